This is an optimization exercise on Yosys and OpenROAD, whose aim is small area, not a production implementation.
Where RTL was checked, it was by simulation tests only, not by an equivalence proof against the original.
Runs are listed by start time; runs that overlapped did not see each other's results, and the first one shown may already differ from the original design.
The series may have gaps, and a smaller design here may also do less where the tests do not look.
For runs 8 to 11, only the layout was checked, not whether the RTL still works.
Power figures rest on the tool's default switching activity, not on a simulated workload.

File: design/flow/design.v
`default_nettype none
package pwm_pkg;
  localparam int DATA_W = 16;
  localparam int ADDR_W = 8;
  localparam int PWM_NUM  = 4;
  localparam int TACH_NUM = 2;
  localparam int TACH_PRE_W = 4;
  localparam int TACH_DIV_W = 11;
  localparam logic [ADDR_W-3:0] REG_PRESCALE     = 6'h00;
  localparam logic [ADDR_W-3:0] REG_PERIOD       = 6'h01;
  localparam logic [ADDR_W-3:0] REG_ENABLE       = 6'h02;
  localparam logic [ADDR_W-3:0] REG_POSEDGE_BASE = 6'h04;
  localparam logic [ADDR_W-3:0] REG_NEGEDGE_BASE = 6'h05;
  localparam logic [ADDR_W-3:0] REG_TACHPRESCALE = 6'h25;
  localparam logic [ADDR_W-3:0] REG_TACHSTATUS   = 6'h26;
  localparam logic [ADDR_W-3:0] REG_TACHIRQMASK  = 6'h27;
  localparam logic [ADDR_W-3:0] REG_TACHMODE     = 6'h28;
  localparam logic [ADDR_W-3:0] REG_TACHDUR_BASE = 6'h29;
endpackage
`default_nettype wire
`timescale 1ns/1ps
`default_nettype none
import pwm_pkg::*;
module pwm_apb_regs
(
  input  logic                             PCLK,
  input  logic                             PRESETN,
  input  logic                             PSEL,
  input  logic                             PENABLE,
  input  logic                             PWRITE,
  input  logic [ADDR_W-1:0]                PADDR,
  input  logic [DATA_W-1:0]                PWDATA,
  output logic [DATA_W-1:0]                PRDATA,
  output logic [DATA_W-1:0]                prescale,
  output logic [DATA_W-1:0]                period,
  output logic [PWM_NUM-1:0]               pwm_enable,
  output logic [PWM_NUM-1:0][DATA_W-1:0]   pwm_posedge,
  output logic [PWM_NUM-1:0][DATA_W-1:0]   pwm_negedge,
  output logic [TACH_PRE_W-1:0]            tach_prescale,
  output logic [TACH_NUM-1:0]              tach_irq_mask,
  output logic [TACH_NUM-1:0]              tach_mode,
  output logic [TACH_NUM-1:0]              status_clear,
  input  logic [TACH_NUM-1:0]              tach_status,
  input  logic [TACH_NUM-1:0][DATA_W-1:0]  tach_dur
);
  logic [ADDR_W-3:0] word_idx;
  logic              wr_en;
  assign word_idx = PADDR[ADDR_W-1:2];
  assign wr_en    = PSEL & PENABLE & PWRITE;
  assign status_clear = (wr_en && (word_idx == REG_TACHSTATUS)) ?
                        PWDATA[TACH_NUM-1:0] : '0;
  always_ff @(posedge PCLK)
  begin
    if (!PRESETN)
    begin
      prescale      <= '0;
      period        <= '0;
      pwm_enable    <= '0;
      pwm_posedge   <= '0;
      pwm_negedge   <= '0;
      tach_prescale <= '0;
      tach_irq_mask <= '0;
      tach_mode     <= '0;
    end
    else if (wr_en)
    begin
      case (word_idx)
        REG_PRESCALE:     prescale      <= PWDATA;
        REG_PERIOD:       period        <= PWDATA;
        REG_ENABLE:       pwm_enable    <= PWDATA[PWM_NUM-1:0];
        REG_TACHPRESCALE: tach_prescale <= PWDATA[TACH_PRE_W-1:0];
        REG_TACHIRQMASK:  tach_irq_mask <= PWDATA[TACH_NUM-1:0];
        REG_TACHMODE:     tach_mode     <= PWDATA[TACH_NUM-1:0];
        default:
        begin
          for (int n = 0; n < PWM_NUM; n++)
          begin
            if (int'(word_idx) == int'(REG_POSEDGE_BASE) + 2 * n)
              pwm_posedge[n] <= PWDATA;
            if (int'(word_idx) == int'(REG_NEGEDGE_BASE) + 2 * n)
              pwm_negedge[n] <= PWDATA;
          end
        end
      endcase
    end
  end
  always_comb
  begin
    PRDATA = '0;
    case (word_idx)
      REG_PRESCALE:     PRDATA = prescale;
      REG_PERIOD:       PRDATA = period;
      REG_ENABLE:       PRDATA[PWM_NUM-1:0] = pwm_enable;
      REG_TACHPRESCALE: PRDATA[TACH_PRE_W-1:0] = tach_prescale;
      REG_TACHSTATUS:   PRDATA[TACH_NUM-1:0] = tach_status;
      REG_TACHIRQMASK:  PRDATA[TACH_NUM-1:0] = tach_irq_mask;
      REG_TACHMODE:     PRDATA[TACH_NUM-1:0] = tach_mode;
      default:
      begin
        for (int n = 0; n < PWM_NUM; n++)
        begin
          if (int'(word_idx) == int'(REG_POSEDGE_BASE) + 2 * n)
            PRDATA = pwm_posedge[n];
          if (int'(word_idx) == int'(REG_NEGEDGE_BASE) + 2 * n)
            PRDATA = pwm_negedge[n];
        end
        for (int t = 0; t < TACH_NUM; t++)
        begin
          if (int'(word_idx) == int'(REG_TACHDUR_BASE) + t)
            PRDATA = tach_dur[t];
        end
      end
    endcase
  end
endmodule
`default_nettype wire
`timescale 1ns/1ps
`default_nettype none
import pwm_pkg::*;
module pwm_timebase
(
  input  logic              PCLK,
  input  logic              PRESETN,
  input  logic [DATA_W-1:0] prescale,
  input  logic [DATA_W-1:0] period,
  output logic [DATA_W-1:0] period_cnt,
  output logic              sync_pulse
);
  logic [DATA_W-1:0] pre_cnt;
  logic              tick;
  logic              wrap;
  assign tick = (pre_cnt >= prescale);
  assign wrap = tick && (period_cnt >= period);
  always_ff @(posedge PCLK)
  begin
    if (!PRESETN)
    begin
      pre_cnt    <= '0;
      period_cnt <= '0;
      sync_pulse <= 1'b0;
    end
    else
    begin
      if (tick)
        pre_cnt <= '0;
      else
        pre_cnt <= pre_cnt + 1'b1;
      if (wrap)
        period_cnt <= '0;
      else if (tick)
        period_cnt <= period_cnt + 1'b1;
      sync_pulse <= wrap;
    end
  end
endmodule
`default_nettype wire
`timescale 1ns/1ps
`default_nettype none
import pwm_pkg::*;
module pwm_channels
(
  input  logic                           PCLK,
  input  logic                           PRESETN,
  input  logic [DATA_W-1:0]              period_cnt,
  input  logic [PWM_NUM-1:0]             pwm_enable,
  input  logic [PWM_NUM-1:0][DATA_W-1:0] pwm_posedge,
  input  logic [PWM_NUM-1:0][DATA_W-1:0] pwm_negedge,
  output logic [PWM_NUM-1:0]             PWM
);
  logic [PWM_NUM-1:0] in_window;
  always_comb
  begin
    for (int n = 0; n < PWM_NUM; n++)
    begin
      if (pwm_posedge[n] < pwm_negedge[n])
      begin
        in_window[n] = (period_cnt >= pwm_posedge[n]) &&
                       (period_cnt < pwm_negedge[n]);
      end
      else if (pwm_posedge[n] > pwm_negedge[n])
      begin
        in_window[n] = (period_cnt >= pwm_posedge[n]) ||
                       (period_cnt < pwm_negedge[n]);
      end
      else
      begin
        in_window[n] = 1'b0;
      end
    end
  end
  always_ff @(posedge PCLK)
  begin
    if (!PRESETN)
      PWM <= '0;
    else
      PWM <= pwm_enable & in_window;
  end
endmodule
`default_nettype wire
`timescale 1ns/1ps
`default_nettype none
import pwm_pkg::*;
module tach_capture
(
  input  logic              PCLK,
  input  logic              PRESETN,
  input  logic              tach_in,
  input  logic              tach_tick,
  input  logic              accept,
  output logic [DATA_W-1:0] tach_dur,
  output logic              update
);
  logic [1:0]        sync_q;
  logic              prev_q;
  logic              armed;
  logic              rise;
  logic [DATA_W-1:0] tick_cnt;
  assign rise = sync_q[1] & ~prev_q;
  assign update = rise & armed;
  always_ff @(posedge PCLK)
  begin
    if (!PRESETN)
    begin
      sync_q   <= '0;
      prev_q   <= 1'b0;
      armed    <= 1'b0;
      tick_cnt <= '0;
      tach_dur <= '0;
    end
    else
    begin
      sync_q <= {sync_q[0], tach_in};
      prev_q <= sync_q[1];
      if (rise)
      begin
        armed    <= 1'b1;
        tick_cnt <= '0;
      end
      else if (tach_tick && (tick_cnt != '1))
      begin
        tick_cnt <= tick_cnt + 1'b1;
      end
      if (update && accept)
        tach_dur <= tick_cnt;
    end
  end
endmodule
`default_nettype wire
`timescale 1ns/1ps
`default_nettype none
import pwm_pkg::*;
module tach_block
(
  input  logic                            PCLK,
  input  logic                            PRESETN,
  input  logic [TACH_NUM-1:0]             TACHIN,
  input  logic [TACH_PRE_W-1:0]           tach_prescale,
  input  logic [TACH_NUM-1:0]             tach_irq_mask,
  input  logic [TACH_NUM-1:0]             tach_mode,
  input  logic [TACH_NUM-1:0]             status_clear,
  output logic [TACH_NUM-1:0]             tach_status,
  output logic [TACH_NUM-1:0][DATA_W-1:0] tach_dur,
  output logic                            TACHINT
);
  logic [TACH_DIV_W-1:0] div_val;
  logic [TACH_DIV_W-1:0] div_cnt;
  logic                  tach_tick;
  logic [TACH_NUM-1:0]   update;
  logic [TACH_NUM-1:0]   accept;
  always_comb
  begin
    if (tach_prescale >= TACH_PRE_W'(TACH_DIV_W))
      div_val = '1;
    else
      div_val = TACH_DIV_W'((1 << tach_prescale) - 1);
  end
  always_ff @(posedge PCLK)
  begin
    if (!PRESETN)
    begin
      div_cnt   <= '0;
      tach_tick <= 1'b0;
    end
    else if (div_cnt >= div_val)
    begin
      div_cnt   <= '0;
      tach_tick <= 1'b1;
    end
    else
    begin
      div_cnt   <= div_cnt + 1'b1;
      tach_tick <= 1'b0;
    end
  end
  assign accept = ~tach_mode | ~tach_status;
  for (genvar t = 0; t < TACH_NUM; t++)
  begin : g_tach
    tach_capture u_capture (
      .PCLK      (PCLK),
      .PRESETN   (PRESETN),
      .tach_in   (TACHIN[t]),
      .tach_tick (tach_tick),
      .accept    (accept[t]),
      .tach_dur  (tach_dur[t]),
      .update    (update[t])
    );
  end
  always_ff @(posedge PCLK)
  begin
    if (!PRESETN)
    begin
      tach_status <= '0;
      TACHINT     <= 1'b0;
    end
    else
    begin
      tach_status <= (tach_status | (update & accept)) & ~status_clear;
      TACHINT     <= |(tach_status & tach_irq_mask);
    end
  end
endmodule
`default_nettype wire
`timescale 1ns/1ps
`default_nettype none
import pwm_pkg::*;
module pwm_core
(
  input  logic                PCLK,
  input  logic                PRESETN,
  input  logic                PSEL,
  input  logic                PENABLE,
  input  logic                PWRITE,
  input  logic [ADDR_W-1:0]   PADDR,
  input  logic [DATA_W-1:0]   PWDATA,
  output logic [DATA_W-1:0]   PRDATA,
  output logic                PREADY,
  output logic                PSLVERR,
  input  logic [TACH_NUM-1:0] TACHIN,
  output logic                TACHINT,
  output logic [PWM_NUM-1:0]  PWM
);
  logic [DATA_W-1:0]              prescale;
  logic [DATA_W-1:0]              period;
  logic [PWM_NUM-1:0]             pwm_enable;
  logic [PWM_NUM-1:0][DATA_W-1:0] pwm_posedge;
  logic [PWM_NUM-1:0][DATA_W-1:0] pwm_negedge;
  logic [DATA_W-1:0]              period_cnt;
  logic                           sync_pulse;
  logic [TACH_PRE_W-1:0]            tach_prescale;
  logic [TACH_NUM-1:0]              tach_irq_mask;
  logic [TACH_NUM-1:0]              tach_mode;
  logic [TACH_NUM-1:0]              status_clear;
  logic [TACH_NUM-1:0]              tach_status;
  logic [TACH_NUM-1:0][DATA_W-1:0]  tach_dur;
  assign PREADY  = 1'b1;
  assign PSLVERR = 1'b0;
  pwm_apb_regs u_regs (
    .PCLK          (PCLK),
    .PRESETN       (PRESETN),
    .PSEL          (PSEL),
    .PENABLE       (PENABLE),
    .PWRITE        (PWRITE),
    .PADDR         (PADDR),
    .PWDATA        (PWDATA),
    .PRDATA        (PRDATA),
    .prescale      (prescale),
    .period        (period),
    .pwm_enable    (pwm_enable),
    .pwm_posedge   (pwm_posedge),
    .pwm_negedge   (pwm_negedge),
    .tach_prescale (tach_prescale),
    .tach_irq_mask (tach_irq_mask),
    .tach_mode     (tach_mode),
    .status_clear  (status_clear),
    .tach_status   (tach_status),
    .tach_dur      (tach_dur)
  );
  pwm_timebase u_timebase (
    .PCLK       (PCLK),
    .PRESETN    (PRESETN),
    .prescale   (prescale),
    .period     (period),
    .period_cnt (period_cnt),
    .sync_pulse (sync_pulse)
  );
  pwm_channels u_channels (
    .PCLK        (PCLK),
    .PRESETN     (PRESETN),
    .period_cnt  (period_cnt),
    .pwm_enable  (pwm_enable),
    .pwm_posedge (pwm_posedge),
    .pwm_negedge (pwm_negedge),
    .PWM         (PWM)
  );
  tach_block u_tach (
    .PCLK          (PCLK),
    .PRESETN       (PRESETN),
    .TACHIN        (TACHIN),
    .tach_prescale (tach_prescale),
    .tach_irq_mask (tach_irq_mask),
    .tach_mode     (tach_mode),
    .status_clear  (status_clear),
    .tach_status   (tach_status),
    .tach_dur      (tach_dur),
    .TACHINT       (TACHINT)
  );
endmodule
`default_nettype wire
File: design/flow/run.sh
#!/bin/bash
# synth_recipe.tcl (not shown) runs the flow's synth.tcl, then flattens the netlist and writes it again
# the make line also repeats each setting of config.mk as NAME=value (left out here)
make -C /OpenROAD-flow-scripts/flow DESIGN_CONFIG=/design/flow/config.mk WORK_HOME=/design/flow/orfs CLKGATE_MAP_FILE= SYNTH_SCRIPT=/design/flow/synth_recipe.tcl finish
File: design/flow/config.mk
export PLATFORM = sky130hd
export DESIGN_NAME = pwm_core
export DESIGN_NICKNAME = pwm_core
export VERILOG_FILES = /design/flow/design.v
export SDC_FILE = /design/flow/constraint.sdc
export NUM_CORES = 4
export LEC_CHECK = 0
export CAP_MARGIN = 20
export CORE_MARGIN = 2
export CORE_UTILIZATION = 40
export SLEW_MARGIN = 20
File: design/flow/constraint.sdc
create_clock -name core_clock -period 10.0 [get_ports {PCLK}]
set_input_delay 2.0000 -clock core_clock [delete_from_list [all_inputs] [get_ports {PCLK}]]
set_output_delay 2.0000 -clock core_clock [all_outputs]
set_load 0.01 [all_outputs]
==> results of run 1 <==
-- power groups by stage --
stage	clock network [mW]	logic (mW)	registers, mW
after global routing	1.45	0.115	1.18
final	1.38	0.107	1.18
after CTS	1.40	0.107	1.18
after global placement	0	0.105	1.21
after detailed placement	0	0.106	1.21
after floorplan	0	0.0655	1.21
-- kinds of logic (layout without fill, tap and decap cells) --
logic type / count (synthesis) / count (layout) / synth area share (%)
adder cells (fa/ha/maj): 237 / 237 / 16.2
AND/OR/NAND/NOR: 731 / 731 / 18.1
multiplexers: 157 / 157 / 9.67
XOR/XNOR: 56 / 56 / 2.67
flip-flops: 295 / 295 / 32.2
buffers and inverters: 286 / 308 / 6.20
other: 2 / 3 / 0.0410
AO/OA/AOI/OAI: 444 / 444 / 15.0
-- final timing paths --
check / start / endpoint / slack [ns] / cells after the start
max reg2reg: u_timebase.period_cnt[4] / u_timebase.period_cnt[8] / 6.15 / 8
min: u_tach.g_tach[0].u_capture.sync_q[0] / u_tach.g_tach[0].u_capture.sync_q[1] / 0.43 / 1
min reg2reg: u_tach.g_tach[0].u_capture.sync_q[0] / u_tach.g_tach[0].u_capture.sync_q[1] / 0.43 / 1
max: PADDR[7] / PRDATA[4] / 2.92 / 7
-- cells in the final DEF (no fill, tap or decap), types with 7 or more instances in the layout --
cell type | Yosys | layout
a2111oi_0 | 10 | 10
a211oi_1 | 12 | 12
a21o_1 | 23 | 23
a21oi_1 | 181 | 181
a221o_1 | 9 | 9
a22o_1 | 9 | 9
a22oi_1 | 17 | 17
a31oi_1 | 11 | 11
and2_1 | 11 | 11
and3_1 | 26 | 26
and4_1 | 10 | 10
buf_4 | 8 | 16
clkbuf_16 | 0 | 36
clkbuf_8 | 0 | 9
clkdlybuf4s50_1 | 0 | 47
dfxtp_1 | 295 | 295
ha_1 | 237 | 237
inv_1 | 178 | 177
mux2i_1 | 140 | 140
mux4_2 | 16 | 16
nand2_1 | 254 | 253
nand2b_1 | 11 | 11
nand3_1 | 80 | 80
nand4_1 | 28 | 28
nor2_1 | 236 | 236
nor2b_1 | 20 | 20
nor3_1 | 17 | 15
nor4_1 | 7 | 7
o211ai_1 | 9 | 9
o21a_1 | 12 | 12
o21ai_0 | 87 | 87
o22ai_1 | 17 | 17
or3_1 | 8 | 8
xnor2_1 | 19 | 19
xor2_1 | 37 | 37
-- layout make-up --
type                    count  area, µm²
diodes                      1       2.50
clock buffers              48       1040
clock inverters            16        221
fillers                  4420      24800
inverters                 179        677
multi-input cells        1627      11300
flip-flops and latches    295       5910
well taps                 600        751
repair buffers             65        601
-- per-layer routing --
layer	part of all wire (%)	up-vias	global-route usage (%)
li1	-	7736	-
met1	44	7612	31.0
met2	46	506	38.3
met3	5.8	131	3.08
met4	3.7	2	9.84
met5	0.020	-	0
-- sequential cells by signal, indices dropped and copies added (netlist names), 11 cells and up --
name / count
u_regs.period: 16
u_regs.pwm_posedge: 64
u_tach.div_cnt: 11
u_regs.pwm_negedge: 64
u_timebase.pre_cnt: 16
u_tach.g_tach.u_capture.tick_cnt: 32
u_timebase.period_cnt: 16
u_regs.prescale: 16
u_tach.g_tach.u_capture.tach_dur: 32
-- worst register-to-register path, cell delays in order, from the launching register on --
cell and delay [ns]:
dfxtp_1 0.71, ha_1 0.37, a21o_1 0.18, a2111oi_0 0.36, o21ai_0 0.28, a21oi_1 0.53
nand2_1 0.49, nor2_1 0.65, a22o_1 0.23
-- through the flow --
stage,worst slack (ns),area [µm²],hold slack [ns],power [mW]
4_1_cts,2.95,20500,0.435,2.69
5_1_grt,2.69,20500,0.453,2.75
2_1_floorplan,4.42,18300,0.412,1.27
3_5_place_dp,2.96,19200,0.421,1.32
3_3_place_gp,3.00,19200,0.420,1.31
6_report,2.92,20500,0.432,2.67
==> flow_metrics.py, run 1 <==
metrics = {
    "cells_and_area": {
        "drive_gt1_share_pct": 5.20,
        "area_growth_pct": 11.8,
        "fin_nets": 2472,
        "final_core_util_pct": 45.3,
        "instances_no_fill": 2831,
    },
    "global_routing": {
        "antenna_found_initial": 3,
        "grt_overflow": 0,
        "grt_pass1_vias": 15400,
        "grtUsageTotal_pct": 23.4,
        "grt_max_degree": 87,
        "grt_pass1_wl_um": 86900,
    },
    "logic_synthesis": {
        "synth_ff_type": "dfxtp_1",
        "synth_nets": 2476,
        "synth_top_cells_by_area": "dfxtp_1, ha_1, mux2i_1, nand2_1, a21oi_1",
        "synth_cell_types": 74,
        "synth_edf_count": 0,
        "netlist.area_leader.share_pct": 32.2,
        "ys_seq_area_share_pct": 32.2,
        "syn_area_um2": 18300,
        "synthCells": 2208,
        "syn_area_per_cell_um2": 8.31,
        "async_reset_ff_share_pct": 0,
        "yosys_warnings": 5,
        "synth_common_cells": "dfxtp_1, nand2_1, ha_1",
        "synth_seq_cells": 295,
        "yosysTopAreaCell": "dfxtp_1",
        "synth.most_common_cell": "dfxtp_1",
    },
    "setup_path": {
        "crit_required_ns": 8.00,
        "cp_cell_sequence": "clkdlybuf4s50_1 -> nor3_1 -> and2_1 -> a22oi_1 -> a21oi_1 -> a221o_1 -> clkdlybuf4s50_1",
        "arrival_ns": 5.08,
        "end_kind": "primary output",
        "cp_slowest_cell": "and2_1",
        "start_kind": "primary input",
        "crit_buf_inv": 2,
        "crit_top_cell": "clkdlybuf4s50_1",
        "path_class": "in2out",
        "crit_fanout": 17,
        "critical_path.max_stage_delay_ns": 0.79,
        "critical-path-top-delay-family": "simple AND/OR/NAND/NOR gates",
    },
    "routing": {
        "drt-total-wl_um": 55700,
        "detail_route.wl_per_cell_um": 19.7,
        "drtAntennaViolNets": 0,
        "drtIter0Drc": 1180,
        "viasPerCell": 5.65,
        "drc_errors": 0,
        "vias": 16000,
        "drt_pre_antenna_iters": 8,
    },
    "timing": {
        "period_minus_slack_ns": 7.08,
        "hold_viol": 0,
        "finalMaxSlewViolations": 0,
        "setup_viol": 0,
        "tightestPinTransition_ns": 1.12,
        "rsz0062_at_grt": "no",
        "slew_headroom_pct": 25.1,
        "fin_worst_skew_ns": 0.00902,
        "setup_tns_ns": 0,
        "min_period_over_period_pct": 70.8,
        "clock.fmax_mhz": 141,
    },
    "cts": {
        "cts_root_buf": "clkbuf_16",
        "clock_path_buffers": 3,
        "post-cts-setup-buffer-count": 0,
        "htree_num_levels": 2,
        "ctsResizeCount": 0,
        "numCtsBuffers": 36,
        "clock_latency_ns": 0.56,
        "cts_hold_buf": 0,
        "cts_tree": "built",
        "clkTransAtPathRegs_ns": 0.05,
        "cts.sinks": 295,
    },
    "pwr": {
        "vdd_drop_max_mv": 0.160,
        "p_sw_uw": 627,
        "intPower_mw": 2.05,
        "p_seq_share_pct": 44.3,
        "combPwrFrac_pct": 4.0,
        "clockPowerShare_pct": 51.7,
        "switching_share_pct": 23.4,
        "leakagePower_nw": 8.62,
        "power_density_nw_per_um2": 130,
    },
    "min_path": {
        "min_path_type": "reg2reg",
    },
    "flow_run": {
        "max_cap_violations": 0,
    },
    "status": {
        "status": "timing/DRC/antenna clean",
    },
    "place": {
        "placedCellCount": 2766,
        "io_buffers": 49,
        "place.gp.congestion": 0.937,
        "place_hpwl_um": 42300,
    },
    "die": {
        "coreArea_um2": 45300,
        "fp.dieW_um": 218,
        "initial_core_util_pct": 40.5,
        "rows": 78,
        "chipHeight_um": 218,
        "io-pin-count": 54,
        "die-area_um2": 47600,
    },
}
==> inputs of run 2 (changes only) <==
==> design/flow/design.v (replaced) <==
`default_nettype none
package pwm_pkg;
  localparam int DATA_W = 16;
  localparam int ADDR_W = 8;
  localparam int PWM_NUM  = 4;
  localparam int TACH_NUM = 2;
  localparam int TACH_PRE_W = 4;
  localparam int TACH_DIV_W = 11;
  localparam logic [ADDR_W-3:0] REG_PRESCALE     = 6'h00;
  localparam logic [ADDR_W-3:0] REG_PERIOD       = 6'h01;
  localparam logic [ADDR_W-3:0] REG_ENABLE       = 6'h02;
  localparam logic [ADDR_W-3:0] REG_POSEDGE_BASE = 6'h04;
  localparam logic [ADDR_W-3:0] REG_NEGEDGE_BASE = 6'h05;
  localparam logic [ADDR_W-3:0] REG_TACHPRESCALE = 6'h25;
  localparam logic [ADDR_W-3:0] REG_TACHSTATUS   = 6'h26;
  localparam logic [ADDR_W-3:0] REG_TACHIRQMASK  = 6'h27;
  localparam logic [ADDR_W-3:0] REG_TACHMODE     = 6'h28;
  localparam logic [ADDR_W-3:0] REG_TACHDUR_BASE = 6'h29;
endpackage
`default_nettype wire
`timescale 1ns/1ps
`default_nettype none
import pwm_pkg::*;
module pwm_core
(
  input  logic                PCLK,
  input  logic                PRESETN,
  input  logic                PSEL,
  input  logic                PENABLE,
  input  logic                PWRITE,
  input  logic [ADDR_W-1:0]   PADDR,
  input  logic [DATA_W-1:0]   PWDATA,
  output logic [DATA_W-1:0]   PRDATA,
  output logic                PREADY,
  output logic                PSLVERR,
  input  logic [TACH_NUM-1:0] TACHIN,
  output logic                TACHINT,
  output logic [PWM_NUM-1:0]  PWM
);
  function automatic logic cmp_chain(input logic [15:0] a,
                                     input logic [15:0] b,
                                     input logic        cin);
    logic c;
    c = cin;
    for (int i = 0; i < 16; i++)
      c = (a[i] & ~b[i]) | ((a[i] | ~b[i]) & c);
    cmp_chain = c;
  endfunction
  assign PREADY  = 1'b1;
  assign PSLVERR = 1'b0;
  logic [5:0]  word_idx;
  logic        wr_en;
  logic [15:0] wdata;    
  logic        rst;
  assign word_idx = PADDR[7:2];
  assign wr_en    = PSEL & PENABLE & PWRITE;
  assign rst      = ~PRESETN;
  assign wdata    = PWDATA & {16{PRESETN}};
  logic [15:0]      prescale;
  logic [15:0]      period;
  logic [3:0]       pwm_enable;
  logic [3:0][15:0] pwm_posedge;
  logic [3:0][15:0] pwm_negedge;
  logic [3:0]       edge_gt;        
  logic [3:0]       tach_prescale;
  logic [1:0]       tach_irq_mask;
  logic [1:0]       tach_mode;
  logic [1:0]       tach_status;
  logic [1:0][15:0] tach_dur;
  logic [1:0]       status_clear;
  function automatic logic wr_to(input logic [5:0] idx, input logic [5:0] w);
    wr_to = (idx == w);
  endfunction
  always_ff @(posedge PCLK)
  begin
    if (rst | (wr_en & wr_to(word_idx, REG_PRESCALE)))     prescale      <= wdata;
    if (rst | (wr_en & wr_to(word_idx, REG_PERIOD)))       period        <= wdata;
    if (rst | (wr_en & wr_to(word_idx, REG_ENABLE)))       pwm_enable    <= wdata[3:0];
    if (rst | (wr_en & wr_to(word_idx, REG_TACHPRESCALE))) tach_prescale <= wdata[3:0];
    if (rst | (wr_en & wr_to(word_idx, REG_TACHIRQMASK)))  tach_irq_mask <= wdata[1:0];
    if (rst | (wr_en & wr_to(word_idx, REG_TACHMODE)))     tach_mode     <= wdata[1:0];
  end
  logic [5:0]  rd_idx;
  logic [15:0] rd_data;
  assign rd_idx = {word_idx[5:1], word_idx[0] ^ PWRITE};
  always_comb
  begin
    rd_data = '0;
    case (rd_idx)
      6'h00: rd_data = prescale;
      6'h01: rd_data = period;
      6'h02: rd_data[3:0] = pwm_enable;
      6'h04: rd_data = pwm_posedge[0];
      6'h05: rd_data = pwm_negedge[0];
      6'h06: rd_data = pwm_posedge[1];
      6'h07: rd_data = pwm_negedge[1];
      6'h08: rd_data = pwm_posedge[2];
      6'h09: rd_data = pwm_negedge[2];
      6'h0a: rd_data = pwm_posedge[3];
      6'h0b: rd_data = pwm_negedge[3];
      6'h25: rd_data[3:0] = tach_prescale;
      6'h26: rd_data[1:0] = tach_status;
      6'h27: rd_data[1:0] = tach_irq_mask;
      6'h28: rd_data[1:0] = tach_mode;
      6'h29: rd_data = tach_dur[0];
      6'h2a: rd_data = tach_dur[1];
      default: rd_data = '0;
    endcase
  end
  assign PRDATA = rd_data;
  logic gt_new;
  assign gt_new = cmp_chain(rd_data, PWDATA, ~word_idx[0]) ^ ~word_idx[0];
  for (genvar n = 0; n < 4; n++)
  begin : g_edge
    always_ff @(posedge PCLK)
    begin
      if (rst | (wr_en & wr_to(word_idx, 6'(4 + 2 * n)))) pwm_posedge[n] <= wdata;
      if (rst | (wr_en & wr_to(word_idx, 6'(5 + 2 * n)))) pwm_negedge[n] <= wdata;
      if (rst | (wr_en & (word_idx[5:1] == 5'(2 + n))))   edge_gt[n]     <= gt_new & PRESETN;
    end
  end
  assign status_clear = (wr_en & wr_to(word_idx, REG_TACHSTATUS)) ? PWDATA[1:0] : 2'b00;
  logic [15:0] pre_cnt;
  logic [15:0] period_cnt;
  logic        tick;
  logic        wrap;
  assign tick = cmp_chain(pre_cnt, prescale, 1'b1);
  assign wrap = tick & cmp_chain(period_cnt, period, 1'b1);
  always_ff @(posedge PCLK)
  begin
    if (rst | tick)
      pre_cnt <= '0;
    else
      pre_cnt <= pre_cnt + 1'b1;
    if (rst | wrap)
      period_cnt <= '0;
    else if (tick)
      period_cnt <= period_cnt + 1'b1;
  end
  logic [3:0] in_window;
  logic [3:0] after_pos;     
  logic [3:0] before_neg;    
  for (genvar n = 0; n < 4; n++)
  begin : g_win
    assign after_pos[n]  = cmp_chain(period_cnt, pwm_posedge[n], 1'b1);
    assign before_neg[n] = ~cmp_chain(period_cnt, pwm_negedge[n], 1'b1);
    assign in_window[n]  = edge_gt[n] ? (after_pos[n] | before_neg[n])
                                      : (after_pos[n] & before_neg[n]);
  end
  always_ff @(posedge PCLK)
    PWM <= pwm_enable & in_window & {4{PRESETN}};
  logic [10:0] div_cnt;
  logic [10:0] div_val;
  logic        tach_tick;
  always_comb
  begin
    if (tach_prescale >= 4'd11)
      div_val = '1;
    else
      div_val = 11'((1 << tach_prescale) - 1);
  end
  assign tach_tick = (div_cnt == '0);
  always_ff @(posedge PCLK)
  begin
    if (rst | (div_cnt >= div_val))
      div_cnt <= '0;
    else
      div_cnt <= div_cnt + 1'b1;
  end
  logic [1:0] update;
  logic [1:0] accept;
  assign accept = ~tach_mode | ~tach_status;
  for (genvar t = 0; t < 2; t++)
  begin : g_tach
    logic [1:0]  sync_q;
    logic        prev_q;
    logic        armed;
    logic        rise;
    logic [15:0] tick_cnt;
    assign rise      = sync_q[1] & ~prev_q;
    assign update[t] = rise & armed;
    always_ff @(posedge PCLK)
    begin
      sync_q <= {sync_q[0], TACHIN[t]} & {2{PRESETN}};
      prev_q <= sync_q[1] & PRESETN;
      armed  <= (armed | rise) & PRESETN;
      if (rise)
        tick_cnt <= '0;
      else if (tach_tick && (tick_cnt != '1))
        tick_cnt <= tick_cnt + 1'b1;
      if (rst | (update[t] & accept[t]))
        tach_dur[t] <= tick_cnt & {16{PRESETN}};
    end
  end
  always_ff @(posedge PCLK)
  begin
    tach_status <= (tach_status | (update & accept)) & ~status_clear & {2{PRESETN}};
    TACHINT     <= |(tach_status & tach_irq_mask) & PRESETN;
  end
endmodule
`default_nettype wire
--- a/design/flow/config.mk
+++ b/design/flow/config.mk
@@ -5,7 +5,8 @@
 export SDC_FILE = /design/flow/constraint.sdc
 export NUM_CORES = 4
 export LEC_CHECK = 0
+export ABC_AREA = 1
 export CAP_MARGIN = 20
 export CORE_MARGIN = 2
-export CORE_UTILIZATION = 40
+export CORE_UTILIZATION = 70
 export SLEW_MARGIN = 20
==> flow_metrics.py, run 2 <==
metrics = {
    "cells_and_area": {
        "fin_nets": 1851,
        "num-fill-cells": 1456,
        "final_common_cell": "nand2_1",
        "area_growth_pct": 11.6,
        "drive_gt1_share_pct": 8.32,
        "layout_common_cells": "nand2_1, inv_1, edfxtp_1",
        "multiInputGateArea_um2": 6030,
        "regArea_um2": 8050,
        "diodes": 0,
        "reg_top3": "pwm_negedge x64, pwm_posedge x64",
        "instances_no_fill": 2107,
    },
    "routing": {
        "drtIter0Drc": 1638,
        "detail_route.wl_per_cell_um": 20.5,
        "drtAntennaViolNets": 0,
        "vias": 13100,
        "drc_errors": 0,
        "viasPerCell": 6.24,
        "drt_pre_antenna_iters": 7,
        "drt-total-wl_um": 43300,
    },
    "logic_synthesis": {
        "synth_cell_types": 54,
        "synth_nets": 1814,
        "synth.most_common_cell": "nand2_1",
        "ys_seq_area_share_pct": 52.0,
        "synth_common_cells": "nand2_1, inv_1, edfxtp_1",
        "async_reset_ff_share_pct": 0,
        "netlist.area_leader.share_pct": 40.3,
        "synth_ff_type": "edfxtp_1",
        "synth_top_cells_by_area": "edfxtp_1, dfxtp_1, nand2_1, inv_1, o22ai_1",
        "synth_seq_cells": 298,
        "syn_area_per_cell_um2": 8.77,
        "synth_edf_count": 208,
        "synthCells": 1765,
        "yosysTopAreaCell": "edfxtp_1",
        "yosys_warnings": 1,
        "syn_area_um2": 15500,
    },
    "pwr": {
        "vdd_drop_max_mv": 0.153,
        "power_density_nw_per_um2": 174,
        "leakagePower_nw": 7.37,
    },
    "die": {
        "rows": 54,
        "io-pin-count": 54,
        "initial_core_util_pct": 71.2,
        "fp.dieW_um": 153,
        "chipHeight_um": 153,
        "die-area_um2": 23300,
        "coreArea_um2": 21800,
    },
    "global_routing": {
        "grtUsageTotal_pct": 37.0,
        "grt_max_degree": 76,
        "grt_overflow": 0,
        "antenna_found_initial": 0,
        "grt_pass1_wl_um": 67300,
        "grt_pass1_vias": 12600,
    },
    "place": {
        "place_hpwl_um": 30900,
        "io_buffers": 49,
        "placedCellCount": 2049,
        "place.gp.congestion": 0.956,
    },
    "setup_path": {
        "crit_fanout": 12,
        "crit_required_ns": 8.00,
        "arrival_ns": 5.73,
        "end_kind": "primary output",
        "path_class": "in2out",
        "start_kind": "primary input",
    },
    "cts": {
        "post-cts-setup-buffer-count": 0,
        "htree_num_levels": 1,
        "cts_root_buf": "clkbuf_16",
        "clock_latency_ns": 0.58,
        "clock_path_buffers": 3,
        "clkTransAtPathRegs_ns": 0.06,
        "cts_tree": "built",
        "cts_hold_buf": 0,
        "ctsResizeCount": 0,
        "cts.sinks": 298,
        "numCtsBuffers": 31,
    },
    "timing": {
        "slew_headroom_pct": 20.4,
        "tightestPinTransition_ns": 1.19,
        "min_period_over_period_pct": 77.3,
        "hold_viol": 0,
        "setup_viol": 0,
        "period_minus_slack_ns": 7.73,
        "finalMaxSlewViolations": 0,
        "clock.fmax_mhz": 129,
        "rsz0062_at_grt": "no",
        "fin_worst_skew_ns": 0.0156,
        "setup_tns_ns": 0,
    },
    "min_path": {
        "min_path_type": "reg2reg",
    },
    "status": {
        "status": "timing/DRC/antenna clean",
    },
    "flow_run": {
        "max_cap_violations": 0,
    },
}
==> run 2: kinds of logic (layout without fill, tap and decap cells) <==
| logic type | after synthesis | after routing | share of synthesized area [%] |
|---|---|---|---|
| adder cells (fa/ha/maj) | 19 | 19 | 1.52 |
| other | 2 | 2 | 0.0485 |
| XOR/XNOR | 25 | 25 | 1.41 |
| AO/OA/AOI/OAI | 351 | 351 | 14.6 |
| buffers and inverters | 368 | 430 | 9.41 |
| AND/OR/NAND/NOR | 702 | 702 | 21.1 |
| flip-flops | 298 | 298 | 52.0 |
==> run 2: worst max-delay path, stage by stage <==
cell and delay (ns):
clkdlybuf4s50_1 0.82, inv_1 0.26, nand2_1 0.18, nand2_4 0.10, nand2_4 0.14, nor2_4 0.08, inv_1 0.40, o22ai_1 0.22
a221oi_1 0.73, nand3_1 0.24, clkdlybuf4s50_1 0.54
==> run 2: final cells by class <==
cell class,count,area share [%]
inverters,313,6.84
clock buffers,44,5.49
multi-input cells,1099,34.9
flip-flops and latches,298,46.6
repair buffers,59,3.26
well taps,280,2.03
clock inverters,14,0.927
==> run 2: through the flow <==
stage | total power, mW | setup slack [ns] | util, % | hold WS [ns] | cell area [µm²]
6_report | 3.00 | 2.27 | 79.4 | 0.414 | 17300
5_1_grt | 3.09 | 2.05 | 79.4 | 0.435 | 17300
4_1_cts | 2.99 | 2.41 | 79.4 | 0.416 | 17300
3_5_place_dp | 1.78 | 2.51 | 74.3 | 0.401 | 16200
3_3_place_gp | 1.77 | 2.55 | 74.3 | 0.392 | 16200
2_1_floorplan | 1.68 | 4.77 | - | 0.390 | 15500
==> run 2: worst paths after layout <==
| check | endpoint | cells after the start | start | slack [ns] |
|---|---|---|---|---|
| setup / recovery | PRDATA[9] | 11 | PADDR[2] | 2.27 |
| hold / removal | g_tach[0].sync_q[1] | 2 | g_tach[0].sync_q[0] | 0.41 |
| setup reg to reg | div_cnt[2] | 15 | tach_prescale[3] | 6.40 |
| hold reg to reg | g_tach[0].sync_q[1] | 2 | g_tach[0].sync_q[0] | 0.41 |
==> run 2: where the power goes <==
group | internal [mW] | switching, mW | leakage (nW) | total [mW]
clock network | 0.739 | 0.495 | 0.543 | 1.23
registers | 1.43 | 0.0673 | 2.76 | 1.49
logic | 0.0903 | 0.185 | 4.07 | 0.276
total | 2.25 | 0.748 | 7.37 | 3.00
==> run 2: routing by layer <==
layer | part of all wire [%] | routed length [µm] | global-route usage, %
met5 | 0 | 0 | 0
met2 | 48 | 20700 | 62.3
met3 | 11 | 4840 | 6.66
met4 | 3.8 | 1670 | 13.3
met1 | 37 | 16000 | 48.4
==> inputs of run 3 (changes only) <==
--- a/design/flow/design.v
+++ b/design/flow/design.v
@@ -83,30 +83,27 @@
   logic [5:0]  rd_idx;
   logic [15:0] rd_data;
   assign rd_idx = {word_idx[5:1], word_idx[0] ^ PWRITE};
-  always_comb
-  begin
-    rd_data = '0;
-    case (rd_idx)
-      6'h00: rd_data = prescale;
-      6'h01: rd_data = period;
-      6'h02: rd_data[3:0] = pwm_enable;
-      6'h04: rd_data = pwm_posedge[0];
-      6'h05: rd_data = pwm_negedge[0];
-      6'h06: rd_data = pwm_posedge[1];
-      6'h07: rd_data = pwm_negedge[1];
-      6'h08: rd_data = pwm_posedge[2];
-      6'h09: rd_data = pwm_negedge[2];
-      6'h0a: rd_data = pwm_posedge[3];
-      6'h0b: rd_data = pwm_negedge[3];
-      6'h25: rd_data[3:0] = tach_prescale;
-      6'h26: rd_data[1:0] = tach_status;
-      6'h27: rd_data[1:0] = tach_irq_mask;
-      6'h28: rd_data[1:0] = tach_mode;
-      6'h29: rd_data = tach_dur[0];
-      6'h2a: rd_data = tach_dur[1];
-      default: rd_data = '0;
-    endcase
-  end
+  function automatic logic [15:0] sel16(input logic [5:0] idx, input logic [5:0] w,
+                                        input logic [15:0] v);
+    sel16 = (idx == w) ? v : 16'h0000;
+  endfunction
+  assign rd_data = sel16(rd_idx, 6'h00, prescale)
+                 | sel16(rd_idx, 6'h01, period)
+                 | sel16(rd_idx, 6'h02, {12'h000, pwm_enable})
+                 | sel16(rd_idx, 6'h04, pwm_posedge[0])
+                 | sel16(rd_idx, 6'h05, pwm_negedge[0])
+                 | sel16(rd_idx, 6'h06, pwm_posedge[1])
+                 | sel16(rd_idx, 6'h07, pwm_negedge[1])
+                 | sel16(rd_idx, 6'h08, pwm_posedge[2])
+                 | sel16(rd_idx, 6'h09, pwm_negedge[2])
+                 | sel16(rd_idx, 6'h0a, pwm_posedge[3])
+                 | sel16(rd_idx, 6'h0b, pwm_negedge[3])
+                 | sel16(rd_idx, 6'h25, {12'h000, tach_prescale})
+                 | sel16(rd_idx, 6'h26, {14'h0000, tach_status})
+                 | sel16(rd_idx, 6'h27, {14'h0000, tach_irq_mask})
+                 | sel16(rd_idx, 6'h28, {14'h0000, tach_mode})
+                 | sel16(rd_idx, 6'h29, tach_dur[0])
+                 | sel16(rd_idx, 6'h2a, tach_dur[1]);
   assign PRDATA = rd_data;
   logic gt_new;
   assign gt_new = cmp_chain(rd_data, PWDATA, ~word_idx[0]) ^ ~word_idx[0];
@@ -154,15 +151,13 @@
   logic        tach_tick;
   always_comb
   begin
-    if (tach_prescale >= 4'd11)
-      div_val = '1;
-    else
-      div_val = 11'((1 << tach_prescale) - 1);
+    for (int i = 0; i < 11; i++)
+      div_val[i] = (tach_prescale > 4'(i));
   end
   assign tach_tick = (div_cnt == '0);
   always_ff @(posedge PCLK)
   begin
-    if (rst | (div_cnt >= div_val))
+    if (rst | (|(div_cnt & ~div_val)) | (&(div_cnt | ~div_val)))
       div_cnt <= '0;
     else
       div_cnt <= div_cnt + 1'b1;
==> design/flow/flow/run.sh (new file) <==
#!/bin/bash
set -euo pipefail
here=$(pwd)
rm -rf "$here/scripts_mod"
cp -r "$FLOW_HOME/scripts" "$here/scripts_mod"
cp "$here/flow/abc_area.script" "$here/scripts_mod/abc_area.script"
cts="-sink_clustering_enable -repair_clock_nets -buf_list sky130_fd_sc_hd__clkbuf_4"
cts="$cts -sink_clustering_size 9 -sink_clustering_max_diameter 40 -dont_use_dummy_load"
bash standard.sh SCRIPTS_DIR="$here/scripts_mod" \
  BUFFER_PORTS_ARGS="-buffer_cell sky130_fd_sc_hd__buf_1" \
  CTS_ARGS="$cts" \
  finish > "$here/make_flow.log" 2>&1
==> design/flow/flow/abc_area.script (new file) <==
strash
balance
rewrite
refactor
balance
rewrite
rewrite -z
balance
refactor -z
rewrite -z
balance
&get -n
&dch -f
&nf -R 1000 -p
&put
topo
==> design/flow/standard.sh (new file) <==
#!/bin/bash
# synth_recipe.tcl (not shown) runs the flow's synth.tcl, then flattens the netlist and writes it again
# the make line also repeats each setting of config.mk as NAME=value (left out here)
make -C /OpenROAD-flow-scripts/flow DESIGN_CONFIG=/design/flow/config.mk WORK_HOME=/design/flow/orfs CLKGATE_MAP_FILE= SYNTH_SCRIPT=/design/flow/synth_recipe.tcl "${@:-finish}"
--- a/design/flow/config.mk
+++ b/design/flow/config.mk
@@ -6,7 +6,8 @@
 export NUM_CORES = 4
 export LEC_CHECK = 0
 export ABC_AREA = 1
-export CAP_MARGIN = 20
+export CAP_MARGIN = 5
 export CORE_MARGIN = 2
-export CORE_UTILIZATION = 70
-export SLEW_MARGIN = 20
+export CORE_UTILIZATION = 55
+export GPL_TIMING_DRIVEN = 0
+export SLEW_MARGIN = 5
removed: design/flow/run.sh
==> flow_metrics.py, run 3 <==
metrics = {
    "status": {
        "status": "timing/DRC/antenna clean",
    },
    "cells_and_area": {
        "final_core_util_pct": 62.3,
        "design_area_um2": 14700,
        "num-fill-cells": 1949,
        "area_growth_pct": 10.2,
        "drive_gt1_share_pct": 8.02,
        "final_common_cell": "edfxtp_1",
        "layout_common_cells": "edfxtp_1, maj3_1, dfxtp_1",
        "fin_nets": 1249,
        "reg_top3": "pwm_negedge x64, pwm_posedge x64",
    },
    "logic_synthesis": {
        "synth_edf_count": 208,
        "ys_seq_area_share_pct": 60.3,
        "async_reset_ff_share_pct": 0,
        "syn_area_per_cell_um2": 12.2,
        "yosysTopAreaCell": "edfxtp_1",
        "synth_nets": 1131,
        "synth_ff_type": "edfxtp_1",
        "syn_area_um2": 13300,
        "synthCells": 1094,
        "synth_top_cells_by_area": "edfxtp_1, dfxtp_1, maj3_1, a222oi_1, and2_0",
        "synth_seq_cells": 298,
        "synth.most_common_cell": "edfxtp_1",
        "netlist.area_leader.share_pct": 46.8,
        "synth_common_cells": "edfxtp_1, maj3_1, dfxtp_1",
        "yosys_warnings": 1,
        "synth_cell_types": 47,
    },
    "die": {
        "fp.dieW_um": 160,
        "io-pin-count": 54,
        "initial_core_util_pct": 56.5,
        "chipHeight_um": 160,
        "coreArea_um2": 23600,
        "die-area_um2": 25500,
        "rows": 56,
    },
    "timing": {
        "rsz0062_at_grt": "no",
        "fin_worst_skew_ns": 0.0775,
        "setup_viol": 0,
        "slew_headroom_pct": 13.6,
        "hold_viol": 0,
        "setup_tns_ns": 0,
        "min_period_over_period_pct": 97.5,
        "clock.fmax_mhz": 103,
        "finalMaxSlewViolations": 0,
        "tightestPinTransition_ns": 1.29,
        "period_minus_slack_ns": 9.75,
    },
    "routing": {
        "vias": 9707,
        "drtIter0Drc": 1165,
        "wl_met1_um": 15600,
        "drt-total-wl_um": 36000,
        "drtAntennaViolNets": 0,
        "detail_route.wl_per_cell_um": 23.6,
        "dr_wl_met3_um": 2890,
        "viasPerCell": 6.34,
        "drc_errors": 0,
        "wl_met2_um": 16600,
        "topRoutingLayerUsed": "met4",
        "drt_pre_antenna_iters": 9,
    },
    "setup_path": {
        "arrival_ns": 10.16,
        "crit_required_ns": 10.41,
        "critical_path.max_stage_delay_ns": 0.44,
        "start_kind": "primary input",
        "crit_fanout": 12,
        "cp_slowest_cell": "maj3_1",
        "path_class": "in2reg",
        "crit_top_cell": "maj3_1",
        "end_kind": "register",
    },
    "cts": {
        "cts.sinks": 298,
        "cts_root_buf": "clkbuf_4",
        "clkTransAtPathRegs_ns": 0.10,
        "htree_num_levels": 2,
        "clock_path_buffers": 3,
        "cts_tree": "built",
        "numCtsBuffers": 47,
        "clock_latency_ns": 0.69,
    },
    "flow_run": {
        "max_cap_violations": 0,
    },
    "min_path": {
        "min_path_type": "reg2reg",
    },
    "global_routing": {
        "grtUsageTotal_pct": 28.4,
        "grt_pass1_wl_um": 55300,
        "grt_overflow": 0,
        "antenna_found_initial": 1,
        "grt_max_degree": 51,
        "grt_pass1_vias": 9373,
    },
    "pwr": {
        "power_density_nw_per_um2": 157,
        "leakagePower_nw": 4.56,
        "total_power_mw": 2.31,
        "vdd_drop_max_mv": 0.144,
    },
    "place": {
        "placed_cell_area_um2": 14300,
        "io_buffers": 49,
        "place_hpwl_um": 26300,
        "place.gp.congestion": 0.895,
    },
}
-- run 3: changes by cell type after synthesis, sizes merged, moves of 76 or more --
cell,before,now
nor2,140,51
nand3,91,15
inv,306,0
nand2,378,67
maj3,1,154
o22ai,82,6
-- run 3: area by class of cell --
cell class                 count  area (µm²)  area share, %
sequential                   298        8050           54.7
buffer                         2        15.0          0.102
tap                          319         399           2.72
clock buffer                  47         353           2.40
inverter                      58         218           1.48
antenna                        1        2.50         0.0170
timing repair buffer          69         509           3.46
multi-input combinational    736        5150           35.1
-- run 3: repair_timing --
action | in CTS | in global routing
setup endpoints to repair | 4 | 4
setup buffers | 0 | 0
hold endpoints to repair | 0 | 0
hold buffers | 0 | 0
resized for setup | 2 | 7
-- run 3: routing by layer --
layer,GRT usage [%],vias up
li1,-,4488
met3,4.96,72
met1,39.8,4688
met2,45.4,459
met4,8.72,0
met5,0,-
-- run 3: cell families after synthesis --
group | Yosys count | synth area share (%)
AOI/OAI and AO/OA | 221 | 11.4
xor gates and xnor gates | 10 | 0.657
adders and majority gates | 160 | 12.1
buffers and inverters | 60 | 1.74
DFF | 298 | 60.3
muxes | 1 | 0.0751
other | 2 | 0.0563
and+or+nand+nor | 342 | 13.6
-- run 3: worst max-delay path: cells and delay by family --
family	cells	cell delay, ns
AND/OR/NAND/NOR	5	0.93
XOR/XNOR	1	0.28
adder cells (fa/ha/maj)	15	5.88
buffers and inverters	2	0.42
AO/OA/AOI/OAI	4	0.62
-- run 3: through the flow --
step	hold slack, ns	setup slack [ns]	cells
after floorplan	0.413	0.632	1094
after global placement	0.423	-0.926	1462
after detailed placement	0.427	-0.957	1482
after CTS	0.451	0.0272	1529
after global routing	0.479	0.000484	1530
final	0.442	0.252	1530
-- run 3: power by group --
group / leakage [nW] / switching, mW / total [mW] / internal, mW
logic: 1.59 / 0.125 / 0.198 / 0.0737
clock network: 0.216 / 0.397 / 0.612 / 0.215
registers: 2.76 / 0.0766 / 1.50 / 1.42
-- run 3: path summary, 6_finish.rpt --
path,end,depth (start not counted),from,slack (ns)
worst max-delay path,edge_gt[3],27,PADDR[2],0.25
worst min-delay path,g_tach[1].sync_q[1],1,g_tach[1].sync_q[0],0.44
worst max register to register,period_cnt[14],24,prescale[0],1.92
worst min register to register,g_tach[1].sync_q[1],1,g_tach[1].sync_q[0],0.44
==> inputs of run 4 (changes only) <==
==> design/flow/flow/run.sh (replaced) <==
#!/bin/bash
set -euo pipefail
here=$(pwd)
rm -rf "$here/scripts_mod"
cp -r "$FLOW_HOME/scripts" "$here/scripts_mod"
cp "$here/flow/abc_area.script" "$here/scripts_mod/abc_area.script"
cts="-sink_clustering_enable -repair_clock_nets -buf_list sky130_fd_sc_hd__clkbuf_16"
cts="$cts -sink_clustering_size 28 -sink_clustering_max_diameter 80 -dont_use_dummy_load"
bash standard.sh SCRIPTS_DIR="$here/scripts_mod" \
  BUFFER_PORTS_ARGS="-buffer_cell sky130_fd_sc_hd__buf_1" \
  CTS_ARGS="$cts" \
  finish > "$here/make_flow.log" 2>&1
--- a/design/flow/config.mk
+++ b/design/flow/config.mk
@@ -6,8 +6,8 @@
 export NUM_CORES = 4
 export LEC_CHECK = 0
 export ABC_AREA = 1
-export CAP_MARGIN = 5
+export CAP_MARGIN = 20
 export CORE_MARGIN = 2
 export CORE_UTILIZATION = 55
 export GPL_TIMING_DRIVEN = 0
-export SLEW_MARGIN = 5
+export SLEW_MARGIN = 20
==> flow_metrics.py, run 4 <==
metrics = {
    "die": {
        "rows": 56,
        "initial_core_util_pct": 56.5,
        "io-pin-count": 54,
        "fp.dieW_um": 160,
        "coreArea_um2": 23600,
        "die-area_um2": 25500,
        "chipHeight_um": 160,
    },
    "flow_run": {
        "max_cap_violations": 0,
    },
    "timing": {
        "period_minus_slack_ns": 9.78,
        "slew_headroom_pct": 36.9,
        "clock.fmax_mhz": 102,
        "min_period_over_period_pct": 97.8,
        "hold_viol": 0,
        "setup_viol": 0,
        "fin_worst_skew_ns": 0.0367,
        "tightestPinTransition_ns": 0.944,
        "rsz0062_at_grt": "no",
        "finalMaxSlewViolations": 0,
    },
    "setup_path": {
        "start_kind": "primary input",
        "crit_required_ns": 10.24,
        "rr_startpoint": "prescale[0]",
        "crit_fanout": 14,
        "r2r_end": "period_cnt[14]",
        "reg2reg_depth": 23,
        "reg2reg_slack_ns": 1.98,
        "end_kind": "register",
        "path_class": "in2reg",
        "arrival_ns": 10.02,
    },
    "cells_and_area": {
        "diodes": 0,
        "area_growth_pct": 11.0,
        "design_area_um2": 14800,
        "reg_top3": "pwm_negedge x64, pwm_posedge x64",
        "final_common_cell": "edfxtp_1",
        "layout_common_cells": "edfxtp_1, maj3_1, dfxtp_1",
        "fin_nets": 1221,
        "instances_no_fill": 1501,
        "drive_gt1_share_pct": 6.26,
    },
    "cts": {
        "clock_path_buffers": 3,
        "numCtsBuffers": 15,
        "clkTransAtPathRegs_ns": 0.10,
        "cts_tree": "built",
        "cts.sinks": 298,
        "cts_root_buf": "clkbuf_16",
        "clock_latency_ns": 0.50,
        "htree_num_levels": 1,
    },
    "routing": {
        "drt-total-wl_um": 35500,
        "viasPerCell": 6.28,
        "drc_errors": 0,
        "vias": 9431,
        "drt_pre_antenna_iters": 6,
        "detail_route.wl_per_cell_um": 23.6,
        "drtAntennaViolNets": 0,
        "drtIter0Drc": 1050,
    },
    "logic_synthesis": {
        "yosysTopAreaCell": "edfxtp_1",
        "synth_nets": 1131,
        "yosys_warnings": 1,
        "async_reset_ff_share_pct": 0,
        "synth_ff_type": "edfxtp_1",
        "synth_cell_types": 47,
        "syn_area_um2": 13300,
        "synth_common_cells": "edfxtp_1, maj3_1, dfxtp_1",
        "synth_top_cells_by_area": "edfxtp_1, dfxtp_1, maj3_1, a222oi_1, and2_0",
        "synth_seq_cells": 298,
        "synth_edf_count": 208,
        "synth.most_common_cell": "edfxtp_1",
        "syn_area_per_cell_um2": 12.2,
        "ys_seq_area_share_pct": 60.3,
        "synthCells": 1094,
        "netlist.area_leader.share_pct": 46.8,
    },
    "pwr": {
        "combPwrFrac_pct": 8.7,
        "p_seq_share_pct": 64.2,
        "switching_share_pct": 24.3,
        "intPower_mw": 1.77,
        "vdd_drop_max_mv": 0.154,
        "power_density_nw_per_um2": 158,
        "p_sw_uw": 568,
        "leakagePower_nw": 4.58,
        "clockPowerShare_pct": 27.2,
    },
    "global_routing": {
        "antenna_found_initial": 0,
        "grt_overflow": 0,
        "grt_max_degree": 36,
        "grt_pass1_wl_um": 54300,
        "grtUsageTotal_pct": 27.9,
        "grt_pass1_vias": 9101,
    },
    "place": {
        "place_hpwl_um": 26400,
        "placedCellCount": 1485,
        "placed_cell_area_um2": 14400,
        "place.gp.congestion": 0.895,
        "io_buffers": 49,
    },
    "min_path": {
        "min_path_type": "reg2reg",
        "holdPathStages": 1,
        "holdPathEnd": "g_tach[1].sync_q[1]",
        "hp-start": "g_tach[1].sync_q[0]",
    },
    "status": {
        "status": "timing/DRC/antenna clean",
    },
}
[run 4: cell counts after synthesis]
Identical to the previous run, type by type.
[run 4: cell families after synthesis]
| group | Yosys count | share of synthesized area, % |
|---|---|---|
| and+or+nand+nor | 342 | 13.6 |
| DFF | 298 | 60.3 |
| AOI/OAI and AO/OA | 221 | 11.4 |
| adders and majority gates | 160 | 12.1 |
| buffers and inverters | 60 | 1.74 |
| xor gates and xnor gates | 10 | 0.657 |
| other | 2 | 0.0563 |
| muxes | 1 | 0.0751 |
[run 4: what timing repair did]
action	in CTS	in global routing
setup buffers	0	1
resized for setup	7	6
gates cloned	0	0
setup endpoints to repair	4	4
hold buffers	0	0
pin swaps	1	1
[run 4: layout make-up]
cell class / instances / area, µm²
multi-input combinational: 736 / 5220
inverter: 58 / 218
tap: 319 / 399
buffer: 2 / 15.0
fill: 1921 / 8800
clock buffer: 15 / 375
timing repair buffer: 73 / 537
sequential: 298 / 8050
[run 4: worst max-delay path by stage]
stage               cells after the start  slack (ns)     start    endpoint
floorplan                              25        0.63    PWRITE  edge_gt[0]
global placement                       26       -0.93  PADDR[2]  edge_gt[0]
detailed placement                     27       -1.03  PADDR[2]  edge_gt[0]
CTS                                    27        0.03  PADDR[2]  edge_gt[3]
global route                           28        0.02    PWRITE  edge_gt[3]
finish                                 28        0.22    PWRITE  edge_gt[3]
[run 4: power groups by stage]
stage,logic [mW],registers (mW),clock network (mW)
2_1_floorplan,0.120,1.50,0
3_3_place_gp,0.180,1.53,0
3_5_place_dp,0.200,1.53,0
4_1_cts,0.202,1.50,0.653
5_1_grt,0.226,1.51,0.689
6_report,0.203,1.50,0.635
[run 4: worst max-delay path: stages]
cell and delay (ns):
buf_2 0.17, xor2_4 0.21, buf_4 0.17, nand2_1 0.16, nor2_2 0.14, buf_6 0.19
a222oi_1 0.33, and4_1 0.24, nand4_1 0.18, nor2_1 0.14, a21oi_1 0.05, maj3_2 0.36
maj3_1 0.40, maj3_1 0.37, maj3_1 0.42, maj3_1 0.39, maj3_1 0.38, maj3_1 0.37
maj3_1 0.37, maj3_1 0.37, maj3_2 0.36, maj3_1 0.38, maj3_1 0.40, maj3_1 0.38
maj3_1 0.37, maj3_1 0.43, o21ai_0 0.17, a21oi_1 0.10
[run 4: stage by stage]
| step | total power [mW] | hold slack [ns] | utilization, % | worst slack [ns] | setup TNS [ns] |
|---|---|---|---|---|---|
| 3_5_place_dp | 1.73 | 0.427 | 60.9 | -1.03 | -4.11 |
| 6_report | 2.34 | 0.447 | 62.7 | 0.223 | 0 |
| 4_1_cts | 2.35 | 0.454 | 62.6 | 0.0316 | 0 |
| 2_1_floorplan | 1.62 | 0.413 | - | 0.632 | 0 |
| 5_1_grt | 2.43 | 0.486 | 62.7 | 0.0152 | 0 |
| 3_3_place_gp | 1.71 | 0.423 | 58.9 | -0.926 | -3.70 |
[run 4: routing by layer]
layer / track usage [%] / vias to the layer above / part of all wire, %
met5: 0 / - / 0
met4: 6.82 / 0 / 2.5
met3: 4.57 / 50 / 7.7
met2: 44.8 / 373 / 46
met1: 39.9 / 4596 / 44
li1: - / 4412 / -
==> inputs of run 5 (changes only) <==
==> design/flow/flow/run.sh (replaced) <==
#!/bin/bash
set -euo pipefail
here=$(pwd)
rm -rf "$here/scripts_mod"
cp -r "$FLOW_HOME/scripts" "$here/scripts_mod"
cp "$here/flow/abc_area.script" "$here/scripts_mod/abc_area.script"
cts="-sink_clustering_enable -repair_clock_nets -buf_list sky130_fd_sc_hd__clkbuf_8"
cts="$cts -sink_clustering_size 16 -sink_clustering_max_diameter 50 -dont_use_dummy_load"
bash standard.sh SCRIPTS_DIR="$here/scripts_mod" \
  BUFFER_PORTS_ARGS="-buffer_cell sky130_fd_sc_hd__buf_1" \
  CTS_ARGS="$cts" \
  finish > "$here/make_flow.log" 2>&1
--- a/design/flow/config.mk
+++ b/design/flow/config.mk
@@ -9,5 +9,4 @@
 export CAP_MARGIN = 20
 export CORE_MARGIN = 2
 export CORE_UTILIZATION = 55
-export GPL_TIMING_DRIVEN = 0
 export SLEW_MARGIN = 20
==> flow_metrics.py, run 5 <==
metrics = {
    "status": {
        "status": "timing/DRC/antenna clean",
    },
    "flow_run": {
        "max_cap_violations": 0,
    },
    "global_routing": {
        "grt_max_degree": 57,
        "grt_pass1_vias": 9183,
        "grtUsageTotal_pct": 28.0,
        "grt_pass1_wl_um": 54600,
        "antenna_found_initial": 0,
        "grt_overflow": 0,
    },
    "routing": {
        "drtAntennaViolNets": 0,
        "drt-total-wl_um": 35600,
        "drc_errors": 0,
        "drt_pre_antenna_iters": 7,
        "drtIter0Drc": 989,
        "detail_route.wl_per_cell_um": 23.3,
        "viasPerCell": 6.17,
        "vias": 9408,
    },
    "logic_synthesis": {
        "yosys_warnings": 1,
        "synth_common_cells": "edfxtp_1, maj3_1, dfxtp_1",
        "synth_ff_type": "edfxtp_1",
        "netlist.area_leader.share_pct": 46.8,
        "synth_seq_cells": 298,
        "synth_edf_count": 208,
        "syn_area_per_cell_um2": 12.2,
        "synth.most_common_cell": "edfxtp_1",
        "yosysTopAreaCell": "edfxtp_1",
        "synth_nets": 1131,
        "async_reset_ff_share_pct": 0,
        "syn_area_um2": 13300,
        "synth_top_cells_by_area": "edfxtp_1, dfxtp_1, maj3_1, a222oi_1, and2_0",
        "synth_cell_types": 47,
        "ys_seq_area_share_pct": 60.3,
        "synthCells": 1094,
    },
    "place": {
        "place_hpwl_um": 25800,
        "placed_cell_area_um2": 14200,
        "place.gp.congestion": 0.893,
        "io_buffers": 49,
    },
    "timing": {
        "min_period_over_period_pct": 94.1,
        "clock.fmax_mhz": 106,
        "tightestPinTransition_ns": 1.17,
        "finalMaxSlewViolations": 0,
        "rsz0062_at_grt": "no",
        "period_minus_slack_ns": 9.41,
        "hold_viol": 0,
        "setup_tns_ns": 0,
        "fin_worst_skew_ns": 0.0419,
        "slew_headroom_pct": 22.0,
        "setup_viol": 0,
        "whs_ns": 0.455,
    },
    "cells_and_area": {
        "area_growth_pct": 10.2,
        "reg_top3": "pwm_negedge x64, pwm_posedge x64",
        "fin_nets": 1246,
        "drive_gt1_share_pct": 6.55,
        "diodes": 0,
        "design_area_um2": 14700,
        "layout_common_cells": "edfxtp_1, maj3_1, dfxtp_1",
        "final_common_cell": "edfxtp_1",
        "final_core_util_pct": 62.2,
    },
    "setup_path": {
        "reg2reg_slack_ns": 1.89,
        "end_kind": "register",
        "startpoint": "PADDR[2]",
        "crit_cells": 27,
        "critical_path.max_stage_delay_ns": 0.41,
        "path_class": "in2reg",
        "arrival_ns": 9.70,
        "cp_slowest_cell": "maj3_1",
        "reg2reg_depth": 24,
        "critical-path-top-delay-family": "adder cells",
        "crit_fanout": 6,
        "crit_top_cell": "maj3_1",
        "crit_required_ns": 10.28,
        "crit_end": "edge_gt[3]",
        "start_kind": "primary input",
        "rr_startpoint": "prescale[0]",
        "crit_buf_inv": 2,
        "r2r_end": "period_cnt[14]",
    },
    "cts": {
        "cts_hold_buf": 0,
        "ctsResizeCount": 0,
        "numCtsBuffers": 36,
        "clkTransAtPathRegs_ns": 0.09,
        "cts_root_buf": "clkbuf_8",
        "post-cts-setup-buffer-count": 0,
        "cts_tree": "built",
        "clock_path_buffers": 3,
        "clock_latency_ns": 0.55,
        "cts.sinks": 298,
        "htree_num_levels": 2,
    },
    "die": {
        "fp.dieW_um": 160,
        "io-pin-count": 54,
        "die-area_um2": 25500,
        "coreArea_um2": 23600,
        "chipHeight_um": 160,
        "rows": 56,
        "initial_core_util_pct": 56.5,
    },
    "pwr": {
        "power_density_nw_per_um2": 164,
        "leakagePower_nw": 4.57,
        "vdd_drop_max_mv": 0.125,
        "total_power_mw": 2.42,
    },
    "min_path": {
        "min_path_type": "reg2reg",
    },
}
run 5: changes by cell type in the layout (fill, tap and decap cells not counted), moves of 7 or more:
cell	change
nor2_1	+8
buf_8	-7
buf_4	+22
nor2_2	-7
clkbuf_8	+36
clkbuf_16	-15
run 5: area by class of cell:
type | instances | area (µm²)
timing repair buffer | 79 | 410
tap | 319 | 399
fill | 1957 | 8920
inverter | 58 | 218
sequential | 298 | 8050
multi-input combinational | 736 | 5120
clock buffer | 36 | 495
run 5: kinds of logic (layout without fill, tap and decap cells):
| logic type | count (synthesis) | in the layout | synth area share [%] |
|---|---|---|---|
| buf+inv | 60 | 173 | 1.74 |
| flops | 298 | 298 | 60.3 |
| compound gates | 221 | 221 | 11.4 |
| fa+ha+maj | 160 | 160 | 12.1 |
| other cells | 2 | 2 | 0.0563 |
| simple gates | 342 | 342 | 13.6 |
| mux | 1 | 1 | 0.0751 |
| xor+xnor | 10 | 10 | 0.657 |
run 5: where the power goes:
group	total [mW]	internal, mW	leakage, nW	switching, mW
Clock	0.722	0.321	0.259	0.402
Sequential	1.51	1.43	2.76	0.0788
Combinational	0.188	0.0683	1.56	0.120
Total	2.42	1.82	4.57	0.601
run 5: worst min path at each step:
stage | from | endpoint | slack [ns] | depth (start not counted)
floorplan | g_tach[0].sync_q[0] | g_tach[0].sync_q[1] | 0.41 | 1
global placement | g_tach[0].sync_q[0] | g_tach[0].sync_q[1] | 0.44 | 1
detailed placement | g_tach[0].sync_q[0] | g_tach[0].sync_q[1] | 0.44 | 1
CTS | g_tach[0].sync_q[0] | g_tach[0].sync_q[1] | 0.46 | 1
global route | g_tach[0].sync_q[0] | g_tach[0].sync_q[1] | 0.48 | 1
finish | g_tach[0].sync_q[0] | g_tach[0].sync_q[1] | 0.45 | 1
run 5: layer usage:
layer,wire length (µm),GRT usage [%],vias to the layer above
met1,16000,39.5,4589
met3,2210,3.79,55
met4,764,7.07,0
met2,16700,46.3,320
met5,0,0,-
li1,-,-,4444
run 5: stage by stage:
step,std cells,setup WS [ns]
floorplan,1094,0.632
global placement,1490,0.137
detailed placement,1490,0.0894
CTS,1526,0.667
global route,1526,0.383
finish,1526,0.586
==> inputs of run 6 (changes only) <==
==> design/flow/flow/run.sh (replaced) <==
#!/bin/bash
set -euo pipefail
here=$(pwd)
rm -rf "$here/scripts_mod"
cp -r "$FLOW_HOME/scripts" "$here/scripts_mod"
cp "$here/flow/abc_area.script" "$here/scripts_mod/abc_area.script"
cts="-sink_clustering_enable -repair_clock_nets -buf_list sky130_fd_sc_hd__clkbuf_4"
cts="$cts -sink_clustering_size 9 -sink_clustering_max_diameter 40 -dont_use_dummy_load"
bash standard.sh SCRIPTS_DIR="$here/scripts_mod" \
  BUFFER_PORTS_ARGS="-buffer_cell sky130_fd_sc_hd__buf_1" \
  CTS_ARGS="$cts" \
  finish > "$here/make_flow.log" 2>&1
--- a/design/flow/flow/abc_area.script
+++ b/design/flow/flow/abc_area.script
@@ -14,3 +14,7 @@
 &nf -R 1000 -p
 &put
 topo
+stime -c
+buffer -c
+upsize -c
+dnsize -c
--- a/design/flow/config.mk
+++ b/design/flow/config.mk
@@ -6,7 +6,7 @@
 export NUM_CORES = 4
 export LEC_CHECK = 0
 export ABC_AREA = 1
-export CAP_MARGIN = 20
+export CAP_MARGIN = 0
 export CORE_MARGIN = 2
 export CORE_UTILIZATION = 55
-export SLEW_MARGIN = 20
+export SLEW_MARGIN = 0
==> flow_metrics.py, run 6 <==
metrics = {
    "logic_synthesis": {
        "synth_common_cells": "edfxtp_1, maj3_1, dfxtp_1",
        "synth_nets": 1168,
        "synthXorXnorAreaFrac_pct": 0.703,
        "synth_top_cells_by_area": "edfxtp_1, dfxtp_1, maj3_1, a222oi_1, and2_1",
        "yosysTopAreaCell": "edfxtp_1",
        "synthMuxAreaShare_pct": 0.0740,
        "syn_area_um2": 13500,
        "async_reset_ff_share_pct": 0,
        "netlist.area_leader.share_pct": 46.2,
        "synth_compound_area_share_pct": 11.3,
        "synth.most_common_cell": "edfxtp_1",
        "synth_ff_type": "edfxtp_1",
        "ys_seq_area_share_pct": 59.5,
        "synthSimpleGateAreaFrac_pct": 13.5,
        "synth_seq_cells": 298,
        "yosys_warnings": 1,
        "synthCells": 1131,
        "syn_area_per_cell_um2": 12.0,
        "synth_comb_area_leader": "simple AND/OR/NAND/NOR gates",
        "synth_edf_count": 208,
        "synth_fa_ha_area_share_pct": 12.2,
        "synth_cell_types": 57,
    },
    "timing": {
        "rsz0062_at_grt": "no",
        "tightestPinTransition_ns": 1.19,
        "setup_viol": 0,
        "finalMaxSlewViolations": 0,
        "hold_viol": 0,
        "slew_headroom_pct": 20.9,
        "setup_tns_ns": 0,
        "clock.fmax_mhz": 116,
        "fin_worst_skew_ns": 0.0520,
        "period_minus_slack_ns": 8.64,
        "min_period_over_period_pct": 86.4,
    },
    "cells_and_area": {
        "final_core_util_pct": 60.0,
        "drive_gt1_share_pct": 9.90,
        "reg_top3": "pwm_negedge x64, pwm_posedge x64",
        "final_common_cell": "edfxtp_1",
        "layout_common_cells": "edfxtp_1, maj3_1, dfxtp_1",
        "fin_nets": 1251,
        "area_growth_pct": 7.60,
    },
    "routing": {
        "drtIter0Drc": 1076,
        "viasPerCell": 6.24,
        "drt-total-wl_um": 37000,
        "drc_errors": 0,
        "detail_route.wl_per_cell_um": 24.0,
        "drtAntennaViolNets": 0,
        "vias": 9603,
        "drt_pre_antenna_iters": 6,
    },
    "place": {
        "io_buffers": 49,
        "place_hpwl_um": 25900,
        "place.gp.congestion": 0.906,
    },
    "setup_path": {
        "path_class": "in2reg",
        "arrival_ns": 9.03,
        "crit_required_ns": 10.39,
        "start_kind": "primary input",
        "end_kind": "register",
        "crit_fanout": 8,
    },
    "die": {
        "initial_core_util_pct": 55.8,
        "die-area_um2": 25900,
        "rows": 57,
        "coreArea_um2": 24200,
        "fp.dieW_um": 161,
        "chipHeight_um": 161,
        "io-pin-count": 54,
    },
    "cts": {
        "clock_path_buffers": 3,
        "htree_num_levels": 2,
        "cts.sinks": 298,
        "cts_hold_buf": 0,
        "numCtsBuffers": 47,
        "cts_tree": "built",
        "clkTransAtPathRegs_ns": 0.07,
        "clock_latency_ns": 0.69,
        "cts_root_buf": "clkbuf_4",
        "post-cts-setup-buffer-count": 0,
        "ctsResizeCount": 0,
    },
    "pwr": {
        "combPwrFrac_pct": 8.3,
        "switching_share_pct": 25.8,
        "intPower_mw": 1.71,
        "p_seq_share_pct": 65.4,
        "leakagePower_nw": 4.77,
        "vdd_drop_max_mv": 0.108,
        "p_sw_uw": 594,
        "power_density_nw_per_um2": 158,
        "total_power_mw": 2.30,
        "clockPowerShare_pct": 26.3,
    },
    "global_routing": {
        "grt_overflow": 0,
        "grt_pass1_wl_um": 56200,
        "grt_pass1_vias": 9489,
        "grtUsageTotal_pct": 29.1,
        "antenna_found_initial": 1,
        "grt_max_degree": 88,
    },
    "status": {
        "status": "timing/DRC/antenna clean",
    },
    "min_path": {
        "min_path_type": "reg2reg",
    },
    "flow_run": {
        "max_cap_violations": 0,
    },
}
run 6: final timing paths:
kind,slack (ns),cells after the start,from,end
setup / recovery,1.36,26,PADDR[2],edge_gt[3]
setup reg to reg,2.73,18,period_cnt[1],PWM[2]
hold / removal,0.44,1,g_tach[1].sync_q[0],g_tach[1].sync_q[1]
hold reg to reg,0.44,1,g_tach[1].sync_q[0],g_tach[1].sync_q[1]
run 6: layout make-up:
cell class | instances | area [µm²]
Timing Repair Buffer | 73 | 365
Tap cell | 324 | 405
Sequential cell | 298 | 8050
Antenna cell | 4 | 10.0
Fill cell | 2017 | 9690
Clock buffer | 47 | 353
Multi-Input combinational cell | 736 | 5160
Inverter | 58 | 218
run 6: cells by family after synthesis:
group,count (synthesis)
AOI/OAI and AO/OA,221
xor gates and xnor gates,10
adders and majority gates,160
buffers and inverters,97
DFF,298
muxes,1
other,2
and+or+nand+nor,342
run 6: power groups by stage:
stage	registers [mW]	logic, mW	clock network [mW]
after floorplan	1.49	0.131	0
final	1.51	0.191	0.606
after detailed placement	1.53	0.192	0
after global routing	1.52	0.215	0.670
after CTS	1.50	0.193	0.625
after global placement	1.53	0.189	0
run 6: worst max-delay path, stage by stage:
cell,delay [ns]
buf_1,0.33
xor2_2,0.40
or2b_2,0.23
nor2_1,0.07
a221oi_2,0.30
and4_1,0.24
nand4_1,0.14
nor2_1,0.13
a21oi_1,0.07
maj3_2,0.36
maj3_2,0.33
maj3_2,0.33
maj3_2,0.32
maj3_2,0.32
maj3_2,0.31
maj3_2,0.32
maj3_2,0.36
maj3_2,0.32
maj3_2,0.32
maj3_2,0.33
maj3_2,0.32
maj3_2,0.31
maj3_2,0.35
maj3_2,0.33
o21ai_1,0.12
a21oi_1,0.09
run 6: layer usage:
metal / wire [µm] / up-vias / track usage [%]
li1: - / 4487 / -
met1: 15700 / 4636 / 40.3
met2: 16900 / 400 / 46.3
met3: 2930 / 80 / 4.62
met4: 1430 / 0 / 11.7
met5: 0 / - / 0
run 6: stage by stage:
step | setup WS [ns] | cells | instance area (µm²) | hold WS, ns
finish | 1.36 | 1540 | 14600 | 0.445
global route | 1.04 | 1540 | 14600 | 0.470
CTS | 1.41 | 1536 | 14600 | 0.450
detailed placement | 0.727 | 1489 | 14200 | 0.431
global placement | 0.710 | 1489 | 14200 | 0.418
floorplan | 1.46 | 1131 | 13500 | 0.412
==> inputs of run 7 (changes only) <==
==> design/flow/flow/abc_area.script (replaced) <==
strash
balance
rewrite
refactor
balance
rewrite
rewrite -z
balance
refactor -z
rewrite -z
balance
&get -n
&dch -f
&nf -R 1000 -p
&put
topo
==> flow_metrics.py, run 7 <==
metrics = {
    "routing": {
        "drtIter0Drc": 1155,
        "viasPerCell": 6.21,
        "topRoutingLayerUsed": "met4",
        "drt_pre_antenna_iters": 9,
        "dr_wl_met3_um": 2650,
        "drt-total-wl_um": 35600,
        "drtAntennaViolNets": 0,
        "vias": 9548,
        "drc_errors": 0,
        "detail_route.wl_per_cell_um": 23.2,
        "wl_met2_um": 16600,
        "wl_met1_um": 15400,
    },
    "logic_synthesis": {
        "synth_fa_ha_area_share_pct": 12.1,
        "synth_comb_area_leader": "simple AND/OR/NAND/NOR gates",
        "synth.most_common_cell": "edfxtp_1",
        "synth_common_cells": "edfxtp_1, maj3_1, dfxtp_1",
        "syn_area_per_cell_um2": 12.2,
        "synthXorXnorAreaFrac_pct": 0.657,
        "ys_seq_area_share_pct": 60.3,
        "yosysTopAreaCell": "edfxtp_1",
        "synth_ff_type": "edfxtp_1",
        "netlist.area_leader.share_pct": 46.8,
        "synthMuxAreaShare_pct": 0.0751,
        "synth_compound_area_share_pct": 11.4,
        "syn_area_um2": 13300,
        "synth_top_cells_by_area": "edfxtp_1, dfxtp_1, maj3_1, a222oi_1, and2_0",
        "async_reset_ff_share_pct": 0,
        "synth_edf_count": 208,
        "synthSimpleGateAreaFrac_pct": 13.6,
        "synthCells": 1094,
        "yosys_warnings": 1,
        "synth_nets": 1131,
        "synth_cell_types": 47,
        "synth_seq_cells": 298,
    },
    "cells_and_area": {
        "layout_common_cells": "edfxtp_1, maj3_1, dfxtp_1",
        "fin_nets": 1257,
        "final_common_cell": "edfxtp_1",
        "multiInputGateArea_um2": 5110,
        "area_growth_pct": 9.00,
        "design_area_um2": 14500,
        "num-fill-cells": 1980,
        "drive_gt1_share_pct": 7.39,
        "reg_top3": "pwm_negedge x64, pwm_posedge x64",
        "instances_no_fill": 1538,
        "regArea_um2": 8050,
    },
    "min_path": {
        "min_path_type": "reg2reg",
    },
    "cts": {
        "cts_hold_buf": 0,
        "htree_num_levels": 2,
        "clock_latency_ns": 0.71,
        "clkTransAtPathRegs_ns": 0.08,
        "cts_tree": "built",
        "cts.sinks": 298,
        "clock_path_buffers": 3,
        "numCtsBuffers": 47,
        "post-cts-setup-buffer-count": 0,
        "cts_root_buf": "clkbuf_4",
        "ctsResizeCount": 0,
    },
    "setup_path": {
        "crit_required_ns": 10.45,
        "path_class": "in2reg",
        "cp_slowest_cell": "maj3_1",
        "end_kind": "register",
        "start_kind": "primary input",
        "crit_top_cell": "maj3_1",
        "critical_path.max_stage_delay_ns": 0.41,
        "arrival_ns": 9.69,
        "crit_fanout": 6,
    },
    "timing": {
        "slew_headroom_pct": 23.0,
        "rsz0062_at_grt": "no",
        "whs_ns": 0.452,
        "hold_viol": 0,
        "period_minus_slack_ns": 9.24,
        "tightestPinTransition_ns": 1.15,
        "finalMaxSlewViolations": 0,
        "clock.fmax_mhz": 108,
        "min_period_over_period_pct": 92.4,
        "setup_tns_ns": 0,
        "fin_worst_skew_ns": 0.102,
        "setup_viol": 0,
    },
    "place": {
        "io_buffers": 49,
        "placedCellCount": 1490,
        "place.gp.congestion": 0.893,
        "placed_cell_area_um2": 14200,
        "place_hpwl_um": 25800,
    },
    "global_routing": {
        "grtUsageTotal_pct": 28.2,
        "grt_pass1_vias": 9339,
        "grt_pass1_wl_um": 54800,
        "grt_max_degree": 57,
        "antenna_found_initial": 1,
        "grt_overflow": 0,
    },
    "pwr": {
        "power_density_nw_per_um2": 158,
        "leakagePower_nw": 4.53,
        "vdd_drop_max_mv": 0.0968,
    },
    "die": {
        "rows": 56,
        "initial_core_util_pct": 56.5,
        "die-area_um2": 25500,
        "coreArea_um2": 23600,
        "fp.dieW_um": 160,
        "chipHeight_um": 160,
        "io-pin-count": 54,
    },
    "flow_run": {
        "max_cap_violations": 0,
    },
    "status": {
        "status": "timing/DRC/antenna clean",
    },
}
## run 7: cell count changes after synthesis, sizes merged
cell	previous run	this run
inv	49	0
nand2b	4	6
clkbuf	36	0
or2b	2	0
clkinv	9	58
buf	3	2
## run 7: final cells by class
type                            instances  area share, %
Antenna cell                            1         0.0172
Clock buffer                           47           2.43
Inverter                               58           1.50
Multi-Input combinational cell        736           35.1
Sequential cell                       298           55.4
Tap cell                              319           2.75
Timing Repair Buffer                   79           2.82
## run 7: layer usage
metal	global-route usage [%]	up-vias
met5	0	-
met3	4.44	74
met2	46.1	396
met1	39.0	4583
li1	-	4495
met4	8.26	0
## run 7: kinds of logic (layout without fill, tap and decap cells)
group | Yosys count | in the layout
multiplexers | 1 | 1
buffers and inverters | 60 | 184
AND/OR/NAND/NOR | 342 | 342
adder cells (fa/ha/maj) | 160 | 160
AO/OA/AOI/OAI | 221 | 221
XOR/XNOR | 10 | 10
flip-flops | 298 | 298
other | 2 | 3
## run 7: where the power goes
group / internal, mW / total [mW] / switching, mW
clock: 0.215 / 0.611 / 0.396
sequential: 1.43 / 1.50 / 0.0787
combinational: 0.0681 / 0.187 / 0.119
## run 7: final timing paths
kind,cells after the start,slack (ns),to,startpoint
worst max register to register,24,1.93,period_cnt[14],prescale[0]
worst min register to register,1,0.45,g_tach[1].sync_q[1],g_tach[1].sync_q[0]
worst min-delay path,1,0.45,g_tach[1].sync_q[1],g_tach[1].sync_q[0]
worst max-delay path,27,0.76,edge_gt[1],PADDR[2]
## run 7: critical path: cells and delay by family
kind | cells | cell delay [ns]
XOR/XNOR | 1 | 0.33
adder cells (fa/ha/maj) | 15 | 5.74
AND/OR/NAND/NOR | 4 | 0.54
AO/OA/AOI/OAI | 5 | 0.74
buffers and inverters | 2 | 0.34
## run 7: through the flow
step / util (%) / power, mW / worst slack (ns)
floorplan: - / 1.62 / 0.632
global placement: 60.1 / 1.71 / 0.137
detailed placement: 60.1 / 1.72 / 0.0894
CTS: 61.6 / 2.32 / 0.849
global route: 61.6 / 2.40 / 0.586
finish: 61.6 / 2.30 / 0.756
==> inputs of run 8 (changes only) <==
--- a/design/flow/design.v
+++ b/design/flow/design.v
@@ -105,8 +105,21 @@
                  | sel16(rd_idx, 6'h29, tach_dur[0])
                  | sel16(rd_idx, 6'h2a, tach_dur[1]);
   assign PRDATA = rd_data;
+  function automatic logic cmp_chain8(input logic [7:0] a,
+                                      input logic [7:0] b,
+                                      input logic       cin);
+    logic c;
+    c = cin;
+    for (int i = 0; i < 8; i++)
+      c = (a[i] & ~b[i]) | ((a[i] | ~b[i]) & c);
+    cmp_chain8 = c;
+  endfunction
   logic gt_new;
-  assign gt_new = cmp_chain(rd_data, PWDATA, ~word_idx[0]) ^ ~word_idx[0];
+  logic gt_lo, gt_hi0, gt_hi1;
+  assign gt_lo  = cmp_chain8(rd_data[7:0], PWDATA[7:0], ~word_idx[0]);
+  assign gt_hi0 = cmp_chain8(rd_data[15:8], PWDATA[15:8], 1'b0);
+  assign gt_hi1 = cmp_chain8(rd_data[15:8], PWDATA[15:8], 1'b1);
+  assign gt_new = (gt_lo ? gt_hi1 : gt_hi0) ^ ~word_idx[0];
   for (genvar n = 0; n < 4; n++)
   begin : g_edge
     always_ff @(posedge PCLK)
==> flow_metrics.py, run 8 <==
metrics = {
    "global_routing": {
        "grt_max_degree": 64,
        "grt_overflow": 0,
        "grt_pass1_wl_um": 55100,
        "grtUsageTotal_pct": 28.3,
        "grt_pass1_vias": 9420,
        "antenna_found_initial": 1,
    },
    "min_path": {
        "min_path_type": "reg2reg",
        "holdPathStages": 1,
    },
    "place": {
        "place_hpwl_um": 25600,
        "placed_cell_area_um2": 14200,
        "place.gp.congestion": 0.910,
        "io_buffers": 49,
        "placedCellCount": 1515,
    },
    "logic_synthesis": {
        "ys_seq_area_share_pct": 60.2,
        "synth_nets": 1157,
        "synthCells": 1120,
        "syn_area_per_cell_um2": 11.9,
        "yosys_warnings": 1,
        "synth_top_cells_by_area": "edfxtp_1, dfxtp_1, maj3_1, a222oi_1, and2_0",
        "synth_ff_type": "edfxtp_1",
        "async_reset_ff_share_pct": 0,
        "syn_area_um2": 13400,
        "yosysTopAreaCell": "edfxtp_1",
        "synth_cell_types": 44,
        "synth_seq_cells": 298,
        "synth_edf_count": 208,
        "synth.most_common_cell": "edfxtp_1",
        "synth_common_cells": "edfxtp_1, maj3_1, dfxtp_1",
        "netlist.area_leader.share_pct": 46.7,
    },
    "timing": {
        "setup_tns_ns": 0,
        "setup_viol": 0,
        "clock.fmax_mhz": 123,
        "min_period_over_period_pct": 81.5,
        "tightestPinTransition_ns": 1.14,
        "slew_headroom_pct": 24.0,
        "fin_worst_skew_ns": 0.0631,
        "period_minus_slack_ns": 8.15,
        "hold_viol": 0,
        "rsz0062_at_grt": "no",
        "finalMaxSlewViolations": 0,
    },
    "cells_and_area": {
        "fin_nets": 1276,
        "reg_top3": "pwm_negedge x64, pwm_posedge x64",
        "instances_no_fill": 1562,
        "num-fill-cells": 2076,
        "final_common_cell": "edfxtp_1",
        "design_area_um2": 14500,
        "layout_common_cells": "edfxtp_1, maj3_1, dfxtp_1",
        "area_growth_pct": 8.48,
        "drive_gt1_share_pct": 6.39,
    },
    "routing": {
        "vias": 9738,
        "drtIter0Drc": 1148,
        "drt_pre_antenna_iters": 7,
        "drc_errors": 0,
        "viasPerCell": 6.23,
        "drtAntennaViolNets": 0,
        "drt-total-wl_um": 36200,
        "detail_route.wl_per_cell_um": 23.2,
    },
    "pwr": {
        "p_sw_uw": 591,
        "clockPowerShare_pct": 26.2,
        "switching_share_pct": 25.7,
        "combPwrFrac_pct": 8.2,
        "power_density_nw_per_um2": 158,
        "p_seq_share_pct": 65.6,
        "vdd_drop_max_mv": 0.119,
        "leakagePower_nw": 4.56,
        "intPower_mw": 1.70,
    },
    "die": {
        "initial_core_util_pct": 55.5,
        "chipHeight_um": 160,
        "io-pin-count": 54,
        "die-area_um2": 25600,
        "fp.dieW_um": 160,
        "coreArea_um2": 24100,
        "rows": 57,
    },
    "setup_path": {
        "arrival_ns": 8.63,
        "crit_required_ns": 10.48,
        "path_class": "in2reg",
        "end_kind": "register",
        "reg2reg_depth": 24,
        "crit_fanout": 9,
        "start_kind": "primary input",
    },
    "cts": {
        "clock_path_buffers": 3,
        "cts_tree": "built",
        "cts_hold_buf": 0,
        "clkTransAtPathRegs_ns": 0.09,
        "numCtsBuffers": 46,
        "htree_num_levels": 2,
        "cts.sinks": 298,
        "clock_latency_ns": 0.69,
        "cts_root_buf": "clkbuf_4",
        "ctsResizeCount": 0,
        "post-cts-setup-buffer-count": 0,
    },
    "flow_run": {
        "max_cap_violations": 0,
    },
    "status": {
        "status": "timing/DRC/antenna clean",
    },
}
-- run 8: cell count changes in the layout (fill, tap and decap cells not counted), sizes merged, moves of 6 or more --
cell	previous run	this run
nand2	67	81
maj3	154	146
nand4	13	21
nor2	51	75
buf	79	73
a21oi	64	55
a22oi	24	37
xnor2	4	10
-- run 8: worst paths after layout --
path                              end  slack [ns]           startpoint
hold / removal    g_tach[0].sync_q[1]        0.44  g_tach[0].sync_q[0]
setup reg to reg       period_cnt[14]        1.96          prescale[0]
setup / recovery           edge_gt[0]        1.85             PADDR[6]
hold reg to reg   g_tach[0].sync_q[1]        0.44  g_tach[0].sync_q[0]
-- run 8: cell families (layout without fill, tap and decap cells) --
kind of cell             after synthesis  count (layout)  synth area share (%)
buffers and inverters                 56             173                  1.63
AND/OR/NAND/NOR                      381             381                  14.6
flip-flops                           298             298                  60.2
AO/OA/AOI/OAI                        212             212                  10.8
XOR/XNOR                              18              18                  1.18
adder cells (fa/ha/maj)              152             152                  11.5
other                                  2               3                0.0561
multiplexers                           1               1                0.0748
-- run 8: power by group through the flow --
stage | combinational, mW | clock [mW] | sequential [mW]
global route | 0.213 | 0.662 | 1.52
finish | 0.189 | 0.601 | 1.51
detailed placement | 0.189 | 0 | 1.53
global placement | 0.186 | 0 | 1.53
CTS | 0.190 | 0.615 | 1.50
floorplan | 0.124 | 0 | 1.50
-- run 8: routing by layer --
layer	up-vias	global-route usage (%)	part of all wire, %
met1	4671	39.7	43
met4	0	8.35	2.6
li1	4550	-	-
met3	68	5.79	8.8
met2	449	45.1	46
met5	-	0	0
-- run 8: per-stage QoR --
step                setup slack, ns  utilization [%]  total power [mW]  hold slack (ns)
floorplan                      2.66                -              1.62            0.413
global placement               1.29             58.7              1.71            0.422
detailed placement             1.19             58.7              1.72            0.427
CTS                            1.92             60.2              2.31            0.453
global route                   1.39             60.2              2.39            0.471
finish                         1.85             60.2              2.29            0.444
-- run 8: worst max-delay path: stages --
cell and delay, ns:
buf_1 0.09, nor2_1 0.28, nand2_1 0.33, nor2_1 0.79, a222oi_1 0.31, nand3_1 0.15, nor2_1 0.05, nand3_1 0.12
clkinv_1 0.08, maj3_1 0.40, maj3_1 0.40, maj3_1 0.40, maj3_1 0.40, a21oi_1 0.13, o21ai_0 0.14, maj3_1 0.39
maj3_1 0.37, maj3_1 0.36, o21ai_0 0.09, a21oi_1 0.13, o2bb2ai_1 0.35, maj3_1 0.25, maj3_1 0.21, o21ai_0 0.08
a21oi_1 0.30
-- run 8: area by class of cell --
type	count	area [µm²]	share of cell area, %
clock buffer	46	345	2.38
tap	324	405	2.79
timing repair buffer	73	365	2.52
inverter	54	203	1.40
sequential	298	8050	55.5
antenna	1	2.50	0.0172
multi-input combinational	766	5140	35.4
==> inputs of run 9 (changes only) <==
==> design/flow/flow/run.sh (replaced) <==
#!/bin/bash
set -euo pipefail
here=$(pwd)
rm -rf "$here/scripts_mod"
cp -r "$FLOW_HOME/scripts" "$here/scripts_mod"
cp "$here/flow/abc_area.script" "$here/scripts_mod/abc_area.script"
cts="-sink_clustering_enable -repair_clock_nets -buf_list sky130_fd_sc_hd__clkbuf_8"
cts="$cts -sink_clustering_size 18 -sink_clustering_max_diameter 90 -dont_use_dummy_load"
bash standard.sh SCRIPTS_DIR="$here/scripts_mod" \
  BUFFER_PORTS_ARGS="-buffer_cell sky130_fd_sc_hd__buf_1" \
  CTS_ARGS="$cts" \
  finish > "$here/make_flow.log" 2>&1
==> flow_metrics.py, run 9 <==
metrics = {
    "status": {
        "status": "timing/DRC/antenna clean",
    },
    "die": {
        "io-pin-count": 54,
        "rows": 57,
        "chipHeight_um": 160,
        "die-area_um2": 25600,
        "initial_core_util_pct": 55.5,
        "fp.dieW_um": 160,
        "coreArea_um2": 24100,
    },
    "flow_run": {
        "max_cap_violations": 0,
    },
    "place": {
        "io_buffers": 49,
        "place_hpwl_um": 25600,
        "dp_slack_ns": 1.19,
        "place.gp.congestion": 0.910,
    },
    "setup_path": {
        "arrival_ns": 8.61,
        "path_class": "in2reg",
        "crit_fanout": 9,
        "start_kind": "primary input",
        "reg2reg_depth": 24,
        "reg2reg_slack_ns": 1.96,
        "crit_end": "edge_gt[1]",
        "rr_startpoint": "prescale[0]",
        "end_kind": "register",
        "r2r_end": "period_cnt[14]",
        "startpoint": "PADDR[6]",
        "crit_required_ns": 10.36,
    },
    "timing": {
        "hold_viol": 0,
        "setup_viol": 0,
        "clock.fmax_mhz": 121,
        "tightestPinTransition_ns": 1.19,
        "rsz0062_at_grt": "no",
        "period_minus_slack_ns": 8.25,
        "whs_ns": 0.450,
        "setup_tns_ns": 0,
        "finalWorstSetupSlack_ns": 1.75,
        "slew_headroom_pct": 20.5,
        "finalMaxSlewViolations": 0,
        "fin_worst_skew_ns": 0.0424,
        "min_period_over_period_pct": 82.5,
    },
    "global_routing": {
        "antenna_found_initial": 0,
        "grt_overflow": 0,
        "grt_pass1_vias": 9183,
        "grt_max_degree": 64,
        "grt_pass1_wl_um": 54400,
        "grtUsageTotal_pct": 27.8,
    },
    "routing": {
        "drtIter0Drc": 1112,
        "drtAntennaViolNets": 0,
        "drt-total-wl_um": 35800,
        "vias": 9592,
        "drc_errors": 0,
        "wl_met1_um": 15600,
        "drt_pre_antenna_iters": 7,
        "viasPerCell": 6.25,
        "detail_route.wl_per_cell_um": 23.3,
        "wl_met2_um": 16600,
        "topRoutingLayerUsed": "met4",
        "dr_wl_met3_um": 2690,
    },
    "pwr": {
        "leakagePower_nw": 4.50,
        "vdd_drop_max_mv": 0.139,
        "power_density_nw_per_um2": 156,
    },
    "cells_and_area": {
        "area_growth_pct": 7.93,
        "reg_top3": "pwm_negedge x64, pwm_posedge x64",
        "diodes": 0,
        "multiInputGateArea_um2": 5140,
        "final_common_cell": "edfxtp_1",
        "layout_common_cells": "edfxtp_1, maj3_1, dfxtp_1",
        "final_core_util_pct": 59.9,
        "drive_gt1_share_pct": 4.38,
        "num-fill-cells": 2065,
        "fin_nets": 1250,
        "regArea_um2": 8050,
    },
    "logic_synthesis": {
        "yosys_warnings": 1,
        "syn_area_per_cell_um2": 11.9,
        "synth_seq_cells": 298,
        "netlist.area_leader.share_pct": 46.7,
        "synth_nets": 1157,
        "synth_ff_type": "edfxtp_1",
        "yosysTopAreaCell": "edfxtp_1",
        "syn_area_um2": 13400,
        "ys_seq_area_share_pct": 60.2,
        "synth_top_cells_by_area": "edfxtp_1, dfxtp_1, maj3_1, a222oi_1, and2_0",
        "synth_common_cells": "edfxtp_1, maj3_1, dfxtp_1",
        "synthCells": 1120,
        "synth.most_common_cell": "edfxtp_1",
        "synth_edf_count": 208,
        "synth_cell_types": 44,
        "async_reset_ff_share_pct": 0,
    },
    "cts": {
        "post-cts-setup-buffer-count": 0,
        "cts.sinks": 298,
        "cts_root_buf": "clkbuf_8",
        "ctsResizeCount": 0,
        "clkTransAtPathRegs_ns": 0.11,
        "clock_latency_ns": 0.56,
        "cts_hold_buf": 0,
        "numCtsBuffers": 20,
        "cts_tree": "built",
        "clock_path_buffers": 3,
        "htree_num_levels": 1,
    },
    "min_path": {
        "holdPathStages": 1,
        "min_path_type": "reg2reg",
    },
}
## run 9: report_power, final
| group | switching [mW] | internal (mW) | total [mW] | leakage [nW] |
|---|---|---|---|---|
| sequential | 0.0796 | 1.42 | 1.50 | 2.76 |
| combinational | 0.121 | 0.0678 | 0.189 | 1.60 |
| clock | 0.373 | 0.181 | 0.554 | 0.144 |
| total | 0.573 | 1.67 | 2.25 | 4.50 |
## run 9: per-layer routing
metal	global-route usage, %	vias to the layer above
met5	0	-
li1	-	4472
met3	4.39	53
met4	6.59	0
met1	39.7	4673
met2	45.3	394
## run 9: worst min-delay path by stage
stage          slack (ns)                   to                start
5_1_grt              0.48  g_tach[0].sync_q[1]  g_tach[0].sync_q[0]
4_1_cts              0.46  g_tach[0].sync_q[1]  g_tach[0].sync_q[0]
3_5_place_dp         0.43  g_tach[0].sync_q[1]  g_tach[0].sync_q[0]
6_report             0.45  g_tach[0].sync_q[1]  g_tach[0].sync_q[0]
3_3_place_gp         0.42  g_tach[0].sync_q[1]  g_tach[0].sync_q[0]
2_1_floorplan        0.41  g_tach[0].sync_q[1]  g_tach[0].sync_q[0]
## run 9: cells by family (layout without fill, tap and decap cells)
kind of cell | Yosys count | count (layout) | synth area share, %
other | 2 | 2 | 0.0561
DFF | 298 | 298 | 60.2
buffers and inverters | 56 | 147 | 1.63
muxes | 1 | 1 | 0.0748
and+or+nand+nor | 381 | 381 | 14.6
xor gates and xnor gates | 18 | 18 | 1.18
adders and majority gates | 152 | 152 | 11.5
AOI/OAI and AO/OA | 212 | 212 | 10.8
## run 9: critical path: stages
cell and delay (ns):
buf_1 0.09, nor2_1 0.28, nand2_1 0.33, nor2_1 0.79, a222oi_1 0.31, nand3_1 0.15
nor2_1 0.05, nand3_1 0.12, clkinv_1 0.08, maj3_1 0.41, maj3_1 0.40, maj3_1 0.41
maj3_1 0.40, a21oi_1 0.13, o21ai_0 0.15, maj3_1 0.39, maj3_1 0.37, maj3_1 0.36
o21ai_0 0.09, a21oi_1 0.14, o2bb2ai_1 0.32, maj3_1 0.24, maj3_1 0.22, o21ai_0 0.08
a21oi_1 0.29
## run 9: area by class of cell
type,count,share of cell area [%]
flip-flops and latches,298,55.7
multi-input cells,766,35.6
well taps,324,2.81
repair buffers,73,2.53
clock buffers,20,1.91
inverters,54,1.40
## run 9: metrics by stage
| step | std cells | cell area, µm² | total power, mW |
|---|---|---|---|
| floorplan | 1120 | 13400 | 1.62 |
| global placement | 1515 | 14200 | 1.71 |
| detailed placement | 1515 | 14200 | 1.72 |
| CTS | 1535 | 14400 | 2.26 |
| global route | 1535 | 14400 | 2.33 |
| finish | 1535 | 14400 | 2.25 |
==> inputs of run 10 (changes only) <==
==> design/flow/flow/run.sh (replaced) <==
#!/bin/bash
set -euo pipefail
here=$(pwd)
rm -rf "$here/scripts_mod"
cp -r "$FLOW_HOME/scripts" "$here/scripts_mod"
cp "$here/flow/abc_area.script" "$here/scripts_mod/abc_area.script"
cts="-sink_clustering_enable -repair_clock_nets -buf_list sky130_fd_sc_hd__clkbuf_8"
cts="$cts -sink_clustering_size 16 -sink_clustering_max_diameter 80 -dont_use_dummy_load"
bash standard.sh SCRIPTS_DIR="$here/scripts_mod" \
  BUFFER_PORTS_ARGS="-buffer_cell sky130_fd_sc_hd__buf_1" \
  CTS_ARGS="$cts" \
  finish > "$here/make_flow.log" 2>&1
==> flow_metrics.py, run 10 <==
metrics = {
    "setup_path": {
        "crit_top_cell": "maj3_1",
        "crit_buf_inv": 2,
        "start_kind": "primary input",
        "end_kind": "register",
        "reg2reg_depth": 24,
        "path_class": "in2reg",
        "cp_slowest_cell": "nor2_1",
        "critical-path-top-delay-family": "adder cells",
        "crit_fanout": 9,
        "rr_startpoint": "prescale[0]",
        "critical_path.max_stage_delay_ns": 0.81,
        "crit_required_ns": 10.37,
        "arrival_ns": 8.65,
        "reg2reg_slack_ns": 1.93,
        "r2r_end": "period_cnt[14]",
    },
    "cts": {
        "clkTransAtPathRegs_ns": 0.10,
        "numCtsBuffers": 22,
        "htree_num_levels": 1,
        "cts.sinks": 298,
        "clock_latency_ns": 0.57,
        "cts_root_buf": "clkbuf_8",
        "clock_path_buffers": 3,
        "cts_hold_buf": 0,
        "ctsResizeCount": 0,
        "post-cts-setup-buffer-count": 0,
        "cts_tree": "built",
    },
    "timing": {
        "rsz0062_at_grt": "no",
        "hold_viol": 0,
        "tightestPinTransition_ns": 1.16,
        "period_minus_slack_ns": 8.28,
        "slew_headroom_pct": 22.7,
        "fin_worst_skew_ns": 0.0651,
        "min_period_over_period_pct": 82.8,
        "setup_tns_ns": 0,
        "setup_viol": 0,
        "finalMaxSlewViolations": 0,
        "finalWorstSetupSlack_ns": 1.72,
        "whs_ns": 0.447,
        "clock.fmax_mhz": 121,
    },
    "place": {
        "placed_cell_area_um2": 14200,
        "placedCellCount": 1515,
        "dp_slack_ns": 1.19,
        "io_buffers": 49,
        "place_hpwl_um": 25600,
        "place.gp.congestion": 0.910,
    },
    "status": {
        "status": "timing/DRC/antenna clean",
    },
    "die": {
        "coreArea_um2": 24100,
        "fp.dieW_um": 160,
        "chipHeight_um": 160,
        "initial_core_util_pct": 55.5,
        "io-pin-count": 54,
        "die-area_um2": 25600,
        "rows": 57,
    },
    "global_routing": {
        "grt_pass1_vias": 9174,
        "grt_pass1_wl_um": 54600,
        "grtUsageTotal_pct": 27.9,
        "grt_overflow": 0,
        "antenna_found_initial": 0,
        "grt_max_degree": 64,
    },
    "pwr": {
        "switching_share_pct": 25.3,
        "p_sw_uw": 571,
        "p_seq_share_pct": 66.5,
        "combPwrFrac_pct": 8.3,
        "vdd_drop_max_mv": 0.128,
        "intPower_mw": 1.69,
        "leakagePower_nw": 4.51,
        "clockPowerShare_pct": 25.1,
        "total_power_mw": 2.26,
        "power_density_nw_per_um2": 156,
    },
    "cells_and_area": {
        "final_core_util_pct": 60.0,
        "final_common_cell": "edfxtp_1",
        "design_area_um2": 14500,
        "diodes": 0,
        "drive_gt1_share_pct": 4.53,
        "instances_no_fill": 1537,
        "fin_nets": 1252,
        "reg_top3": "pwm_negedge x64, pwm_posedge x64",
        "num-fill-cells": 2063,
        "area_growth_pct": 8.14,
        "layout_common_cells": "edfxtp_1, maj3_1, dfxtp_1",
    },
    "logic_synthesis": {
        "synth_nets": 1157,
        "synth_top_cells_by_area": "edfxtp_1, dfxtp_1, maj3_1, a222oi_1, and2_0",
        "ys_seq_area_share_pct": 60.2,
        "yosys_warnings": 1,
        "synth_common_cells": "edfxtp_1, maj3_1, dfxtp_1",
        "netlist.area_leader.share_pct": 46.7,
        "synth_cell_types": 44,
        "async_reset_ff_share_pct": 0,
        "synth_ff_type": "edfxtp_1",
        "synthCells": 1120,
        "synth_edf_count": 208,
        "yosysTopAreaCell": "edfxtp_1",
        "synth_seq_cells": 298,
        "synth.most_common_cell": "edfxtp_1",
        "syn_area_per_cell_um2": 11.9,
        "syn_area_um2": 13400,
    },
    "routing": {
        "drt-total-wl_um": 35700,
        "drtIter0Drc": 1082,
        "drtAntennaViolNets": 0,
        "drt_pre_antenna_iters": 5,
        "vias": 9545,
        "detail_route.wl_per_cell_um": 23.2,
        "drc_errors": 0,
        "viasPerCell": 6.21,
    },
    "min_path": {
        "holdPathEnd": "g_tach[0].sync_q[1]",
        "hp-start": "g_tach[0].sync_q[0]",
        "holdPathStages": 1,
        "min_path_type": "reg2reg",
    },
    "flow_run": {
        "max_cap_violations": 0,
    },
}
run 10: cell counts after synthesis:
Identical to the previous run, type by type.
run 10: layer usage:
layer	wire (µm)	global-route usage [%]	vias up	share of wire, %
met1	15300	39.6	4616	43
met2	16500	45.3	393	46
met4	821	6.06	0	2.3
met5	0	0	-	0
met3	3070	4.96	51	8.6
li1	-	-	4485	-
run 10: area by class of cell:
type	count	area [µm²]	share of cell area (%)
multi-input combinational	766	5140	35.5
inverter	54	203	1.40
timing repair buffer	73	365	2.53
tap	324	405	2.80
clock buffer	22	303	2.09
sequential	298	8050	55.6
run 10: worst max path at each step:
stage | start | endpoint | slack, ns | cells after the start
2_1_floorplan | pre_cnt[0] | period_cnt[14] | 2.66 | 24
3_3_place_gp | PADDR[6] | edge_gt[0] | 1.29 | 25
3_5_place_dp | PADDR[6] | edge_gt[1] | 1.19 | 25
4_1_cts | PADDR[6] | edge_gt[1] | 1.81 | 25
5_1_grt | PADDR[6] | edge_gt[3] | 1.27 | 25
6_report | PADDR[6] | edge_gt[1] | 1.72 | 25
run 10: kinds of logic after synthesis:
family | count (synthesis) | share of synthesized area (%)
and+or+nand+nor | 381 | 14.6
DFF | 298 | 60.2
AOI/OAI and AO/OA | 212 | 10.8
adders and majority gates | 152 | 11.5
buffers and inverters | 56 | 1.63
xor gates and xnor gates | 18 | 1.18
other | 2 | 0.0561
muxes | 1 | 0.0748
run 10: power groups by stage:
stage / logic [mW] / clock network (mW) / registers (mW)
floorplan: 0.124 / 0 / 1.50
global placement: 0.186 / 0 / 1.53
detailed placement: 0.189 / 0 / 1.53
CTS: 0.190 / 0.583 / 1.50
global route: 0.213 / 0.621 / 1.52
finish: 0.189 / 0.569 / 1.50
run 10: worst register-to-register path: cells and delay by family (launching register included):
kind,cells,cell delay (ns)
compound gates,2,0.20
simple gates,7,1.49
flops,1,0.48
fa+ha+maj,15,5.71
==> inputs of run 11 (changes only) <==
==> design/flow/flow/run.sh (replaced) <==
#!/bin/bash
set -euo pipefail
here=$(pwd)
rm -rf "$here/scripts_mod"
cp -r "$FLOW_HOME/scripts" "$here/scripts_mod"
cp "$here/flow/abc_area.script" "$here/scripts_mod/abc_area.script"
cts="-sink_clustering_enable -repair_clock_nets -buf_list sky130_fd_sc_hd__clkbuf_8"
cts="$cts -sink_clustering_size 18 -sink_clustering_max_diameter 90 -dont_use_dummy_load"
bash standard.sh SCRIPTS_DIR="$here/scripts_mod" \
  BUFFER_PORTS_ARGS="-buffer_cell sky130_fd_sc_hd__buf_1" \
  CTS_ARGS="$cts" \
  finish > "$here/make_flow.log" 2>&1
--- a/design/flow/config.mk
+++ b/design/flow/config.mk
@@ -8,5 +8,5 @@
 export ABC_AREA = 1
 export CAP_MARGIN = 0
 export CORE_MARGIN = 2
-export CORE_UTILIZATION = 55
+export CORE_UTILIZATION = 65
 export SLEW_MARGIN = 0
==> flow_metrics.py, run 11 <==
metrics = {
    "status": {
        "status": "timing/DRC/antenna clean",
    },
    "cts": {
        "clkTransAtPathRegs_ns": 0.11,
        "numCtsBuffers": 20,
        "ctsResizeCount": 0,
        "clock_path_buffers": 3,
        "cts.sinks": 298,
        "cts_tree": "built",
        "cts_hold_buf": 0,
        "post-cts-setup-buffer-count": 0,
        "cts_root_buf": "clkbuf_8",
        "htree_num_levels": 1,
        "clock_latency_ns": 0.56,
    },
    "setup_path": {
        "crit_required_ns": 10.36,
        "crit_top_cell": "maj3_1",
        "arrival_ns": 8.43,
        "rr_startpoint": "prescale[0]",
        "cp_slowest_cell": "nor2_1",
        "end_kind": "register",
        "path_class": "in2reg",
        "crit_fanout": 9,
        "critical_path.max_stage_delay_ns": 0.84,
        "startpoint": "PADDR[6]",
        "start_kind": "primary input",
    },
    "pwr": {
        "vdd_drop_max_mv": 0.162,
        "power_density_nw_per_um2": 156,
        "leakagePower_nw": 4.48,
    },
    "flow_run": {
        "max_cap_violations": 0,
    },
    "die": {
        "fp.dieW_um": 147,
        "coreArea_um2": 20200,
        "die-area_um2": 21700,
        "chipHeight_um": 147,
        "rows": 52,
        "initial_core_util_pct": 66.1,
        "io-pin-count": 54,
    },
    "timing": {
        "slew_headroom_pct": 20.3,
        "finalMaxSlewViolations": 0,
        "setup_tns_ns": 0,
        "rsz0062_at_grt": "no",
        "min_period_over_period_pct": 80.6,
        "period_minus_slack_ns": 8.06,
        "fin_worst_skew_ns": 0.0316,
        "tightestPinTransition_ns": 1.20,
        "setup_viol": 0,
        "hold_viol": 0,
        "clock.fmax_mhz": 124,
    },
    "logic_synthesis": {
        "netlist.area_leader.share_pct": 46.7,
        "synth_edf_count": 208,
        "synth.most_common_cell": "edfxtp_1",
        "yosys_warnings": 1,
        "synth_seq_cells": 298,
        "async_reset_ff_share_pct": 0,
        "syn_area_per_cell_um2": 11.9,
        "synth_top_cells_by_area": "edfxtp_1, dfxtp_1, maj3_1, a222oi_1, and2_0",
        "synth_common_cells": "edfxtp_1, maj3_1, dfxtp_1",
        "synth_cell_types": 44,
        "synthCells": 1120,
        "yosysTopAreaCell": "edfxtp_1",
        "synth_nets": 1157,
        "ys_seq_area_share_pct": 60.2,
        "syn_area_um2": 13400,
        "synth_ff_type": "edfxtp_1",
    },
    "place": {
        "placed_cell_area_um2": 14100,
        "place_hpwl_um": 23900,
        "place.gp.congestion": 0.953,
        "io_buffers": 49,
    },
    "routing": {
        "drtIter0Drc": 1214,
        "drt_pre_antenna_iters": 9,
        "viasPerCell": 6.53,
        "vias": 9665,
        "detail_route.wl_per_cell_um": 22.8,
        "drt-total-wl_um": 33700,
        "drtAntennaViolNets": 0,
        "drc_errors": 0,
    },
    "global_routing": {
        "grt_max_degree": 88,
        "grt_pass1_wl_um": 51500,
        "grtUsageTotal_pct": 31.0,
        "grt_overflow": 0,
        "grt_pass1_vias": 9259,
        "antenna_found_initial": 0,
    },
    "cells_and_area": {
        "diodes": 0,
        "drive_gt1_share_pct": 3.89,
        "design_area_um2": 14300,
        "reg_top3": "pwm_negedge x64, pwm_posedge x64",
        "final_common_cell": "edfxtp_1",
        "area_growth_pct": 7.20,
        "num-fill-cells": 1468,
        "fin_nets": 1248,
        "layout_common_cells": "edfxtp_1, maj3_1, dfxtp_1",
    },
    "min_path": {
        "hp-start": "g_tach[1].sync_q[0]",
        "min_path_type": "reg2reg",
    },
}
==> run 11: final cells by class <==
| type | instances | area, µm² | share of cell area (%) |
|---|---|---|---|
| flip-flops and latches | 298 | 8050 | 56.1 |
| well taps | 270 | 338 | 2.36 |
| clock buffers | 20 | 275 | 1.92 |
| multi-input cells | 766 | 5120 | 35.7 |
| repair buffers | 71 | 350 | 2.44 |
| inverters | 54 | 203 | 1.41 |
==> run 11: logic make-up after synthesis <==
family	Yosys count	synth area share (%)
AOI/OAI and AO/OA	212	10.8
xor gates and xnor gates	18	1.18
adders and majority gates	152	11.5
buffers and inverters	56	1.63
DFF	298	60.2
muxes	1	0.0748
other	2	0.0561
and+or+nand+nor	381	14.6
==> run 11: through the flow <==
| step | total power, mW | hold WS [ns] | utilization (%) | instances | worst slack, ns |
|---|---|---|---|---|---|
| global route | 2.31 | 0.475 | 70.9 | 1479 | 1.63 |
| detailed placement | 1.72 | 0.430 | 69.5 | 1459 | 1.44 |
| global placement | 1.71 | 0.421 | 69.5 | 1459 | 1.53 |
| CTS | 2.24 | 0.450 | 70.9 | 1479 | 1.99 |
| finish | 2.23 | 0.444 | 70.9 | 1479 | 1.94 |
| floorplan | 1.62 | 0.413 | - | 1120 | 2.66 |
==> run 11: worst paths after layout <==
check	end	slack, ns	cells past startpoint
min reg2reg	g_tach[1].sync_q[1]	0.44	1
min	g_tach[1].sync_q[1]	0.44	1
max reg2reg	period_cnt[14]	2.04	24
max	edge_gt[2]	1.94	25
==> run 11: per-layer routing <==
metal  wire length (µm)  vias up  track usage (%)
met5                  0        -                0
met4               1100        0             9.42
met3               3180       85             5.31
met2              15500      470             50.1
met1              13900     4648             43.8
li1                   -     4462                -
==> run 11: critical path, delay by kind of cell <==
family	cells	cell delay (ns)
AOI/OAI and AO/OA	8	1.33
and+or+nand+nor	6	1.74
adders and majority gates	9	3.18
buffers and inverters	2	0.16
==> run 11: report_power, final <==
| group | switching (mW) | internal, mW | leakage, nW |
|---|---|---|---|
| clock | 0.359 | 0.181 | 0.144 |
| sequential | 0.0812 | 1.42 | 2.76 |
| combinational | 0.119 | 0.0673 | 1.58 |
==> inputs of run 12 (changes only) <==
--- a/design/flow/design.v
+++ b/design/flow/design.v
@@ -190,7 +190,7 @@
     always_ff @(posedge PCLK)
     begin
       sync_q <= {sync_q[0], TACHIN[t]} & {2{PRESETN}};
-      prev_q <= sync_q[1] & PRESETN;
+      prev_q <= sync_q[1];
       armed  <= (armed | rise) & PRESETN;
       if (rise)
         tick_cnt <= '0;
==> design/flow/flow/run.sh (replaced) <==
#!/bin/bash
set -euo pipefail
here=$(pwd)
rm -rf "$here/scripts_mod"
cp -r "$FLOW_HOME/scripts" "$here/scripts_mod"
cp "$here/flow/abc_area.script" "$here/scripts_mod/abc_area.script"
cts="-sink_clustering_enable -repair_clock_nets -buf_list sky130_fd_sc_hd__clkbuf_8"
cts="$cts -sink_clustering_size 16 -sink_clustering_max_diameter 80 -dont_use_dummy_load"
bash standard.sh SCRIPTS_DIR="$here/scripts_mod" \
  BUFFER_PORTS_ARGS="-buffer_cell sky130_fd_sc_hd__buf_1" \
  CTS_ARGS="$cts" \
  finish > "$here/make_flow.log" 2>&1
==> flow_metrics.py, run 12 <==
metrics = {
    "die": {
        "chipHeight_um": 147,
        "fp.dieW_um": 147,
        "rows": 52,
        "coreArea_um2": 20200,
        "io-pin-count": 54,
        "die-area_um2": 21700,
        "initial_core_util_pct": 66.0,
    },
    "cells_and_area": {
        "drive_gt1_share_pct": 4.47,
        "layout_common_cells": "edfxtp_1, maj3_1, dfxtp_1",
        "reg_top3": "pwm_negedge x64, pwm_posedge x64",
        "instances_no_fill": 1477,
        "area_growth_pct": 7.50,
        "fin_nets": 1246,
        "final_common_cell": "edfxtp_1",
        "diodes": 0,
        "num-fill-cells": 1464,
    },
    "timing": {
        "min_period_over_period_pct": 79.2,
        "slew_headroom_pct": 27.3,
        "clock.fmax_mhz": 126,
        "setup_viol": 0,
        "rsz0062_at_grt": "no",
        "hold_viol": 0,
        "period_minus_slack_ns": 7.92,
        "fin_worst_skew_ns": 0.0281,
        "tightestPinTransition_ns": 1.09,
        "setup_tns_ns": 0,
        "finalMaxSlewViolations": 0,
    },
    "min_path": {
        "min_path_type": "reg2reg",
        "holdPathEnd": "g_tach[0].prev_q",
        "hp-start": "g_tach[0].sync_q[1]",
        "holdPathStages": 0,
    },
    "logic_synthesis": {
        "synth_comb_area_leader": "simple AND/OR/NAND/NOR gates",
        "synthSimpleGateAreaFrac_pct": 14.4,
        "syn_area_per_cell_um2": 12.0,
        "synth_compound_area_share_pct": 11.1,
        "synth_seq_cells": 298,
        "synth_cell_types": 45,
        "synth_nets": 1154,
        "synthXorXnorAreaFrac_pct": 1.25,
        "synth_common_cells": "edfxtp_1, maj3_1, dfxtp_1",
        "async_reset_ff_share_pct": 0,
        "synth_ff_type": "edfxtp_1",
        "synthMuxAreaShare_pct": 0.0749,
        "synth_top_cells_by_area": "edfxtp_1, dfxtp_1, maj3_1, a222oi_1, and2_0",
        "syn_area_um2": 13400,
        "netlist.area_leader.share_pct": 46.8,
        "yosysTopAreaCell": "edfxtp_1",
        "synth.most_common_cell": "edfxtp_1",
        "synth_edf_count": 208,
        "yosys_warnings": 1,
        "ys_seq_area_share_pct": 60.2,
        "synthCells": 1117,
        "synth_fa_ha_area_share_pct": 11.3,
    },
    "place": {
        "placedCellCount": 1455,
        "place_hpwl_um": 24600,
        "io_buffers": 49,
        "place.gp.congestion": 0.897,
    },
    "cts": {
        "numCtsBuffers": 22,
        "clkTransAtPathRegs_ns": 0.10,
        "htree_num_levels": 1,
        "cts_hold_buf": 0,
        "clock_path_buffers": 3,
        "post-cts-setup-buffer-count": 0,
        "cts_root_buf": "clkbuf_8",
        "clock_latency_ns": 0.55,
        "ctsResizeCount": 0,
        "cts_tree": "built",
        "cts.sinks": 298,
    },
    "setup_path": {
        "critical-path-top-delay-family": "adder cells",
        "crit_top_cell": "maj3_1",
        "crit_buf_inv": 0,
        "critical_path.max_stage_delay_ns": 0.53,
        "crit_fanout": 6,
        "r2r_end": "period_cnt[14]",
        "reg2reg_depth": 24,
        "cp_slowest_cell": "maj3_1",
        "rr_startpoint": "prescale[0]",
        "end_kind": "register",
        "crit_required_ns": 10.44,
        "cp_cell_sequence": "nand2b_1 -> maj3_1 -> maj3_1 -> maj3_1 -> maj3_1 -> maj3_1 -> maj3_1 -> maj3_1 -> maj3_1 -> maj3_1 -> maj3_1 -> maj3_1 -> maj3_1 -> maj3_1 -> maj3_1 -> maj3_1 -> and3_1 -> and3_1 -> and3_1 -> and3_1 -> and3_1 -> and3_1 -> a21oi_1 -> a311oi_1",
        "reg2reg_slack_ns": 2.08,
        "path_class": "reg2reg",
        "start_kind": "register",
        "arrival_ns": 8.36,
    },
    "routing": {
        "drt_pre_antenna_iters": 6,
        "vias": 9636,
        "viasPerCell": 6.52,
        "drc_errors": 0,
        "detail_route.wl_per_cell_um": 23.3,
        "drtIter0Drc": 1143,
        "drt-total-wl_um": 34400,
        "drtAntennaViolNets": 0,
    },
    "global_routing": {
        "grt_overflow": 0,
        "grtUsageTotal_pct": 31.8,
        "grt_pass1_wl_um": 52700,
        "grt_pass1_vias": 9411,
        "grt_max_degree": 87,
        "antenna_found_initial": 0,
    },
    "pwr": {
        "power_density_nw_per_um2": 157,
        "vdd_drop_max_mv": 0.117,
        "leakagePower_nw": 4.48,
    },
    "status": {
        "status": "timing/DRC/antenna clean",
    },
    "flow_run": {
        "max_cap_violations": 0,
    },
}
==> run 12: cell types whose count changed in the layout (fill, tap and decap cells not counted), sizes merged, moves of 3 or more <==
cell	previous run	this run
and2	58	55
a222oi	38	41
and4	12	9
maj3	146	143
nand2	81	78
==> run 12: power breakdown <==
| group | switching, mW | internal, mW | total (mW) |
|---|---|---|---|
| clock | 0.359 | 0.198 | 0.558 |
| sequential | 0.0820 | 1.43 | 1.51 |
| combinational | 0.120 | 0.0694 | 0.190 |
==> run 12: layout make-up <==
class / instances / area, µm² / share of cell area, %
multi-input cells: 763 / 5130 / 35.7
flip-flops and latches: 298 / 8050 / 56.0
inverters: 54 / 203 / 1.41
well taps: 270 / 338 / 2.35
clock buffers: 22 / 303 / 2.11
repair buffers: 70 / 343 / 2.39
==> run 12: logic make-up after synthesis <==
group,after synthesis
buf+inv,56
flops,298
compound gates,216
xor+xnor,19
simple gates,376
fa+ha+maj,149
mux,1
other cells,2
==> run 12: per-layer routing <==
| layer | track usage (%) | up-vias | part of all wire, % |
|---|---|---|---|
| li1 | - | 4456 | - |
| met4 | 12.6 | 0 | 4.1 |
| met1 | 43.0 | 4634 | 40 |
| met2 | 52.0 | 475 | 47 |
| met3 | 5.25 | 71 | 9.0 |
| met5 | 0 | - | 0 |
==> run 12: worst register-to-register path, stage by stage (launching register included) <==
cell      delay, ns
edfxtp_1       0.44
nand2b_1       0.08
maj3_1         0.36
maj3_1         0.37
maj3_1         0.37
maj3_1         0.37
maj3_1         0.37
maj3_1         0.38
maj3_1         0.37
maj3_1         0.38
maj3_1         0.38
maj3_1         0.36
maj3_1         0.37
maj3_1         0.36
maj3_1         0.36
maj3_1         0.36
maj3_1         0.53
and3_1         0.29
and3_1         0.22
and3_1         0.22
and3_1         0.22
and3_1         0.25
and3_1         0.22
a21oi_1        0.14
a311oi_1       0.05
==> run 12: worst max path at each step <==
stage,startpoint,slack (ns),cells after the start,endpoint
4_1_cts,prescale[0],2.08,24,period_cnt[14]
2_1_floorplan,pre_cnt[0],2.63,24,period_cnt[14]
5_1_grt,prescale[0],1.86,27,period_cnt[15]
6_report,prescale[0],2.08,24,period_cnt[14]
3_3_place_gp,prescale[0],2.16,24,period_cnt[14]
3_5_place_dp,prescale[0],2.08,24,period_cnt[14]
==> run 12: through the flow <==
stage	utilization, %	area (µm²)	setup slack [ns]	hold slack [ns]	total power, mW
6_report	71.0	14400	2.08	0.371	2.26
5_1_grt	71.0	14400	1.86	0.384	2.34
4_1_cts	71.0	14400	2.08	0.373	2.26
3_5_place_dp	69.5	14100	2.08	0.359	1.72
3_3_place_gp	69.5	14100	2.16	0.351	1.71
2_1_floorplan	-	13400	2.63	0.345	1.63
==> inputs of run 13 (changes only) <==
--- a/design/flow/design.v
+++ b/design/flow/design.v
@@ -131,7 +131,11 @@
   end
   assign status_clear = (wr_en & wr_to(word_idx, REG_TACHSTATUS)) ? PWDATA[1:0] : 2'b00;
   logic [15:0] pre_cnt;
+  logic [15:0] pre_cnt_n;       
+  assign pre_cnt = ~pre_cnt_n;
   logic [15:0] period_cnt;
+  logic [15:0] period_cnt_n;    
+  assign period_cnt = ~period_cnt_n;
   logic        tick;
   logic        wrap;
   assign tick = cmp_chain(pre_cnt, prescale, 1'b1);
@@ -139,13 +143,13 @@
   always_ff @(posedge PCLK)
   begin
     if (rst | tick)
-      pre_cnt <= '0;
+      pre_cnt_n <= '1;
     else
-      pre_cnt <= pre_cnt + 1'b1;
+      pre_cnt_n <= ~(pre_cnt + 1'b1);
     if (rst | wrap)
-      period_cnt <= '0;
+      period_cnt_n <= '1;
     else if (tick)
-      period_cnt <= period_cnt + 1'b1;
+      period_cnt_n <= ~(period_cnt + 1'b1);
   end
   logic [3:0] in_window;
   logic [3:0] after_pos;     
@@ -185,6 +189,8 @@
     logic        armed;
     logic        rise;
     logic [15:0] tick_cnt;
+    logic [15:0] tick_cnt_n;    
+    assign tick_cnt = ~tick_cnt_n;
     assign rise      = sync_q[1] & ~prev_q;
     assign update[t] = rise & armed;
     always_ff @(posedge PCLK)
@@ -193,9 +199,9 @@
       prev_q <= sync_q[1];
       armed  <= (armed | rise) & PRESETN;
       if (rise)
-        tick_cnt <= '0;
+        tick_cnt_n <= '1;
       else if (tach_tick && (tick_cnt != '1))
-        tick_cnt <= tick_cnt + 1'b1;
+        tick_cnt_n <= ~(tick_cnt + 1'b1);
       if (rst | (update[t] & accept[t]))
         tach_dur[t] <= tick_cnt & {16{PRESETN}};
     end
==> flow_metrics.py, run 13 <==
metrics = {
    "die": {
        "die-area_um2": 21300,
        "rows": 51,
        "initial_core_util_pct": 66.7,
        "coreArea_um2": 19600,
        "fp.dieW_um": 146,
        "chipHeight_um": 146,
        "io-pin-count": 54,
    },
    "pwr": {
        "leakagePower_nw": 4.53,
        "power_density_nw_per_um2": 163,
        "vdd_drop_max_mv": 0.118,
        "total_power_mw": 2.28,
    },
    "logic_synthesis": {
        "synth_cell_types": 48,
        "synth_edf_count": 208,
        "synth_ff_type": "edfxtp_1",
        "netlist.area_leader.share_pct": 47.8,
        "synth_nets": 1196,
        "synth_common_cells": "edfxtp_1, nor2_1, nand2_1",
        "synth_seq_cells": 298,
        "ys_seq_area_share_pct": 61.6,
        "synth.most_common_cell": "edfxtp_1",
        "async_reset_ff_share_pct": 0,
        "yosys_warnings": 1,
        "syn_area_per_cell_um2": 11.3,
        "synthCells": 1159,
        "syn_area_um2": 13100,
        "yosysTopAreaCell": "edfxtp_1",
        "synth_top_cells_by_area": "edfxtp_1, dfxtp_1, o21ai_0, nor2_1, nand2_1",
    },
    "place": {
        "place_hpwl_um": 25100,
        "io_buffers": 49,
        "dp_slack_ns": 2.84,
        "placed_cell_area_um2": 13700,
        "placedCellCount": 1488,
        "place.gp.congestion": 0.948,
    },
    "routing": {
        "drtAntennaViolNets": 0,
        "detail_route.wl_per_cell_um": 24.0,
        "viasPerCell": 7.00,
        "drc_errors": 0,
        "vias": 10600,
        "drt_pre_antenna_iters": 8,
        "drtIter0Drc": 1480,
        "drt-total-wl_um": 36300,
    },
    "timing": {
        "fin_worst_skew_ns": 0.0214,
        "period_minus_slack_ns": 6.69,
        "tightestPinTransition_ns": 1.26,
        "rsz0062_at_grt": "no",
        "hold_viol": 0,
        "clock.fmax_mhz": 150,
        "min_period_over_period_pct": 66.9,
        "finalMaxSlewViolations": 0,
        "slew_headroom_pct": 16.0,
        "finalWorstSetupSlack_ns": 3.31,
        "setup_tns_ns": 0,
        "whs_ns": 0.366,
        "setup_viol": 0,
    },
    "cells_and_area": {
        "diodes": 0,
        "instances_no_fill": 1510,
        "regArea_um2": 8050,
        "num-fill-cells": 1451,
        "layout_common_cells": "edfxtp_1, nand2_1, nor2_1",
        "area_growth_pct": 7.31,
        "final_core_util_pct": 71.6,
        "multiInputGateArea_um2": 4920,
        "drive_gt1_share_pct": 3.78,
        "fin_nets": 1284,
        "final_common_cell": "edfxtp_1",
        "design_area_um2": 14000,
        "reg_top3": "pwm_negedge x64, pwm_posedge x64",
    },
    "cts": {
        "clock_latency_ns": 0.55,
        "post-cts-setup-buffer-count": 0,
        "ctsResizeCount": 0,
        "cts_hold_buf": 0,
        "cts.sinks": 298,
        "htree_num_levels": 1,
        "numCtsBuffers": 22,
        "cts_root_buf": "clkbuf_8",
        "cts_tree": "built",
        "clkTransAtPathRegs_ns": 0.10,
        "clock_path_buffers": 3,
    },
    "min_path": {
        "min_path_type": "reg2reg",
    },
    "setup_path": {
        "critical-path-top-delay-family": "compound AO/OA/AOI/OAI gates",
        "start_kind": "primary input",
        "crit_required_ns": 10.34,
        "critical_path.max_stage_delay_ns": 0.43,
        "path_class": "in2reg",
        "crit_buf_inv": 3,
        "end_kind": "register",
        "crit_fanout": 16,
        "arrival_ns": 7.03,
        "cp_slowest_cell": "maj3_1",
        "crit_top_cell": "a21oi_1",
    },
    "global_routing": {
        "grtUsageTotal_pct": 33.8,
        "grt_pass1_vias": 9773,
        "grt_pass1_wl_um": 55500,
        "antenna_found_initial": 0,
        "grt_overflow": 0,
        "grt_max_degree": 42,
    },
    "status": {
        "status": "timing/DRC/antenna clean",
    },
    "flow_run": {
        "max_cap_violations": 0,
    },
}
## run 13: changes by cell type after synthesis, moves of 28 or more
cell / delta
nor3_1: -28
nand2_1: +32
nor2_1: +34
maj3_1: -134
o21ai_0: +66
o22ai_1: +42
and2_0: -37
## run 13: worst paths after layout
path                       start               end  slack (ns)  depth (start not counted)
max                     PADDR[2]        edge_gt[2]        3.31                         25
min          g_tach[0].sync_q[1]  g_tach[0].prev_q        0.37                          0
max reg2reg          prescale[1]  period_cnt_n[15]        4.95                         23
min reg2reg  g_tach[0].sync_q[1]  g_tach[0].prev_q        0.37                          0
## run 13: area by class of cell
type                            count  share of cell area, %
Sequential cell                   298                   57.4
Tap cell                          265                   2.36
Multi-Input combinational cell    830                   35.1
Timing Repair Buffer               66                   2.23
Inverter                           29                  0.776
Clock buffer                       22                   2.16
## run 13: cell families (layout without fill, tap and decap cells)
logic type / Yosys count / in the layout / synth area share, %
DFF: 298 / 298 / 61.6
buffers and inverters: 31 / 117 / 0.948
and+or+nand+nor: 391 / 391 / 14.2
adders and majority gates: 15 / 15 / 1.26
other: 2 / 2 / 0.0575
xor gates and xnor gates: 10 / 10 / 0.670
AOI/OAI and AO/OA: 412 / 412 / 21.2
## run 13: per-layer routing
metal | vias up | wire, µm | track usage [%]
met5 | - | 0 | 0
met4 | 0 | 991 | 10.3
met3 | 79 | 4520 | 7.34
met2 | 664 | 16500 | 52.5
met1 | 5012 | 14300 | 48.2
li1 | 4820 | - | -
## run 13: where the power goes
part           switching [mW]  total (mW)  leakage (nW)  internal, mW
Combinational           0.118       0.186          1.61        0.0674
Sequential             0.0999        1.53          2.76          1.43
Clock                   0.367       0.565         0.158         0.198
==> inputs of run 14 (changes only) <==
--- a/design/flow/config.mk
+++ b/design/flow/config.mk
@@ -8,5 +8,5 @@
 export ABC_AREA = 1
 export CAP_MARGIN = 0
 export CORE_MARGIN = 2
-export CORE_UTILIZATION = 65
+export CORE_UTILIZATION = 75
 export SLEW_MARGIN = 0
==> flow_metrics.py, run 14 <==
metrics = {
    "logic_synthesis": {
        "synth.most_common_cell": "edfxtp_1",
        "async_reset_ff_share_pct": 0,
        "synth_top_cells_by_area": "edfxtp_1, dfxtp_1, o21ai_0, nor2_1, nand2_1",
        "synth_cell_types": 48,
        "ys_seq_area_share_pct": 61.6,
        "yosys_warnings": 1,
        "synth_seq_cells": 298,
        "synth_nets": 1196,
        "syn_area_um2": 13100,
        "yosysTopAreaCell": "edfxtp_1",
        "netlist.area_leader.share_pct": 47.8,
        "syn_area_per_cell_um2": 11.3,
        "synth_common_cells": "edfxtp_1, nor2_1, nand2_1",
        "synthCells": 1159,
        "synth_ff_type": "edfxtp_1",
        "synth_edf_count": 208,
    },
    "timing": {
        "slew_headroom_pct": 12.4,
        "min_period_over_period_pct": 72.0,
        "finalMaxSlewViolations": 0,
        "period_minus_slack_ns": 7.20,
        "setup_viol": 0,
        "fin_worst_skew_ns": 0.0270,
        "tightestPinTransition_ns": 1.31,
        "hold_viol": 0,
        "setup_tns_ns": 0,
        "rsz0062_at_grt": "no",
        "clock.fmax_mhz": 139,
    },
    "flow_run": {
        "max_cap_violations": 0,
    },
    "setup_path": {
        "reg2reg_slack_ns": 4.88,
        "start_kind": "primary input",
        "end_kind": "register",
        "path_class": "in2reg",
        "rr_startpoint": "prescale[1]",
        "crit_fanout": 16,
        "crit_end": "edge_gt[0]",
        "arrival_ns": 7.50,
        "reg2reg_depth": 23,
        "r2r_end": "period_cnt_n[15]",
        "startpoint": "PADDR[2]",
        "crit_required_ns": 10.30,
    },
    "min_path": {
        "min_path_type": "reg2reg",
    },
    "cts": {
        "cts_root_buf": "clkbuf_8",
        "cts_hold_buf": 0,
        "post-cts-setup-buffer-count": 0,
        "cts.sinks": 298,
        "ctsResizeCount": 0,
        "clock_path_buffers": 3,
        "clock_latency_ns": 0.54,
        "numCtsBuffers": 22,
        "clkTransAtPathRegs_ns": 0.10,
        "cts_tree": "built",
        "htree_num_levels": 1,
    },
    "die": {
        "initial_core_util_pct": 76.1,
        "die-area_um2": 18500,
        "io-pin-count": 54,
        "chipHeight_um": 136,
        "coreArea_um2": 17200,
        "rows": 48,
        "fp.dieW_um": 136,
    },
    "place": {
        "place_hpwl_um": 24800,
        "place.gp.congestion": 0.975,
        "io_buffers": 49,
    },
    "status": {
        "status": "timing/DRC/antenna clean",
    },
    "routing": {
        "dr_wl_met3_um": 4750,
        "drtAntennaViolNets": 0,
        "drt_pre_antenna_iters": 9,
        "drtIter0Drc": 1669,
        "wl_met2_um": 16500,
        "viasPerCell": 7.35,
        "vias": 10800,
        "detail_route.wl_per_cell_um": 24.4,
        "wl_met1_um": 12900,
        "drc_errors": 0,
        "drt-total-wl_um": 35900,
        "topRoutingLayerUsed": "met4",
    },
    "cells_and_area": {
        "num-fill-cells": 1048,
        "multiInputGateArea_um2": 4920,
        "drive_gt1_share_pct": 4.08,
        "final_core_util_pct": 81.5,
        "regArea_um2": 8050,
        "reg_top3": "pwm_negedge x64, pwm_posedge x64",
        "diodes": 0,
        "fin_nets": 1288,
        "area_growth_pct": 7.14,
        "layout_common_cells": "edfxtp_1, nand2_1, nor2_1",
        "final_common_cell": "edfxtp_1",
    },
    "global_routing": {
        "grtUsageTotal_pct": 38.9,
        "grt_pass1_wl_um": 54000,
        "antenna_found_initial": 0,
        "grt_pass1_vias": 10100,
        "grt_overflow": 0,
        "grt_max_degree": 43,
    },
    "pwr": {
        "leakagePower_nw": 4.55,
        "vdd_drop_max_mv": 0.187,
        "power_density_nw_per_um2": 162,
    },
}
[run 14: cell counts after synthesis]
Identical to the previous run, type by type.
[run 14: how the worst min path moves through the flow]
stage,from,to,slack [ns],cells after the start
6_report,g_tach[1].sync_q[1],g_tach[1].prev_q,0.38,0
3_3_place_gp,g_tach[0].sync_q[1],g_tach[0].prev_q,0.35,0
2_1_floorplan,g_tach[0].sync_q[1],g_tach[0].prev_q,0.34,0
3_5_place_dp,g_tach[1].sync_q[1],g_tach[1].prev_q,0.36,0
5_1_grt,g_tach[1].sync_q[1],g_tach[1].prev_q,0.39,0
4_1_cts,g_tach[1].sync_q[1],g_tach[1].prev_q,0.38,0
[run 14: power by group]
| group | total (mW) | internal, mW | switching [mW] |
|---|---|---|---|
| combinational | 0.191 | 0.0686 | 0.122 |
| sequential | 1.53 | 1.43 | 0.0985 |
| clock | 0.554 | 0.198 | 0.355 |
[run 14: cells by family (layout without fill, tap and decap cells)]
group	Yosys count	count (layout)	share of synthesized area, %
adders and majority gates	15	15	1.26
DFF	298	298	61.6
other	2	2	0.0575
AOI/OAI and AO/OA	412	412	21.2
buffers and inverters	31	121	0.948
xor gates and xnor gates	10	10	0.670
and+or+nand+nor	391	391	14.2
[run 14: layer usage]
layer  global-route usage (%)  vias to the layer above
li1                         -                     4822
met1                     51.6                     5067
met2                     61.0                      820
met3                     8.99                      130
met4                     19.5                        0
met5                        0                        -
[run 14: per-stage QoR]
step                      total power, mW  area (µm²)  worst slack, ns  hold slack [ns]  cells
after floorplan                      1.64       13100             4.02            0.345   1159
after global placement               1.72       13700             2.77            0.352   1452
after detailed placement             1.73       13700             2.53            0.363   1452
after CTS                            2.26       14000             3.02            0.379   1474
after global routing                 2.34       14000             2.51            0.386   1474
final                                2.27       14000             2.80            0.377   1474
[run 14: critical path: stages]
cell	delay, ns
buf_1	0.36
xor2_1	0.32
or2_0	0.29
nor2_1	0.07
buf_4	0.23
a22oi_1	0.25
nand4_1	0.16
a211oi_1	0.23
nand4_1	0.17
clkinv_1	0.11
o22ai_1	0.06
a21oi_1	0.13
a21oi_1	0.09
maj3_1	0.43
o21ai_0	0.10
a21oi_1	0.09
o21ai_0	0.25
a21oi_1	0.12
o21ai_0	0.18
o221ai_1	0.20
a22o_1	0.28
maj3_1	0.37
maj3_1	0.43
nor2b_1	0.16
nor3_1	0.40
[run 14: layout make-up]
| cell class | count | share of cell area (%) |
|---|---|---|
| Clock buffer | 22 | 2.16 |
| Sequential cell | 298 | 57.5 |
| Timing Repair Buffer | 70 | 2.45 |
| Tap cell | 225 | 2.01 |
| Multi-Input combinational cell | 830 | 35.1 |
| Inverter | 29 | 0.778 |
==> inputs of run 15 (changes only) <==
==> design/flow/flow/run.sh (replaced) <==
#!/bin/bash
set -euo pipefail
here=$(pwd)
rm -rf "$here/scripts_mod"
cp -r "$FLOW_HOME/scripts" "$here/scripts_mod"
cp "$here/flow/abc_area.script" "$here/scripts_mod/abc_area.script"
cts="-sink_clustering_enable -repair_clock_nets -buf_list \"sky130_fd_sc_hd__clkbuf_4 sky130_fd_sc_hd__clkbuf_8\""
cts="$cts -sink_clustering_size 12 -sink_clustering_max_diameter 70 -dont_use_dummy_load"
bash standard.sh SCRIPTS_DIR="$here/scripts_mod" \
  BUFFER_PORTS_ARGS="-buffer_cell sky130_fd_sc_hd__buf_1" \
  CTS_ARGS="$cts" \
  finish > "$here/make_flow.log" 2>&1
--- a/design/flow/config.mk
+++ b/design/flow/config.mk
@@ -8,5 +8,5 @@
 export ABC_AREA = 1
 export CAP_MARGIN = 0
 export CORE_MARGIN = 2
-export CORE_UTILIZATION = 75
+export CORE_UTILIZATION = 65
 export SLEW_MARGIN = 0
==> flow_metrics.py, run 15 <==
metrics = {
    "status": {
        "status": "did not finish",
        "lastStage": "clock tree synthesis (4_1_cts)",
        "tool.error": "[ERROR STA-0564] clock_tree_synthesis positional arguments not supported.",
    },
    "logic_synthesis": {
        "yosysTopAreaCell": "edfxtp_1",
        "syn_area_per_cell_um2": 11.3,
        "synth_edf_count": 208,
        "synth_seq_cells": 298,
        "synth_ff_type": "edfxtp_1",
        "ys_seq_area_share_pct": 61.6,
        "synth_top_cells_by_area": "edfxtp_1, dfxtp_1, o21ai_0, nor2_1, nand2_1",
        "synthCells": 1159,
        "netlist.area_leader.share_pct": 47.8,
        "synth_common_cells": "edfxtp_1, nor2_1, nand2_1",
        "yosys_warnings": 1,
        "synth_cell_types": 48,
        "async_reset_ff_share_pct": 0,
        "syn_area_um2": 13100,
        "synth_nets": 1196,
        "synth.most_common_cell": "edfxtp_1",
    },
    "die": {
        "fp.dieW_um": 146,
        "chipHeight_um": 146,
        "rows": 51,
        "io-pin-count": 54,
        "initial_core_util_pct": 66.7,
    },
    "place": {
        "io_buffers": 49,
        "placedCellCount": 1488,
        "dp_slack_ns": 2.84,
        "place.gp.congestion": 0.948,
        "placed_cell_area_um2": 13700,
        "place_hpwl_um": 25100,
    },
}
-- run 15: worst max-delay path by stage --
stage,startpoint,endpoint,slack (ns),cells past startpoint
2_1_floorplan,PWRITE,edge_gt[0],4.02,23
3_3_place_gp,PADDR[2],edge_gt[0],2.89,22
3_5_place_dp,PADDR[2],edge_gt[1],2.84,25
-- run 15: power groups by stage --
stage / registers [mW] / clock network [mW] / logic (mW)
floorplan: 1.51 / 0 / 0.124
detailed placement: 1.55 / 0 / 0.184
global placement: 1.55 / 0 / 0.179
-- run 15: kinds of logic after synthesis --
logic type	count (synthesis)	synth area share, %
AO/OA/AOI/OAI	412	21.2
XOR/XNOR	10	0.670
adder cells (fa/ha/maj)	15	1.26
buffers and inverters	31	0.948
flip-flops	298	61.6
other	2	0.0575
AND/OR/NAND/NOR	391	14.2
-- run 15: through the flow --
stage / power (mW) / hold WS (ns)
2_1_floorplan: 1.64 / 0.345
3_3_place_gp: 1.73 / 0.353
3_5_place_dp: 1.73 / 0.356
==> inputs of run 16 (changes only) <==
==> design/flow/flow/run.sh (replaced) <==
#!/bin/bash
set -euo pipefail
here=$(pwd)
rm -rf "$here/scripts_mod"
cp -r "$FLOW_HOME/scripts" "$here/scripts_mod"
cp "$here/flow/abc_area.script" "$here/scripts_mod/abc_area.script"
cts="-sink_clustering_enable -repair_clock_nets -buf_list sky130_fd_sc_hd__clkbuf_16"
cts="$cts -sink_clustering_size 30 -sink_clustering_max_diameter 100 -dont_use_dummy_load"
bash standard.sh SCRIPTS_DIR="$here/scripts_mod" \
  BUFFER_PORTS_ARGS="-buffer_cell sky130_fd_sc_hd__buf_1" \
  CTS_ARGS="$cts" \
  finish > "$here/make_flow.log" 2>&1
==> flow_metrics.py, run 16 <==
metrics = {
    "status": {
        "status": "timing/DRC/antenna clean",
    },
    "pwr": {
        "total_power_mw": 2.30,
        "power_density_nw_per_um2": 164,
        "leakagePower_nw": 4.54,
        "vdd_drop_max_mv": 0.203,
    },
    "cells_and_area": {
        "drive_gt1_share_pct": 3.07,
        "layout_common_cells": "edfxtp_1, nand2_1, nor2_1",
        "fin_nets": 1275,
        "final_core_util_pct": 71.7,
        "design_area_um2": 14000,
        "diodes": 0,
        "reg_top3": "pwm_negedge x64, pwm_posedge x64",
        "final_common_cell": "edfxtp_1",
        "area_growth_pct": 7.48,
        "instances_no_fill": 1501,
    },
    "routing": {
        "viasPerCell": 7.03,
        "vias": 10600,
        "detail_route.wl_per_cell_um": 24.0,
        "drtAntennaViolNets": 0,
        "drt-total-wl_um": 36100,
        "drt_pre_antenna_iters": 10,
        "drtIter0Drc": 1637,
        "drc_errors": 0,
    },
    "timing": {
        "setup_tns_ns": 0,
        "rsz0062_at_grt": "no",
        "setup_viol": 0,
        "clock.fmax_mhz": 147,
        "finalWorstSetupSlack_ns": 3.21,
        "slew_headroom_pct": 16.1,
        "tightestPinTransition_ns": 1.26,
        "min_period_over_period_pct": 67.9,
        "period_minus_slack_ns": 6.79,
        "whs_ns": 0.369,
        "hold_viol": 0,
        "finalMaxSlewViolations": 0,
        "fin_worst_skew_ns": 0.0172,
    },
    "global_routing": {
        "grt_overflow": 0,
        "antenna_found_initial": 0,
        "grt_pass1_wl_um": 55300,
        "grt_pass1_vias": 9664,
        "grtUsageTotal_pct": 33.6,
        "grt_max_degree": 42,
    },
    "logic_synthesis": {
        "ys_seq_area_share_pct": 61.6,
        "yosys_warnings": 1,
        "syn_area_um2": 13100,
        "async_reset_ff_share_pct": 0,
        "synth_cell_types": 48,
        "synth_top_cells_by_area": "edfxtp_1, dfxtp_1, o21ai_0, nor2_1, nand2_1",
        "synth_common_cells": "edfxtp_1, nor2_1, nand2_1",
        "synthCells": 1159,
        "synth_nets": 1196,
        "yosysTopAreaCell": "edfxtp_1",
        "synth_ff_type": "edfxtp_1",
        "synth_seq_cells": 298,
        "netlist.area_leader.share_pct": 47.8,
        "syn_area_per_cell_um2": 11.3,
        "synth.most_common_cell": "edfxtp_1",
        "synth_edf_count": 208,
    },
    "setup_path": {
        "crit_required_ns": 10.28,
        "end_kind": "register",
        "crit_fanout": 16,
        "cp_slowest_cell": "a222oi_1",
        "path_class": "in2reg",
        "start_kind": "primary input",
        "arrival_ns": 7.06,
        "reg2reg_depth": 23,
        "cp_cell_sequence": "buf_1 -> xor2_1 -> nand2b_1 -> nor2_2 -> a222oi_1 -> nand4_1 -> clkinv_1 -> o22ai_1 -> a21oi_1 -> a21oi_1 -> maj3_1 -> o21ai_0 -> a21oi_1 -> o21ai_0 -> a21oi_1 -> o21ai_0 -> o221ai_1 -> a22o_1 -> maj3_1 -> maj3_1 -> nor2b_1 -> nor3_1",
        "critical_path.max_stage_delay_ns": 0.54,
        "crit_top_cell": "a21oi_1",
    },
    "cts": {
        "cts_hold_buf": 0,
        "clkTransAtPathRegs_ns": 0.11,
        "cts_tree": "built",
        "clock_path_buffers": 3,
        "clock_latency_ns": 0.49,
        "cts_root_buf": "clkbuf_16",
        "post-cts-setup-buffer-count": 0,
        "cts.sinks": 298,
        "ctsResizeCount": 0,
        "numCtsBuffers": 13,
        "htree_num_levels": 1,
    },
    "min_path": {
        "holdPathStages": 0,
        "min_path_type": "reg2reg",
    },
    "place": {
        "place_hpwl_um": 25100,
        "dp_slack_ns": 2.84,
        "place.gp.congestion": 0.948,
        "placedCellCount": 1488,
        "placed_cell_area_um2": 13700,
        "io_buffers": 49,
    },
    "flow_run": {
        "max_cap_violations": 0,
    },
    "die": {
        "initial_core_util_pct": 66.7,
        "coreArea_um2": 19600,
        "io-pin-count": 54,
        "fp.dieW_um": 146,
        "die-area_um2": 21300,
        "chipHeight_um": 146,
        "rows": 51,
    },
}
run 16: logic make-up after synthesis:
group / after synthesis / share of synthesized area (%)
AOI/OAI and AO/OA: 412 / 21.2
xor gates and xnor gates: 10 / 0.670
adders and majority gates: 15 / 1.26
buffers and inverters: 31 / 0.948
DFF: 298 / 61.6
other: 2 / 0.0575
and+or+nand+nor: 391 / 14.2
run 16: path summary, 6_finish.rpt:
kind	start	end	slack (ns)
max	PADDR[2]	edge_gt[1]	3.21
min	g_tach[0].sync_q[1]	g_tach[0].prev_q	0.37
max reg2reg	prescale[1]	period_cnt_n[15]	4.92
min reg2reg	g_tach[0].sync_q[1]	g_tach[0].prev_q	0.37
run 16: worst max-delay path, delay by kind of cell:
family / cells / cell delay (ns)
compound gates: 11 / 1.94
fa+ha+maj: 3 / 1.22
xor+xnor: 1 / 0.28
simple gates: 5 / 1.18
buf+inv: 2 / 0.45
run 16: cell type report:
type / count / area, µm²
Clock buffer: 13 / 325
Timing Repair Buffer: 66 / 313
Inverter: 29 / 109
Tap cell: 265 / 332
Multi-Input combinational cell: 830 / 4920
Sequential cell: 298 / 8050
Fill cell: 1441 / 5550
run 16: power by group:
group          internal, mW  leakage (nW)  switching (mW)
combinational        0.0674          1.61           0.118
clock                 0.237         0.160           0.353
sequential             1.43          2.76          0.0996
total                  1.73          4.54           0.571
run 16: per-layer routing:
layer	up-vias	wire (µm)	track usage, %
met5	-	0	0
met4	0	860	8.58
met3	79	4440	6.68
met2	655	16600	53.3
met1	5018	14200	48.1
li1	4805	-	-
==> inputs of run 17 (changes only) <==
==> design/flow/flow/run.sh (replaced) <==
#!/bin/bash
set -euo pipefail
here=$(pwd)
rm -rf "$here/scripts_mod"
cp -r "$FLOW_HOME/scripts" "$here/scripts_mod"
cp "$here/flow/abc_area.script" "$here/scripts_mod/abc_area.script"
cts="-sink_clustering_enable -repair_clock_nets -buf_list {sky130_fd_sc_hd__clkbuf_4 sky130_fd_sc_hd__clkbuf_8}"
cts="$cts -sink_clustering_size 12 -sink_clustering_max_diameter 70 -dont_use_dummy_load"
bash standard.sh SCRIPTS_DIR="$here/scripts_mod" \
  BUFFER_PORTS_ARGS="-buffer_cell sky130_fd_sc_hd__buf_1" \
  CTS_ARGS="$cts" \
  finish > "$here/make_flow.log" 2>&1
==> flow_metrics.py, run 17 <==
metrics = {
    "status": {
        "status": "timing/DRC/antenna clean",
    },
    "cells_and_area": {
        "drive_gt1_share_pct": 4.24,
        "layout_common_cells": "edfxtp_1, nand2_1, nor2_1",
        "reg_top3": "pwm_negedge x64, pwm_posedge x64",
        "final_common_cell": "edfxtp_1",
        "area_growth_pct": 7.94,
        "regArea_um2": 8050,
        "multiInputGateArea_um2": 4920,
        "num-fill-cells": 1437,
        "fin_nets": 1290,
        "diodes": 0,
    },
    "routing": {
        "viasPerCell": 7.04,
        "drtIter0Drc": 1402,
        "vias": 10700,
        "drt_pre_antenna_iters": 9,
        "drt-total-wl_um": 36300,
        "drc_errors": 0,
        "detail_route.wl_per_cell_um": 23.9,
        "drtAntennaViolNets": 0,
    },
    "cts": {
        "clock_path_buffers": 3,
        "post-cts-setup-buffer-count": 0,
        "clock_latency_ns": 0.57,
        "cts_hold_buf": 0,
        "numCtsBuffers": 28,
        "cts_tree": "built",
        "ctsResizeCount": 0,
        "htree_num_levels": 1,
        "clkTransAtPathRegs_ns": 0.08,
        "cts_root_buf": "clkbuf_8",
        "cts.sinks": 298,
    },
    "logic_synthesis": {
        "synth_common_cells": "edfxtp_1, nor2_1, nand2_1",
        "syn_area_um2": 13100,
        "synthSimpleGateAreaFrac_pct": 14.2,
        "synth_ff_type": "edfxtp_1",
        "synth_seq_cells": 298,
        "synth_nets": 1196,
        "async_reset_ff_share_pct": 0,
        "yosysTopAreaCell": "edfxtp_1",
        "ys_seq_area_share_pct": 61.6,
        "synth_cell_types": 48,
        "synth.most_common_cell": "edfxtp_1",
        "netlist.area_leader.share_pct": 47.8,
        "yosys_warnings": 1,
        "synthMuxAreaShare_pct": 0,
        "synth_top_cells_by_area": "edfxtp_1, dfxtp_1, o21ai_0, nor2_1, nand2_1",
        "synth_fa_ha_area_share_pct": 1.26,
        "synth_compound_area_share_pct": 21.2,
        "syn_area_per_cell_um2": 11.3,
        "synthXorXnorAreaFrac_pct": 0.670,
        "synth_comb_area_leader": "compound AO/OA/AOI/OAI gates",
        "synthCells": 1159,
        "synth_edf_count": 208,
    },
    "setup_path": {
        "crit_fanout": 16,
        "rr_startpoint": "prescale[1]",
        "crit_end": "edge_gt[1]",
        "cp_cell_sequence": "buf_1 -> xor2_1 -> nand2b_1 -> nor2_2 -> a222oi_1 -> nand4_1 -> clkinv_1 -> o22ai_1 -> a21oi_1 -> a21oi_1 -> maj3_1 -> o21ai_0 -> a21oi_1 -> o21ai_0 -> a21oi_1 -> o21ai_0 -> o221ai_1 -> a22o_1 -> maj3_1 -> maj3_1 -> nor2b_1 -> nor3_1",
        "cp_slowest_cell": "a222oi_1",
        "crit_buf_inv": 2,
        "reg2reg_depth": 23,
        "path_class": "in2reg",
        "crit_required_ns": 10.33,
        "crit_cells": 22,
        "critical_path.max_stage_delay_ns": 0.53,
        "arrival_ns": 7.05,
        "end_kind": "register",
        "crit_top_cell": "a21oi_1",
        "critical-path-top-delay-family": "compound AO/OA/AOI/OAI gates",
        "r2r_end": "period_cnt_n[15]",
        "start_kind": "primary input",
        "reg2reg_slack_ns": 4.97,
        "startpoint": "PADDR[2]",
    },
    "global_routing": {
        "grt_pass1_vias": 9784,
        "grt_pass1_wl_um": 55500,
        "grt_overflow": 0,
        "grt_max_degree": 42,
        "grtUsageTotal_pct": 33.8,
        "antenna_found_initial": 0,
    },
    "pwr": {
        "leakagePower_nw": 4.58,
        "vdd_drop_max_mv": 0.165,
        "power_density_nw_per_um2": 165,
    },
    "die": {
        "rows": 51,
        "chipHeight_um": 146,
        "fp.dieW_um": 146,
        "coreArea_um2": 19600,
        "io-pin-count": 54,
        "initial_core_util_pct": 66.7,
        "die-area_um2": 21300,
    },
    "flow_run": {
        "max_cap_violations": 0,
    },
    "timing": {
        "tightestPinTransition_ns": 1.29,
        "rsz0062_at_grt": "no",
        "hold_viol": 0,
        "finalMaxSlewViolations": 0,
        "fin_worst_skew_ns": 0.0278,
        "slew_headroom_pct": 14.0,
        "min_period_over_period_pct": 67.1,
        "setup_viol": 0,
        "setup_tns_ns": 0,
        "period_minus_slack_ns": 6.71,
        "whs_ns": 0.365,
        "finalWorstSetupSlack_ns": 3.29,
        "clock.fmax_mhz": 149,
    },
    "min_path": {
        "min_path_type": "reg2reg",
        "hp-start": "g_tach[0].sync_q[1]",
    },
    "place": {
        "io_buffers": 49,
        "place.gp.congestion": 0.948,
        "dp_slack_ns": 2.84,
        "place_hpwl_um": 25100,
    },
}
run 17: cell types whose count changed in the layout (fill, tap and decap cells not counted):
| cell | delta |
|---|---|
| clkbuf_8 | +28 |
| clkbuf_16 | -13 |
run 17: worst reg2reg max path, cell delays in order (launching register included):
cell and delay [ns]:
edfxtp_1 0.47, o211ai_1 0.20, a31oi_1 0.10, a221oi_1 0.23
o21ai_0 0.17, o21ai_0 0.10, a21oi_1 0.10, a221o_1 0.26
o21ai_0 0.11, a21oi_1 0.11, a221oi_1 0.19, o21ai_0 0.11
o221ai_1 0.07, a21oi_1 0.10, buf_4 0.18, nand2b_1 0.19
or4_1 0.48, or3_1 0.38, or3_1 0.37, or3_1 0.35
nor2_1 0.23, nand2_1 0.14, o31ai_1 0.20, nand2_1 0.07
run 17: power breakdown:
part | leakage (nW) | internal [mW] | total (mW) | switching (mW)
combinational | 1.61 | 0.0674 | 0.186 | 0.119
sequential | 2.76 | 1.43 | 1.53 | 0.0997
clock | 0.201 | 0.248 | 0.619 | 0.371
total | 4.58 | 1.74 | 2.33 | 0.589
run 17: area by class of cell:
| type | count | share of cell area [%] |
|---|---|---|
| sequential | 298 | 57.1 |
| multi-input combinational | 830 | 34.9 |
| clock buffer | 28 | 2.73 |
| tap | 265 | 2.35 |
| timing repair buffer | 66 | 2.22 |
| inverter | 29 | 0.772 |
run 17: metrics by stage:
| step | instance area [µm²] | instances | total power [mW] | util (%) |
|---|---|---|---|---|
| 6_report | 14100 | 1516 | 2.33 | 72.0 |
| 5_1_grt | 14100 | 1516 | 2.42 | 72.0 |
| 4_1_cts | 14100 | 1516 | 2.33 | 72.0 |
| 3_5_place_dp | 13700 | 1488 | 1.73 | 70.0 |
| 3_3_place_gp | 13700 | 1488 | 1.73 | 70.0 |
| 2_1_floorplan | 13100 | 1159 | 1.64 | - |
run 17: logic make-up after synthesis:
group	count (synthesis)
compound gates	412
simple gates	391
flops	298
buf+inv	31
fa+ha+maj	15
xor+xnor	10
other cells	2
run 17: layer usage:
layer  wire length [µm]  track usage, %  vias to the layer above  share of wire, %
met1              14300            48.1                     5020                39
met4               1160            11.1                        0               3.2
li1                   -               -                     4836                 -
met5                  0               0                        -                 0
met3               4620            7.12                      108                13
met2              16300            52.3                      711                45
run 17: worst min-delay path by stage:
stage,end,slack [ns],cells after the start
after CTS,g_tach[0].prev_q,0.37,0
final,g_tach[0].prev_q,0.36,0
after detailed placement,g_tach[0].prev_q,0.36,0
after floorplan,g_tach[0].prev_q,0.34,0
after global placement,g_tach[0].prev_q,0.35,0
after global routing,g_tach[0].prev_q,0.38,0

[what the ideal ports hide]
Ports are ideal in the flow. The routed layouts listed here were re-timed in OpenROAD.
Step 1 (the two cells are an assumption about what drives the block):
set clk [get_ports {PCLK}]
set_driving_cell -lib_cell sky130_fd_sc_hd__clkbuf_16 $clk
set_driving_cell -lib_cell sky130_fd_sc_hd__buf_2 [delete_from_list [all_inputs] $clk]
Step 2 adds t to the input delays and takes it off the output delays; t is the mean of the earliest and latest rising clock arrival at the registers after step 1. Input paths then give back, and output paths get back, about the clock's delay inside the block.
a / b / c = ideal ports / drivers / drivers and shift; a / b = the first two.
| run | t (ns) | slack for setup (ns) | worst hold slack (ns) |
|---|---|---|---|
| run 1 | 0.607 | 2.916 / 2.879 / 2.879 | 0.432 / 0.432 / 0.432 |
| run 2 | 0.616 | 2.274 / 2.218 / 2.218 | 0.414 / 0.414 / 0.414 |
| run 3 | 0.700 | 0.252 / 0.269 / -0.431 | 0.442 / 0.442 / 0.442 |
| run 4 | 0.537 | 0.223 / 0.253 / -0.284 | 0.447 / 0.447 / 0.447 |
| run 5 | 0.571 | 0.586 / 0.607 / 0.036 | 0.455 / 0.455 / 0.455 |
| run 6 | 0.704 | 1.356 / 1.359 / 0.655 | 0.445 / 0.445 / 0.445 |
| run 7 | 0.709 | 0.756 / 0.777 / 0.068 | 0.452 / 0.452 / 0.452 |
| run 8 | 0.704 | 1.848 / 1.868 / 1.164 | 0.444 / 0.444 / 0.444 |
| run 9 | 0.591 | 1.753 / 1.770 / 1.179 | 0.450 / 0.450 / 0.450 |
| run 10 | 0.585 | 1.717 / 1.740 / 1.155 | 0.447 / 0.447 / 0.447 |
| run 11 | 0.583 | 1.938 / 1.934 / 1.352 | 0.444 / 0.444 / 0.444 |
| run 12 | 0.582 | 2.079 / 2.079 / 2.079 | 0.371 / 0.371 / 0.371 |
| run 13 | 0.591 | 3.315 / 3.322 / 2.731 | 0.366 / 0.366 / 0.366 |
| run 14 | 0.580 | 2.799 / 2.800 / 2.221 | 0.377 / 0.377 / 0.377 |
| run 16 | 0.529 | 3.214 / 3.223 / 2.694 | 0.369 / 0.369 / 0.369 |
| run 17 | 0.597 | 3.287 / 3.291 / 2.694 | 0.365 / 0.365 / 0.365 |
Met with ideal ports but missed after step 2: setup timing in run 3 and run 4. The setup slack of run 6, which loses most, moves by +0.003 ns with the drivers and by -0.701 ns with both steps.
